Source: an optimization exercise on an open RTL-to-GDS flow (aim: small area and few clock cycles per item). Production flows keep margins and buffers that such runs may drop.
RTL that was checked went through simulation tests only; none was proved equivalent to the original.
The runs stand in the order in which they began. Some may have run side by side, so a run need not build on the results above it, and the first need not be the original design.
Not every run is shown, and edits may drop behaviour that the tests do not exercise.
Only the layout flow was run in runs 2, 7 to 10, 12, 13, 16 and 19; the RTL was not checked for function there.

==> design.v <==
`timescale 1ns / 1ps
`default_nettype none
package ufd_pkg;
	localparam int unsigned FIELD_WIDTH = 32;
	localparam int unsigned QUOT_WIDTH  = 64;
	localparam int unsigned STEPS_PER_CLK = 8;
endpackage
`default_nettype wire
`timescale 1ns / 1ps
`default_nettype none
module ufd_stage (
	input  wire logic [31:0] rem_i,    
	input  wire logic        bit_i,    
	input  wire logic [31:0] den,
	output logic [31:0]      rem_o,
	output logic             q_o
);
	logic [32:0] shifted;
	logic [33:0] diff;
	always_comb begin
		shifted = {rem_i, bit_i};
		diff    = {1'b0, shifted} - {2'b00, den};
		q_o     = ~diff[33];
		rem_o   = q_o ? diff[31:0] : shifted[31:0];
	end
endmodule
`default_nettype wire
`timescale 1ns / 1ps
`timescale 1ns / 1ps
`default_nettype none
module unsigned_fractional_divider (
	input  wire logic                            clk,
	input  wire logic                            arst_n,
	input  wire logic                            in_valid,
	output logic                                 in_ready,
	input  wire logic [ufd_pkg::FIELD_WIDTH-1:0] in_dividend,
	input  wire logic [ufd_pkg::FIELD_WIDTH-1:0] in_divisor,
	output logic                                 out_valid,
	input  wire logic                            out_ready,
	output logic [ufd_pkg::QUOT_WIDTH-1:0]       out_quotient
);
	localparam int unsigned B  = ufd_pkg::STEPS_PER_CLK;
	localparam int unsigned NC = 64 / B;            
	localparam int unsigned CW = (NC >= 16) ? 5 : (NC >= 8) ? 4 : (NC >= 4) ? 3 : 2;
	logic [CW-1:0] cnt_q;      
	logic          done_q;     
	logic [31:0]   rem_q;
	logic [31:0]   den_q;
	logic [63:0]   q_q;
	logic          busy;
	logic          load;
	logic          lt;
	logic [31:0]   rem_n;
	logic [63:0]   q_n;
	assign busy         = (cnt_q != '0);
	assign in_ready     = ~busy & (~done_q | out_ready);
	assign load         = in_valid & in_ready;
	assign out_valid    = done_q;
	assign out_quotient = q_q;
	assign lt           = in_dividend < in_divisor;
	logic [31:0] r_s [B+1];
	logic [B-1:0] qb;
	assign r_s[0] = rem_q;
	for (genvar i = 0; i < B; i++) begin : g_step
		ufd_stage u_step (
			.rem_i (r_s[i]),
			.bit_i (q_q[63-i]),
			.den   (den_q),
			.rem_o (r_s[i+1]),
			.q_o   (qb[B-1-i])
		);
	end
	assign rem_n = r_s[B];
	assign q_n   = {q_q[63-B:0], qb};
	always_ff @(posedge clk or negedge arst_n) begin
		if (!arst_n) begin
			cnt_q  <= '0;
			done_q <= 1'b0;
		end else if (load) begin
			cnt_q  <= lt ? CW'(NC / 2) : CW'(NC);
			done_q <= 1'b0;
		end else if (busy) begin
			cnt_q  <= cnt_q - 1'b1;
			done_q <= (cnt_q == CW'(1));
		end else if (out_ready) begin
			done_q <= 1'b0;
		end
	end
	always_ff @(posedge clk) begin
		if (load) begin
			rem_q <= lt ? in_dividend : 32'd0;
			q_q   <= lt ? 64'd0 : {in_dividend, 32'd0};
			den_q <= in_divisor;
		end else if (busy) begin
			rem_q <= rem_n;
			q_q   <= q_n;
		end
	end
endmodule
`default_nettype wire
==> run.sh <==
#!/bin/bash
# synth_recipe.tcl (not shown) runs the flow's synth.tcl, then flattens the netlist and writes it again
# the make line also repeats each setting of config.mk as NAME=value (left out here)
make -C /OpenROAD-flow-scripts/flow DESIGN_CONFIG=/design/flow/config.mk WORK_HOME=/design/flow/orfs CLKGATE_MAP_FILE= SYNTH_SCRIPT=/design/flow/synth_recipe.tcl finish
==> config.mk <==
export PLATFORM = sky130hd
export DESIGN_NAME = unsigned_fractional_divider
export DESIGN_NICKNAME = unsigned_fractional_divider
export VERILOG_FILES = /design/flow/design.v
export SDC_FILE = /design/flow/constraint.sdc
export NUM_CORES = 4
export LEC_CHECK = 0
export CAP_MARGIN = 20
export CORE_MARGIN = 2
export CORE_UTILIZATION = 40
export SLEW_MARGIN = 20
==> constraint.sdc <==
create_clock -name core_clock -period 10.0 [get_ports {clk}]
set_input_delay 2.0000 -clock core_clock [delete_from_list [all_inputs] [get_ports {clk}]]
set_output_delay 2.0000 -clock core_clock [all_outputs]
set_load 0.01 [all_outputs]
==> flow_summary.ini, run 1 <==
[cells_and_area]
fillerInstances = 4321
antenna_cells = 0
design_area_um2 = 34000
multiInputGateArea_um2 = 18100
layout-drive-gt1-share_pct = 40.1
regArea_um2 = 3970
synthToLayoutAreaGrowth_pct = 59.8
nets = 4123

[yosys]
ys_types = 92
synth_seq_cells = 133
ys.flop_type = edfxtp_1
ys_warn_count = 4
synth_nets = 2961
synth-edff-count = 128
synthCells = 2596
synthArstFlopShare_pct = 3.76
ys_seq_area_share_pct = 18.7
syn_area_um2 = 21300
synth.avg_cell_area_um2 = 8.19

[setup_path]
max_stage_delay_ps = 410
worstSetupEndpointType = flip-flop
path_max_fanout = 6
reg2reg_slack_ps = -12180
slowest_stage = edfxtp_1
worstPathArrival_ps = 22350
crit_top_cell = buf_4
cp-start-kind = flip-flop
crit_type = flip-flop to flip-flop
crit_required_ps = 10170
reg2reg_depth = 110

[grt]
grt_max_degree = 82
grtUsageTotal_pct = 31.9
antenna_found_initial = 0
grt_pass1_vias = 25300
grt_pass1_wl_um = 136000
overflow = 0

[sta]
worst_slack_ps = -12180
worst_pin_slew_ps = 1140
finalHoldViolations = 0
fin_crit_ps = 22180
whs_ps = 520
final_max_slew_viol_count = 0
grt_setup_unrepaired = true
finClkSkew_ps = 10.9
setup_violations = 37
fin_crit_sh_pct = 222
slew-limit-headroom_pct = 24.1
fmax_mhz = 45.1

[cts]
clkLatencyLatePin_ps = 440
cts_root_buffer = clkbuf_16
numCtsBuffers = 17
clock_sinks = 133
htree_num_levels = 4
tritoncts = built
clockBufferDepth = 2
path_clk_slew_ps = 70
cts_hold_buf = 0

[placement]
hpwl_um = 71300
port-buffer-count = 133
placed_cell_area_um2 = 30800
gp_congestion = 0.972

[hold_path]
hold_class = flip-flop to flip-flop
hold_depth = 2

[detailed_routing]
wl_per_cell_um = 20.1
wirelength_um = 89700
ant_nets = 0
vias_per_cell = 5.61
drt_iter0_markers = 1762
drc = 0
dr_total_vias = 25000
drtPass1Iterations = 8

[run_status]
outcome = finished with violations
violations = setup timing

[floorplan]
io_pins = 134
dieArea_um2 = 55000
die_w_um = 235
placementRows = 84
coreArea_um2 = 52600
initial_core_util_pct = 40.5
fp.dieH_um = 235

[flow_run]
drv_cap = 0
layout make-up:
| class | instances | share of cell area (%) |
|---|---|---|
| clock buffer | 17 | 1.25 |
| sequential | 133 | 11.7 |
| multi-input combinational | 2227 | 53.3 |
| timing repair buffer | 1213 | 28.9 |
| tap | 688 | 2.53 |
| clock inverter | 15 | 0.479 |
| inverter | 166 | 1.85 |
per-stage QoR:
step	util [%]	TNS, ps	setup WS (ps)	instances
final	64.6	-418250	-12180	4459
after global routing	64.6	-445810	-12920	4459
after global placement	58.6	-467290	-13580	4293
after detailed placement	58.6	-476090	-13820	4293
after CTS	63.4	-404900	-11770	4429
after floorplan	-	-413020	-12010	2596
sequential cells by signal (all words and copies together) (netlist names):
| name | flops |
|---|---|
| q_q | 64 |
| rem_q | 32 |
| done_q | 1 |
| den_q | 32 |
| cnt_q | 4 |
Yosys cell counts (28+ instances only):
cell,n,area [um2]
and2_1,43,269
nand3_1,64,320
nor2b_1,33,206
nor2_1,167,627
mux2i_1,45,450
inv_1,165,619
xor2_1,68,596
nand2b_1,52,325
xnor2_1,127,1110
nand2_1,202,758
a21oi_1,261,1310
o21a_1,48,360
and3_1,28,175
edfxtp_1,128,3840
o21bai_1,28,210
clkbuf_1,39,146
o21ai_0,172,861
a211oi_1,28,210
nor3_1,54,270
ha_1,289,3620
mux2_2,125,1410
a21o_1,104,781
path summary, 6_finish.rpt:
kind,start,endpoint
hold / removal,cnt_q[1],cnt_q[1]
hold reg to reg,cnt_q[1],cnt_q[1]
min in group asynchronous,arst_n,cnt_q[2]
setup / recovery,den_q[1],rem_q[2]
setup reg to reg,den_q[1],rem_q[2]
max in group asynchronous,arst_n,cnt_q[3]
layout by cell type, fill, tap and decap left out, types with 42 or more instances in the layout:
cell | Yosys | layout
nand3_1 | 64 | 59
a21oi_1 | 261 | 224
ha_1 | 289 | 240
inv_1 | 165 | 160
nor3_1 | 54 | 44
o21a_1 | 48 | 46
clkdlybuf4s50_1 | 0 | 133
o21ai_0 | 172 | 131
xor2_1 | 68 | 68
xnor2_1 | 127 | 127
ha_4 | 0 | 42
nand2b_1 | 52 | 51
edfxtp_1 | 128 | 128
mux2_2 | 125 | 105
a21o_1 | 104 | 103
nor2_1 | 167 | 154
buf_4 | 13 | 1031
nand2_1 | 202 | 195
worst max-delay path, delay by kind of cell, from the launching register on:
kind	cells	cell delay, ps
AOI/OAI and AO/OA	54	11090
adders and majority gates	8	1970
buffers and inverters	26	3530
DFF	1	410
muxes	8	2530
and+or+nand+nor	14	2250
routing by layer:
layer	vias up	wire length [um]	track usage [%]
met5	-	0	0
met1	12000	38400	40.5
li1	12000	-	-
met4	0	3120	10.7
met2	841	42600	55.5
met3	179	5640	4.12
logic make-up (layout without fill, tap and decap cells):
| logic type | after synthesis | in the layout | synth area share (%) |
|---|---|---|---|
| xor gates and xnor gates | 195 | 195 | 8.03 |
| muxes | 174 | 174 | 8.95 |
| buffers and inverters | 238 | 1411 | 4.75 |
| DFF | 133 | 133 | 18.7 |
| adders and majority gates | 297 | 297 | 17.8 |
| and+or+nand+nor | 714 | 715 | 16.2 |
| AOI/OAI and AO/OA | 845 | 846 | 25.6 |
timing repair:
action                     CTS  global route
pin swaps                   77            52
resized for setup          226           107
cloned                       5             0
setup endpoints to repair   37            37
setup buffers              101            38
Testbench counts, summed over its fixed seeds: cycles 58,604, items 8,000.
Power of run 1 is not shown: default switching activity piles up to over one toggle a cycle in this logic, so the estimate is an artifact.
==> run 2: changes to the inputs <==
==> design.v (replaced) <==
`timescale 1ns / 1ps
`default_nettype none
package ufd_pkg;
	localparam int unsigned FIELD_WIDTH = 32;
	localparam int unsigned QUOT_WIDTH  = 64;
	localparam int unsigned STEPS_PER_CLK = 8;
	localparam int unsigned RW = 34;
endpackage
`default_nettype wire
`timescale 1ns / 1ps
`default_nettype none
module ufd_stage (
	input  wire logic [ufd_pkg::RW-1:0] ws_i,
	input  wire logic [ufd_pkg::RW-1:0] wc_i,    
	input  wire logic                   n_i,     
	input  wire logic [31:0]            d,
	output logic [ufd_pkg::RW-1:0]      ws_o,
	output logic [ufd_pkg::RW-1:0]      wc_o,
	output logic                        qp,      
	output logic                        qn       
);
	localparam int unsigned YW = ufd_pkg::RW + 1;
	logic [YW-1:0] ys;
	logic [YW-1:0] yc;
	logic [YW-1:0] op;
	logic [3:0]    est;
	logic [YW-1:0] sum;
	logic [YW-1:0] cry;
	always_comb begin
		ys  = {ws_i, n_i};
		est = ys[YW-1 -: 4] + wc_i[ufd_pkg::RW-1 -: 4];
		qp  = ~est[3];
		qn  = est[3] & ~(&est[2:0]);
		yc  = {wc_i, qp};
		op  = ({YW{qp}} & ~{{(YW-32){1'b0}}, d}) | ({YW{qn}} & {{(YW-32){1'b0}}, d});
		sum = ys ^ yc ^ op;
		cry = (ys & yc) | (ys & op) | (yc & op);
		ws_o = sum[ufd_pkg::RW-1:0];
		wc_o = {cry[ufd_pkg::RW-2:0], 1'b0};
	end
endmodule
`default_nettype wire
`timescale 1ns / 1ps
`timescale 1ns / 1ps
`default_nettype none
module unsigned_fractional_divider (
	input  wire logic                            clk,
	input  wire logic                            arst_n,
	input  wire logic                            in_valid,
	output logic                                 in_ready,
	input  wire logic [ufd_pkg::FIELD_WIDTH-1:0] in_dividend,
	input  wire logic [ufd_pkg::FIELD_WIDTH-1:0] in_divisor,
	output logic                                 out_valid,
	input  wire logic                            out_ready,
	output logic [ufd_pkg::QUOT_WIDTH-1:0]       out_quotient
);
	localparam int unsigned B  = ufd_pkg::STEPS_PER_CLK;
	localparam int unsigned RW = ufd_pkg::RW;
	logic [3:0]    cnt_q;      
	logic          done_q;     
	logic [RW-1:0] ws_q;
	logic [RW-1:0] wc_q;
	logic [30:0]   d_q;        
	logic [B-1:0]  nb_q;       
	logic [63:0]   q_q;
	logic          busy;
	logic          load;
	assign busy      = (cnt_q != 4'd0);
	assign in_ready  = ~busy & (~done_q | out_ready);
	assign load      = in_valid & in_ready;
	assign out_valid = done_q;
	logic        bz;
	logic [4:0]  s;
	logic [31:0] x16, x8, x4, x2, x1;
	logic [6:0]  steps;        
	logic [6:0]  p;            
	logic [3:0]  cnt_init;
	logic [31+B-1:0] y;        
	always_comb begin
		bz   = (in_divisor == 32'd0);
		s[4] = (in_divisor[31:16] == 16'd0);
		x16  = s[4] ? {in_divisor[15:0], 16'd0} : in_divisor;
		s[3] = (x16[31:24] == 8'd0);
		x8   = s[3] ? {x16[23:0], 8'd0} : x16;
		s[2] = (x8[31:28] == 4'd0);
		x4   = s[2] ? {x8[27:0], 4'd0} : x8;
		s[1] = (x4[31:30] == 2'd0);
		x2   = s[1] ? {x4[29:0], 2'd0} : x4;
		s[0] = ~x2[31];
		x1   = s[0] ? {x2[30:0], 1'b0} : x2;
		steps    = 7'd33 + {2'b00, s};
		p        = 7'((B - (steps % B)) % B);
		cnt_init = 4'((steps + p) / B);
		y        = {in_dividend, {(B-1){1'b0}}} >> p;
	end
	logic [RW-1:0] ws_s [B+1];
	logic [RW-1:0] wc_s [B+1];
	logic [B-1:0]  dp;         
	logic [B-1:0]  dn;         
	assign ws_s[0] = ws_q;
	assign wc_s[0] = wc_q;
	for (genvar i = 0; i < B; i++) begin : g_step
		ufd_stage u_step (
			.ws_i (ws_s[i]),
			.wc_i (wc_s[i]),
			.n_i  (nb_q[B-1-i]),
			.d    ({1'b1, d_q}),
			.ws_o (ws_s[i+1]),
			.wc_o (wc_s[i+1]),
			.qp   (dp[B-1-i]),
			.qn   (dn[B-1-i])
		);
	end
	logic [B:0]  dsum;
	logic [63:0] q_dec;
	logic [63:0] q_n;
	always_comb begin
		dsum  = {1'b0, dp} - {1'b0, dn};
		q_dec = q_q - 64'd1;
		q_n   = {dsum[B] ? q_dec[63-B:0] : q_q[63-B:0], dsum[B-1:0]};
	end
	logic [RW-1:0] rem;
	always_comb begin
		rem          = ws_q + wc_q;
		out_quotient = rem[RW-1] ? q_dec : q_q;
	end
	always_ff @(posedge clk or negedge arst_n) begin
		if (!arst_n) begin
			cnt_q  <= 4'd0;
			done_q <= 1'b0;
		end else if (load) begin
			cnt_q  <= bz ? 4'd0 : cnt_init;
			done_q <= bz;
		end else if (busy) begin
			cnt_q  <= cnt_q - 4'd1;
			done_q <= (cnt_q == 4'd1);
		end else if (out_ready) begin
			done_q <= 1'b0;
		end
	end
	always_ff @(posedge clk) begin
		if (load) begin
			ws_q <= bz ? '0 : RW'(y[31+B-1:B]);
			wc_q <= '0;
			d_q  <= x1[30:0];
			nb_q <= y[B-1:0];
			q_q  <= {64{bz}};
		end else if (busy) begin
			ws_q <= ws_s[B];
			wc_q <= wc_s[B];
			nb_q <= '0;
			q_q  <= q_n;
		end
	end
endmodule
`default_nettype wire
==> run 2 against run 1 <==
Compared with the run above: still fails the layout checks on setup timing; synthesized cell count barely moved; first-iteration DRC count fell by 4.9%; sequential share of layout area rose by 5.3 points; register-to-register slack improved by 6000 ps; final cell count fell by 20%; largest cell class unchanged; setup slack improved by 6000 ps; worst hold slack got worse by 21 ps; via count fell by 18%; non-clock buffer count fell by 772; die area rose by 3.8%; utilization fell by 12 points.
==> flow_summary.ini, run 2 <==
[detailed_routing]
vias_per_cell = 5.79
dr_total_vias = 20600
drc = 0
drtPass1Iterations = 8
ant_nets = 0
wirelength_um = 79000
drt_iter0_markers = 1676
wl_per_cell_um = 22.2

[yosys]
ys_seq_area_share_pct = 22.2
synthArstFlopShare_pct = 2.86
ys_warn_count = 6
syn_area_um2 = 22100
synth_seq_cells = 175
synth_top_cell_by_area = fa_1
ys_types = 65
ys.flop_type = edfxtp_1
synth_common_cells = 413 x a21oi_1, 265 x nor2_1, 256 x fa_1
synth.avg_cell_area_um2 = 8.52
synth_most_common_cell = a21oi_1
synthCells = 2594
synth_area_leaders = fa_1 23%, edfxtp_1 19%, a21oi_1 9.4%
synth_nets = 2993
synth_top_area_share_pct = 23.2
synth-edff-count = 137

[sta]
fin_crit_ps = 16170
fmax_mhz = 61.8
setup_violations = 131
slew-limit-headroom_pct = 25.4
worst_slack_ps = -6170
worst_pin_slew_ps = 1120
final_max_slew_viol_count = 0
finalHoldViolations = 0
grt_setup_unrepaired = true
fin_crit_sh_pct = 162
finClkSkew_ps = 18.6

[cells_and_area]
fin_util_pct = 52.4
largest_register = q_q
nets = 3237
top_regs = q_q: 64 flops, ws_q: 34 flops, wc_q: 33 flops
largest_reg_flops = 64
design_area_um2 = 28800
final_common_cell = a21oi_1
final_cell_mix = 346 x a21oi_1, 272 x buf_4, 232 x nor2_1, 211 x fa_1, 196 x inv_1
layout-drive-gt1-share_pct = 24.2
regArea_um2 = 4900
stdcell_count = 3556
fillerInstances = 4936
multiInputGateArea_um2 = 17500
synthToLayoutAreaGrowth_pct = 30.2

[cts]
path_clk_slew_ps = 80
clkLatencyLatePin_ps = 480
clockBufferDepth = 2
clock_sinks = 175
htree_num_levels = 4
cts_root_buffer = clkbuf_16
numCtsBuffers = 17
tritoncts = built

[floorplan]
io_pins = 134
placementRows = 86
initial_core_util_pct = 40.3
coreArea_um2 = 54900
fp.dieH_um = 239
die_w_um = 239
dieArea_um2 = 57100

[setup_path]
cp-start-kind = flip-flop
crit_type = flip-flop to flip-flop
path_max_fanout = 6
worstSetupEndpointType = flip-flop
crit_top_cell = inv_2
worstPathArrival_ps = 16370
slowest_stage = fa_1
max_stage_delay_ps = 590
crit_required_ps = 10200

[grt]
grt_pass1_wl_um = 121000
antenna_found_initial = 1
overflow = 0
grt_pass1_vias = 20600
grt_max_degree = 71
grtUsageTotal_pct = 27.4

[run_status]
outcome = finished with violations
violations = setup timing

[placement]
dp_cells = 3404
gp_congestion = 0.947
placed_cell_area_um2 = 25800
port-buffer-count = 133
dp_slack_ps = -6300
hpwl_um = 57400

[flow_run]
drv_cap = 0

[hold_path]
hold_class = flip-flop to flip-flop
run 2: cell count changes in the layout (fill, tap and decap cells not counted), moves of 46 or more:
cell,before,now
a21oi_1,224,346
mux2_2,105,4
a21o_1,103,50
nand2b_1,51,5
ha_1,240,58
fa_1,7,211
nor2_1,154,232
buf_4,1031,272
xnor2_1,127,70
run 2: repair_timing:
action,CTS,global route
hold buffers,0,0
resized for setup,105,202
gates cloned,6,5
pin swaps,88,156
setup buffers,88,30
endpoints found under the setup margin,131,131
run 2: worst paths after layout:
path	cells after the start	slack [ps]	to	startpoint
worst min-delay path	2	500	wc_q[33]	wc_q[33]
worst min register to register	2	500	wc_q[33]	wc_q[33]
max in group asynchronous	1	8060	cnt_q[2]	arst_n
worst max register to register	92	-6170	q_q[31]	ws_q[30]
min in group asynchronous	1	1750	cnt_q[3]	arst_n
worst max-delay path	92	-6170	q_q[31]	ws_q[30]
run 2: worst max-delay path: cells and delay by family (launching register included):
family	cells	cell delay (ps)
flip-flops	1	360
buffers and inverters	20	1830
XOR/XNOR	10	1800
AND/OR/NAND/NOR	24	2940
adder cells (fa/ha/maj)	18	6120
AO/OA/AOI/OAI	20	2820
run 2: cells by family after synthesis:
| kind of cell | count (synthesis) | share of synthesized area [%] |
|---|---|---|
| AND/OR/NAND/NOR | 703 | 14.5 |
| flip-flops | 175 | 22.2 |
| AO/OA/AOI/OAI | 722 | 18.9 |
| buffers and inverters | 434 | 7.38 |
| adder cells (fa/ha/maj) | 331 | 27.4 |
| XOR/XNOR | 155 | 6.27 |
| multiplexers | 74 | 3.37 |
run 2: cell type report:
type | instances | area share [%]
clock buffers | 17 | 1.48
multi-input cells | 1985 | 60.9
flip-flops and latches | 175 | 17.0
diodes | 1 | 0.00870
inverters | 218 | 2.93
clock inverters | 15 | 0.648
well taps | 704 | 3.06
repair buffers | 441 | 14.0
run 2: layer usage:
| layer | wire, um | vias up | GRT usage [%] |
|---|---|---|---|
| met4 | 3110 | 0 | 10.9 |
| met3 | 4950 | 125 | 3.89 |
| met1 | 33600 | 10200 | 36.5 |
| met5 | 0 | - | 0 |
| li1 | - | 9432 | - |
| met2 | 37300 | 805 | 45.0 |
run 2: metrics by stage:
| step | hold slack, ps | setup TNS (ps) |
|---|---|---|
| 6_report | 499 | -769490 |
| 5_1_grt | 533 | -865020 |
| 4_1_cts | 504 | -719290 |
| 3_5_place_dp | 473 | -784450 |
| 2_1_floorplan | 436 | -933090 |
| 3_3_place_gp | 452 | -734850 |
Power of run 2 is left out for the same reason.
==> run 3: changes to the inputs <==
==> design.v (replaced) <==
`timescale 1ns / 1ps
`default_nettype none
package ufd_pkg;
	localparam int unsigned FIELD_WIDTH = 32;
	localparam int unsigned QUOT_WIDTH  = 64;
	localparam int unsigned BITS_PER_CLK = 6;
	localparam int unsigned RW = 33;
endpackage
`default_nettype wire
`timescale 1ns / 1ps
`default_nettype none
module ufd_stage (
	input  wire logic [ufd_pkg::RW-1:0] ws_i,
	input  wire logic [ufd_pkg::RW-1:0] wc_i,    
	input  wire logic [1:0]             n_i,     
	input  wire logic [31:0]            d,
	output logic [ufd_pkg::RW-1:0]      ws_o,
	output logic [ufd_pkg::RW-1:0]      wc_o,
	output logic [1:0]                  qp,      
	output logic [1:0]                  qn       
);
	localparam int unsigned YW = ufd_pkg::RW + 2;
	logic signed [6:0] est;
	logic signed [6:0] m2, m1, m0, mm1;
	logic          pos, neg, two;
	logic [YW-1:0] ys;
	logic [YW-1:0] yc;
	logic [YW-1:0] mag;
	logic [YW-1:0] op;
	logic [YW-1:0] sum;
	logic [YW-1:0] cry;
	always_comb begin
		case (d[30:28])
			3'd0:    begin m2 = 7'sd12; mm1 = -7'sd13; end
			3'd1:    begin m2 = 7'sd14; mm1 = -7'sd15; end
			3'd2:    begin m2 = 7'sd15; mm1 = -7'sd16; end
			3'd3:    begin m2 = 7'sd16; mm1 = -7'sd17; end
			3'd4:    begin m2 = 7'sd18; mm1 = -7'sd19; end
			3'd5:    begin m2 = 7'sd19; mm1 = -7'sd20; end
			3'd6:    begin m2 = 7'sd20; mm1 = -7'sd21; end
			default: begin m2 = 7'sd22; mm1 = -7'sd23; end
		endcase
		m1 = d[30] ? 7'sd6 : 7'sd4;
		m0 = d[30] ? -7'sd7 : -7'sd5;
	end
	always_comb begin
		est = ws_i[ufd_pkg::RW-1 -: 7] + wc_i[ufd_pkg::RW-1 -: 7];
		pos = (est >= m1);
		neg = (est < m0);
		two = pos ? (est >= m2) : (est < mm1);
		qp  = {pos & two, pos & ~two};
		qn  = {neg & two, neg & ~two};
		ys  = {ws_i, n_i};
		yc  = {wc_i, 1'b0, pos};
		mag = two ? {{(YW-33){1'b0}}, d, 1'b0} : {{(YW-32){1'b0}}, d};
		op  = ({YW{pos}} & ~mag) | ({YW{neg}} & mag);
		sum = ys ^ yc ^ op;
		cry = (ys & yc) | (ys & op) | (yc & op);
		ws_o = sum[ufd_pkg::RW-1:0];
		wc_o = {cry[ufd_pkg::RW-2:0], 1'b0};
	end
endmodule
`default_nettype wire
`timescale 1ns / 1ps
`timescale 1ns / 1ps
`default_nettype none
module unsigned_fractional_divider (
	input  wire logic                            clk,
	input  wire logic                            arst_n,
	input  wire logic                            in_valid,
	output logic                                 in_ready,
	input  wire logic [ufd_pkg::FIELD_WIDTH-1:0] in_dividend,
	input  wire logic [ufd_pkg::FIELD_WIDTH-1:0] in_divisor,
	output logic                                 out_valid,
	input  wire logic                            out_ready,
	output logic [ufd_pkg::QUOT_WIDTH-1:0]       out_quotient
);
	localparam int unsigned B  = ufd_pkg::BITS_PER_CLK;
	localparam int unsigned K  = B / 2;             
	localparam int unsigned RW = ufd_pkg::RW;
	logic [3:0]    cnt_q;      
	logic          done_q;     
	logic [RW-1:0] ws_q;
	logic [RW-1:0] wc_q;
	logic [30:0]   d_q;        
	logic [B:0]    nb_q;       
	logic [63:0]   q_q;        
	logic [B-1:0]  pp_q;       
	logic [B-1:0]  pn_q;       
	logic          busy;
	logic          load;
	assign busy      = (cnt_q != 4'd0);
	assign in_ready  = ~busy & (~done_q | out_ready);
	assign load      = in_valid & in_ready;
	assign out_valid = done_q;
	logic        bz;
	logic [4:0]  s;
	logic [31:0] x16, x8, x4, x2, x1;
	logic [2:0]  p;            
	logic [3:0]  cnt_init;
	logic [31+B-1:0] y;        
	always_comb begin
		bz   = (in_divisor == 32'd0);
		s[4] = (in_divisor[31:16] == 16'd0);
		x16  = s[4] ? {in_divisor[15:0], 16'd0} : in_divisor;
		s[3] = (x16[31:24] == 8'd0);
		x8   = s[3] ? {x16[23:0], 8'd0} : x16;
		s[2] = (x8[31:28] == 4'd0);
		x4   = s[2] ? {x8[27:0], 4'd0} : x8;
		s[1] = (x4[31:30] == 2'd0);
		x2   = s[1] ? {x4[29:0], 2'd0} : x4;
		s[0] = ~x2[31];
		x1   = s[0] ? {x2[30:0], 1'b0} : x2;
		p        = '0;
		cnt_init = '0;
		for (int k = 0; k < 32; k++) begin
			if (s == 5'(k)) begin
				p        = 3'((B - ((34 + k) % B)) % B);
				cnt_init = 4'((34 + k + (B - ((34 + k) % B)) % B) / B);
			end
		end
		y        = {in_dividend, {(B-1){1'b0}}} >> p;
	end
	logic [RW-1:0] ws_s [K+1];
	logic [RW-1:0] wc_s [K+1];
	logic [B-1:0]  dp;         
	logic [B-1:0]  dn;         
	assign ws_s[0] = ws_q;
	assign wc_s[0] = wc_q;
	for (genvar i = 0; i < K; i++) begin : g_step
		ufd_stage u_step (
			.ws_i (ws_s[i]),
			.wc_i (wc_s[i]),
			.n_i  (nb_q[B-2*i -: 2]),
			.d    ({1'b1, d_q}),
			.ws_o (ws_s[i+1]),
			.wc_o (wc_s[i+1]),
			.qp   (dp[B-1-2*i -: 2]),
			.qn   (dn[B-1-2*i -: 2])
		);
	end
	logic [RW-1:0] rem;
	logic          corr;
	logic [B+1:0]  lo;
	logic [63:0]   q_dec;
	logic [63:0]   q_n;
	always_comb begin
		rem   = ws_q + wc_q;
		corr  = ~busy & rem[RW-1];
		lo    = {2'b00, pp_q} - {2'b00, pn_q} - {{(B+1){1'b0}}, corr};
		q_dec = q_q - 64'd1;
		q_n   = {lo[B+1] ? q_dec[63-B:0] : q_q[63-B:0], lo[B-1:0]};
	end
	assign out_quotient = q_n;
	always_ff @(posedge clk or negedge arst_n) begin
		if (!arst_n) begin
			cnt_q  <= 4'd0;
			done_q <= 1'b0;
		end else if (load) begin
			cnt_q  <= bz ? 4'd0 : cnt_init;
			done_q <= bz;
		end else if (busy) begin
			cnt_q  <= cnt_q - 4'd1;
			done_q <= (cnt_q == 4'd1);
		end else if (out_ready) begin
			done_q <= 1'b0;
		end
	end
	always_ff @(posedge clk) begin
		if (load) begin
			ws_q <= bz ? '0 : RW'(y[31+B-1:B+1]);
			wc_q <= '0;
			d_q  <= x1[30:0];
			nb_q <= y[B:0];
			q_q  <= {64{bz}};
			pp_q <= {B{bz}};
			pn_q <= '0;
		end else if (busy) begin
			ws_q <= ws_s[K];
			wc_q <= wc_s[K];
			nb_q <= {nb_q[0], {B{1'b0}}};
			q_q  <= q_n;
			pp_q <= dp;
			pn_q <= dn;
		end
	end
endmodule
`default_nettype wire
--- a/config.mk
+++ b/config.mk
@@ -5,6 +5,7 @@
 export SDC_FILE = /design/flow/constraint.sdc
 export NUM_CORES = 4
 export LEC_CHECK = 0
+export ABC_AREA = 1
 export CAP_MARGIN = 20
 export CORE_MARGIN = 2
 export CORE_UTILIZATION = 40
==> run 3 against run 2 <==
Compared with the run above: now clean on timing, DRC and antenna; die area is 15% lower; final cell count is 3.2% lower; register-to-register slack better by 6600 ps; non-clock buffer count is 216 lower; global-route usage is 2.3 points lower; highest routed layer unchanged.
==> flow_summary.ini, run 3 <==
[run_status]
outcome = timing/DRC/antenna clean

[yosys]
synth.avg_cell_area_um2 = 6.99
synthSimpleGateAreaFrac_pct = 30.0
ys_warn_count = 6
synth_area_leaders = edfxtp_1 22%, nand2_1 16%, fa_1 10%
ys_types = 63
synthMuxAreaShare_pct = 0.907
synthAdderAreaFrac_pct = 16.2
synth-edff-count = 135
syn_area_um2 = 18800
synth_nets = 2938
synth_comb_area_leader = simple AND/OR/NAND/NOR gates
synth_most_common_cell = nand2_1
synth_top_cell_by_area = edfxtp_1
synthArstFlopShare_pct = 2.81
ys.flop_type = edfxtp_1
ys_seq_area_share_pct = 26.3
synthCells = 2684
synth_compound_area_share_pct = 12.3
synth_top_area_share_pct = 21.6
synth-xor-area-share_pct = 3.27
synth_seq_cells = 178
synth_common_cells = 808 x nand2_1, 378 x inv_1, 256 x o21ai_0

[setup_path]
cp-start-kind = flip-flop
path_max_fanout = 28
timing.rr.start = ws_q[26]
crit_top_cell = nand2_1
crit_required_ps = 10230
worstPathArrival_ps = 9840
crit_type = flip-flop to flip-flop
crit_start = ws_q[26]
reg2reg_depth = 51
max_stage_delay_ps = 630
cp_num_cells = 51
path_buf_inv = 6
slowest_stage = fa_2
worstSetupEndpointType = flip-flop
reg2reg_slack_ps = 390
cp_top_family = adder cells
rr_endpoint = ws_q[20]

[cells_and_area]
synthToLayoutAreaGrowth_pct = 18.1
design_area_um2 = 22200
final_cell_mix = 793 x nand2_1, 375 x inv_1, 234 x o21ai_0, 196 x nand3_1, 171 x nor2_1
antenna_cells = 0
fillerInstances = 4692
layout-drive-gt1-share_pct = 9.53
top_regs = q_q: 58 flops, ws_q: 33 flops, wc_q: 32 flops
regArea_um2 = 4940
multiInputGateArea_um2 = 12200
largest_reg_flops = 58
final_common_cell = nand2_1
largest_register = q_q
nets = 3075

[floorplan]
dieArea_um2 = 48600
placementRows = 79
die_w_um = 221
initial_core_util_pct = 40.4
io_pins = 134
fp.dieH_um = 221
coreArea_um2 = 46500

[grt]
grtUsageTotal_pct = 25.1
grt_pass1_vias = 17700
overflow = 0
antenna_found_initial = 0
grt_pass1_wl_um = 95800
grt_max_degree = 83

[detailed_routing]
drtPass1Iterations = 6
drc = 0
drt_iter0_markers = 1800
vias_per_cell = 5.36
wirelength_um = 61400
ant_nets = 0
wl_per_cell_um = 17.9
dr_total_vias = 18400

[hold_path]
min-delay-start = pn_q[2]
hold_class = flip-flop to flip-flop
hold_depth = 2
whs_endpoint = pn_q[2]

[sta]
fin_crit_ps = 9610
fmax_mhz = 104
setup_violations = 0
finClkSkew_ps = 14.3
worst_pin_slew_ps = 951
slew-limit-headroom_pct = 36.6
finalHoldViolations = 0
final_max_slew_viol_count = 0
fin_crit_sh_pct = 96.1

[cts]
clkLatencyLatePin_ps = 480
clockBufferDepth = 2
clock_sinks = 178
numCtsBuffers = 17
path_clk_slew_ps = 80
htree_num_levels = 4
cts_root_buffer = clkbuf_16
tritoncts = built

[placement]
placed_cell_area_um2 = 20900
port-buffer-count = 133
hpwl_um = 46600
gp_congestion = 0.925

[flow_run]
drv_cap = 0
==> run 3: cell count changes in the layout (fill, tap and decap cells not counted), moves of 47 or more <==
cell     before  now
a21oi_1     346   44
mux2i_1      70   17
a21o_1       50    2
buf_4       272   79
nand3_1      31  196
nand2_1     163  793
nor2_1      232  171
xnor2_1      70   23
o21ai_0     106  234
fa_1        211   88
inv_1       196  375
==> run 3: through the flow <==
stage                     TNS, ps  cells  util (%)  worst slack, ps  hold slack (ps)
after floorplan                 0   2684         -             61.9              432
after global placement       -170   3390      45.0            -57.8              469
after detailed placement    -9200   3390      45.0             -281              475
after CTS                       0   3424      46.4             43.5              486
after global routing        -1360   3441      47.7            -97.0              505
final                           0   3441      47.7              389              480
==> run 3: timing repair <==
action,in CTS,in global routing
resized for setup,8,96
setup buffers,2,10
hold buffers,0,0
pin swaps,2,27
endpoints found under the hold margin,0,0
cloned,0,7
endpoints found under the setup margin,61,65
==> run 3: cell families after synthesis <==
logic type	Yosys count
compound gates	417
xor+xnor	70
fa+ha+maj	186
buf+inv	504
flops	178
mux	17
simple gates	1312
==> run 3: worst max-delay path by stage <==
stage / end / slack [ps]
floorplan: ws_q[15] / 60
global placement: ws_q[9] / -60
detailed placement: ws_q[10] / -280
CTS: ws_q[9] / 40
global route: ws_q[20] / -100
finish: ws_q[20] / 390
==> run 3: tightest hold or removal path, delay by kind of cell, from the launching register on <==
family | cells | cell delay (ps)
buf+inv | 1 | 60
flops | 1 | 300
compound gates | 1 | 70
==> run 3: layout make-up <==
class	instances	share of cell area, %
Tap cell	607	3.43
Clock buffer	18	2.03
Sequential cell	178	22.3
Multi-Input combinational cell	2004	55.0
Inverter	395	6.74
Clock inverter	14	0.706
Timing Repair Buffer	225	9.76
==> run 3: routing by layer <==
| metal | GRT usage, % | wire, um |
|---|---|---|
| met1 | 33.6 | 26500 |
| met2 | 42.7 | 29100 |
| met3 | 3.11 | 4140 |
| met4 | 7.24 | 1680 |
| met5 | 0 | 0 |
Testbench counts for the RTL of run 3, summed over its fixed seeds: cycles 62,287, items 8,000.
Power of run 3 is left out for the same reason.
==> run 4: changes to the inputs <==
--- a/config.mk
+++ b/config.mk
@@ -6,7 +6,8 @@
 export NUM_CORES = 4
 export LEC_CHECK = 0
 export ABC_AREA = 1
-export CAP_MARGIN = 20
+export CAP_MARGIN = 5
 export CORE_MARGIN = 2
-export CORE_UTILIZATION = 40
-export SLEW_MARGIN = 20
+export CORE_UTILIZATION = 50
+export CTS_BUF_LIST = sky130_fd_sc_hd__clkbuf_8
+export SLEW_MARGIN = 5
==> run 4 against run 3 <==
Compared with the run above: critical path type unchanged; cell area is 1.5% lower; via count grew 1.8%; final cell count decreased by 3.9%; global-route usage up 6.9 points; non-clock buffer count up 5; highest routed layer unchanged; utilization rose by 12 points; sequential share of layout area increased by 0.34 points; synthesized cell count did not move; fmax is 1.1% lower; critical path depth increased by 5; clock skew up 13 ps.
==> flow_summary.ini, run 4 <==
[yosys]
synth_common_cells = 808 x nand2_1, 378 x inv_1, 256 x o21ai_0
synth_area_leaders = edfxtp_1 22%, nand2_1 16%, fa_1 10%
ys_warn_count = 6
synth-edff-count = 135
synthCells = 2684
syn_area_um2 = 18800
synth_nets = 2938
synth_top_cell_by_area = edfxtp_1
synthArstFlopShare_pct = 2.81
ys_types = 63
synth_seq_cells = 178
synth.avg_cell_area_um2 = 6.99
synth_most_common_cell = nand2_1
ys_seq_area_share_pct = 26.3
synth_top_area_share_pct = 21.6
ys.flop_type = edfxtp_1

[cells_and_area]
antenna_cells = 0
final_common_cell = nand2_1
regArea_um2 = 4940
nets = 3079
largest_reg_flops = 58
multiInputGateArea_um2 = 12200
final_cell_mix = 796 x nand2_1, 376 x inv_1, 237 x o21ai_0, 199 x nand3_1, 171 x nor2_1
layout-drive-gt1-share_pct = 9.51
fillerInstances = 3531
top_regs = q_q: 58 flops, ws_q: 33 flops, wc_q: 32 flops
largest_register = q_q
synthToLayoutAreaGrowth_pct = 16.3

[detailed_routing]
drc = 0
drt_iter0_markers = 1584
dr_total_vias = 18800
vias_per_cell = 5.68
wirelength_um = 62400
wl_per_cell_um = 18.9
ant_nets = 0
drtPass1Iterations = 5

[sta]
finalHoldViolations = 0
finClkSkew_ps = 27.1
slew-limit-headroom_pct = 32.8
setup_violations = 0
worst_pin_slew_ps = 1010
fin_crit_sh_pct = 97.1
fmax_mhz = 103
finalSetupTns_ps = 0
final_max_slew_viol_count = 0
fin_crit_ps = 9710

[setup_path]
crit_type = flip-flop to flip-flop
max_stage_delay_ps = 520
slowest_stage = fa_1
crit_top_cell = nand2_1
worstPathArrival_ps = 9970
path_max_fanout = 8
worstSetupEndpointType = flip-flop
cp-start-kind = flip-flop
crit_required_ps = 10260

[floorplan]
fp.dieH_um = 198
dieArea_um2 = 39100
die_w_um = 198
initial_core_util_pct = 51.0
placementRows = 70
io_pins = 134
coreArea_um2 = 36800

[hold_path]
hold_class = flip-flop to flip-flop

[cts]
clkLatencyLatePin_ps = 530
numCtsBuffers = 17
tritoncts = built
clock_sinks = 178
cts_root_buffer = clkbuf_8
htree_num_levels = 4
clockBufferDepth = 2
cts_hold_buf = 0
path_clk_slew_ps = 130

[placement]
hpwl_um = 46800
gp_congestion = 0.945
port-buffer-count = 133

[grt]
grt_pass1_vias = 18100
grt_max_degree = 89
grtUsageTotal_pct = 32.0
antenna_found_initial = 0
overflow = 0
grt_pass1_wl_um = 97200

[run_status]
outcome = timing/DRC/antenna clean

[flow_run]
drv_cap = 0
## run 4: cell count changes in the layout (fill, tap and decap cells not counted), moves of 3 or more
cell	change
o21ai_0	+3
nand2_2	-3
nand3_1	+3
o21ai_2	+5
clkbuf_8	+17
clkbuf_16	-17
clkinv_8	-3
o21ai_1	-8
nand2_1	+3
buf_4	+3
nand3_2	-3
## run 4: layer usage
layer	global-route usage, %	wire length, um	vias up
met5	0	0	-
met4	9.86	1780	0
met3	4.12	4710	122
met2	53.8	29200	828
met1	43.1	26800	8855
li1	-	-	8966
## run 4: cell families after synthesis
logic type	count (synthesis)	share of synthesized area, %
AND/OR/NAND/NOR	1312	30.0
buffers and inverters	504	11.0
AO/OA/AOI/OAI	417	12.3
adder cells (fa/ha/maj)	186	16.2
flip-flops	178	26.3
XOR/XNOR	70	3.27
multiplexers	17	0.907
## run 4: critical path: cells and delay by family (launching register included)
family / cells / cell delay, ps
AND/OR/NAND/NOR: 28 / 2920
buffers and inverters: 5 / 690
adder cells (fa/ha/maj): 10 / 3650
AO/OA/AOI/OAI: 11 / 1230
XOR/XNOR: 2 / 480
flip-flops: 1 / 420
## run 4: path summary, 6_finish.rpt
kind,slack (ps),end,startpoint,cells after the start
worst max register to register,290,ws_q[8],ws_q[26],56
max in group asynchronous,8090,done_q,arst_n,1
worst min-delay path,500,pn_q[4],pn_q[4],2
min in group asynchronous,1690,cnt_q[1],arst_n,1
worst min register to register,500,pn_q[4],pn_q[4],2
worst max-delay path,290,ws_q[8],ws_q[26],56
## run 4: repair_timing
action | 4_1_cts | 5_1_grt
cloned | 0 | 8
endpoints found under the setup margin | 59 | 66
setup buffers | 1 | 27
pin swaps | 3 | 36
gates resized for setup | 9 | 89
## run 4: layout make-up
cell class | count | share of cell area, %
clock buffer | 17 | 1.07
clock inverter | 15 | 0.780
timing repair buffer | 230 | 10.2
multi-input combinational | 2003 | 55.8
inverter | 395 | 6.84
tap | 468 | 2.68
sequential | 178 | 22.6
## run 4: through the flow
step,utilization [%],cell area [um2],std cells,setup slack (ps),hold WS (ps)
finish,59.3,21800,3306,287,498
global route,59.3,21800,3306,-131,518
CTS,57.3,21100,3271,27.1,495
detailed placement,56.1,20600,3238,-208,474
global placement,56.1,20600,3238,94.9,475
floorplan,-,18800,2684,61.9,432
Power of run 4 is left out for the same reason.
==> run 5: changes to the inputs <==
--- a/design.v
+++ b/design.v
@@ -25,7 +25,7 @@
 	logic          pos, neg, two;
 	logic [YW-1:0] ys;
 	logic [YW-1:0] yc;
-	logic [YW-1:0] mag;
+	logic [YW-1:0] nmag;
 	logic [YW-1:0] op;
 	logic [YW-1:0] sum;
 	logic [YW-1:0] cry;
@@ -52,8 +52,10 @@
 		qn  = {neg & two, neg & ~two};
 		ys  = {ws_i, n_i};
 		yc  = {wc_i, 1'b0, pos};
-		mag = two ? {{(YW-33){1'b0}}, d, 1'b0} : {{(YW-32){1'b0}}, d};
-		op  = ({YW{pos}} & ~mag) | ({YW{neg}} & mag);
+		nmag = ~(two ? {{(YW-33){1'b0}}, d, 1'b0} : {{(YW-32){1'b0}}, d});
+		for (int j = 0; j < YW; j++) begin
+			op[j] = nmag[j] ? pos : neg;
+		end
 		sum = ys ^ yc ^ op;
 		cry = (ys & yc) | (ys & op) | (yc & op);
 		ws_o = sum[ufd_pkg::RW-1:0];
@@ -168,7 +170,7 @@
 	end
 	always_ff @(posedge clk) begin
 		if (load) begin
-			ws_q <= bz ? '0 : RW'(y[31+B-1:B+1]);
+			ws_q <= RW'(y[31+B-1:B+1]);
 			wc_q <= '0;
 			d_q  <= x1[30:0];
 			nb_q <= y[B:0];
==> flow/run.sh (new file) <==
#!/bin/bash
# Standard layout, with the port buffers made from the smallest buffer cell.
set -o pipefail
export BUFFER_PORTS_ARGS="-buffer_cell sky130_fd_sc_hd__buf_1"
bash standard.sh finish > standard.log 2>&1
==> standard.sh (new file) <==
#!/bin/bash
# synth_recipe.tcl (not shown) runs the flow's synth.tcl, then flattens the netlist and writes it again
# the make line also repeats each setting of config.mk as NAME=value (left out here)
make -C /OpenROAD-flow-scripts/flow DESIGN_CONFIG=/design/flow/config.mk WORK_HOME=/design/flow/orfs CLKGATE_MAP_FILE= SYNTH_SCRIPT=/design/flow/synth_recipe.tcl "${@:-finish}"
--- a/config.mk
+++ b/config.mk
@@ -6,8 +6,7 @@
 export NUM_CORES = 4
 export LEC_CHECK = 0
 export ABC_AREA = 1
-export CAP_MARGIN = 5
+export CAP_MARGIN = 20
 export CORE_MARGIN = 2
-export CORE_UTILIZATION = 50
-export CTS_BUF_LIST = sky130_fd_sc_hd__clkbuf_8
-export SLEW_MARGIN = 5
+export CORE_UTILIZATION = 40
+export SLEW_MARGIN = 20
removed: run.sh
==> run 5 against run 4 <==
Compared with the run above: worst hold slack got worse by 23 ps; via count down 4.9%; sequential share of layout area grew 1.3 points; final cell count fell by 0.79%; critical endpoint is now ws_q[26]; largest cell class unchanged.
==> flow_summary.ini, run 5 <==
[setup_path]
reg2reg_slack_ps = 470
cp-start-kind = flip-flop
worstSetupEndpointType = flip-flop
crit_required_ps = 10190
crit_type = flip-flop to flip-flop
worstPathArrival_ps = 9730
slowest_stage = fa_1
crit_top_cell = nand2_1
max_stage_delay_ps = 530
crit_start = ws_q[26]
path_max_fanout = 8
timing.rr.start = ws_q[26]

[grt]
grt_max_degree = 86
antenna_found_initial = 0
grtUsageTotal_pct = 24.4
overflow = 0
grt_pass1_vias = 17100
grt_pass1_wl_um = 91600

[yosys]
synth_seq_cells = 178
synthArstFlopShare_pct = 2.81
synthMuxAreaShare_pct = 1.75
ys_warn_count = 6
synth_top_cell_by_area = edfxtp_1
ys_seq_area_share_pct = 26.8
synthCells = 2562
synthAdderAreaFrac_pct = 16.6
synthSimpleGateAreaFrac_pct = 29.9
ys_types = 59
synth_area_leaders = edfxtp_1 22%, nand2_1 15%, fa_1 10%
syn_area_um2 = 18300
synth.avg_cell_area_um2 = 7.15
synth_nets = 2816
synth_top_area_share_pct = 21.6
synth-edff-count = 132
synth_compound_area_share_pct = 11.0
synth_comb_area_leader = simple AND/OR/NAND/NOR gates
ys.flop_type = edfxtp_1
synth_most_common_cell = nand2_1
synth-xor-area-share_pct = 3.73
synth_common_cells = 734 x nand2_1, 342 x inv_1, 251 x nand3_1

[sta]
slew-limit-headroom_pct = 31.4
setup_violations = 0
final_max_slew_viol_count = 0
worst_pin_slew_ps = 1030
finalHoldViolations = 0
finClkSkew_ps = 12.7
fin_crit_ps = 9530
fmax_mhz = 105
fin_crit_sh_pct = 95.3
finalSetupTns_ps = 0

[cells_and_area]
layout-drive-gt1-share_pct = 7.65
antenna_cells = 0
largest_reg_flops = 58
final_cell_mix = 728 x nand2_1, 339 x inv_1, 250 x nand3_1, 191 x o21ai_0, 156 x nor2_1
fin_util_pct = 45.2
fillerInstances = 4644
largest_register = q_q
nets = 2921
final_common_cell = nand2_1
synthToLayoutAreaGrowth_pct = 11.8
top_regs = q_q: 58 flops, ws_q: 33 flops, wc_q: 32 flops

[detailed_routing]
drt_iter0_markers = 1596
drtPass1Iterations = 6
dr_total_vias = 17900
ant_nets = 0
wl_per_cell_um = 17.9
vias_per_cell = 5.44
drc = 0
wirelength_um = 58700

[cts]
numCtsBuffers = 17
cts_hold_buf = 0
clkLatencyLatePin_ps = 460
cts_root_buffer = clkbuf_16
clock_sinks = 178
htree_num_levels = 4
clockBufferDepth = 2
path_clk_slew_ps = 70
tritoncts = built

[hold_path]
hold_class = flip-flop to flip-flop
min-delay-start = pn_q[0]

[floorplan]
placementRows = 78
die_w_um = 218
dieArea_um2 = 47500
initial_core_util_pct = 40.4
fp.dieH_um = 218
io_pins = 134
coreArea_um2 = 45300

[run_status]
outcome = timing/DRC/antenna clean

[placement]
port-buffer-count = 133
hpwl_um = 44200
gp_congestion = 0.943

[flow_run]
drv_cap = 0
[run 5: changes by cell type in the layout (fill, tap and decap cells not counted), moves of 16 or more]
cell,change
buf_1,+133
o211ai_1,-28
nand2_1,-68
a22oi_1,+24
o21ai_0,-46
nand3_1,+51
clkdlybuf4s50_1,-133
inv_1,-37
clkbuf_8,-17
nand2_2,-16
buf_4,-30
[run 5: layout make-up]
cell class | instances | area (um2) | share of cell area, %
timing repair buffer | 195 | 1080 | 5.27
clock buffer | 18 | 429 | 2.10
sequential | 178 | 4910 | 24.0
inverter | 359 | 1360 | 6.64
multi-input combinational | 1916 | 11800 | 57.6
clock inverter | 14 | 153 | 0.746
tap | 600 | 751 | 3.67
[run 5: worst paths after layout]
kind,end,cells after the start
max in group asynchronous,cnt_q[1],1
setup reg to reg,ws_q[26],54
min in group asynchronous,cnt_q[3],1
hold reg to reg,pn_q[0],2
setup / recovery,ws_q[26],54
hold / removal,pn_q[0],2
[run 5: what timing repair did]
item	4_1_cts	5_1_grt
setup buffers	0	18
setup endpoints to repair	58	66
gates cloned	0	4
resized for setup	7	55
pin swaps	1	18
[run 5: layer usage]
| metal | track usage (%) | wire length (um) |
|---|---|---|
| met1 | 31.9 | 25600 |
| met2 | 41.2 | 27800 |
| met3 | 3.77 | 3760 |
| met4 | 7.78 | 1570 |
| met5 | 0 | 0 |
[run 5: worst max-delay path: cells and delay by family, from the launching register on]
| family | cells | cell delay (ps) |
|---|---|---|
| xor+xnor | 3 | 660 |
| simple gates | 22 | 1970 |
| compound gates | 12 | 1630 |
| fa+ha+maj | 11 | 4060 |
| flops | 1 | 400 |
| buf+inv | 6 | 530 |
[run 5: through the flow]
step / setup WS [ps] / hold slack [ps] / instance area, um2 / std cells
global placement: 18.9 / 459 / 19400 / 3226
global route: -93.7 / 502 / 20500 / 3280
finish: 467 / 475 / 20500 / 3280
CTS: 44.6 / 479 / 20000 / 3258
floorplan: 37.1 / 430 / 18300 / 2562
detailed placement: -265 / 458 / 19400 / 3226
[run 5: cell families after synthesis]
family	count (synthesis)
buffers and inverters	469
AO/OA/AOI/OAI	360
XOR/XNOR	78
flip-flops	178
AND/OR/NAND/NOR	1259
adder cells (fa/ha/maj)	186
multiplexers	32
Testbench counts for the RTL of run 5, summed over its fixed seeds: cycles 62,287, items 8,000.
Power of run 5 is left out for the same reason.
==> run 6: changes to the inputs <==
--- a/design.v
+++ b/design.v
@@ -89,6 +89,8 @@
 	logic [63:0]   q_q;        
 	logic [B-1:0]  pp_q;       
 	logic [B-1:0]  pn_q;       
+	logic          held_q;     
+	logic          corr_q;     
 	logic          busy;
 	logic          load;
 	assign busy      = (cnt_q != 4'd0);
@@ -142,13 +144,15 @@
 		);
 	end
 	logic [RW-1:0] rem;
+	logic          rneg;
 	logic          corr;
 	logic [B+1:0]  lo;
 	logic [63:0]   q_dec;
 	logic [63:0]   q_n;
 	always_comb begin
 		rem   = ws_q + wc_q;
-		corr  = ~busy & rem[RW-1];
+		rneg  = held_q ? corr_q : rem[RW-1];
+		corr  = ~busy & rneg;
 		lo    = {2'b00, pp_q} - {2'b00, pn_q} - {{(B+1){1'b0}}, corr};
 		q_dec = q_q - 64'd1;
 		q_n   = {lo[B+1] ? q_dec[63-B:0] : q_q[63-B:0], lo[B-1:0]};
@@ -172,15 +176,22 @@
 		if (load) begin
 			ws_q <= RW'(y[31+B-1:B+1]);
 			wc_q <= '0;
+			nb_q <= y[B:0];
+		end else begin
+			ws_q <= ws_s[K];
+			wc_q <= wc_s[K];
+			nb_q <= {nb_q[0], {B{1'b0}}};
+		end
+		held_q <= done_q & ~out_ready;
+		corr_q <= rneg;
+	end
+	always_ff @(posedge clk) begin
+		if (load) begin
 			d_q  <= x1[30:0];
-			nb_q <= y[B:0];
 			q_q  <= {64{bz}};
 			pp_q <= {B{bz}};
 			pn_q <= '0;
 		end else if (busy) begin
-			ws_q <= ws_s[K];
-			wc_q <= wc_s[K];
-			nb_q <= {nb_q[0], {B{1'b0}}};
 			q_q  <= q_n;
 			pp_q <= dp;
 			pn_q <= dn;
--- a/config.mk
+++ b/config.mk
@@ -9,4 +9,7 @@
 export CAP_MARGIN = 20
 export CORE_MARGIN = 2
 export CORE_UTILIZATION = 40
+export CTS_BUF_LIST = sky130_fd_sc_hd__clkbuf_8
+export CTS_CLUSTER_DIAMETER = 60
+export CTS_CLUSTER_SIZE = 20
 export SLEW_MARGIN = 20
==> run 6 against run 5 <==
Compared with the run above: first-iteration DRC count fell by 7.1%; fmax up 0.25%; setup slack improved by 24 ps; sequential share of layout area down 1.0 points; die area shrank 1.2%; synthesized cell count is 1.7% higher; utilization shrank 0.28 points; worst hold slack got worse by 7.8 ps; sequential cell count grew 2; via count decreased by 0.93%; critical path depth up 7; area after synthesis fell by 1.2%.
==> flow_summary.ini, run 6 <==
[run_status]
outcome = timing/DRC/antenna clean

[hold_path]
hold_class = flip-flop to flip-flop

[yosys]
synthCells = 2605
synth_nets = 2859
synth_seq_cells = 180
synth_top_cell_by_area = edfxtp_1
synth-edff-count = 95
synth_most_common_cell = nand2_1
synth_top_area_share_pct = 15.8
synthArstFlopShare_pct = 2.78
ys.flop_type = edfxtp_1
synth.avg_cell_area_um2 = 6.94
ys_seq_area_share_pct = 25.3
ys_types = 56
syn_area_um2 = 18100
ys_warn_count = 6
synth_common_cells = 625 x nand2_1, 349 x inv_1, 295 x nand3_1
synth_area_leaders = edfxtp_1 16%, nand2_1 13%, fa_1 10%

[setup_path]
max_stage_delay_ps = 550
cp-start-kind = flip-flop
path_max_fanout = 31
slowest_stage = edfxtp_1
reg2reg_slack_ps = 490
cp_top_family = simple AND/OR/NAND/NOR gates
endpoint = ws_q[6]
worstSetupEndpointType = flip-flop
rr_endpoint = ws_q[6]
crit_top_cell = nand2_1
worstPathArrival_ps = 9930
cp_num_cells = 61
timing.rr.start = d_q[30]
path_buf_inv = 9
reg2reg_depth = 61
crit_required_ps = 10420
crit_start = d_q[30]
crit_type = flip-flop to flip-flop

[sta]
fmax_mhz = 105
setup_violations = 0
whs_ps = 467
finalHoldViolations = 0
slew-limit-headroom_pct = 31.7
worst_pin_slew_ps = 1020
final_max_slew_viol_count = 0
finClkSkew_ps = 30.6
fin_crit_sh_pct = 95.1
fin_crit_ps = 9510

[placement]
placed_cell_area_um2 = 19200
gp_congestion = 0.919
hpwl_um = 43500
port-buffer-count = 133

[cells_and_area]
largest_reg_flops = 58
layout-drive-gt1-share_pct = 7.75
final_common_cell = nand2_1
design_area_um2 = 20000
largest_register = q_q
final_cell_mix = 617 x nand2_1, 347 x inv_1, 294 x nand3_1, 211 x o21ai_0, 210 x nor2_1
synthToLayoutAreaGrowth_pct = 10.3
top_regs = q_q: 58 flops, ws_q: 33 flops, wc_q: 32 flops
nets = 2949

[detailed_routing]
ant_nets = 0
drc = 0
dr_total_vias = 17700
vias_per_cell = 5.36
drtPass1Iterations = 6
wirelength_um = 57300
drt_iter0_markers = 1483
wl_per_cell_um = 17.4

[floorplan]
placementRows = 77
initial_core_util_pct = 40.7
coreArea_um2 = 44400
die_w_um = 217
fp.dieH_um = 217
io_pins = 134
dieArea_um2 = 46900

[cts]
clock_sinks = 180
numCtsBuffers = 17
clkLatencyLatePin_ps = 540
clockBufferDepth = 2
cts_hold_buf = 0
tritoncts = built
htree_num_levels = 4
cts_root_buffer = clkbuf_8
path_clk_slew_ps = 120

[flow_run]
drv_cap = 0

[grt]
grtUsageTotal_pct = 23.7
overflow = 0
grt_pass1_vias = 16800
grt_pass1_wl_um = 88800
grt_max_degree = 80
antenna_found_initial = 1
==> run 6: per-stage QoR <==
step           setup slack [ps]  setup TNS [ps]  instances  util [%]
2_1_floorplan               110               0       2605         -
3_3_place_gp               66.8               0       3256      43.1
3_5_place_dp               -119           -1480       3256      43.1
4_1_cts                    20.7               0       3288      44.1
5_1_grt                    -101           -1830       3301      44.9
6_report                    492               0       3301      44.9
==> run 6: what timing repair did <==
item / 4_1_cts / 5_1_grt
gates cloned: 0 / 6
pin swaps: 0 / 18
endpoints found under the hold margin: 0 / 0
setup endpoints to repair: 57 / 67
gates resized for setup: 4 / 57
setup buffers: 0 / 6
==> run 6: area by class of cell <==
cell class | count | area (um2)
Antenna cell | 1 | 2.50
Multi-Input combinational cell | 1936 | 11700
Tap cell | 592 | 741
Inverter | 371 | 1400
Sequential cell | 180 | 4580
Clock buffer | 17 | 234
Clock inverter | 15 | 180
Timing Repair Buffer | 189 | 1090
Fill cell | 4626 | 24500
==> run 6: cell families (layout without fill, tap and decap cells) <==
group           Yosys count  in the layout  share of synthesized area, %
compound gates          365            365                          10.8
other cells               0              1                             0
buf+inv                 490            592                          10.9
fa+ha+maj               186            186                          16.8
mux                       9              9                         0.498
simple gates           1295           1296                          31.8
xor+xnor                 80             80                          3.87
flops                   180            180                          25.3
==> run 6: worst min path at each step <==
stage	start	end	slack, ps	cells past startpoint
2_1_floorplan	nb_q[0]	nb_q[6]	420	2
3_3_place_gp	nb_q[0]	nb_q[6]	430	2
3_5_place_dp	nb_q[0]	nb_q[6]	440	2
4_1_cts	nb_q[0]	nb_q[6]	470	2
5_1_grt	nb_q[0]	nb_q[6]	510	2
6_report	pn_q[0]	pn_q[0]	470	2
==> run 6: per-layer routing <==
metal  wire length [um]  vias to the layer above  track usage (%)
met4               1850                        0             9.04
li1                   -                     8658                -
met3               3150                      102             3.56
met2              27300                      615             40.1
met1              25100                     8311             30.5
met5                  0                        -                0
==> run 6: worst register-to-register path: cells and delay by family (launching register included) <==
kind | cells | cell delay, ps
simple gates | 29 | 2850
fa+ha+maj | 7 | 2530
compound gates | 14 | 1990
buf+inv | 9 | 1170
flops | 1 | 550
xor+xnor | 2 | 300
Testbench counts for the RTL of run 6, summed over its fixed seeds: cycles 62,287, items 8,000.
Power of run 6 is left out for the same reason.
==> run 7: changes to the inputs <==
--- a/design.v
+++ b/design.v
@@ -25,7 +25,8 @@
 	logic          pos, neg, two;
 	logic [YW-1:0] ys;
 	logic [YW-1:0] yc;
-	logic [YW-1:0] nmag;
+	logic [YW-1:0] mag;
+	logic          one;
 	logic [YW-1:0] op;
 	logic [YW-1:0] sum;
 	logic [YW-1:0] cry;
@@ -52,10 +53,9 @@
 		qn  = {neg & two, neg & ~two};
 		ys  = {ws_i, n_i};
 		yc  = {wc_i, 1'b0, pos};
-		nmag = ~(two ? {{(YW-33){1'b0}}, d, 1'b0} : {{(YW-32){1'b0}}, d});
-		for (int j = 0; j < YW; j++) begin
-			op[j] = nmag[j] ? pos : neg;
-		end
+		one = (pos | neg) & ~two;
+		mag = ({YW{one}} & {{(YW-32){1'b0}}, d}) | ({YW{two & (pos | neg)}} & {{(YW-33){1'b0}}, d, 1'b0});
+		op  = mag ^ {YW{pos}};
 		sum = ys ^ yc ^ op;
 		cry = (ys & yc) | (ys & op) | (yc & op);
 		ws_o = sum[ufd_pkg::RW-1:0];
--- a/config.mk
+++ b/config.mk
@@ -9,7 +9,4 @@
 export CAP_MARGIN = 20
 export CORE_MARGIN = 2
 export CORE_UTILIZATION = 40
-export CTS_BUF_LIST = sky130_fd_sc_hd__clkbuf_8
-export CTS_CLUSTER_DIAMETER = 60
-export CTS_CLUSTER_SIZE = 20
 export SLEW_MARGIN = 20
==> run 7 against run 6 <==
Compared with the run above: via count decreased by 5.4%; area after synthesis down 2.2%; sequential share of layout area down 0.34 points; non-clock buffer count increased by 17; setup slack got worse by 14 ps; critical endpoint is now ws_q[28]; highest routed layer unchanged.
==> flow_summary.ini, run 7 <==
[run_status]
outcome = timing/DRC/antenna clean

[setup_path]
cp_top_family = adder cells
crit_top_cell = nand2_1
cp-start-kind = flip-flop
worstPathArrival_ps = 9870
path_max_fanout = 14
path_buf_inv = 6
crit_type = flip-flop to flip-flop
slowest_stage = fa_2
crit_required_ps = 10350
max_stage_delay_ps = 650
worstSetupEndpointType = flip-flop

[detailed_routing]
drt_iter0_markers = 1380
wl_per_cell_um = 16.6
ant_nets = 0
drc = 0
drtPass1Iterations = 5
vias_per_cell = 5.20
wirelength_um = 53500
dr_total_vias = 16700

[floorplan]
fp.dieH_um = 214
initial_core_util_pct = 40.3
dieArea_um2 = 45900
placementRows = 77
die_w_um = 214
coreArea_um2 = 43900
io_pins = 134

[yosys]
synth-edff-count = 95
synth_top_area_share_pct = 16.1
synth.avg_cell_area_um2 = 7.13
synth_common_cells = 615 x nand2_1, 373 x inv_1, 224 x nor2_1
syn_area_um2 = 17700
ys_warn_count = 6
ys.flop_type = edfxtp_1
synthArstFlopShare_pct = 2.78
synth_most_common_cell = nand2_1
ys_seq_area_share_pct = 25.9
synth_area_leaders = edfxtp_1 16%, nand2_1 13%, fa_1 10%
ys_types = 62
synthCells = 2480
synth_seq_cells = 180
synth_top_cell_by_area = edfxtp_1
synth_nets = 2731

[cells_and_area]
antenna_cells = 0
design_area_um2 = 20300
final_common_cell = nand2_1
synthToLayoutAreaGrowth_pct = 14.6
largest_reg_flops = 58
largest_register = q_q
layout-drive-gt1-share_pct = 10.3
nets = 2860
top_regs = q_q: 58 flops, ws_q: 33 flops, wc_q: 32 flops
final_cell_mix = 590 x nand2_1, 360 x inv_1, 220 x nand3_1, 220 x nor2_1, 133 x buf_1
fillerInstances = 4487

[sta]
finClkSkew_ps = 10.7
worst_slack_ps = 478
fin_crit_ps = 9520
fmax_mhz = 105
finalSetupTns_ps = 0
finalHoldViolations = 0
fin_crit_sh_pct = 95.2
grt_setup_unrepaired = true
slew-limit-headroom_pct = 33.4
worst_pin_slew_ps = 997
final_max_slew_viol_count = 0
whs_ps = 445
setup_violations = 0

[cts]
tritoncts = built
path_clk_slew_ps = 70
clock_sinks = 180
clockBufferDepth = 2
htree_num_levels = 4
numCtsBuffers = 17
clkLatencyLatePin_ps = 450
cts_root_buffer = clkbuf_16

[placement]
port-buffer-count = 133
gp_congestion = 0.926
hpwl_um = 42000
placed_cell_area_um2 = 19000
dp_slack_ps = -137

[grt]
grt_pass1_wl_um = 85700
grt_max_degree = 70
grtUsageTotal_pct = 23.1
grt_pass1_vias = 16400
overflow = 0
antenna_found_initial = 0

[flow_run]
drv_cap = 0

[hold_path]
hold_class = flip-flop to flip-flop
==> run 7: cell count changes after synthesis, moves of 12 or more <==
cell      before  now
nor2_1       210  224
nand3_1      295  223
xor2_1        47  103
or2_2         21    3
inv_1        349  373
nand4_1       49   37
clkbuf_1      69   49
o21ai_0      225  109
o22ai_1        8   70
==> run 7: path summary, 6_finish.rpt <==
check	from	endpoint	slack [ps]	cells after the start
setup / recovery	wc_q[26]	ws_q[28]	480	52
hold / removal	nb_q[0]	nb_q[6]	440	2
setup reg to reg	wc_q[26]	ws_q[28]	480	52
hold reg to reg	nb_q[0]	nb_q[6]	440	2
max in group asynchronous	arst_n	cnt_q[2]	8370	1
min in group asynchronous	arst_n	done_q	1400	1
==> run 7: what timing repair did <==
item | CTS | global route
gates cloned | 1 | 2
pin swaps | 8 | 49
endpoints found under the setup margin | 37 | 65
setup buffers | 2 | 18
hold buffers | 0 | 0
resized for setup | 14 | 104
==> run 7: cells by family after synthesis <==
kind of cell / synth area share [%]
muxes: 0.736
buffers and inverters: 11.0
and+or+nand+nor: 28.6
AOI/OAI and AO/OA: 10.3
adders and majority gates: 16.8
xor gates and xnor gates: 6.69
DFF: 25.9
==> run 7: metal layers <==
layer | part of all wire (%) | GRT usage [%] | vias to the layer above
li1 | - | - | 8243
met1 | 45 | 31.2 | 7833
met2 | 46 | 37.9 | 534
met3 | 5.1 | 2.75 | 115
met4 | 3.2 | 8.75 | 0
met5 | 0 | 0 | -
==> run 7: cell type report <==
cell class / instances / area (um2) / area share, %
inverter: 391 / 1480 / 7.31
clock buffer: 20 / 458 / 2.26
tap: 592 / 741 / 3.65
timing repair buffer: 206 / 1190 / 5.86
sequential: 180 / 4580 / 22.6
clock inverter: 12 / 104 / 0.512
multi-input combinational: 1813 / 11700 / 57.8
==> run 7: tightest hold or removal path, cell delays in order (launching register included) <==
cell and delay (ps):
dfxtp_1 310, nand2_1 40, nand3_1 60
==> run 7: metrics by stage <==
step | util (%) | std cells
finish | 46.1 | 3214
global placement | 43.2 | 3159
detailed placement | 43.2 | 3159
CTS | 44.7 | 3194
global route | 46.1 | 3214
floorplan | - | 2480
Power of run 7 is left out for the same reason.
==> run 8: changes to the inputs <==
--- a/design.v
+++ b/design.v
@@ -143,19 +143,25 @@
 			.qn   (dn[B-1-2*i -: 2])
 		);
 	end
-	logic [RW-1:0] rem;
+	logic [RW-1:0] rc;         
 	logic          rneg;
 	logic          corr;
 	logic [B+1:0]  lo;
-	logic [63:0]   q_dec;
+	logic [63-B:0] tz;         
 	logic [63:0]   q_n;
 	always_comb begin
-		rem   = ws_q + wc_q;
-		rneg  = held_q ? corr_q : rem[RW-1];
+		rc[0] = 1'b0;
+		for (int i = 1; i < RW; i++) begin
+			rc[i] = (ws_q[i-1] & wc_q[i-1]) | (rc[i-1] & (ws_q[i-1] | wc_q[i-1]));
+		end
+		rneg  = held_q ? corr_q : (ws_q[RW-1] ^ wc_q[RW-1] ^ rc[RW-1]);
 		corr  = ~busy & rneg;
 		lo    = {2'b00, pp_q} - {2'b00, pn_q} - {{(B+1){1'b0}}, corr};
-		q_dec = q_q - 64'd1;
-		q_n   = {lo[B+1] ? q_dec[63-B:0] : q_q[63-B:0], lo[B-1:0]};
+		tz[0] = 1'b1;
+		for (int i = 1; i <= 63 - B; i++) begin
+			tz[i] = tz[i-1] & ~q_q[i-1];
+		end
+		q_n   = {q_q[63-B:0] ^ ({(64-B){lo[B+1]}} & tz), lo[B-1:0]};
 	end
 	assign out_quotient = q_n;
 	always_ff @(posedge clk or negedge arst_n) begin
==> run 8 against run 7 <==
Compared with the run above: critical endpoint is now ws_q[29]; routed wire length is 2.4% lower; the layout now fails its checks (setup timing); non-clock buffer count increased by 127; sequential share of layout area is 1.3 points lower; worst hold slack improved by 24 ps; global-route usage hardly changed; sequential cell count stayed put.
==> flow_summary.ini, run 8 <==
[yosys]
synthCells = 2267
synth_most_common_cell = inv_1
ys_types = 61
syn_area_um2 = 17100
synth.avg_cell_area_um2 = 7.52
synth_area_leaders = edfxtp_1 17%, fa_1 11%, inv_1 11%
synth_top_area_share_pct = 16.7
synth-edff-count = 95
ys.flop_type = edfxtp_1
synth_nets = 2550
synthArstFlopShare_pct = 2.78
ys_seq_area_share_pct = 26.9
synth_common_cells = 478 x inv_1, 455 x nand2_1, 146 x nor2_1
ys_warn_count = 6
synth_seq_cells = 180
synth_top_cell_by_area = edfxtp_1

[placement]
hpwl_um = 39100
dp_slack_ps = -581
gp_congestion = 0.915
port-buffer-count = 133

[hold_path]
hold_class = flip-flop to flip-flop

[floorplan]
dieArea_um2 = 44300
fp.dieH_um = 210
initial_core_util_pct = 40.6
placementRows = 75
io_pins = 134
coreArea_um2 = 42000
die_w_um = 210

[grt]
antenna_found_initial = 1
grtUsageTotal_pct = 23.1
overflow = 0
grt_pass1_vias = 15200
grt_pass1_wl_um = 80800
grt_max_degree = 59

[setup_path]
max_stage_delay_ps = 560
cp_top_family = adder cells
crit_required_ps = 10380
worstSetupEndpointType = flip-flop
path_max_fanout = 7
slowest_stage = fa_2
worstPathArrival_ps = 10700
path_buf_inv = 10
crit_type = flip-flop to flip-flop
crit_top_cell = nand2_2
cp-start-kind = flip-flop

[detailed_routing]
ant_nets = 0
drc = 0
drtPass1Iterations = 6
wirelength_um = 52200
drt_iter0_markers = 1199
vias_per_cell = 5.15
wl_per_cell_um = 16.9
dr_total_vias = 15900

[run_status]
outcome = finished with violations
violations = setup timing

[cts]
numCtsBuffers = 17
clockBufferDepth = 2
clkLatencyLatePin_ps = 470
clock_sinks = 180
cts_root_buffer = clkbuf_16
htree_num_levels = 4
tritoncts = built
path_clk_slew_ps = 80

[cells_and_area]
largest_register = q_q
layout-drive-gt1-share_pct = 21.9
synthToLayoutAreaGrowth_pct = 26.2
nets = 2813
final_common_cell = nand2_1
largest_reg_flops = 58
antenna_cells = 0
top_regs = q_q: 58 flops, ws_q: 33 flops, wc_q: 32 flops
final_cell_mix = 439 x nand2_1, 421 x inv_1, 176 x buf_4, 133 x buf_1, 127 x o21ai_0

[sta]
setup_violations = 62
fmax_mhz = 96.9
whs_ps = 469
fin_crit_ps = 10320
grt_setup_unrepaired = true
worst_pin_slew_ps = 1060
slew-limit-headroom_pct = 28.3
finalHoldViolations = 0
finalSetupTns_ps = -10620
worst_slack_ps = -322
fin_crit_sh_pct = 103
final_max_slew_viol_count = 0
finClkSkew_ps = 14.2

[flow_run]
drv_cap = 0
==> run 8: final cells by class <==
| cell class | count | area [um2] |
|---|---|---|
| fill | 3998 | 20500 |
| clock buffer | 17 | 425 |
| sequential | 180 | 4590 |
| tap | 539 | 674 |
| timing repair buffer | 333 | 2200 |
| inverter | 491 | 1860 |
| clock inverter | 15 | 143 |
| multi-input combinational | 1507 | 11600 |
==> run 8: worst register-to-register path: cells and delay by family, from the launching register on <==
kind	cells	cell delay, ps
DFF	1	370
xor gates and xnor gates	4	740
AOI/OAI and AO/OA	17	2180
and+or+nand+nor	23	2540
buffers and inverters	10	980
adders and majority gates	9	3380
==> run 8: timing repair <==
item                                    CTS  global route
gates resized for setup                  85           226
endpoints found under the setup margin   63            80
pin swaps                                38            86
setup buffers                            38            32
cloned                                    2             0
hold buffers                              0             0
==> run 8: through the flow <==
stage,instance area (um2),utilization (%),std cells
2_1_floorplan,17400,-,2267
3_3_place_gp,19200,45.6,2982
3_5_place_dp,19200,45.6,2982
4_1_cts,20400,48.5,3053
5_1_grt,21500,51.2,3082
6_report,21500,51.2,3082
==> run 8: kinds of logic after synthesis <==
kind of cell | Yosys count | share of synthesized area, %
and+or+nand+nor | 719 | 17.6
DFF | 180 | 26.9
muxes | 22 | 1.29
buffers and inverters | 580 | 13.0
adders and majority gates | 215 | 19.8
AOI/OAI and AO/OA | 419 | 14.7
xor gates and xnor gates | 132 | 6.87
==> run 8: path summary, 6_finish.rpt <==
path	startpoint	end	slack (ps)	depth (start not counted)
setup / recovery	wc_q[26]	ws_q[29]	-320	63
hold / removal	nb_q[0]	nb_q[6]	470	2
setup reg to reg	wc_q[26]	ws_q[29]	-320	63
hold reg to reg	nb_q[0]	nb_q[6]	470	2
max in group asynchronous	arst_n	done_q	8370	1
min in group asynchronous	arst_n	cnt_q[2]	1400	1
==> run 8: routing by layer <==
metal  routed length [um]  share of wire, %  vias to the layer above  global-route usage (%)
li1                     -                 -                     7761                       -
met1                23500                45                     7531                    32.2
met2                24400                47                      510                    37.0
met3                 3220               6.2                       77                    3.40
met4                  986               1.9                        2                    7.19
met5                   13             0.025                        -                       0
Power of run 8 is left out for the same reason.
==> run 9: changes to the inputs <==
--- a/config.mk
+++ b/config.mk
@@ -8,5 +8,7 @@
 export ABC_AREA = 1
 export CAP_MARGIN = 20
 export CORE_MARGIN = 2
-export CORE_UTILIZATION = 40
+export CORE_UTILIZATION = 55
+export CTS_CLUSTER_DIAMETER = 100
+export CTS_CLUSTER_SIZE = 40
 export SLEW_MARGIN = 20
==> run 9 against run 8 <==
Compared with the run above: still fails the layout checks on setup timing; worst hold slack improved by 4.4 ps; sequential cell count unchanged; via count decreased by 0.87%; non-clock buffer count decreased by 36; critical path type unchanged.
==> flow_summary.ini, run 9 <==
[yosys]
synthMuxAreaShare_pct = 1.29
synth-xor-area-share_pct = 6.87
synth_common_cells = 478 x inv_1, 455 x nand2_1, 146 x nor2_1
synth-edff-count = 95
synth_area_leaders = edfxtp_1 17%, fa_1 11%, inv_1 11%
synthArstFlopShare_pct = 2.78
ys.flop_type = edfxtp_1
synthCells = 2267
synth_top_area_share_pct = 16.7
synth_seq_cells = 180
synth_comb_area_leader = adder cells
synth_nets = 2550
ys_warn_count = 6
synth_most_common_cell = inv_1
synthAdderAreaFrac_pct = 19.8
synth_top_cell_by_area = edfxtp_1
ys_types = 61
synthSimpleGateAreaFrac_pct = 17.6
synth.avg_cell_area_um2 = 7.52
ys_seq_area_share_pct = 26.9
syn_area_um2 = 17100
synth_compound_area_share_pct = 14.7

[cells_and_area]
design_area_um2 = 20800
largest_reg_flops = 58
fillerInstances = 2637
largest_register = q_q
top_regs = q_q: 58 flops, ws_q: 33 flops, wc_q: 32 flops
fin_util_pct = 68.0
antenna_cells = 0
synthToLayoutAreaGrowth_pct = 22.0
nets = 2777
final_cell_mix = 441 x inv_1, 435 x nand2_1, 144 x buf_4, 131 x o21ai_0, 131 x buf_1
stdcell_count = 2903
multiInputGateArea_um2 = 11300
final_common_cell = inv_1
layout-drive-gt1-share_pct = 18.0
regArea_um2 = 4590

[sta]
worst_pin_slew_ps = 1130
final_max_slew_viol_count = 0
worst_slack_ps = -374
finalHoldViolations = 0
fin_crit_sh_pct = 104
whs_ps = 474
grt_setup_unrepaired = true
fin_crit_ps = 10370
finClkSkew_ps = 18.8
fmax_mhz = 96.4
slew-limit-headroom_pct = 24.2
setup_violations = 59

[setup_path]
crit_type = flip-flop to flip-flop
worstPathArrival_ps = 10710
path_max_fanout = 7
max_stage_delay_ps = 580
cp-start-kind = flip-flop
crit_required_ps = 10330
worstSetupEndpointType = flip-flop
slowest_stage = fa_2

[cts]
clockBufferDepth = 2
numCtsBuffers = 17
clkLatencyLatePin_ps = 470
path_clk_slew_ps = 80
cts_root_buffer = clkbuf_16
htree_num_levels = 4
clock_sinks = 180
tritoncts = built

[detailed_routing]
drtPass1Iterations = 5
vias_per_cell = 5.42
drt_iter0_markers = 1186
ant_nets = 0
wl_met3_um = 2770
dr_total_vias = 15700
wl_per_cell_um = 17.1
drc = 0
dr_wl_met2_um = 23600
drt-met1-wl_um = 21300
highest_layer = met4
wirelength_um = 49600

[floorplan]
initial_core_util_pct = 55.8
placementRows = 64
die_w_um = 180
io_pins = 134
coreArea_um2 = 30600
fp.dieH_um = 180
dieArea_um2 = 32400

[placement]
dp_cells = 2827
hpwl_um = 37000
port-buffer-count = 133
gp_congestion = 0.908
placed_cell_area_um2 = 19000

[grt]
grtUsageTotal_pct = 30.5
grt_pass1_vias = 15300
grt_max_degree = 70
antenna_found_initial = 0
overflow = 0
grt_pass1_wl_um = 78800

[hold_path]
hold_class = flip-flop to flip-flop

[flow_run]
drv_cap = 0

[run_status]
outcome = finished with violations
violations = setup timing
## run 9: critical path, delay by kind of cell (launching register included)
family / cells / cell delay (ps)
compound gates: 17 / 2060
xor+xnor: 4 / 750
fa+ha+maj: 10 / 3460
buf+inv: 13 / 1080
flops: 1 / 360
simple gates: 23 / 2520
## run 9: area by class of cell
type,instances,area share [%]
Timing Repair Buffer,297,9.29
Clock buffer,18,2.16
Clock inverter,14,0.806
Sequential cell,180,22.1
Multi-Input combinational cell,1507,54.3
Tap cell,396,2.38
Inverter,491,8.94
## run 9: timing repair
action                                  4_1_cts  5_1_grt
endpoints found under the setup margin       62       82
gates resized for setup                      63      150
setup buffers                                12       30
cloned                                        3        0
pin swaps                                    38       79
hold buffers                                  0        0
## run 9: worst paths after layout
check                               from  endpoint  slack (ps)  depth (start not counted)
worst max register to register  wc_q[26]   ws_q[9]        -370                         67
worst max-delay path            wc_q[26]   ws_q[9]        -370                         67
worst min-delay path             nb_q[0]   nb_q[6]         470                          2
worst min register to register   nb_q[0]   nb_q[6]         470                          2
max in group asynchronous         arst_n    done_q        8400                          1
min in group asynchronous         arst_n  cnt_q[2]        1380                          1
## run 9: routing by layer
metal	vias to the layer above	global-route usage (%)
met5	-	0
met3	126	4.12
li1	7707	-
met2	523	51.3
met4	0	12.2
met1	7387	39.8
## run 9: cell families (layout without fill, tap and decap cells)
group / Yosys count / count (layout)
adder cells (fa/ha/maj): 215 / 215
AND/OR/NAND/NOR: 719 / 719
AO/OA/AOI/OAI: 419 / 419
multiplexers: 22 / 22
flip-flops: 180 / 180
XOR/XNOR: 132 / 132
buffers and inverters: 580 / 820
## run 9: per-stage QoR
step                      TNS [ps]  setup WS (ps)
after floorplan                  0           12.1
after global placement       -8210           -249
after detailed placement    -22850           -523
after CTS                    -1330           -123
after global routing        -41580           -828
final                       -13720           -374
Power of run 9 is left out for the same reason.
==> run 10: changes to the inputs <==
--- a/design.v
+++ b/design.v
@@ -25,8 +25,7 @@
 	logic          pos, neg, two;
 	logic [YW-1:0] ys;
 	logic [YW-1:0] yc;
-	logic [YW-1:0] mag;
-	logic          one;
+	logic [YW-1:0] nmag;
 	logic [YW-1:0] op;
 	logic [YW-1:0] sum;
 	logic [YW-1:0] cry;
@@ -53,9 +52,10 @@
 		qn  = {neg & two, neg & ~two};
 		ys  = {ws_i, n_i};
 		yc  = {wc_i, 1'b0, pos};
-		one = (pos | neg) & ~two;
-		mag = ({YW{one}} & {{(YW-32){1'b0}}, d}) | ({YW{two & (pos | neg)}} & {{(YW-33){1'b0}}, d, 1'b0});
-		op  = mag ^ {YW{pos}};
+		nmag = ~(two ? {{(YW-33){1'b0}}, d, 1'b0} : {{(YW-32){1'b0}}, d});
+		for (int j = 0; j < YW; j++) begin
+			op[j] = nmag[j] ? pos : neg;
+		end
 		sum = ys ^ yc ^ op;
 		cry = (ys & yc) | (ys & op) | (yc & op);
 		ws_o = sum[ufd_pkg::RW-1:0];
--- a/config.mk
+++ b/config.mk
@@ -8,7 +8,5 @@
 export ABC_AREA = 1
 export CAP_MARGIN = 20
 export CORE_MARGIN = 2
-export CORE_UTILIZATION = 55
-export CTS_CLUSTER_DIAMETER = 100
-export CTS_CLUSTER_SIZE = 40
+export CORE_UTILIZATION = 40
 export SLEW_MARGIN = 20
==> run 10 against run 9 <==
Compared with the run above: still fails the layout checks on setup timing; critical path depth decreased by 4; sequential share of layout area decreased by 0.84 points; non-clock buffer count decreased by 1; global-route usage decreased by 7.0 points; setup slack improved by 210 ps; cell area increased by 3.9%; area after synthesis increased by 1.6%; utilization decreased by 18 points; critical endpoint is now ws_q[8]; highest routed layer is now met5.
==> flow_summary.ini, run 10 <==
[setup_path]
max_stage_delay_ps = 560
worstPathArrival_ps = 10500
worstSetupEndpointType = flip-flop
cp_top_family = adder cells
crit_required_ps = 10340
path_buf_inv = 10
path_max_fanout = 7
slowest_stage = fa_1
crit_type = flip-flop to flip-flop
cp-start-kind = flip-flop

[yosys]
synth_top_cell_by_area = edfxtp_1
synthCells = 2398
syn_area_um2 = 17300
synthArstFlopShare_pct = 2.78
ys_types = 61
synth_top_area_share_pct = 16.5
synth-edff-count = 95
synth.avg_cell_area_um2 = 7.23
synth_area_leaders = edfxtp_1 16%, nand2_1 13%, fa_1 11%
synth_most_common_cell = nand2_1
ys_seq_area_share_pct = 26.4
synth_common_cells = 604 x nand2_1, 453 x inv_1, 255 x o21ai_0
synth_nets = 2684
ys.flop_type = edfxtp_1
ys_warn_count = 6
synth_seq_cells = 180

[placement]
placed_cell_area_um2 = 19000
port-buffer-count = 133
hpwl_um = 40900
gp_congestion = 0.971

[floorplan]
placementRows = 76
die_w_um = 212
io_pins = 134
coreArea_um2 = 42900
dieArea_um2 = 45000
initial_core_util_pct = 40.4
fp.dieH_um = 212

[grt]
grt_max_degree = 66
grt_pass1_vias = 15500
grtUsageTotal_pct = 23.5
overflow = 0
grt_pass1_wl_um = 82300
antenna_found_initial = 1

[sta]
setup_violations = 28
fmax_mhz = 98.4
finalHoldViolations = 0
final_max_slew_viol_count = 0
slew-limit-headroom_pct = 36.4
worst_slack_ps = -163
finClkSkew_ps = 13.9
fin_crit_sh_pct = 102
worst_pin_slew_ps = 951
whs_ps = 454
fin_crit_ps = 10160
grt_setup_unrepaired = true
finalSetupTns_ps = -1720

[detailed_routing]
dr_total_vias = 16700
drtPass1Iterations = 5
drc = 0
drt_iter0_markers = 1350
ant_nets = 0
wl_per_cell_um = 17.1
vias_per_cell = 5.20
wirelength_um = 54900

[cts]
htree_num_levels = 4
cts_root_buffer = clkbuf_16
tritoncts = built
cts_hold_buf = 0
clkLatencyLatePin_ps = 460
path_clk_slew_ps = 80
clock_sinks = 180
numCtsBuffers = 17
clockBufferDepth = 2

[cells_and_area]
largest_reg_flops = 58
largest_register = q_q
design_area_um2 = 21600
final_common_cell = nand2_1
fin_util_pct = 50.4
layout-drive-gt1-share_pct = 20.5
final_cell_mix = 547 x nand2_1, 422 x inv_1, 220 x o21ai_0, 132 x buf_4, 130 x buf_1
top_regs = q_q: 58 flops, ws_q: 33 flops, wc_q: 32 flops
synthToLayoutAreaGrowth_pct = 24.7
antenna_cells = 0
nets = 2901

[hold_path]
hold_class = flip-flop to flip-flop

[run_status]
outcome = finished with violations
violations = setup timing

[flow_run]
drv_cap = 0
==> run 10: changes by cell type after synthesis, sizes merged, moves of 14 or more <==
cell / previous run / this run
o21ai: 157 / 329
nand2: 462 / 610
xor2: 115 / 22
o22ai: 99 / 9
nor2: 160 / 134
inv: 489 / 465
nand3: 44 / 58
==> run 10: what timing repair did <==
action,CTS,global route
pin swaps,5,105
gates resized for setup,29,368
gates cloned,2,4
setup buffers,13,42
setup endpoints to repair,61,83
==> run 10: worst paths after layout <==
check | endpoint | slack, ps | from | cells past startpoint
setup / recovery | ws_q[8] | -160 | ws_q[26] | 63
hold / removal | nb_q[6] | 450 | nb_q[0] | 2
setup reg to reg | ws_q[8] | -160 | ws_q[26] | 63
hold reg to reg | nb_q[6] | 450 | nb_q[0] | 2
max in group asynchronous | cnt_q[2] | 8370 | arst_n | 1
min in group asynchronous | cnt_q[1] | 1400 | arst_n | 1
==> run 10: worst register-to-register path: cells and delay by family (launching register included) <==
family          cells  cell delay, ps
compound gates     19            2220
buf+inv            10            1070
xor+xnor            5             820
fa+ha+maj          10            3370
flops               1             340
simple gates       19            2210
==> run 10: stage by stage <==
stage	setup WS, ps	cells
final	-163	3213
after global routing	-728	3213
after CTS	-60.5	3168
after detailed placement	-226	3121
after global placement	-41.5	3120
after floorplan	23.1	2398
==> run 10: cells by family (layout without fill, tap and decap cells) <==
family	count (synthesis)	count (layout)	synth area share (%)
AOI/OAI and AO/OA	512	512	17.2
buffers and inverters	566	796	12.7
muxes	30	30	1.73
xor gates and xnor gates	35	35	1.90
and+or+nand+nor	857	857	20.3
DFF	180	180	26.4
adders and majority gates	218	218	19.8
==> run 10: final cells by class <==
class / count / area [um2]
clock buffers: 17 / 425
clock inverters: 15 / 156
fillers: 4105 / 21300
inverters: 468 / 1770
multi-input cells: 1652 / 11900
flip-flops and latches: 180 / 4590
well taps: 585 / 732
repair buffers: 296 / 2010
==> run 10: per-layer routing <==
| metal | share of wire [%] | track usage (%) | up-vias |
|---|---|---|---|
| li1 | - | - | 8107 |
| met1 | 44 | 31.2 | 7893 |
| met2 | 47 | 38.9 | 570 |
| met3 | 6.0 | 3.26 | 146 |
| met4 | 3.5 | 8.40 | 2 |
| met5 | 0.015 | 0 | - |
Power of run 10 is left out for the same reason.
==> run 11: changes to the inputs <==
--- a/design.v
+++ b/design.v
@@ -143,25 +143,19 @@
 			.qn   (dn[B-1-2*i -: 2])
 		);
 	end
-	logic [RW-1:0] rc;         
+	logic [RW-1:0] rem;
 	logic          rneg;
 	logic          corr;
 	logic [B+1:0]  lo;
-	logic [63-B:0] tz;         
+	logic [63:0]   q_dec;
 	logic [63:0]   q_n;
 	always_comb begin
-		rc[0] = 1'b0;
-		for (int i = 1; i < RW; i++) begin
-			rc[i] = (ws_q[i-1] & wc_q[i-1]) | (rc[i-1] & (ws_q[i-1] | wc_q[i-1]));
-		end
-		rneg  = held_q ? corr_q : (ws_q[RW-1] ^ wc_q[RW-1] ^ rc[RW-1]);
+		rem   = ws_q + wc_q;
+		rneg  = held_q ? corr_q : rem[RW-1];
 		corr  = ~busy & rneg;
 		lo    = {2'b00, pp_q} - {2'b00, pn_q} - {{(B+1){1'b0}}, corr};
-		tz[0] = 1'b1;
-		for (int i = 1; i <= 63 - B; i++) begin
-			tz[i] = tz[i-1] & ~q_q[i-1];
-		end
-		q_n   = {q_q[63-B:0] ^ ({(64-B){lo[B+1]}} & tz), lo[B-1:0]};
+		q_dec = q_q - 64'd1;
+		q_n   = {lo[B+1] ? q_dec[63-B:0] : q_q[63-B:0], lo[B-1:0]};
 	end
 	assign out_quotient = q_n;
 	always_ff @(posedge clk or negedge arst_n) begin
==> run 11 against run 10 <==
Compared with the run above: synthesized cell count is 8.6% higher; sequential share of layout area grew 1.5 points; now clean on timing, DRC and antenna; clock-buffer cell count grew 1; final cell count rose by 2.7%; non-clock buffer count fell by 106.
==> flow_summary.ini, run 11 <==
[setup_path]
reg2reg_depth = 62
crit_top_cell = nand2_1
crit_required_ps = 10350
worstPathArrival_ps = 9860
cp-start-kind = flip-flop
path_max_fanout = 31
crit_type = flip-flop to flip-flop
slowest_stage = fa_2
max_stage_delay_ps = 610
worstSetupEndpointType = flip-flop

[yosys]
syn_area_um2 = 18100
synthSimpleGateAreaFrac_pct = 31.8
synth_comb_area_leader = simple AND/OR/NAND/NOR gates
synth-edff-count = 95
synth_seq_cells = 180
synth_nets = 2859
synthAdderAreaFrac_pct = 16.8
synth_common_cells = 625 x nand2_1, 349 x inv_1, 295 x nand3_1
ys_warn_count = 6
synth_compound_area_share_pct = 10.8
synth-xor-area-share_pct = 3.87
synth_top_area_share_pct = 15.8
synth_area_leaders = edfxtp_1 16%, nand2_1 13%, fa_1 10%
synth_most_common_cell = nand2_1
synthArstFlopShare_pct = 2.78
synthCells = 2605
ys_types = 56
synthMuxAreaShare_pct = 0.498
ys.flop_type = edfxtp_1
ys_seq_area_share_pct = 25.3
synth.avg_cell_area_um2 = 6.94
synth_top_cell_by_area = edfxtp_1

[placement]
gp_congestion = 0.919
port-buffer-count = 133
placed_cell_area_um2 = 19200
hpwl_um = 43500

[detailed_routing]
drt_iter0_markers = 1436
wirelength_um = 57500
wl_per_cell_um = 17.4
dr_total_vias = 17700
drtPass1Iterations = 8
ant_nets = 0
drc = 0
vias_per_cell = 5.37

[sta]
setup_violations = 0
finClkSkew_ps = 21.8
fmax_mhz = 105
slew-limit-headroom_pct = 30.7
fin_crit_sh_pct = 95.1
fin_crit_ps = 9510
finalHoldViolations = 0
worst_pin_slew_ps = 1040
final_max_slew_viol_count = 0

[cells_and_area]
largest_reg_flops = 58
fillerInstances = 4584
antenna_cells = 0
final_common_cell = nand2_1
nets = 2950
regArea_um2 = 4580
layout-drive-gt1-share_pct = 7.83
final_cell_mix = 618 x nand2_1, 345 x inv_1, 294 x nand3_1, 211 x o21ai_0, 210 x nor2_1
top_regs = q_q: 58 flops, ws_q: 33 flops, wc_q: 32 flops
multiInputGateArea_um2 = 11700
design_area_um2 = 20100
synthToLayoutAreaGrowth_pct = 11.4
largest_register = q_q

[cts]
tritoncts = built
clockBufferDepth = 2
htree_num_levels = 4
numCtsBuffers = 17
clock_sinks = 180
cts_hold_buf = 0
clkLatencyLatePin_ps = 480
cts_root_buffer = clkbuf_16
path_clk_slew_ps = 80

[grt]
antenna_found_initial = 0
grt_max_degree = 80
grt_pass1_wl_um = 89100
overflow = 0
grt_pass1_vias = 16900
grtUsageTotal_pct = 23.8

[floorplan]
die_w_um = 217
initial_core_util_pct = 40.7
coreArea_um2 = 44400
placementRows = 77
dieArea_um2 = 46900
fp.dieH_um = 217
io_pins = 134

[run_status]
outcome = timing/DRC/antenna clean

[hold_path]
hold_depth = 2
hold_class = flip-flop to flip-flop

[flow_run]
drv_cap = 0
[run 11: changes by cell type in the layout (fill, tap and decap cells not counted), moves of 35 or more]
cell / change
nand4_1: +35
inv_1: -77
a31oi_1: -38
nor2_1: +101
nand2_1: +71
o21ai_2: -49
nand3_1: +241
buf_4: -87
[run 11: final timing paths]
check | startpoint | end | slack (ps)
hold reg to reg | pn_q[0] | pn_q[0] | 460
max in group asynchronous | arst_n | cnt_q[2] | 8420
min in group asynchronous | arst_n | cnt_q[1] | 1370
hold / removal | pn_q[0] | pn_q[0] | 460
setup / recovery | d_q[30] | ws_q[6] | 490
setup reg to reg | d_q[30] | ws_q[6] | 490
[run 11: area by class of cell]
type,instances,share of cell area (%)
multi-input combinational,1936,58.2
inverter,371,6.94
clock buffer,18,2.13
timing repair buffer,190,5.42
sequential,180,22.7
tap,592,3.68
clock inverter,14,0.876
[run 11: repair_timing]
action,4_1_cts,5_1_grt
endpoints found under the setup margin,55,68
pin swaps,0,16
cloned,0,6
gates resized for setup,5,55
setup buffers,0,7
[run 11: critical path, delay by kind of cell, from the launching register on]
kind	cells	cell delay, ps
AOI/OAI and AO/OA	13	1710
and+or+nand+nor	30	2880
xor gates and xnor gates	2	310
DFF	1	530
buffers and inverters	10	1240
adders and majority gates	7	2680
[run 11: per-layer routing]
| layer | wire length, um | track usage [%] | vias to the layer above |
|---|---|---|---|
| met2 | 27500 | 40.3 | 649 |
| met3 | 3530 | 3.27 | 105 |
| met1 | 24500 | 30.7 | 8296 |
| li1 | - | - | 8666 |
| met5 | 0 | 0 | - |
| met4 | 1950 | 8.95 | 0 |
[run 11: cells by family after synthesis]
family	count (synthesis)
compound gates	365
xor+xnor	80
fa+ha+maj	186
buf+inv	490
flops	180
mux	9
simple gates	1295
[run 11: per-stage QoR]
step | utilization [%] | TNS [ps] | setup WS [ps] | instances | hold WS (ps)
finish | 45.4 | 0 | 485 | 3301 | 462
detailed placement | 43.1 | -1480 | -119 | 3256 | 441
CTS | 44.5 | 0 | 35.0 | 3288 | 464
global route | 45.4 | -702 | -56.8 | 3301 | 500
floorplan | - | 0 | 110 | 2605 | 419
global placement | 43.1 | 0 | 66.8 | 3256 | 430
Testbench counts for the RTL of run 11, summed over its fixed seeds: cycles 62,287, items 8,000.
Power of run 11 is left out for the same reason.
==> run 12: changes to the inputs <==
--- a/design.v
+++ b/design.v
@@ -98,6 +98,8 @@
 	assign load      = in_valid & in_ready;
 	assign out_valid = done_q;
 	logic        bz;
+	logic        az;
+	logic        quick;        
 	logic [4:0]  s;
 	logic [31:0] x16, x8, x4, x2, x1;
 	logic [2:0]  p;            
@@ -105,6 +107,8 @@
 	logic [31+B-1:0] y;        
 	always_comb begin
 		bz   = (in_divisor == 32'd0);
+		az   = (in_dividend == 32'd0);
+		quick = bz | az;
 		s[4] = (in_divisor[31:16] == 16'd0);
 		x16  = s[4] ? {in_divisor[15:0], 16'd0} : in_divisor;
 		s[3] = (x16[31:24] == 8'd0);
@@ -143,19 +147,25 @@
 			.qn   (dn[B-1-2*i -: 2])
 		);
 	end
-	logic [RW-1:0] rem;
+	logic [RW-1:0] rc;         
 	logic          rneg;
 	logic          corr;
 	logic [B+1:0]  lo;
-	logic [63:0]   q_dec;
+	logic [63-B:0] tz;         
 	logic [63:0]   q_n;
 	always_comb begin
-		rem   = ws_q + wc_q;
-		rneg  = held_q ? corr_q : rem[RW-1];
+		rc[0] = 1'b0;
+		for (int i = 1; i < RW; i++) begin
+			rc[i] = (ws_q[i-1] & wc_q[i-1]) | (rc[i-1] & (ws_q[i-1] | wc_q[i-1]));
+		end
+		rneg  = held_q ? corr_q : (ws_q[RW-1] ^ wc_q[RW-1] ^ rc[RW-1]);
 		corr  = ~busy & rneg;
 		lo    = {2'b00, pp_q} - {2'b00, pn_q} - {{(B+1){1'b0}}, corr};
-		q_dec = q_q - 64'd1;
-		q_n   = {lo[B+1] ? q_dec[63-B:0] : q_q[63-B:0], lo[B-1:0]};
+		tz[0] = 1'b1;
+		for (int i = 1; i <= 63 - B; i++) begin
+			tz[i] = tz[i-1] & ~q_q[i-1];
+		end
+		q_n   = {q_q[63-B:0] ^ ({(64-B){lo[B+1]}} & tz), lo[B-1:0]};
 	end
 	assign out_quotient = q_n;
 	always_ff @(posedge clk or negedge arst_n) begin
@@ -163,8 +173,8 @@
 			cnt_q  <= 4'd0;
 			done_q <= 1'b0;
 		end else if (load) begin
-			cnt_q  <= bz ? 4'd0 : cnt_init;
-			done_q <= bz;
+			cnt_q  <= quick ? 4'd0 : cnt_init;
+			done_q <= quick;
 		end else if (busy) begin
 			cnt_q  <= cnt_q - 4'd1;
 			done_q <= (cnt_q == 4'd1);
--- a/config.mk
+++ b/config.mk
@@ -9,4 +9,5 @@
 export CAP_MARGIN = 20
 export CORE_MARGIN = 2
 export CORE_UTILIZATION = 40
+export SETUP_SLACK_MARGIN = 0.2
 export SLEW_MARGIN = 20
==> run 12 against run 11 <==
Compared with the run above: now fails the layout checks on setup timing; area after synthesis fell by 3.5%; register-to-register slack got worse by 730 ps; clock-buffer cell count did not move; clock skew fell by 6.4 ps; via count fell by 6.1%; global-route usage rose by 0.17 points; sequential share of layout area fell by 1.0 points; fmax fell by 7.1%; cell area rose by 4.8%; final cell count fell by 0.45%; critical path depth fell by 1.
==> flow_summary.ini, run 12 <==
[cells_and_area]
final_cell_mix = 658 x nand2_1, 447 x inv_1, 235 x o21ai_0, 145 x nor2_1, 132 x buf_1
top_regs = q_q: 58 flops, ws_q: 33 flops, wc_q: 32 flops
layout-drive-gt1-share_pct = 16.2
antenna_cells = 0
final_common_cell = nand2_1
nets = 2974
multiInputGateArea_um2 = 11500
largest_register = q_q
fillerInstances = 4280
largest_reg_flops = 58
synthToLayoutAreaGrowth_pct = 21.0
design_area_um2 = 21100
regArea_um2 = 4590

[grt]
grt_pass1_vias = 16000
grt_pass1_wl_um = 84500
antenna_found_initial = 1
grtUsageTotal_pct = 23.9
overflow = 0
grt_max_degree = 70

[sta]
finClkSkew_ps = 15.5
slew-limit-headroom_pct = 33.2
grt_setup_unrepaired = true
final_max_slew_viol_count = 0
whs_ps = 484
finalHoldViolations = 0
fin_crit_sh_pct = 102
worst_slack_ps = -241
setup_violations = 46
worst_pin_slew_ps = 989
fmax_mhz = 97.6
fin_crit_ps = 10240

[placement]
hpwl_um = 40400
placed_cell_area_um2 = 18900
dp_slack_ps = -160
port-buffer-count = 133
gp_congestion = 0.909

[cts]
path_clk_slew_ps = 80
clockBufferDepth = 2
cts_root_buffer = clkbuf_16
numCtsBuffers = 17
clkLatencyLatePin_ps = 480
tritoncts = built
cts_hold_buf = 0
clock_sinks = 180
htree_num_levels = 4

[yosys]
ys_warn_count = 6
ys_seq_area_share_pct = 26.2
synthArstFlopShare_pct = 2.78
synth_most_common_cell = nand2_1
ys.flop_type = edfxtp_1
syn_area_um2 = 17400
synth_top_area_share_pct = 16.4
synth_area_leaders = edfxtp_1 16%, nand2_1 15%, fa_1 11%
ys_types = 56
synth-edff-count = 95
synth_top_cell_by_area = edfxtp_1
synth_nets = 2764
synthCells = 2478
synth_seq_cells = 180
synth_common_cells = 693 x nand2_1, 473 x inv_1, 263 x o21ai_0
synth.avg_cell_area_um2 = 7.04

[detailed_routing]
drtPass1Iterations = 6
vias_per_cell = 5.06
wirelength_um = 53700
wl_per_cell_um = 16.3
drt_iter0_markers = 1266
drc = 0
dr_total_vias = 16600
ant_nets = 0

[floorplan]
dieArea_um2 = 45300
io_pins = 134
die_w_um = 213
initial_core_util_pct = 40.5
placementRows = 76
fp.dieH_um = 213
coreArea_um2 = 43100

[setup_path]
path_max_fanout = 6
max_stage_delay_ps = 570
crit_type = flip-flop to flip-flop
crit_top_cell = o21ai_2
worstPathArrival_ps = 10580
crit_required_ps = 10340
cp-start-kind = flip-flop
worstSetupEndpointType = flip-flop
slowest_stage = fa_1

[flow_run]
drv_cap = 0

[run_status]
outcome = finished with violations
violations = setup timing

[hold_path]
hold_class = flip-flop to flip-flop
[run 12: cell count changes after synthesis, moves of 15 or more]
cell / delta
nand3_1: -256
nor2_1: -56
ha_1: +32
inv_1: +124
o221ai_1: +20
o21ai_1: +15
nand4_1: -37
o21ai_0: +38
xnor2_1: -19
xor2_1: -26
o21ai_2: +23
mux2i_1: +18
nand2_1: +68
[run 12: worst paths after layout]
check,startpoint,endpoint,slack [ps],cells past startpoint
worst max-delay path,ws_q[26],ws_q[8],-240,61
worst min-delay path,pn_q[0],pn_q[0],480,1
worst max register to register,ws_q[26],ws_q[8],-240,61
worst min register to register,pn_q[0],pn_q[0],480,1
max in group asynchronous,arst_n,cnt_q[2],8390,1
min in group asynchronous,arst_n,done_q,1380,1
[run 12: layout make-up]
class / count / share of cell area [%]
timing repair buffer: 289 / 9.15
multi-input combinational: 1718 / 54.3
sequential: 180 / 21.7
clock inverter: 14 / 0.658
clock buffer: 18 / 2.08
inverter: 482 / 8.60
tap: 585 / 3.47
[run 12: kinds of logic after synthesis]
| logic type | share of synthesized area (%) |
|---|---|
| fa+ha+maj | 19.7 |
| buf+inv | 12.9 |
| flops | 26.2 |
| simple gates | 22.1 |
| xor+xnor | 2.04 |
| mux | 1.55 |
| compound gates | 15.5 |
[run 12: per-stage QoR]
step	std cells	setup TNS (ps)	utilization, %
2_1_floorplan	2478	0	-
3_3_place_gp	3173	-14.1	43.9
3_5_place_dp	3173	-2810	43.9
4_1_cts	3270	0	47.3
5_1_grt	3286	-41200	49.0
6_report	3286	-6450	49.0
[run 12: what timing repair did]
action / in CTS / in global routing
setup endpoints to repair: 63 / 73
endpoints found under the hold margin: 0 / 0
setup buffers: 58 / 14
pin swaps: 36 / 69
gates cloned: 7 / 2
resized for setup: 100 / 159
[run 12: metal layers]
| metal | vias to the layer above | wire length, um | global-route usage, % | part of all wire (%) |
|---|---|---|---|---|
| li1 | 8244 | - | - | - |
| met1 | 7814 | 23900 | 31.1 | 44 |
| met2 | 484 | 25700 | 41.1 | 48 |
| met3 | 90 | 2760 | 3.78 | 5.1 |
| met4 | 2 | 1360 | 6.87 | 2.5 |
| met5 | - | 11 | 0 | 0.020 |
[run 12: critical path: cells and delay by family, from the launching register on]
family	cells	cell delay [ps]
adders and majority gates	9	3250
xor gates and xnor gates	5	1070
buffers and inverters	9	1160
DFF	1	340
AOI/OAI and AO/OA	21	2560
and+or+nand+nor	17	1700
Power of run 12 is left out for the same reason.
==> run 13: changes to the inputs <==
--- a/design.v
+++ b/design.v
@@ -147,25 +147,19 @@
 			.qn   (dn[B-1-2*i -: 2])
 		);
 	end
-	logic [RW-1:0] rc;         
+	logic [RW-1:0] rem;
 	logic          rneg;
 	logic          corr;
 	logic [B+1:0]  lo;
-	logic [63-B:0] tz;         
+	logic [63:0]   q_dec;
 	logic [63:0]   q_n;
 	always_comb begin
-		rc[0] = 1'b0;
-		for (int i = 1; i < RW; i++) begin
-			rc[i] = (ws_q[i-1] & wc_q[i-1]) | (rc[i-1] & (ws_q[i-1] | wc_q[i-1]));
-		end
-		rneg  = held_q ? corr_q : (ws_q[RW-1] ^ wc_q[RW-1] ^ rc[RW-1]);
+		rem   = ws_q + wc_q;
+		rneg  = held_q ? corr_q : rem[RW-1];
 		corr  = ~busy & rneg;
 		lo    = {2'b00, pp_q} - {2'b00, pn_q} - {{(B+1){1'b0}}, corr};
-		tz[0] = 1'b1;
-		for (int i = 1; i <= 63 - B; i++) begin
-			tz[i] = tz[i-1] & ~q_q[i-1];
-		end
-		q_n   = {q_q[63-B:0] ^ ({(64-B){lo[B+1]}} & tz), lo[B-1:0]};
+		q_dec = q_q - 64'd1;
+		q_n   = {lo[B+1] ? q_dec[63-B:0] : q_q[63-B:0], lo[B-1:0]};
 	end
 	assign out_quotient = q_n;
 	always_ff @(posedge clk or negedge arst_n) begin
@@ -198,9 +192,9 @@
 	always_ff @(posedge clk) begin
 		if (load) begin
 			d_q  <= x1[30:0];
-			q_q  <= {64{bz}};
-			pp_q <= {B{bz}};
-			pn_q <= '0;
+			q_q  <= '0;
+			pp_q <= '0;
+			pn_q <= {{(B-1){1'b0}}, bz};
 		end else if (busy) begin
 			q_q  <= q_n;
 			pp_q <= dp;
--- a/config.mk
+++ b/config.mk
@@ -9,5 +9,4 @@
 export CAP_MARGIN = 20
 export CORE_MARGIN = 2
 export CORE_UTILIZATION = 40
-export SETUP_SLACK_MARGIN = 0.2
 export SLEW_MARGIN = 20
==> run 13 against run 12 <==
Compared with the run above: the run now finishes clean; critical path type unchanged; critical endpoint is now ws_q[27]; fmax rose by 8.9%; first-iteration DRC count rose by 17%; final cell count rose by 0.52%.
==> flow_summary.ini, run 13 <==
[setup_path]
worstPathArrival_ps = 9800
cp-start-kind = flip-flop
path_max_fanout = 8
crit_required_ps = 10390
crit_top_cell = nand2_1
rr_endpoint = ws_q[27]
timing.rr.start = wc_q[26]
crit_type = flip-flop to flip-flop
reg2reg_slack_ps = 590
reg2reg_depth = 58
max_stage_delay_ps = 520
slowest_stage = fa_1
worstSetupEndpointType = flip-flop

[sta]
fin_crit_ps = 9410
fin_crit_sh_pct = 94.1
finalHoldViolations = 0
finClkSkew_ps = 17.2
fmax_mhz = 106
setup_violations = 0
slew-limit-headroom_pct = 38.3
worst_pin_slew_ps = 926
final_max_slew_viol_count = 0

[yosys]
synth_nets = 2860
syn_area_um2 = 17600
synth-edff-count = 32
synth_seq_cells = 180
ys_warn_count = 6
ys_types = 64
ys.flop_type = dfxtp_1
synth_most_common_cell = nand2_1
synthCells = 2606
synth_common_cells = 581 x nand2_1, 356 x inv_1, 312 x nand3_1
synthArstFlopShare_pct = 2.78
ys_seq_area_share_pct = 22.4
synth_top_cell_by_area = dfxtp_1
synth_area_leaders = dfxtp_1 16%, nand2_1 12%, fa_1 11%
synth.avg_cell_area_um2 = 6.77
synth_top_area_share_pct = 16.2

[detailed_routing]
drt_iter0_markers = 1476
wl_per_cell_um = 17.4
dr_total_vias = 17600
ant_nets = 0
wirelength_um = 57300
vias_per_cell = 5.34
drtPass1Iterations = 7
drc = 0

[cells_and_area]
final_cell_mix = 575 x nand2_1, 355 x inv_1, 310 x nand3_1, 217 x o21ai_0, 212 x nor2_1
final_common_cell = nand2_1
largest_reg_flops = 58
top_regs = q_q: 58 flops, ws_q: 33 flops, wc_q: 32 flops
layout-drive-gt1-share_pct = 6.84
nets = 2959
largest_register = q_q
antenna_cells = 0
fillerInstances = 4491
synthToLayoutAreaGrowth_pct = 11.6
design_area_um2 = 19700

[hold_path]
hold_depth = 2
whs_endpoint = nb_q[6]
min-delay-start = nb_q[0]
hold_class = flip-flop to flip-flop

[run_status]
outcome = timing/DRC/antenna clean

[placement]
port-buffer-count = 133
gp_congestion = 0.984
placed_cell_area_um2 = 18600
hpwl_um = 44300

[cts]
htree_num_levels = 4
tritoncts = built
clockBufferDepth = 2
clock_sinks = 180
path_clk_slew_ps = 80
clkLatencyLatePin_ps = 470
numCtsBuffers = 17
cts_root_buffer = clkbuf_16
cts_hold_buf = 0

[floorplan]
initial_core_util_pct = 40.8
io_pins = 134
die_w_um = 214
fp.dieH_um = 214
dieArea_um2 = 45800
coreArea_um2 = 43300
placementRows = 76

[flow_run]
drv_cap = 0

[grt]
antenna_found_initial = 0
overflow = 0
grt_pass1_wl_um = 91400
grt_max_degree = 72
grt_pass1_vias = 17000
grtUsageTotal_pct = 24.8
## run 13: changes by cell type after synthesis, moves of 18 or more
cell and delta:
nand2_1 -112, inv_1 -117, a22o_1 +21, nor2_1 +59, o21ai_2 -22, nand3_1 +273, edfxtp_1 -63, dfxtp_1 +63
xor2_1 +48, ha_1 -32, nand4_1 +18, o221ai_1 -20, or2_0 +26, o21ai_0 -28
## run 13: per-layer routing
metal  wire length [um]  share of wire (%)  global-route usage (%)
met1              25200                 44                    32.5
met2              27000                 47                    41.8
met3               3240                5.6                    3.20
met4               1910                3.3                    9.23
met5                  0                  0                       0
## run 13: critical path, delay by kind of cell, from the launching register on
kind            cells  cell delay [ps]
fa+ha+maj          12             4340
buf+inv             7              760
simple gates       25             1820
flops               1              340
compound gates     11             1420
xor+xnor            3              640
## run 13: final cells by class
| cell class | instances | area, um2 | share of cell area, % |
|---|---|---|---|
| Sequential cell | 180 | 3950 | 20.1 |
| Tap cell | 585 | 732 | 3.72 |
| Timing Repair Buffer | 194 | 1100 | 5.60 |
| Multi-Input combinational cell | 1937 | 11900 | 60.3 |
| Clock inverter | 15 | 195 | 0.992 |
| Clock buffer | 17 | 425 | 2.16 |
| Inverter | 375 | 1410 | 7.18 |
## run 13: timing repair
item	CTS	global route
pin swaps	3	12
setup buffers	0	13
resized for setup	14	53
hold endpoints to repair	0	0
setup endpoints to repair	64	66
gates cloned	2	3
## run 13: kinds of logic (layout without fill, tap and decap cells)
kind of cell	after synthesis	after routing	synth area share, %
xor gates and xnor gates	77	77	3.82
muxes	12	12	0.681
DFF	180	180	22.4
AOI/OAI and AO/OA	420	420	13.4
adders and majority gates	186	186	17.2
buffers and inverters	492	601	11.5
and+or+nand+nor	1239	1242	31.1
## run 13: worst max-delay path by stage
stage                     startpoint  endpoint  slack [ps]  depth (start not counted)
after floorplan              d_q[30]   ws_q[6]         290                         55
after CTS                   wc_q[26]  ws_q[15]           1                         53
after detailed placement    wc_q[26]   ws_q[6]        -360                         49
after global routing        wc_q[26]  ws_q[21]         -60                         58
after global placement      wc_q[26]   ws_q[3]        -230                         56
final                       wc_q[26]  ws_q[27]         590                         58
## run 13: through the flow
step	utilization [%]	setup WS, ps	cells	setup TNS (ps)	hold slack [ps]
2_1_floorplan	-	287	2606	0	419
5_1_grt	45.5	-61.3	3303	-760	489
6_report	45.5	592	3303	0	460
3_3_place_gp	43.0	-232	3252	-6240	438
4_1_cts	44.6	1.08	3286	0	468
3_5_place_dp	43.0	-363	3252	-12240	449
Power of run 13 is left out for the same reason.
==> run 14: changes to the inputs <==
--- a/design.v
+++ b/design.v
@@ -151,15 +151,18 @@
 	logic          rneg;
 	logic          corr;
 	logic [B+1:0]  lo;
-	logic [63:0]   q_dec;
+	logic [63-B:0] tz;         
 	logic [63:0]   q_n;
 	always_comb begin
 		rem   = ws_q + wc_q;
 		rneg  = held_q ? corr_q : rem[RW-1];
 		corr  = ~busy & rneg;
 		lo    = {2'b00, pp_q} - {2'b00, pn_q} - {{(B+1){1'b0}}, corr};
-		q_dec = q_q - 64'd1;
-		q_n   = {lo[B+1] ? q_dec[63-B:0] : q_q[63-B:0], lo[B-1:0]};
+		tz[0] = 1'b1;
+		for (int i = 1; i <= 63 - B; i++) begin
+			tz[i] = tz[i-1] & ~q_q[i-1];
+		end
+		q_n   = {q_q[63-B:0] ^ ({(64-B){lo[B+1]}} & tz), lo[B-1:0]};
 	end
 	assign out_quotient = q_n;
 	always_ff @(posedge clk or negedge arst_n) begin
==> run 14 against run 13 <==
Compared with the run above: area after synthesis shrank 4.3%; setup slack got worse by 78 ps; via count decreased by 4.3%; register-to-register slack lost 80 ps; synthesized cell count down 2.5%; first-iteration DRC count is 13% lower; sequential share of layout area rose by 0.96 points; routed wire length down 7.7%; clock skew down 2.6 ps; global-route usage shrank 0.96 points; final cell count is 3.2% lower; critical path type unchanged.
==> flow_summary.ini, run 14 <==
[run_status]
outcome = timing/DRC/antenna clean

[sta]
final_max_slew_viol_count = 0
worst_slack_ps = 514
fin_crit_sh_pct = 94.9
finClkSkew_ps = 14.6
finalHoldViolations = 0
fin_crit_ps = 9490
worst_pin_slew_ps = 1040
whs_ps = 463
setup_violations = 0
slew-limit-headroom_pct = 30.8
fmax_mhz = 105

[cells_and_area]
design_area_um2 = 18800
multiInputGateArea_um2 = 11200
largest_reg_flops = 58
final_cell_mix = 752 x nand2_1, 344 x inv_1, 254 x nand3_1, 248 x o21ai_0, 143 x dfxtp_1
fin_util_pct = 45.0
final_common_cell = nand2_1
synthToLayoutAreaGrowth_pct = 11.3
largest_register = q_q
layout-drive-gt1-share_pct = 6.62
antenna_cells = 0
fillerInstances = 4382
regArea_um2 = 3950
top_regs = q_q: 58 flops, ws_q: 33 flops, wc_q: 32 flops
nets = 2898

[detailed_routing]
dr_total_vias = 16900
ant_nets = 0
drtPass1Iterations = 6
wl_per_cell_um = 16.6
vias_per_cell = 5.28
drc = 0
wirelength_um = 52900
drt_iter0_markers = 1278

[yosys]
synth_seq_cells = 180
synth_top_cell_by_area = dfxtp_1
synth.avg_cell_area_um2 = 6.64
ys_seq_area_share_pct = 23.4
synthCells = 2542
ys_warn_count = 6
synth_area_leaders = dfxtp_1 17%, nand2_1 17%, fa_1 11%
synthArstFlopShare_pct = 2.78
ys.flop_type = dfxtp_1
synth_nets = 2796
synth_most_common_cell = nand2_1
synth_common_cells = 754 x nand2_1, 345 x inv_1, 257 x o21ai_0
synth_top_area_share_pct = 17.0
synth-edff-count = 32
syn_area_um2 = 16900
ys_types = 59

[floorplan]
fp.dieH_um = 209
initial_core_util_pct = 40.4
coreArea_um2 = 41800
die_w_um = 209
io_pins = 134
placementRows = 75
dieArea_um2 = 43800

[placement]
placed_cell_area_um2 = 18000
dp_slack_ps = -141
gp_congestion = 0.942
hpwl_um = 40900
port-buffer-count = 133

[grt]
antenna_found_initial = 2
grt_max_degree = 73
overflow = 0
grt_pass1_wl_um = 83500
grtUsageTotal_pct = 23.9
grt_pass1_vias = 16000

[cts]
path_clk_slew_ps = 70
htree_num_levels = 4
clock_sinks = 180
tritoncts = built
numCtsBuffers = 17
cts_root_buffer = clkbuf_16
clkLatencyLatePin_ps = 460
clockBufferDepth = 2

[setup_path]
crit_top_cell = nand2_1
slowest_stage = fa_1
worstPathArrival_ps = 9830
path_max_fanout = 16
crit_required_ps = 10340
cp-start-kind = flip-flop
crit_type = flip-flop to flip-flop
worstSetupEndpointType = flip-flop
max_stage_delay_ps = 510

[flow_run]
drv_cap = 0

[hold_path]
hold_class = flip-flop to flip-flop
-- run 14: cell count changes after synthesis, moves of 13 or more --
cell and delta:
nand2_1 +173, nand3_1 -58, nor2_1 -70, o21ai_0 +22
o21ai_1 -13, or2_0 -26, xor2_1 -50
-- run 14: area by class of cell --
cell class,count,share of cell area [%]
Sequential cell,180,21.0
Clock buffer,21,2.63
Multi-Input combinational cell,1894,59.9
Clock inverter,11,0.460
Tap cell,539,3.59
Inverter,363,7.28
Timing Repair Buffer,188,5.12
-- run 14: stage by stage --
stage / std cells / TNS [ps]
2_1_floorplan: 2542 / 0
3_3_place_gp: 3154 / 0
3_5_place_dp: 3154 / -2850
4_1_cts: 3186 / 0
5_1_grt: 3196 / -479
6_report: 3196 / 0
-- run 14: cells by family after synthesis --
group / count (synthesis) / share of synthesized area [%]
muxes: 12 / 0.712
AOI/OAI and AO/OA: 412 / 13.7
xor gates and xnor gates: 27 / 1.45
adders and majority gates: 186 / 18.0
buffers and inverters: 471 / 10.9
DFF: 180 / 23.4
and+or+nand+nor: 1254 / 31.9
-- run 14: final timing paths --
kind                            slack [ps]  depth (start not counted)       end     from
worst max-delay path                   510                         54  ws_q[28]  d_q[28]
worst min-delay path                   460                          2   nb_q[6]  nb_q[0]
worst max register to register         510                         54  ws_q[28]  d_q[28]
worst min register to register         460                          2   nb_q[6]  nb_q[0]
max in group asynchronous             8300                          1  cnt_q[0]   arst_n
min in group asynchronous             1430                          1  cnt_q[3]   arst_n
-- run 14: routing by layer --
| metal | up-vias | routed length, um | GRT usage (%) |
|---|---|---|---|
| li1 | 8415 | - | - |
| met1 | 7839 | 23000 | 31.0 |
| met5 | - | 13 | 0 |
| met3 | 102 | 2870 | 2.78 |
| met2 | 513 | 25300 | 40.5 |
| met4 | 2 | 1730 | 9.29 |
-- run 14: what timing repair did --
item,CTS,global route
cloned,0,3
setup endpoints to repair,48,68
hold buffers,0,0
resized for setup,2,33
endpoints found under the hold margin,0,0
setup buffers,0,7
pin swaps,0,12
-- run 14: worst max-delay path: cells and delay by family, from the launching register on --
family          cells  cell delay, ps
fa+ha+maj          10            3650
simple gates       22            2330
compound gates     14            1800
buf+inv             6             760
xor+xnor            2             420
flops               1             420
Testbench counts for the RTL of run 14, summed over its fixed seeds: cycles 60,775, items 8,000.
Power of run 14 is left out for the same reason.
==> run 15: changes to the inputs <==
--- a/config.mk
+++ b/config.mk
@@ -9,4 +9,5 @@
 export CAP_MARGIN = 20
 export CORE_MARGIN = 2
 export CORE_UTILIZATION = 40
+export CTS_BUF_LIST = sky130_fd_sc_hd__clkbuf_8 sky130_fd_sc_hd__clkbuf_16
 export SLEW_MARGIN = 20
==> run 15 against run 14 <==
Compared with the run above: critical endpoint unchanged; die area stayed put; cell area stayed put; clock-buffer cell count is 1 lower; largest cell class unchanged; final cell count stayed put; routed wire length hardly changed; critical path depth stayed put; still clean; area after synthesis stayed put; synthesized cell count stayed put.
==> flow_summary.ini, run 15 <==
[setup_path]
reg2reg_slack_ps = 510
timing.rr.start = d_q[28]
path_max_fanout = 16
cp_num_cells = 54
cp_top_family = adder cells
worstSetupEndpointType = flip-flop
reg2reg_depth = 54
rr_endpoint = ws_q[28]
crit_required_ps = 10340
slowest_stage = fa_1
crit_top_cell = nand2_1
max_stage_delay_ps = 510
crit_type = flip-flop to flip-flop
worstPathArrival_ps = 9830
endpoint = ws_q[28]
crit_start = d_q[28]
cp-start-kind = flip-flop
path_buf_inv = 6

[cells_and_area]
layout-drive-gt1-share_pct = 6.62
largest_register = q_q
final_cell_mix = 752 x nand2_1, 345 x inv_1, 254 x nand3_1, 248 x o21ai_0, 143 x dfxtp_1
top_regs = q_q: 58 flops, ws_q: 33 flops, wc_q: 32 flops
synthToLayoutAreaGrowth_pct = 11.3
largest_reg_flops = 58
final_common_cell = nand2_1
nets = 2898
fillerInstances = 4382
design_area_um2 = 18800
fin_util_pct = 45.0
antenna_cells = 0
stdcell_count = 3196

[detailed_routing]
ant_nets = 0
wl_per_cell_um = 16.6
drt_iter0_markers = 1278
drtPass1Iterations = 6
drc = 0
wirelength_um = 52900
dr_total_vias = 16900
vias_per_cell = 5.28

[cts]
htree_num_levels = 4
cts_hold_buf = 0
cts_root_buffer = clkbuf_16
numCtsBuffers = 17
clkLatencyLatePin_ps = 460
clock_sinks = 180
tritoncts = built
path_clk_slew_ps = 70
clockBufferDepth = 2

[yosys]
ys.flop_type = dfxtp_1
syn_area_um2 = 16900
synthArstFlopShare_pct = 2.78
synth_nets = 2796
synthCells = 2542
ys_seq_area_share_pct = 23.4
synth.avg_cell_area_um2 = 6.64
synth_top_cell_by_area = dfxtp_1
ys_warn_count = 6
synth_most_common_cell = nand2_1
synth_common_cells = 754 x nand2_1, 345 x inv_1, 257 x o21ai_0
synth_area_leaders = dfxtp_1 17%, nand2_1 17%, fa_1 11%
synth_seq_cells = 180
synth_top_area_share_pct = 17.0
synth-edff-count = 32
ys_types = 59

[grt]
antenna_found_initial = 2
grtUsageTotal_pct = 23.9
grt_max_degree = 73
overflow = 0
grt_pass1_wl_um = 83500
grt_pass1_vias = 16000

[placement]
hpwl_um = 40900
dp_cells = 3154
placed_cell_area_um2 = 18000
port-buffer-count = 133
gp_congestion = 0.942

[sta]
fmax_mhz = 105
slew-limit-headroom_pct = 30.8
finClkSkew_ps = 14.5
worst_pin_slew_ps = 1040
setup_violations = 0
final_max_slew_viol_count = 0
fin_crit_ps = 9490
fin_crit_sh_pct = 94.9
finalHoldViolations = 0
finalSetupTns_ps = 0

[floorplan]
coreArea_um2 = 41800
dieArea_um2 = 43800
io_pins = 134
fp.dieH_um = 209
die_w_um = 209
initial_core_util_pct = 40.4
placementRows = 75

[flow_run]
drv_cap = 0

[run_status]
outcome = timing/DRC/antenna clean

[hold_path]
hold_class = flip-flop to flip-flop
-- run 15: cell types whose count changed in the layout (fill, tap and decap cells not counted), sizes merged --
cell,change
clkbuf,-1
inv,+1
-- run 15: routing by layer --
metal	track usage [%]	share of wire (%)	vias to the layer above
met5	0	0.025	-
met1	31.0	43	7843
met2	40.5	48	520
li1	-	-	8416
met3	2.78	5.5	102
met4	9.29	3.3	2
-- run 15: worst reg2reg max path: cells and delay by family (launching register included) --
kind / cells / cell delay, ps
fa+ha+maj: 10 / 3650
simple gates: 22 / 2340
compound gates: 14 / 1810
buf+inv: 6 / 770
xor+xnor: 2 / 420
flops: 1 / 420
-- run 15: cell type report --
cell class / instances / area, um2 / share of cell area, %
clock buffers: 20 / 489 / 2.61
clock inverters: 12 / 90.1 / 0.480
flip-flops and latches: 180 / 3950 / 21.0
repair buffers: 188 / 962 / 5.12
inverters: 363 / 1370 / 7.28
well taps: 539 / 674 / 3.59
multi-input cells: 1894 / 11200 / 59.9
-- run 15: cells by family after synthesis --
kind of cell / count (synthesis) / synth area share, %
buf+inv: 471 / 10.9
mux: 12 / 0.712
fa+ha+maj: 186 / 18.0
flops: 180 / 23.4
compound gates: 412 / 13.7
xor+xnor: 27 / 1.45
simple gates: 1254 / 31.9
-- run 15: stage by stage --
| stage | hold slack, ps | setup WS (ps) |
|---|---|---|
| final | 463 | 514 |
| after global routing | 467 | -70.8 |
| after CTS | 459 | 7.99 |
| after detailed placement | 447 | -141 |
| after global placement | 442 | 200 |
| after floorplan | 419 | 199 |
-- run 15: how the worst min path moves through the flow --
| stage | from | endpoint | depth (start not counted) |
|---|---|---|---|
| final | nb_q[0] | nb_q[6] | 2 |
| after global routing | nb_q[0] | nb_q[6] | 2 |
| after CTS | nb_q[0] | nb_q[6] | 2 |
| after detailed placement | nb_q[0] | nb_q[6] | 2 |
| after global placement | nb_q[0] | nb_q[6] | 2 |
| after floorplan | nb_q[0] | nb_q[6] | 2 |
-- run 15: repair_timing --
action | CTS | global route
pin swaps | 0 | 12
endpoints found under the setup margin | 48 | 68
gates cloned | 0 | 3
endpoints found under the hold margin | 0 | 0
setup buffers | 0 | 7
resized for setup | 2 | 33
Power of run 15 is left out for the same reason.
==> run 16: changes to the inputs <==
--- a/design.v
+++ b/design.v
@@ -3,7 +3,7 @@
 package ufd_pkg;
 	localparam int unsigned FIELD_WIDTH = 32;
 	localparam int unsigned QUOT_WIDTH  = 64;
-	localparam int unsigned BITS_PER_CLK = 6;
+	localparam int unsigned BITS_PER_CLK = 10;
 	localparam int unsigned RW = 33;
 endpackage
 `default_nettype wire
@@ -102,7 +102,7 @@
 	logic        quick;        
 	logic [4:0]  s;
 	logic [31:0] x16, x8, x4, x2, x1;
-	logic [2:0]  p;            
+	logic [3:0]  p;            
 	logic [3:0]  cnt_init;
 	logic [31+B-1:0] y;        
 	always_comb begin
@@ -123,7 +123,7 @@
 		cnt_init = '0;
 		for (int k = 0; k < 32; k++) begin
 			if (s == 5'(k)) begin
-				p        = 3'((B - ((34 + k) % B)) % B);
+				p        = 4'((B - ((34 + k) % B)) % B);
 				cnt_init = 4'((34 + k + (B - ((34 + k) % B)) % B) / B);
 			end
 		end
==> flow/run.sh (replaced) <==
#!/bin/bash
# The standard layout, with two changes: the port buffers are made from the
# smallest buffer cell, and synthesis leaves adders to ABC instead of
# extracting them into the platform's full-adder cells (ADDER_MAP_FILE).
# Everything else, including the synthesis script, is standard.sh's own.
set -o pipefail
export BUFFER_PORTS_ARGS="-buffer_cell sky130_fd_sc_hd__buf_1"
export ADDER_MAP_FILE=
bash standard.sh finish > standard.log 2>&1
--- a/config.mk
+++ b/config.mk
@@ -9,5 +9,4 @@
 export CAP_MARGIN = 20
 export CORE_MARGIN = 2
 export CORE_UTILIZATION = 40
-export CTS_BUF_LIST = sky130_fd_sc_hd__clkbuf_8 sky130_fd_sc_hd__clkbuf_16
 export SLEW_MARGIN = 20
==> run 16 against run 15 <==
Compared with the run above: the layout now fails its checks (setup timing); via count is 72% higher; routed wire length is 73% higher; first-iteration DRC count is 84% higher; clock skew is 2.2 ps higher; utilization is 8.6 points higher; sequential cell count is 8 higher; non-clock buffer count is 307 higher; worst hold slack worse by 12 ps; setup slack worse by 550 ps; synthesized cell count is 69% higher; largest cell class unchanged; highest routed layer unchanged.
==> flow_summary.ini, run 16 <==
[yosys]
synth_top_cell_by_area = nand2_1
syn_area_um2 = 23000
ys.flop_type = dfxtp_1
synth_seq_cells = 188
ys_types = 67
synth.avg_cell_area_um2 = 5.33
synthArstFlopShare_pct = 2.66
synth_area_leaders = nand2_1 23%, dfxtp_1 13%, nand3_1 11%
synth_common_cells = 1399 x nand2_1, 545 x inv_1, 525 x nand3_1
synthCells = 4306
synth_top_area_share_pct = 22.9
synth_nets = 4374
synth_most_common_cell = nand2_1
synth-edff-count = 32
ys_warn_count = 6
ys_seq_area_share_pct = 17.9

[cts]
clkLatencyLatePin_ps = 510
cts_hold_buf = 0
clock_sinks = 188
path_clk_slew_ps = 90
cts_root_buffer = clkbuf_16
numCtsBuffers = 17
clockBufferDepth = 2
tritoncts = built
htree_num_levels = 4

[placement]
port-buffer-count = 133
dp_cells = 5290
hpwl_um = 68000
dp_slack_ps = -11.5
gp_congestion = 0.964

[sta]
fin_crit_sh_pct = 100
grt_setup_unrepaired = true
finalSetupTns_ps = -92.2
fmax_mhz = 99.7
finalHoldViolations = 0
fin_crit_ps = 10040
slew-limit-headroom_pct = 36.5
finClkSkew_ps = 16.8
setup_violations = 5
worst_pin_slew_ps = 952
final_max_slew_viol_count = 0
worst_slack_ps = -35.1

[cells_and_area]
antenna_cells = 0
final_cell_mix = 1234 x nand2_1, 518 x inv_1, 487 x o21ai_0, 322 x nand3_1, 315 x nor2_1
regArea_um2 = 4130
multiInputGateArea_um2 = 18600
fillerInstances = 5857
fin_util_pct = 53.6
layout-drive-gt1-share_pct = 23.9
stdcell_count = 5434
synthToLayoutAreaGrowth_pct = 32.0
largest_register = q_q
nets = 4733
largest_reg_flops = 54
top_regs = q_q: 54 flops, ws_q: 33 flops, wc_q: 32 flops
final_common_cell = nand2_1

[grt]
grt_pass1_vias = 24700
overflow = 0
grt_max_degree = 72
grtUsageTotal_pct = 28.3
antenna_found_initial = 3
grt_pass1_wl_um = 134000

[setup_path]
max_stage_delay_ps = 360
path_max_fanout = 15
reg2reg_slack_ps = -40
cp-start-kind = flip-flop
path_buf_inv = 11
cp_top_family = simple AND/OR/NAND/NOR gates
crit_top_cell = nand2_2
worstPathArrival_ps = 10480
rr_endpoint = wc_q[26]
reg2reg_depth = 83
timing.rr.start = wc_q[27]
slowest_stage = dfxtp_2
crit_type = flip-flop to flip-flop
crit_required_ps = 10450
worstSetupEndpointType = flip-flop

[flow_run]
drv_cap = 0

[hold_path]
hold_class = flip-flop to flip-flop
whs_endpoint = nb_q[10]
hold_depth = 2
min-delay-start = nb_q[0]

[detailed_routing]
vias_per_cell = 5.34
ant_nets = 0
wl_per_cell_um = 16.9
drtPass1Iterations = 9
wirelength_um = 91600
drc = 0
dr_total_vias = 29000
drt_iter0_markers = 2354

[run_status]
outcome = finished with violations
violations = setup timing

[floorplan]
initial_core_util_pct = 40.6
coreArea_um2 = 56600
io_pins = 134
dieArea_um2 = 59400
die_w_um = 244
fp.dieH_um = 244
placementRows = 87
==> run 16: cell count changes in the layout (fill, tap and decap cells not counted), sizes merged, moves of 22 or more <==
cell / before / now
nand2: 773 / 1457
buf: 188 / 485
nand3: 257 / 538
o21ai: 281 / 530
inv: 368 / 604
nor2: 160 / 380
fa: 94 / 0
ha: 92 / 0
or2: 1 / 67
xor2: 20 / 70
xnor2: 7 / 37
o22ai: 12 / 41
a21oi: 54 / 76
==> run 16: worst reg2reg max path, delay by kind of cell, from the launching register on <==
kind,cells,cell delay (ps)
XOR/XNOR,1,280
AO/OA/AOI/OAI,7,980
buffers and inverters,11,1460
flip-flops,1,360
AND/OR/NAND/NOR,64,6890
==> run 16: worst max-delay path by stage <==
stage                             endpoint  slack, ps  startpoint  cells past startpoint
after floorplan                   ws_q[27]       1810     d_q[28]                     88
after global placement            wc_q[26]        -30    ws_q[27]                     88
after detailed placement          ws_q[11]        -10     d_q[29]                     84
after CTS                 out_quotient[57]        -10     ws_q[2]                     61
after global routing      out_quotient[57]       -570     wc_q[3]                     61
final                             wc_q[26]        -40    wc_q[27]                     83
==> run 16: stage by stage <==
stage          hold WS (ps)  area, um2
6_report                451      30300
3_3_place_gp            427      25800
2_1_floorplan           413      23000
3_5_place_dp            431      25800
4_1_cts                 449      26400
5_1_grt                 479      30300
==> run 16: routing by layer <==
| layer | GRT usage [%] | wire length (um) |
|---|---|---|
| met5 | 0 | 22 |
| met4 | 8.90 | 3490 |
| met3 | 3.93 | 7410 |
| met2 | 46.1 | 41200 |
| met1 | 38.5 | 39500 |
==> run 16: cell type report <==
type                            instances  area share, %
Tap cell                              756           3.12
Clock inverter                         15          0.627
Timing Repair Buffer                  495           12.5
Multi-Input combinational cell       3361           61.2
Sequential cell                       188           13.6
Clock buffer                           17           1.40
Inverter                              602           7.53
==> run 16: timing repair <==
action / CTS / global route
resized for setup: 5 / 721
setup buffers: 0 / 95
pin swaps: 2 / 266
gates cloned: 0 / 17
endpoints found under the setup margin: 34 / 81
==> run 16: logic make-up after synthesis <==
family	synth area share, %
DFF	17.9
buffers and inverters	13.2
muxes	0.697
and+or+nand+nor	47.2
xor gates and xnor gates	4.23
AOI/OAI and AO/OA	16.7
Power of run 16 is left out for the same reason.
==> run 17: changes to the inputs <==
--- a/design.v
+++ b/design.v
@@ -3,7 +3,7 @@
 package ufd_pkg;
 	localparam int unsigned FIELD_WIDTH = 32;
 	localparam int unsigned QUOT_WIDTH  = 64;
-	localparam int unsigned BITS_PER_CLK = 10;
+	localparam int unsigned BITS_PER_CLK = 6;
 	localparam int unsigned RW = 33;
 endpackage
 `default_nettype wire
@@ -102,7 +102,7 @@
 	logic        quick;        
 	logic [4:0]  s;
 	logic [31:0] x16, x8, x4, x2, x1;
-	logic [3:0]  p;            
+	logic [2:0]  p;            
 	logic [3:0]  cnt_init;
 	logic [31+B-1:0] y;        
 	always_comb begin
@@ -123,7 +123,7 @@
 		cnt_init = '0;
 		for (int k = 0; k < 32; k++) begin
 			if (s == 5'(k)) begin
-				p        = 4'((B - ((34 + k) % B)) % B);
+				p        = 3'((B - ((34 + k) % B)) % B);
 				cnt_init = 4'((34 + k + (B - ((34 + k) % B)) % B) / B);
 			end
 		end
==> flow/run.sh (replaced) <==
#!/bin/bash
# Standard layout, with the port buffers made from the smallest buffer cell.
set -o pipefail
export BUFFER_PORTS_ARGS="-buffer_cell sky130_fd_sc_hd__buf_1"
bash standard.sh finish > standard.log 2>&1
--- a/config.mk
+++ b/config.mk
@@ -9,4 +9,6 @@
 export CAP_MARGIN = 20
 export CORE_MARGIN = 2
 export CORE_UTILIZATION = 40
+export CTS_CLUSTER_DIAMETER = 80
+export CTS_CLUSTER_SIZE = 40
 export SLEW_MARGIN = 20
==> run 17 against run 16 <==
Compared with the run above: sequential cell count shrank 8; critical path type unchanged; the run now finishes clean; fmax grew 5.8%; routed wire length shrank 42%.
==> flow_summary.ini, run 17 <==
[detailed_routing]
wl_per_cell_um = 16.6
drtPass1Iterations = 6
drt_iter0_markers = 1278
drc = 0
ant_nets = 0
dr_total_vias = 16900
wirelength_um = 52900
vias_per_cell = 5.28

[hold_path]
min-delay-start = nb_q[0]
whs_endpoint = nb_q[6]
hold_depth = 2
hold_class = flip-flop to flip-flop

[yosys]
synthMuxAreaShare_pct = 0.712
ys_types = 59
syn_area_um2 = 16900
synth_seq_cells = 180
synth_area_leaders = dfxtp_1 17%, nand2_1 17%, fa_1 11%
ys_seq_area_share_pct = 23.4
synthArstFlopShare_pct = 2.78
synthCells = 2542
synth_comb_area_leader = simple AND/OR/NAND/NOR gates
synthSimpleGateAreaFrac_pct = 31.9
synth_most_common_cell = nand2_1
ys.flop_type = dfxtp_1
synth_top_cell_by_area = dfxtp_1
synth_common_cells = 754 x nand2_1, 345 x inv_1, 257 x o21ai_0
synth.avg_cell_area_um2 = 6.64
synth-xor-area-share_pct = 1.45
ys_warn_count = 6
synth_compound_area_share_pct = 13.7
synth-edff-count = 32
synth_top_area_share_pct = 17.0
synth_nets = 2796
synthAdderAreaFrac_pct = 18.0

[cells_and_area]
synthToLayoutAreaGrowth_pct = 11.3
antenna_cells = 0
fillerInstances = 4382
stdcell_count = 3196
nets = 2898
layout-drive-gt1-share_pct = 6.62
final_common_cell = nand2_1
largest_register = q_q
top_regs = q_q: 58 flops, ws_q: 33 flops, wc_q: 32 flops
largest_reg_flops = 58
final_cell_mix = 752 x nand2_1, 344 x inv_1, 254 x nand3_1, 248 x o21ai_0, 143 x dfxtp_1

[placement]
hpwl_um = 40900
dp_slack_ps = -141
port-buffer-count = 133
gp_congestion = 0.942
dp_cells = 3154

[cts]
path_clk_slew_ps = 70
tritoncts = built
clockBufferDepth = 2
htree_num_levels = 4
clkLatencyLatePin_ps = 460
cts_hold_buf = 0
numCtsBuffers = 17
cts_root_buffer = clkbuf_16
clock_sinks = 180

[flow_run]
drv_cap = 0

[floorplan]
fp.dieH_um = 209
initial_core_util_pct = 40.4
placementRows = 75
die_w_um = 209
io_pins = 134
coreArea_um2 = 41800
dieArea_um2 = 43800

[grt]
grt_max_degree = 73
antenna_found_initial = 2
grt_pass1_wl_um = 83500
grtUsageTotal_pct = 23.9
overflow = 0
grt_pass1_vias = 16000

[setup_path]
rr_endpoint = ws_q[28]
crit_type = flip-flop to flip-flop
crit_top_cell = nand2_1
worstPathArrival_ps = 9830
reg2reg_slack_ps = 510
slowest_stage = fa_1
cp-start-kind = flip-flop
worstSetupEndpointType = flip-flop
path_max_fanout = 16
reg2reg_depth = 54
max_stage_delay_ps = 510
crit_required_ps = 10340
timing.rr.start = d_q[28]

[sta]
fin_crit_sh_pct = 94.9
worst_slack_ps = 514
fin_crit_ps = 9490
fmax_mhz = 105
finClkSkew_ps = 14.6
final_max_slew_viol_count = 0
slew-limit-headroom_pct = 30.8
setup_violations = 0
finalSetupTns_ps = 0
whs_ps = 463
finalHoldViolations = 0
worst_pin_slew_ps = 1040

[run_status]
outcome = timing/DRC/antenna clean
## run 17: worst max-delay path: cells and delay by family (launching register included)
| kind | cells | cell delay (ps) |
|---|---|---|
| flops | 1 | 420 |
| simple gates | 22 | 2330 |
| compound gates | 14 | 1800 |
| fa+ha+maj | 10 | 3650 |
| buf+inv | 6 | 760 |
| xor+xnor | 2 | 420 |
## run 17: logic make-up after synthesis
group / Yosys count
AOI/OAI and AO/OA: 412
adders and majority gates: 186
muxes: 12
xor gates and xnor gates: 27
DFF: 180
and+or+nand+nor: 1254
buffers and inverters: 471
## run 17: worst max path at each step
stage,from,slack [ps],cells after the start,endpoint
after global placement,wc_q[26],200,50,ws_q[28]
final,d_q[28],510,54,ws_q[28]
after floorplan,d_q[28],200,57,ws_q[0]
after global routing,ws_q[28],-70,56,ws_q[6]
after detailed placement,wc_q[26],-140,53,ws_q[30]
after CTS,wc_q[26],8,53,ws_q[28]
## run 17: what timing repair did
| action | CTS | global route |
|---|---|---|
| gates cloned | 0 | 3 |
| endpoints found under the setup margin | 48 | 68 |
| gates resized for setup | 2 | 33 |
| setup buffers | 0 | 7 |
| pin swaps | 0 | 12 |
## run 17: final cells by class
class / count / area [um2] / share of cell area, %
clock buffer: 21 / 493 / 2.63
clock inverter: 11 / 86.3 / 0.460
inverter: 363 / 1370 / 7.28
multi-input combinational: 1894 / 11200 / 59.9
sequential: 180 / 3950 / 21.0
tap: 539 / 674 / 3.59
timing repair buffer: 188 / 962 / 5.12
## run 17: metrics by stage
stage | utilization, % | cell area, um2
2_1_floorplan | - | 16900
3_3_place_gp | 43.0 | 18000
3_5_place_dp | 43.0 | 18000
4_1_cts | 44.4 | 18600
5_1_grt | 45.0 | 18800
6_report | 45.0 | 18800
## run 17: layer usage
metal / track usage (%) / vias up / routed length (um)
met3: 2.78 / 102 / 2870
li1: - / 8415 / -
met4: 9.29 / 2 / 1730
met5: 0 / - / 13
met2: 40.5 / 513 / 25300
met1: 31.0 / 7839 / 23000
Testbench counts for the RTL of run 17, summed over its fixed seeds: cycles 60,775, items 8,000.
Power of run 17 is left out for the same reason.
==> run 18: changes to the inputs <==
--- a/config.mk
+++ b/config.mk
@@ -9,6 +9,5 @@
 export CAP_MARGIN = 20
 export CORE_MARGIN = 2
 export CORE_UTILIZATION = 40
-export CTS_CLUSTER_DIAMETER = 80
-export CTS_CLUSTER_SIZE = 40
+export CTS_CLUSTER_SIZE = 30
 export SLEW_MARGIN = 20
==> run 18 against run 17 <==
Compared with the run above: clock-buffer cell count is the same; clock skew unchanged; first-iteration DRC count did not move; critical endpoint unchanged; highest routed layer unchanged.
==> flow_summary.ini, run 18 <==
[detailed_routing]
drtPass1Iterations = 6
wl_per_cell_um = 16.6
ant_nets = 0
vias_per_cell = 5.28
drt_iter0_markers = 1278
drc = 0
dr_total_vias = 16900
wirelength_um = 52900

[placement]
dp_slack_ps = -141
gp_congestion = 0.942
port-buffer-count = 133
hpwl_um = 40900

[floorplan]
fp.dieH_um = 209
io_pins = 134
die_w_um = 209
coreArea_um2 = 41800
dieArea_um2 = 43800
initial_core_util_pct = 40.4
placementRows = 75

[sta]
worst_pin_slew_ps = 1040
fin_crit_ps = 9490
finalHoldViolations = 0
slew-limit-headroom_pct = 30.8
fin_crit_sh_pct = 94.9
setup_violations = 0
worst_slack_ps = 514
fmax_mhz = 105
final_max_slew_viol_count = 0
finClkSkew_ps = 14.6

[cts]
clkLatencyLatePin_ps = 460
tritoncts = built
numCtsBuffers = 17
clockBufferDepth = 2
htree_num_levels = 4
path_clk_slew_ps = 70
clock_sinks = 180
cts_root_buffer = clkbuf_16

[yosys]
ys_seq_area_share_pct = 23.4
synth-edff-count = 32
ys_warn_count = 6
synth_seq_cells = 180
ys_types = 59
synthArstFlopShare_pct = 2.78
synth_top_cell_by_area = dfxtp_1
ys.flop_type = dfxtp_1
synth_most_common_cell = nand2_1
synthCells = 2542
synth.avg_cell_area_um2 = 6.64
synth_common_cells = 754 x nand2_1, 345 x inv_1, 257 x o21ai_0
synth_top_area_share_pct = 17.0
syn_area_um2 = 16900
synth_nets = 2796
synth_area_leaders = dfxtp_1 17%, nand2_1 17%, fa_1 11%

[setup_path]
crit_type = flip-flop to flip-flop
reg2reg_depth = 54
slowest_stage = fa_1
path_max_fanout = 16
crit_required_ps = 10340
worstPathArrival_ps = 9830
crit_top_cell = nand2_1
worstSetupEndpointType = flip-flop
cp-start-kind = flip-flop
max_stage_delay_ps = 510

[cells_and_area]
final_cell_mix = 752 x nand2_1, 344 x inv_1, 254 x nand3_1, 248 x o21ai_0, 143 x dfxtp_1
final_common_cell = nand2_1
nets = 2898
fillerInstances = 4382
top_regs = q_q: 58 flops, ws_q: 33 flops, wc_q: 32 flops
antenna_cells = 0
largest_register = q_q
synthToLayoutAreaGrowth_pct = 11.3
layout-drive-gt1-share_pct = 6.62
largest_reg_flops = 58

[grt]
antenna_found_initial = 2
grt_pass1_vias = 16000
grtUsageMet1_pct = 31.0
grt_pass1_wl_um = 83500
overflow = 0
gr-usage-met2_pct = 40.5
grt_max_degree = 73
met3_usage_pct = 2.78
grt_busiest_layer = met2
grtUsageTotal_pct = 23.9

[hold_path]
hold_class = flip-flop to flip-flop
hold_depth = 2

[run_status]
outcome = timing/DRC/antenna clean

[flow_run]
drv_cap = 0
run 18: critical path, delay by kind of cell, from the launching register on:
family / cells / cell delay, ps
buffers and inverters: 6 / 760
AO/OA/AOI/OAI: 14 / 1800
flip-flops: 1 / 420
AND/OR/NAND/NOR: 22 / 2330
adder cells (fa/ha/maj): 10 / 3650
XOR/XNOR: 2 / 420
run 18: repair_timing:
| item | 4_1_cts | 5_1_grt |
|---|---|---|
| setup endpoints to repair | 48 | 68 |
| pin swaps | 0 | 12 |
| resized for setup | 2 | 33 |
| cloned | 0 | 3 |
| setup buffers | 0 | 7 |
| hold buffers | 0 | 0 |
run 18: cell type report:
type / instances / area (um2) / share of cell area, %
Inverter: 363 / 1370 / 7.28
Timing Repair Buffer: 188 / 962 / 5.12
Sequential cell: 180 / 3950 / 21.0
Clock buffer: 21 / 493 / 2.63
Multi-Input combinational cell: 1894 / 11200 / 59.9
Tap cell: 539 / 674 / 3.59
Clock inverter: 11 / 86.3 / 0.460
run 18: final timing paths:
check / start / endpoint / slack (ps)
max in group asynchronous: arst_n / cnt_q[0] / 8300
worst max-delay path: d_q[28] / ws_q[28] / 510
worst min-delay path: nb_q[0] / nb_q[6] / 460
worst min register to register: nb_q[0] / nb_q[6] / 460
worst max register to register: d_q[28] / ws_q[28] / 510
min in group asynchronous: arst_n / cnt_q[3] / 1430
run 18: logic make-up after synthesis:
group,Yosys count,synth area share [%]
AND/OR/NAND/NOR,1254,31.9
buffers and inverters,471,10.9
AO/OA/AOI/OAI,412,13.7
adder cells (fa/ha/maj),186,18.0
flip-flops,180,23.4
XOR/XNOR,27,1.45
multiplexers,12,0.712
run 18: metrics by stage:
| step | setup TNS [ps] | hold slack (ps) | util (%) | cells | area, um2 |
|---|---|---|---|---|---|
| 4_1_cts | 0 | 459 | 44.4 | 3186 | 18600 |
| 5_1_grt | -479 | 467 | 45.0 | 3196 | 18800 |
| 3_3_place_gp | 0 | 442 | 43.0 | 3154 | 18000 |
| 2_1_floorplan | 0 | 419 | - | 2542 | 16900 |
| 6_report | 0 | 463 | 45.0 | 3196 | 18800 |
| 3_5_place_dp | -2850 | 447 | 43.0 | 3154 | 18000 |
run 18: routing by layer:
metal | part of all wire (%) | wire, um
met1 | 44 | 23000
met2 | 48 | 25300
met3 | 5.4 | 2870
met4 | 3.3 | 1730
met5 | 0.025 | 13
Power of run 18 is left out for the same reason.
==> run 19: changes to the inputs <==
--- a/design.v
+++ b/design.v
@@ -104,6 +104,8 @@
 	logic [31:0] x16, x8, x4, x2, x1;
 	logic [2:0]  p;            
 	logic [3:0]  cnt_init;
+	logic        a12;          
+	logic [31:0] an;           
 	logic [31+B-1:0] y;        
 	always_comb begin
 		bz   = (in_divisor == 32'd0);
@@ -127,7 +129,10 @@
 				cnt_init = 4'((34 + k + (B - ((34 + k) % B)) % B) / B);
 			end
 		end
-		y        = {in_dividend, {(B-1){1'b0}}} >> p;
+		a12      = (in_dividend[31:20] == 12'd0);
+		an       = a12 ? {in_dividend[19:0], 12'd0} : in_dividend;
+		if (a12) cnt_init = cnt_init - 4'(12 / B);
+		y        = {an, {(B-1){1'b0}}} >> p;
 	end
 	logic [RW-1:0] ws_s [K+1];
 	logic [RW-1:0] wc_s [K+1];
--- a/config.mk
+++ b/config.mk
@@ -9,5 +9,4 @@
 export CAP_MARGIN = 20
 export CORE_MARGIN = 2
 export CORE_UTILIZATION = 40
-export CTS_CLUSTER_SIZE = 30
 export SLEW_MARGIN = 20
==> run 19 against run 18 <==
Compared with the run above: still clean; register-to-register slack lost 80 ps; non-clock buffer count grew 22; die area grew 2.2%; critical endpoint is now ws_q[9]; largest cell class unchanged.
==> flow_summary.ini, run 19 <==
[cts]
clock_sinks = 180
htree_num_levels = 4
numCtsBuffers = 17
clkLatencyLatePin_ps = 470
cts_root_buffer = clkbuf_16
cts_hold_buf = 0
tritoncts = built
path_clk_slew_ps = 80
clockBufferDepth = 2

[setup_path]
path_max_fanout = 16
endpoint = ws_q[9]
slowest_stage = fa_1
cp-start-kind = flip-flop
reg2reg_slack_ps = 430
max_stage_delay_ps = 490
timing.rr.start = wc_q[26]
worstSetupEndpointType = flip-flop
crit_start = wc_q[26]
crit_required_ps = 10340
reg2reg_depth = 51
crit_top_cell = nand2_1
rr_endpoint = ws_q[9]
worstPathArrival_ps = 9910
crit_type = flip-flop to flip-flop

[sta]
finClkSkew_ps = 23.0
finalSetupTns_ps = 0
final_max_slew_viol_count = 0
slew-limit-headroom_pct = 43.3
worst_slack_ps = 430
fmax_mhz = 104
fin_crit_sh_pct = 95.7
worst_pin_slew_ps = 842
fin_crit_ps = 9570
finalHoldViolations = 0
setup_violations = 0

[run_status]
outcome = timing/DRC/antenna clean

[floorplan]
die_w_um = 212
coreArea_um2 = 42800
placementRows = 76
io_pins = 134
initial_core_util_pct = 40.3
dieArea_um2 = 44800
fp.dieH_um = 212

[grt]
grt_max_degree = 70
antenna_found_initial = 1
grt_pass1_vias = 16900
overflow = 0
grt_pass1_wl_um = 90700
grtUsageTotal_pct = 25.8

[detailed_routing]
wl_per_cell_um = 18.0
dr_total_vias = 17800
drtPass1Iterations = 6
drt_iter0_markers = 1586
drc = 0
ant_nets = 0
wirelength_um = 58900
vias_per_cell = 5.45

[placement]
hpwl_um = 44300
dp_slack_ps = -216
port-buffer-count = 133
gp_congestion = 1.01

[yosys]
synthCells = 2596
ys.flop_type = dfxtp_1
ys_seq_area_share_pct = 22.9
synth_area_leaders = dfxtp_1 17%, nand2_1 16%, fa_1 11%
synth_common_cells = 717 x nand2_1, 332 x inv_1, 312 x nand3_1
synth-edff-count = 32
synth.avg_cell_area_um2 = 6.65
syn_area_um2 = 17300
synth_seq_cells = 180
synth_top_area_share_pct = 16.6
synth_top_cell_by_area = dfxtp_1
synth_most_common_cell = nand2_1
synthArstFlopShare_pct = 2.78
ys_types = 57
ys_warn_count = 6
synth_nets = 2851

[cells_and_area]
top_regs = q_q: 58 flops, ws_q: 33 flops, wc_q: 32 flops
largest_reg_flops = 58
layout-drive-gt1-share_pct = 8.55
nets = 2957
final_cell_mix = 710 x nand2_1, 330 x inv_1, 311 x nand3_1, 250 x o21ai_0, 142 x nor2_1
largest_register = q_q
synthToLayoutAreaGrowth_pct = 13.2
final_common_cell = nand2_1

[hold_path]
hold_class = flip-flop to flip-flop

[flow_run]
drv_cap = 0
[run 19: cell count changes in the layout (fill, tap and decap cells not counted), moves of 6 or more]
cell	before	now
o21ai_1	28	22
o21ai_2	5	14
a21oi_1	49	62
buf_4	51	63
nand3_2	3	9
a22o_1	16	23
inv_1	344	330
nand3_1	254	311
nand2_1	752	710
[run 19: layout make-up]
| cell class | instances | area [um2] |
|---|---|---|
| diodes | 1 | 2.50 |
| clock buffers | 17 | 425 |
| clock inverters | 15 | 210 |
| fillers | 4461 | 23300 |
| inverters | 347 | 1310 |
| multi-input cells | 1946 | 11700 |
| flip-flops and latches | 180 | 3950 |
| well taps | 546 | 683 |
| repair buffers | 210 | 1260 |
[run 19: critical path: cells and delay by family (launching register included)]
kind / cells / cell delay [ps]
DFF: 1 / 340
adders and majority gates: 10 / 3720
AOI/OAI and AO/OA: 14 / 1970
xor gates and xnor gates: 2 / 360
buffers and inverters: 8 / 1120
and+or+nand+nor: 17 / 1890
[run 19: worst min path at each step]
stage | start | endpoint | slack (ps) | cells past startpoint
3_3_place_gp | pp_q[2] | pp_q[2] | 450 | 2
6_report | pp_q[2] | pp_q[2] | 470 | 2
2_1_floorplan | nb_q[0] | nb_q[6] | 420 | 2
4_1_cts | pp_q[2] | pp_q[2] | 470 | 2
5_1_grt | pp_q[2] | pp_q[2] | 520 | 2
3_5_place_dp | pp_q[2] | pp_q[2] | 450 | 2
[run 19: cell families after synthesis]
family | Yosys count | synth area share (%)
flip-flops | 180 | 22.9
AO/OA/AOI/OAI | 436 | 14.0
XOR/XNOR | 28 | 1.42
AND/OR/NAND/NOR | 1278 | 32.2
adder cells (fa/ha/maj) | 187 | 17.6
buffers and inverters | 470 | 10.9
multiplexers | 17 | 0.986
[run 19: metrics by stage]
stage | instances | util [%] | hold WS, ps | instance area, um2
3_5_place_dp | 3204 | 42.9 | 450 | 18300
3_3_place_gp | 3204 | 42.9 | 452 | 18300
4_1_cts | 3240 | 44.6 | 468 | 19100
2_1_floorplan | 2596 | - | 419 | 17300
5_1_grt | 3261 | 45.7 | 518 | 19500
6_report | 3262 | 45.7 | 466 | 19500
[run 19: layer usage]
| metal | vias to the layer above | global-route usage, % | part of all wire [%] |
|---|---|---|---|
| met4 | 0 | 12.9 | 5.1 |
| met1 | 8262 | 32.1 | 41 |
| met2 | 690 | 43.9 | 48 |
| met3 | 163 | 3.32 | 6.1 |
| li1 | 8670 | - | - |
| met5 | - | 0 | 0 |
[run 19: timing repair]
| item | CTS | global route |
|---|---|---|
| gates cloned | 1 | 6 |
| endpoints found under the setup margin | 57 | 69 |
| setup buffers | 3 | 15 |
| pin swaps | 1 | 30 |
| gates resized for setup | 9 | 69 |
Power of run 19 is left out for the same reason.

port drivers added, routing unchanged:
The flow's constraints put no driver on any port. The routed layouts listed below were extracted and timed again, unchanged, in two steps. Step 1 assumes that a clkbuf_16 drives the clock port and a buf_2 every other input. Step 2 times the ports against the registers' clock, not the clock port: input delays grow and output delays shrink by t, the midpoint of the rising clock arrivals with the driver on. a / b / c = no drivers / after step 1 / after step 2; a / b = the first two.
run	t, ns	setup slack, ns	cell pins on the clock port's net
run 1	0.483	-12.176 / -12.176 / -12.176	1
run 2	0.532	-6.169 / -6.169 / -6.169	1
run 3	0.522	0.389 / 0.389 / 0.389	1
run 4	0.571	0.287 / 0.287 / 0.287	1
run 5	0.514	0.467 / 0.467 / 0.467	1
run 6	0.579	0.492 / 0.492 / 0.492	1
run 7	0.506	0.478 / 0.478 / 0.478	1
run 8	0.508	-0.322 / -0.322 / -0.322	1
run 9	0.510	-0.374 / -0.374 / -0.374	1
run 10	0.511	-0.163 / -0.163 / -0.163	1
run 11	0.526	0.485 / 0.485 / 0.485	1
run 12	0.528	-0.241 / -0.241 / -0.241	1
run 13	0.513	0.592 / 0.592 / 0.592	1
run 14	0.502	0.514 / 0.514 / 0.514	1
run 15	0.502	0.514 / 0.514 / 0.514	1
run 16	0.556	-0.035 / -0.035 / -0.035	1
run 17	0.502	0.514 / 0.514 / 0.514	1
run 18	0.502	0.514 / 0.514 / 0.514	1
run 19	0.516	0.430 / 0.430 / 0.430	1
